Context: an optimization exercise on an open-source flow, tuned for small area, a short achievable clock period and few clock cycles. The choices shown serve that exercise and are no tape-out recipe. In this exercise RTL edits were held to simulation tests only and were not proved equivalent to the original. The runs stand in the order in which they began. Some may have run side by side, so a run need not build on the results above it, and the first need not be the original design. The series may have gaps, and a smaller design here may also do less where the tests do not look.

**design/flow/run.sh**
```bash
#!/bin/bash
# synth_recipe.tcl (not shown) runs the flow's synth.tcl, then flattens the netlist and writes it again
# the make line also repeats each setting of config.mk as NAME=value (left out here)
make -C /OpenROAD-flow-scripts/flow DESIGN_CONFIG=/design/flow/config.mk WORK_HOME=/design/flow/orfs CLKGATE_MAP_FILE= SYNTH_SCRIPT=/design/flow/synth_recipe.tcl finish
```
**design/flow/config.mk**
```make
export PLATFORM = sky130hd
export DESIGN_NAME = worley_cell_noise_nearest
export DESIGN_NICKNAME = worley_cell_noise_nearest
export VERILOG_FILES = /design/flow/design.v
export SDC_FILE = /design/flow/constraint.sdc
export NUM_CORES = 4
export LEC_CHECK = 0
export CAP_MARGIN = 20
export CORE_MARGIN = 2
export CORE_UTILIZATION = 40
export SLEW_MARGIN = 20
```
**design/flow/constraint.sdc**
```tcl
create_clock -name core_clock -period 10.0 [get_ports {i_clk}]
set_input_delay 2.0000 -clock core_clock [delete_from_list [all_inputs] [get_ports {i_clk}]]
set_output_delay 2.0000 -clock core_clock [all_outputs]
set_load 0.01 [all_outputs]
```
**design/flow/design.v**
```verilog
`timescale 1ns / 1ps
package wcn_pkg;
    localparam logic [1:0] MODE_LOAD = 2'd0;
    localparam logic [1:0] MODE_E2D  = 2'd1;
    localparam logic [1:0] MODE_E3D  = 2'd2;
    localparam logic [1:0] MODE_NONE = 2'd3;
    localparam int DIST_W = 20;
    localparam logic [DIST_W-1:0] DIST_MAX = 20'hFFFFF;
    typedef enum logic [3:0] {
        ST_IDLE,
        ST_CLEAR,
        ST_CELL,
        ST_RD,
        ST_WAIT,
        ST_AXIS,
        ST_SQ,
        ST_ACC,
        ST_SQRT,
        ST_OUT
    } t_state;
endpackage
`timescale 1ns / 1ps
module wcn_ram #(
    parameter int WIDTH = 8,
    parameter int DEPTH = 256
) (
    input  logic                     i_clk,
    input  logic                     i_we,
    input  logic [$clog2(DEPTH)-1:0] i_waddr,
    input  logic [WIDTH-1:0]         i_wdata,
    input  logic [$clog2(DEPTH)-1:0] i_raddr,
    output logic [WIDTH-1:0]         o_rdata
);
    logic [WIDTH-1:0] r_mem [DEPTH];
    logic [WIDTH-1:0] r_rdata;
    always_ff @(posedge i_clk) begin
        if (i_we) begin
            r_mem[i_waddr] <= i_wdata;
        end
        r_rdata <= r_mem[i_raddr];
    end
    assign o_rdata = r_rdata;
endmodule
`timescale 1ns / 1ps
module wcn_sqrt #(
    parameter int IN_W = 64
) (
    input  logic              i_clk,
    input  logic              i_rst_n,
    input  logic              i_start,
    input  logic [IN_W-1:0]   i_value,
    output logic              o_done,
    output logic [IN_W/2-1:0] o_root
);
    localparam int RW = IN_W / 2;
    localparam int CW = $clog2(RW + 1);
    logic [IN_W-1:0] r_rem, n_rem;
    logic [RW-1:0]   r_root, n_root;
    logic [IN_W-1:0] r_src, n_src;
    logic [CW-1:0]   r_cnt, n_cnt;
    logic            r_busy, n_busy;
    logic            r_done, n_done;
    logic [IN_W+1:0] w_trial;
    logic [IN_W+1:0] w_part;
    always_comb begin
        w_part  = {r_rem, r_src[IN_W-1 -: 2]};
        w_trial = {r_root, 2'b01};
        n_rem   = r_rem;
        n_root  = r_root;
        n_src   = r_src;
        n_cnt   = r_cnt;
        n_busy  = r_busy;
        n_done  = 1'b0;
        if (i_start) begin
            n_rem  = '0;
            n_root = '0;
            n_src  = i_value;
            n_cnt  = CW'(RW);
            n_busy = 1'b1;
        end else if (r_busy) begin
            n_src = {r_src[IN_W-3:0], 2'b00};
            if (w_part >= w_trial) begin
                n_rem  = IN_W'(w_part - w_trial);
                n_root = {r_root[RW-2:0], 1'b1};
            end else begin
                n_rem  = IN_W'(w_part);
                n_root = {r_root[RW-2:0], 1'b0};
            end
            n_cnt = r_cnt - 1'b1;
            if (r_cnt == CW'(1)) begin
                n_busy = 1'b0;
                n_done = 1'b1;
            end
        end
    end
    always_ff @(posedge i_clk) begin
        if (!i_rst_n) begin
            r_busy <= 1'b0;
            r_done <= 1'b0;
            r_cnt  <= '0;
        end else begin
            r_busy <= n_busy;
            r_done <= n_done;
            r_cnt  <= n_cnt;
        end
        r_rem  <= n_rem;
        r_root <= n_root;
        r_src  <= n_src;
    end
    assign o_done = r_done;
    assign o_root = r_root;
endmodule
`timescale 1ns / 1ps
module wcn_core #(
    parameter int TABLE_SIZE = 256,
    parameter int FRAC_BITS  = 16
) (
    input  logic              i_clk,
    input  logic              i_rst_n,
    input  logic              i_valid,
    output logic              o_ready,
    input  logic [1:0]        i_mode,
    input  logic [31:0]       i_x,
    input  logic [31:0]       i_y,
    input  logic [31:0]       i_z,
    input  logic [7:0]        i_tidx,
    input  logic [7:0]        i_tval,
    output logic              o_res_valid,
    output logic [19:0]       o_res,
    input  logic              i_res_taken
);
    localparam int AW   = $clog2(TABLE_SIZE);
    localparam int LIMV = 16 << FRAC_BITS;
    localparam int DW   = FRAC_BITS + 5;        
    localparam int SQW  = 2 * DW;
    localparam int SUMW = SQW + 2;
    wcn_pkg::t_state r_st, n_st;
    logic [AW-1:0]   r_clr, n_clr;
    logic            r_3d, n_3d;
    logic signed [31:0] r_x, r_y, r_z, n_x, n_y, n_z;
    logic signed [32:0] r_tx, r_ty, r_tz, n_tx, n_ty, n_tz;
    logic [1:0]      r_i, r_j, r_k, n_i, n_j, n_k;
    logic [1:0]      r_ax, n_ax;       
    logic [2:0]      r_step, n_step;   
    logic [7:0]      r_h, n_h;         
    logic [DW-1:0]   r_d, n_d;
    logic [SUMW-1:0] r_sum, n_sum;
    logic [SUMW-1:0] r_best, n_best;
    logic            r_first, n_first;
    logic            r_ov, n_ov;
    logic [19:0]     r_res, n_res;
    logic            r_rv, n_rv;
    logic            w_we;
    logic [AW-1:0]   w_waddr, w_raddr;
    logic [7:0]      w_wdata, w_rdata;
    logic            w_sq_start, w_sq_done;
    logic [63:0]     w_sq_in;
    logic [31:0]     w_root;
    logic [SQW-1:0]  w_sq;
    wcn_ram #(.WIDTH(8), .DEPTH(TABLE_SIZE)) u_ram (
        .i_clk  (i_clk),
        .i_we   (w_we),
        .i_waddr(w_waddr),
        .i_wdata(w_wdata),
        .i_raddr(w_raddr),
        .o_rdata(w_rdata)
    );
    wcn_sqrt #(.IN_W(64)) u_sqrt (
        .i_clk  (i_clk),
        .i_rst_n(i_rst_n),
        .i_start(w_sq_start),
        .i_value(w_sq_in),
        .o_done (w_sq_done),
        .o_root (w_root)
    );
    function automatic logic signed [32:0] cell_of(input logic signed [31:0] v);
        logic signed [32:0] m;
        m = v;
        if (v[31]) begin
            cell_of = -((-m) >>> FRAC_BITS);
        end else begin
            cell_of = m >>> FRAC_BITS;
        end
    endfunction
    function automatic logic [DW-1:0] axis_d(input logic signed [31:0] c,
                                             input logic signed [32:0] t,
                                             input logic [7:0] h);
        logic signed [63:0] p;
        logic signed [63:0] off;
        logic signed [63:0] d;
        p   = 64'(t) <<< FRAC_BITS;
        off = 64'(h) <<< (FRAC_BITS - 8);
        if (!t[32] && t != 0) p = p + off;
        else if (t[32]) p = p - off;
        d = 64'(c) - p;
        if (d < 0) d = -d;
        if (d > 64'(LIMV)) d = 64'(LIMV);
        axis_d = DW'(d);
    endfunction
    assign w_sq = r_d * r_d;
    logic [AW-1:0] w_key;
    always_comb begin
        logic [AW-1:0] seed;
        seed  = AW'(r_ax + 2'd1);
        w_key = seed;
        if (r_3d) begin
            unique case (r_step)
                3'd0: w_key = seed;
                3'd1: w_key = AW'(r_tz) + AW'(r_h);
                3'd2: w_key = AW'(r_ty) + AW'(r_h);
                default: w_key = AW'(r_tx) + AW'(r_h);
            endcase
        end else begin
            unique case (r_step)
                3'd0: w_key = seed;
                3'd1: w_key = AW'(r_ty) + AW'(r_h);
                default: w_key = AW'(r_tx) + AW'(r_h);
            endcase
        end
    end
    logic [2:0] w_last_step;
    assign w_last_step = r_3d ? 3'd3 : 3'd2;
    always_comb begin
        logic [63:0] scaled;
        n_st = r_st; n_clr = r_clr; n_3d = r_3d;
        n_x = r_x; n_y = r_y; n_z = r_z;
        n_tx = r_tx; n_ty = r_ty; n_tz = r_tz;
        n_i = r_i; n_j = r_j; n_k = r_k;
        n_ax = r_ax; n_step = r_step; n_h = r_h;
        n_d = r_d; n_sum = r_sum;
        n_best = r_best; n_first = r_first; n_ov = r_ov;
        n_res = r_res; n_rv = r_rv;
        w_we = 1'b0; w_waddr = r_clr; w_wdata = 8'(r_clr);
        w_raddr = w_key;
        w_sq_start = 1'b0;
        scaled = '0;
        if (2 * FRAC_BITS <= 32) scaled = 64'(r_best) << (32 - 2 * FRAC_BITS);
        else scaled = 64'(r_best >> (2 * FRAC_BITS - 32));
        w_sq_in = scaled;
        o_ready = 1'b0;
        if (i_res_taken) n_rv = 1'b0;
        unique case (r_st)
            wcn_pkg::ST_CLEAR: begin
                w_we = 1'b1;
                n_clr = r_clr + 1'b1;
                if (r_clr == AW'(TABLE_SIZE - 1)) n_st = wcn_pkg::ST_IDLE;
            end
            wcn_pkg::ST_IDLE: begin
                o_ready = 1'b1;
                if (i_valid) begin
                    n_x = i_x; n_y = i_y; n_z = i_z;
                    n_3d = (i_mode == wcn_pkg::MODE_E3D);
                    unique case (i_mode)
                        wcn_pkg::MODE_LOAD: begin
                            w_we = 1'b1;
                            w_waddr = AW'(i_tidx);
                            w_wdata = i_tval;
                        end
                        wcn_pkg::MODE_E2D, wcn_pkg::MODE_E3D: begin
                            n_st = wcn_pkg::ST_CELL;
                            n_i = '0; n_j = '0; n_k = '0;
                            n_first = 1'b1;
                        end
                        default: ;
                    endcase
                end
            end
            wcn_pkg::ST_CELL: begin
                n_tx = cell_of(r_x) + 33'(r_i) - 33'sd1;
                n_ty = cell_of(r_y) + 33'(r_j) - 33'sd1;
                n_tz = cell_of(r_z) + 33'(r_k) - 33'sd1;
                n_ax = '0; n_step = '0; n_sum = '0;
                n_st = wcn_pkg::ST_RD;
            end
            wcn_pkg::ST_RD: begin
                n_st = wcn_pkg::ST_WAIT;
            end
            wcn_pkg::ST_WAIT: begin
                n_h = w_rdata;
                if (r_step == w_last_step) begin
                    n_st = wcn_pkg::ST_AXIS;
                end else begin
                    n_step = r_step + 1'b1;
                    n_st = wcn_pkg::ST_RD;
                end
            end
            wcn_pkg::ST_AXIS: begin
                if (r_ax == 2'd0) begin
                    n_d = axis_d(r_x, r_tx, r_h);
                end else if (r_ax == 2'd1) begin
                    n_d = axis_d(r_y, r_ty, r_h);
                end else begin
                    n_d = axis_d(r_z, r_tz, r_h);
                end
                n_st = wcn_pkg::ST_SQ;
            end
            wcn_pkg::ST_SQ: begin
                n_sum = r_sum + SUMW'(w_sq);
                if ((r_3d && r_ax == 2'd2) || (!r_3d && r_ax == 2'd1)) begin
                    n_st = wcn_pkg::ST_ACC;
                end else begin
                    n_ax = r_ax + 1'b1;
                    n_step = '0;
                    n_st = wcn_pkg::ST_RD;
                end
            end
            wcn_pkg::ST_ACC: begin
                if (r_first || r_sum < r_best) n_best = r_sum;
                n_first = 1'b0;
                n_st = wcn_pkg::ST_CELL;
                if (r_3d && r_k != 2'd2) begin
                    n_k = r_k + 1'b1;
                end else begin
                    n_k = '0;
                    if (r_j != 2'd2) begin
                        n_j = r_j + 1'b1;
                    end else begin
                        n_j = '0;
                        if (r_i != 2'd2) begin
                            n_i = r_i + 1'b1;
                        end else begin
                            n_st = wcn_pkg::ST_SQRT;
                            w_sq_start = 1'b0;
                        end
                    end
                end
                if (n_st == wcn_pkg::ST_SQRT) begin
                    n_ov = 1'b0;
                end
            end
            wcn_pkg::ST_SQRT: begin
                if (!r_ov) begin
                    w_sq_start = 1'b1;
                    n_ov = 1'b1;
                end else if (w_sq_done) begin
                    n_st = wcn_pkg::ST_OUT;
                end
            end
            wcn_pkg::ST_OUT: begin
                if (!r_rv || i_res_taken) begin
                    n_res = (w_root > 32'(wcn_pkg::DIST_MAX)) ? wcn_pkg::DIST_MAX
                                                              : w_root[19:0];
                    n_rv = 1'b1;
                    n_st = wcn_pkg::ST_IDLE;
                end
            end
            default: n_st = wcn_pkg::ST_IDLE;
        endcase
    end
    always_ff @(posedge i_clk) begin
        if (!i_rst_n) begin
            r_st  <= wcn_pkg::ST_CLEAR;
            r_clr <= '0;
            r_rv  <= 1'b0;
            r_ov  <= 1'b0;
        end else begin
            r_st  <= n_st;
            r_clr <= n_clr;
            r_rv  <= n_rv;
            r_ov  <= n_ov;
        end
        r_3d <= n_3d; r_x <= n_x; r_y <= n_y; r_z <= n_z;
        r_tx <= n_tx; r_ty <= n_ty; r_tz <= n_tz;
        r_i <= n_i; r_j <= n_j; r_k <= n_k;
        r_ax <= n_ax; r_step <= n_step; r_h <= n_h;
        r_d <= n_d; r_sum <= n_sum;
        r_best <= n_best; r_first <= n_first; r_res <= n_res;
    end
    assign o_res_valid = r_rv;
    assign o_res       = r_res;
endmodule
`timescale 1ns / 1ps
module worley_cell_noise_nearest #(
    parameter int TABLE_SIZE = 256,
    parameter int FRAC_BITS  = 16
) (
    input  logic         i_clk,
    input  logic         i_rst_n,
    input  logic         s_axis_tvalid,
    output logic         s_axis_tready,
    input  logic [111:0] s_axis_tdata,   
    input  logic [1:0]   s_axis_tuser,   
    output logic         m_axis_tvalid,
    input  logic         m_axis_tready,
    output logic [23:0]  m_axis_tdata    
);
    logic [19:0] w_res;
    wcn_core #(.TABLE_SIZE(TABLE_SIZE), .FRAC_BITS(FRAC_BITS)) u_core (
        .i_clk      (i_clk),
        .i_rst_n    (i_rst_n),
        .i_valid    (s_axis_tvalid),
        .o_ready    (s_axis_tready),
        .i_mode     (s_axis_tuser),
        .i_x        (s_axis_tdata[31:0]),
        .i_y        (s_axis_tdata[63:32]),
        .i_z        (s_axis_tdata[95:64]),
        .i_tidx     (s_axis_tdata[103:96]),
        .i_tval     (s_axis_tdata[111:104]),
        .o_res_valid(m_axis_tvalid),
        .o_res      (w_res),
        .i_res_taken(m_axis_tvalid && m_axis_tready)
    );
    assign m_axis_tdata = {4'b0000, w_res};
endmodule
```
==> impl_metrics.env, run 1 <==
export IMPL_antenna_found_initial=11
export IMPL_cts_setup_buffers=0
export IMPL_instances_no_fill=15666
export IMPL_gr_usage_all_layers=0.203
export IMPL_drt_wl_total_mm=366
export IMPL_synth_area_mm2=0.139
export IMPL_clkLatencyLatePin_ns=0.91
export IMPL_clk_path_buf_depth=4
export IMPL_drt_pre_antenna_iters=6
export IMPL_num_vias=89405
export IMPL_min_period_over_period=0.901
export IMPL_post_cts_resized=0
export IMPL_die_height_um=594
export IMPL_synth_flop_cell="edfxtp_1"
export IMPL_totalNegativeSetupSlack_ns=0
export IMPL_post_route_util=0.448
export IMPL_cp_end_kind="flop"
export IMPL_synth_area_leaders="edfxtp_1 53%, mux4_2 8.3%, fa_1 5.1%"
export IMPL_grt_max_degree=177
export IMPL_cts_clk_slew_worst_paths_ns=0.06
export IMPL_cp_max_fo=16
export IMPL_place_inst=15154
export IMPL_drv_slew=0
export IMPL_ioPinCount=144
export IMPL_min_period_ns=9.01
export IMPL_nets=11840
export IMPL_avgRoutedWirePerCell_um=23.4
export IMPL_drcViolationCount=0
export IMPL_synth_common_cells="2437 x edfxtp_1, 898 x nand2_1, 835 x nor2_1"
export IMPL_maxCapViolCount=0
export IMPL_hold_worst_slack_ns=0.418
export IMPL_critPathKind="reg2reg"
export IMPL_gp_congestion=0.907
export IMPL_die_area_mm2=0.353
export IMPL_vias_per_cell=5.71
export IMPL_yosys_area_top_type="edfxtp_1"
export IMPL_cts_max_level=5
export IMPL_die_x_um=594
export IMPL_rows=216
export IMPL_area_delta_synth_final_pct=11.3
export IMPL_synth_most_common_cell="edfxtp_1"
export IMPL_required_ns=10.70
export IMPL_setup_violations_final=0
export IMPL_yosysWarnings=3
export IMPL_synthCells=10823
export IMPL_min_path_type="reg2reg"
export IMPL_ys_seq_elements=2583
export IMPL_startpoint_type="flop"
export IMPL_synthDominantCellAreaShare=0.526
export IMPL_grt_overflow_total=0
export IMPL_core_area_mm2=0.346
export IMPL_relSlewSlack=0.230
export IMPL_yosysSeqAreaShare=0.547
export IMPL_portBuffers=139
export IMPL_tritoncts="built"
export IMPL_cts_hold_fix_buffers=0
export IMPL_clock_sinks=2583
export IMPL_status="complete, no violations"
export IMPL_syn_avg_cell_area_um2=12.9
export IMPL_ant_nets=0
export IMPL_hold_viol=0
export IMPL_grt_pass1_wl_mm=554
export IMPL_drtIter0Drc=8137
export IMPL_grt_pass1_vias=89472
export IMPL_grt_setup_unrepaired="no"
export IMPL_layout_drive_gt1_share=0.107
export IMPL_tightest_slew_ns=1.14
export IMPL_async_reset_ff_frac=0
export IMPL_synth_cell_types=105
export IMPL_max_freq_ghz=0.111
export IMPL_cp_arrival_ns=9.71
export IMPL_cts_root_buf="clkbuf_16"
export IMPL_start_util=0.402
export IMPL_dpl_hpwl_mm=245
export IMPL_numCtsBuffers=281
export IMPL_synth_edf_count=2437
export IMPL_fin_skew_ns=0.0569
## path summary, 6_finish.rpt
check	startpoint	depth (start not counted)	endpoint	slack [ns]
setup / recovery	u_core.r_tx[0]	22	u_core.r_d[17]	0.99
hold / removal	u_core.u_ram.r_rdata[2]	0	u_core.r_h[2]	0.42
setup reg to reg	u_core.r_tx[0]	22	u_core.r_d[17]	0.99
hold reg to reg	u_core.u_ram.r_rdata[2]	0	u_core.r_h[2]	0.42
## through the flow
stage / setup WS (ns) / area [µm²]
2_1_floorplan: 1.73 / 139000
3_3_place_gp: 0.834 / 146000
3_5_place_dp: 1.07 / 146000
4_1_cts: 1.01 / 155000
5_1_grt: 0.377 / 155000
6_report: 0.985 / 155000
## critical path: stages, from the launching register on
cell and delay [ns]:
edfxtp_1 0.58, or4_1 0.52, nor3_1 0.56, nand4_1 0.29, or3_1 0.64, mux2_2 0.35
a21oi_1 0.16, ha_1 0.38, a211oi_2 0.28, o21bai_1 0.20, a211oi_1 0.44, a21oi_1 0.25
nor4b_1 0.36, o21bai_1 0.19, or4b_4 0.52, or4_1 0.64, o211ai_2 0.22, o41ai_1 0.10
or4_1 0.46, or4_1 0.53, nor4_4 0.46, nand2_2 0.38, o221ai_1 0.31
## final cells by class
| class | instances | area, µm² |
|---|---|---|
| Inverter | 717 | 2690 |
| Clock buffer | 337 | 7370 |
| Sequential cell | 2583 | 76100 |
| Fill cell | 30771 | 191000 |
| Multi-Input combinational cell | 7013 | 58700 |
| Clock inverter | 170 | 1840 |
| Timing Repair Buffer | 263 | 2510 |
| Tap cell | 4578 | 5730 |
| Antenna cell | 5 | 12.5 |
## layer usage
| metal | GRT usage | routed length, µm |
|---|---|---|
| met2 | 0.332 | 174000 |
| met3 | 0.0270 | 23500 |
| met5 | 0 | 69 |
| met1 | 0.276 | 154000 |
| met4 | 0.0742 | 14000 |
## sequential cells by signal, summed over array words and instances, names as in the netlist, 6 cells and up
| name | count |
|---|---|
| u_core.r_best | 44 |
| u_core.r_clr | 8 |
| u_core.r_d | 21 |
| u_core.r_h | 8 |
| u_core.r_res | 20 |
| u_core.r_sum | 44 |
| u_core.r_tx | 33 |
| u_core.r_ty | 33 |
| u_core.r_tz | 33 |
| u_core.r_x | 32 |
| u_core.r_y | 32 |
| u_core.r_z | 32 |
| u_core.u_ram.r_mem | 2048 |
| u_core.u_ram.r_rdata | 8 |
| u_core.u_sqrt.r_cnt | 6 |
| u_core.u_sqrt.r_rem | 64 |
| u_core.u_sqrt.r_root | 32 |
| u_core.u_sqrt.r_src | 64 |
## cell usage in the layout, fill, tap and decap left out, drive strengths merged, types with 64 or more instances in the layout
cell,count
a21o,169
or3,85
o21ai,340
a311oi,73
dfxtp,146
mux4,512
nor2,835
nor2b,64
a21oi,437
xor2,194
ha,506
clkbuf,337
a211oi,254
mux2i,109
nand2,899
edfxtp,2437
nand3,139
inv,727
buf,124
and2,319
nand4,91
nor3,231
nand2b,85
a31oi,122
clkinv,119
xnor2,329
clkdlybuf4s50,139
nor4,88
fa,357
and3,76
## cell families after synthesis
group	count (synthesis)	share of synthesized area
AO/OA/AOI/OAI	1873	0.0901
XOR/XNOR	523	0.0329
adder cells (fa/ha/maj)	863	0.0968
buffers and inverters	1230	0.0335
flip-flops	2583	0.547
multiplexers	643	0.0925
other	1	0.0000269
AND/OR/NAND/NOR	3107	0.107
Testbench counts, summed over its fixed seeds: cycles 208,766.
Power of run 1 is not shown: the default activity estimate is doubtful for this run.
==> run 2, diff against run 1 <==
==> design/flow/design.v (replaced) <==
`timescale 1ns / 1ps
package wcn_pkg;
    localparam logic [1:0] MODE_LOAD = 2'd0;
    localparam logic [1:0] MODE_E2D  = 2'd1;
    localparam logic [1:0] MODE_E3D  = 2'd2;
    localparam logic [1:0] MODE_NONE = 2'd3;
    localparam logic [1:0] DST_L2  = 2'd0;    
    localparam logic [1:0] DST_L3  = 2'd1;    
    localparam logic [1:0] DST_FIN = 2'd2;    
endpackage
`timescale 1ns / 1ps
module wcn_ram (
    input  logic        i_clk,
    input  logic        i_rst_n,
    input  logic        i_we,
    input  logic [7:0]  i_waddr,
    input  logic [7:0]  i_wdata,
    input  logic [23:0] i_rows,      
    output logic [31:0] o_bank,      
    output logic [7:0]  o_t1,        
    output logic [7:0]  o_t2,
    output logic [7:0]  o_t3
);
    logic [2047:0] r_tbl;
    logic [7:0]    w_d0, w_d1;
    assign w_d0 = i_wdata & {8{i_rst_n}};
    assign w_d1 = i_wdata | {8{~i_rst_n}};
    for (genvar e = 0; e < 256; e++) begin : g_ent
        logic       w_en;
        logic [7:0] w_d;
        assign w_en = ~i_rst_n | (i_we & (i_waddr == 8'(e)));
        for (genvar b = 0; b < 8; b++) begin : g_bit
            assign w_d[b] = (((e >> b) % 2) == 1) ? w_d1[b] : w_d0[b];
        end
        always_ff @(posedge i_clk) begin
            if (w_en) r_tbl[8*e +: 8] <= w_d;
        end
    end
    for (genvar q = 0; q < 4; q++) begin : g_bank
        logic [511:0] w_bank;
        for (genvar r = 0; r < 64; r++) begin : g_row
            assign w_bank[8*r +: 8] = r_tbl[8*(4*r+q) +: 8];
        end
        always_ff @(posedge i_clk) begin
            o_bank[8*q +: 8] <= w_bank[8*i_rows[6*q +: 6] +: 8];
        end
    end
    assign o_t1 = r_tbl[8*1 +: 8];
    assign o_t2 = r_tbl[8*2 +: 8];
    assign o_t3 = r_tbl[8*3 +: 8];
endmodule
`timescale 1ns / 1ps
module wcn_sqrt (
    input  logic        i_clk,
    input  logic        i_rst_n,
    input  logic        i_start,
    input  logic [39:0] i_value,
    output logic        o_busy,
    output logic        o_valid,
    input  logic        i_ack,
    output logic [19:0] o_root
);
    logic [20:0] r_rem;
    logic [19:0] r_root;
    logic [39:0] r_src;
    logic [3:0]  r_cnt;
    logic        r_busy, r_valid;
    logic [22:0] w_p1, w_p2, w_t1, w_t2;
    logic [20:0] w_rem1, w_rem2;
    logic [19:0] w_root1, w_root2;
    logic        w_ge1, w_ge2;
    always_comb begin
        w_p1    = {r_rem, r_src[39:38]};
        w_t1    = {1'b0, r_root, 2'b01};
        w_ge1   = (w_p1 >= w_t1);
        w_rem1  = w_ge1 ? 21'(w_p1 - w_t1) : 21'(w_p1);
        w_root1 = {r_root[18:0], w_ge1};
        w_p2    = {w_rem1, r_src[37:36]};
        w_t2    = {1'b0, w_root1, 2'b01};
        w_ge2   = (w_p2 >= w_t2);
        w_rem2  = w_ge2 ? 21'(w_p2 - w_t2) : 21'(w_p2);
        w_root2 = {w_root1[18:0], w_ge2};
    end
    always_ff @(posedge i_clk) begin
        if (!i_rst_n) begin
            r_busy  <= 1'b0;
            r_valid <= 1'b0;
            r_cnt   <= '0;
        end else begin
            if (i_ack) r_valid <= 1'b0;
            if (i_start) begin
                r_busy <= 1'b1;
                r_cnt  <= 4'd0;
            end else if (r_busy) begin
                r_cnt <= r_cnt + 1'b1;
                if (r_cnt == 4'd9) begin
                    r_busy  <= 1'b0;
                    r_valid <= 1'b1;
                end
            end
        end
        if (i_start) begin
            r_rem  <= '0;
            r_root <= '0;
            r_src  <= i_value;
        end else if (r_busy) begin
            r_rem  <= w_rem2;
            r_root <= w_root2;
            r_src  <= {r_src[35:0], 4'b0000};
        end
    end
    assign o_busy  = r_busy;
    assign o_valid = r_valid;
    assign o_root  = r_root;
endmodule
`timescale 1ns / 1ps
module wcn_core (
    input  logic        i_clk,
    input  logic        i_rst_n,
    input  logic        i_valid,
    output logic        o_ready,
    input  logic [1:0]  i_mode,
    input  logic [31:0] i_x,
    input  logic [31:0] i_y,
    input  logic [31:0] i_z,
    input  logic [7:0]  i_tidx,
    input  logic [7:0]  i_tval,
    output logic        o_res_valid,
    output logic [19:0] o_res,
    input  logic        i_res_ready
);
    localparam int NFIFO = 2;           
    localparam int CAP   = NFIFO + 1;   
    logic        r_in_v;
    logic [1:0]  r_in_mode;
    logic [31:0] r_in_x, r_in_y, r_in_z;
    logic [7:0]  r_in_idx, r_in_val;
    logic        w_take;
    assign o_ready = ~r_in_v | w_take;
    always_ff @(posedge i_clk) begin
        if (!i_rst_n) begin
            r_in_v <= 1'b0;
        end else if (o_ready) begin
            r_in_v <= i_valid;
        end
        if (o_ready && i_valid) begin
            r_in_mode <= i_mode;
            r_in_x    <= i_x;
            r_in_y    <= i_y;
            r_in_z    <= i_z;
            r_in_idx  <= i_tidx;
            r_in_val  <= i_tval;
        end
    end
    function automatic logic [30:0] prep(input logic [31:0] c);
        logic        frac;
        logic [15:0] cl;
        logic        ge2, eq1, eq0, eqm1;
        logic [7:0]  off;
        frac = (c[15:0] != 16'd0);
        cl = c[31:16] + 16'(c[31] & frac);
        eq1  = (cl == 16'd1);
        eq0  = (cl == 16'd0);
        eqm1 = (cl == 16'hFFFF);
        ge2  = ~cl[15] & ~eq1 & ~eq0;
        off  = cl[7:0] - 8'd1;
        prep = {off, c[31] & frac, c[15:0],
                ge2 | eq1 | eq0, ge2 | eq1, ge2, eqm1, eq0, eq1};
    endfunction
    logic [30:0] r_px, r_py, r_pz;       
    logic        r_act, r_3d;
    logic [1:0]  r_lvl, r_a, r_j, r_k;
    logic [2:0]  r_cnt;                  
    logic        w_last, w_start, w_load, w_deliver;
    logic [7:0]  w_t1, w_t2, w_t3;
    logic [31:0] r_bank;
    logic [7:0]  r_l2 [3][3];            
    logic [7:0]  r_l3 [3][3];
    logic       w_m0_v, w_m0_ffirst, w_m0_gfirst, w_m0_lastax, w_m0_lastwin;
    logic [1:0] w_m0_dst, w_m0_a, w_m0_o;
    logic       r_m1_v, r_m1_ffirst, r_m1_gfirst, r_m1_lastax, r_m1_lastwin;
    logic [1:0] r_m1_dst, r_m1_a, r_m1_o;
    logic       r_m2_v, r_m2_ffirst, r_m2_gfirst, r_m2_lastax, r_m2_lastwin;
    logic [1:0] r_m2_dst, r_m2_a, r_m2_o;
    logic [23:0] r_rows;
    logic [1:0]  r_rot1, r_rot2;
    assign w_last = r_3d ? (r_lvl == 2'd2 && r_k == 2'd2 && r_j == 2'd2 && r_a == 2'd2)
                         : (r_lvl == 2'd2 && r_j == 2'd2 && r_a == 2'd1);
    assign w_start = r_in_v && (r_in_mode == wcn_pkg::MODE_E2D || r_in_mode == wcn_pkg::MODE_E3D)
                     && (!r_act || w_last) && (r_cnt < 3'(CAP));
    assign w_load  = r_in_v && r_in_mode == wcn_pkg::MODE_LOAD && !r_act;
    assign w_take  = w_start | w_load | (r_in_v && r_in_mode == wcn_pkg::MODE_NONE);
    logic [7:0] w_lane [3];
    always_comb begin
        for (int m = 0; m < 3; m++) begin
            w_lane[m] = r_bank[8 * 2'(r_rot2 + 2'(m)) +: 8];
        end
    end
    logic [7:0] w_src, w_off, w_base;
    always_comb begin
        w_m0_dst = '0; w_m0_o = '0; w_m0_ffirst = 1'b0; w_m0_gfirst = 1'b0;
        w_m0_lastax = 1'b0; w_m0_lastwin = 1'b0;
        w_m0_v = r_act;
        w_m0_a = r_a;
        w_src = w_t1;
        w_off = r_px[30:23];
        if (r_lvl == 2'd0) begin
            w_src = (r_a == 2'd0) ? w_t1 : (r_a == 2'd1) ? w_t2 : w_t3;
            w_off = r_3d ? r_pz[30:23] : r_py[30:23];
            w_m0_dst = wcn_pkg::DST_L2;
        end else if (r_lvl == 2'd1) begin
            w_src = r_l2[r_a][r_k];
            w_off = r_py[30:23];
            w_m0_dst = wcn_pkg::DST_L3;
        end else begin
            if (r_3d) w_src = r_l3[r_a][r_j];
            else if (r_j == 2'd0) w_src = w_lane[0];
            else w_src = r_l2[r_a][r_j];
            w_off = r_px[30:23];
            w_m0_dst = wcn_pkg::DST_FIN;
            w_m0_o = (r_a == 2'd1) ? r_j : r_k;
            w_m0_ffirst = (r_j == 2'd0 && r_k == 2'd0 && r_a == 2'd0);
            w_m0_gfirst = (r_j == 2'd0 && r_k == 2'd0);
            w_m0_lastax = r_3d ? (r_a == 2'd2) : (r_a == 2'd1);
            w_m0_lastwin = w_last;
        end
        w_base = w_src + w_off;
    end
    always_ff @(posedge i_clk) begin
        if (!i_rst_n) begin
            r_act <= 1'b0;
            r_m1_v <= 1'b0;
            r_m2_v <= 1'b0;
        end else begin
            if (w_start) begin
                r_act <= 1'b1;
            end else if (w_last) begin
                r_act <= 1'b0;
            end
            r_m1_v <= w_m0_v;
            r_m2_v <= r_m1_v;
        end
        if (w_start) begin
            r_3d <= (r_in_mode == wcn_pkg::MODE_E3D);
            r_px <= prep(r_in_x);
            r_py <= prep(r_in_y);
            r_pz <= prep(r_in_z);
            r_lvl <= 2'd0;
            r_a <= 2'd0;
            r_j <= 2'd0;
            r_k <= 2'd0;
        end else if (r_act) begin
            if (r_lvl == 2'd0) begin
                if (r_a == (r_3d ? 2'd2 : 2'd1)) begin
                    r_a <= 2'd0;
                    r_lvl <= r_3d ? 2'd1 : 2'd2;
                end else begin
                    r_a <= r_a + 2'd1;
                end
            end else if (r_lvl == 2'd1) begin
                if (r_a == 2'd2) begin
                    r_a <= 2'd0;
                    r_lvl <= 2'd2;
                end else begin
                    r_a <= r_a + 2'd1;
                end
            end else begin
                if (r_a == (r_3d ? 2'd2 : 2'd1)) begin
                    r_a <= 2'd0;
                    if (r_j == 2'd2) begin
                        r_j <= 2'd0;
                        r_k <= r_k + 2'd1;
                        r_lvl <= 2'd1;
                    end else begin
                        r_j <= r_j + 2'd1;
                    end
                end else begin
                    r_a <= r_a + 2'd1;
                end
            end
        end
        for (int q = 0; q < 4; q++) begin
            r_rows[6*q +: 6] <= (2'(q) >= w_base[1:0]) ? w_base[7:2] : w_base[7:2] + 6'd1;
        end
        r_rot1 <= w_base[1:0];
        r_rot2 <= r_rot1;
        r_m1_dst <= w_m0_dst; r_m1_a <= w_m0_a; r_m1_o <= w_m0_o;
        r_m1_ffirst <= w_m0_ffirst; r_m1_gfirst <= w_m0_gfirst;
        r_m1_lastax <= w_m0_lastax; r_m1_lastwin <= w_m0_lastwin;
        r_m2_dst <= r_m1_dst; r_m2_a <= r_m1_a; r_m2_o <= r_m1_o;
        r_m2_ffirst <= r_m1_ffirst; r_m2_gfirst <= r_m1_gfirst;
        r_m2_lastax <= r_m1_lastax; r_m2_lastwin <= r_m1_lastwin;
        if (r_m2_v && r_m2_dst == wcn_pkg::DST_L2) begin
            for (int m = 0; m < 3; m++) r_l2[r_m2_a][m] <= w_lane[m];
        end
        if (r_m2_v && r_m2_dst == wcn_pkg::DST_L3) begin
            for (int m = 0; m < 3; m++) r_l3[r_m2_a][m] <= w_lane[m];
        end
    end
    wcn_ram u_ram (
        .i_clk  (i_clk),
        .i_rst_n(i_rst_n),
        .i_we   (w_load),
        .i_waddr(r_in_idx),
        .i_wdata(r_in_val),
        .i_rows (r_rows),
        .o_bank (r_bank),
        .o_t1   (w_t1),
        .o_t2   (w_t2),
        .o_t3   (w_t3)
    );
    logic [30:0] r_qx, r_qy, r_qz;       
    logic        r_h_v, r_h_gfirst, r_h_lastax, r_h_lastwin;
    logic [1:0]  r_h_a, r_h_o;
    logic [7:0]  r_h [3];
    always_ff @(posedge i_clk) begin
        if (!i_rst_n) begin
            r_h_v <= 1'b0;
        end else begin
            r_h_v <= r_m2_v && r_m2_dst == wcn_pkg::DST_FIN;
        end
        if (r_m2_v && r_m2_dst == wcn_pkg::DST_FIN && r_m2_ffirst) begin
            r_qx <= r_px;
            r_qy <= r_py;
            r_qz <= r_pz;
        end
        for (int m = 0; m < 3; m++) r_h[m] <= w_lane[m];
        r_h_a <= r_m2_a;
        r_h_o <= r_m2_o;
        r_h_gfirst <= r_m2_gfirst;
        r_h_lastax <= r_m2_lastax;
        r_h_lastwin <= r_m2_lastwin;
    end
    logic signed [18:0] w_dd [3];
    always_comb begin
        logic [30:0] p;
        logic [1:0] o;
        logic signed [10:0] hi;
        p = (r_h_a == 2'd0) ? r_qx : (r_h_a == 2'd1) ? r_qy : r_qz;
        for (int m = 0; m < 3; m++) begin
            o = (r_h_a == 2'd0) ? 2'(m) : r_h_o;
            hi = (o == 2'd0) ? 11'sd256 : (o == 2'd1) ? 11'sd0 : -11'sd256;
            if (p[5'(o)]) hi = hi;
            else if (p[5'd3 + 5'(o)]) hi = hi - {3'b000, r_h[m]};
            else hi = hi + {3'b000, r_h[m]};
            w_dd[m] = {{2{p[22]}}, p[22:6]} + {hi, 8'd0};
        end
    end
    logic               r_d_v, r_d_gfirst, r_d_lastax, r_d_lastwin, r_d_firstax;
    logic signed [18:0] r_d [3];
    always_ff @(posedge i_clk) begin
        if (!i_rst_n) begin
            r_d_v <= 1'b0;
        end else begin
            r_d_v <= r_h_v;
        end
        for (int m = 0; m < 3; m++) r_d[m] <= w_dd[m];
        r_d_gfirst <= r_h_gfirst;
        r_d_lastax <= r_h_lastax;
        r_d_lastwin <= r_h_lastwin;
        r_d_firstax <= (r_h_a == 2'd0);
    end
    logic        r_s_v, r_s_gfirst, r_s_lastax, r_s_lastwin, r_s_firstax;
    logic [35:0] r_s [3];
    always_ff @(posedge i_clk) begin
        if (!i_rst_n) begin
            r_s_v <= 1'b0;
        end else begin
            r_s_v <= r_d_v;
        end
        for (int m = 0; m < 3; m++) begin
            logic [17:0] mag;
            mag = r_d[m][18] ? 18'(-r_d[m]) : 18'(r_d[m]);
            r_s[m] <= mag * mag;
        end
        r_s_gfirst <= r_d_gfirst;
        r_s_lastax <= r_d_lastax;
        r_s_lastwin <= r_d_lastwin;
        r_s_firstax <= r_d_firstax;
    end
    logic        r_a_v, r_a_gfirst, r_a_lastwin;
    logic [36:0] r_acc [3];
    always_ff @(posedge i_clk) begin
        if (!i_rst_n) begin
            r_a_v <= 1'b0;
        end else begin
            r_a_v <= r_s_v && r_s_lastax;
        end
        for (int m = 0; m < 3; m++) begin
            r_acc[m] <= (r_s_firstax ? 37'd0 : r_acc[m]) + 37'(r_s[m]);
        end
        r_a_gfirst <= r_s_gfirst;
        r_a_lastwin <= r_s_lastwin;
    end
    logic [36:0] r_best, w_m01, w_m2b, w_best;
    logic [36:0] w_b;
    always_comb begin
        w_b   = r_a_gfirst ? r_acc[2] : r_best;
        w_m01 = (r_acc[1] < r_acc[0]) ? r_acc[1] : r_acc[0];
        w_m2b = (r_acc[2] < w_b) ? r_acc[2] : w_b;
        w_best = (w_m2b < w_m01) ? w_m2b : w_m01;
    end
    always_ff @(posedge i_clk) begin
        if (r_a_v) r_best <= w_best;
    end
    logic [36:0] r_fq [NFIFO];
    logic [1:0]  r_fn;
    logic        w_push, w_pop;
    logic        w_sq_busy, w_sq_valid, w_sq_start;
    logic [19:0] w_root;
    logic        r_out_v;
    logic [19:0] r_out;
    assign w_push = r_a_v && r_a_lastwin;
    assign w_deliver = w_sq_valid && (!r_out_v || i_res_ready);
    assign w_sq_start = (r_fn != 2'd0) && !w_sq_busy && (!w_sq_valid || w_deliver);
    assign w_pop = w_sq_start;
    always_ff @(posedge i_clk) begin
        if (!i_rst_n) begin
            r_fn <= '0;
            r_cnt <= '0;
            r_out_v <= 1'b0;
        end else begin
            r_fn <= r_fn + 2'(w_push) - 2'(w_pop);
            r_cnt <= r_cnt + 3'(w_start) - 3'(w_deliver);
            if (w_deliver) r_out_v <= 1'b1;
            else if (i_res_ready) r_out_v <= 1'b0;
        end
        if (w_pop) r_fq[0] <= r_fq[1];
        if (w_push) begin
            if (w_pop) r_fq[~r_fn[0]] <= w_best;
            else r_fq[r_fn[0]] <= w_best;
        end
        if (w_deliver) r_out <= w_root;
    end
    wcn_sqrt u_sqrt (
        .i_clk  (i_clk),
        .i_rst_n(i_rst_n),
        .i_start(w_sq_start),
        .i_value({3'b000, r_fq[0]}),
        .o_busy (w_sq_busy),
        .o_valid(w_sq_valid),
        .i_ack  (w_deliver),
        .o_root (w_root)
    );
    assign o_res_valid = r_out_v;
    assign o_res       = r_out;
endmodule
`timescale 1ns / 1ps
module worley_cell_noise_nearest #(
    parameter int TABLE_SIZE = 256,
    parameter int FRAC_BITS  = 16
) (
    input  logic         i_clk,
    input  logic         i_rst_n,
    input  logic         s_axis_tvalid,
    output logic         s_axis_tready,
    input  logic [111:0] s_axis_tdata,   
    input  logic [1:0]   s_axis_tuser,   
    output logic         m_axis_tvalid,
    input  logic         m_axis_tready,
    output logic [23:0]  m_axis_tdata    
);
    logic [19:0] w_res;
    wcn_core u_core (
        .i_clk      (i_clk),
        .i_rst_n    (i_rst_n),
        .i_valid    (s_axis_tvalid),
        .o_ready    (s_axis_tready),
        .i_mode     (s_axis_tuser),
        .i_x        (s_axis_tdata[31:0]),
        .i_y        (s_axis_tdata[63:32]),
        .i_z        (s_axis_tdata[95:64]),
        .i_tidx     (s_axis_tdata[103:96]),
        .i_tval     (s_axis_tdata[111:104]),
        .o_res_valid(m_axis_tvalid),
        .o_res      (w_res),
        .i_res_ready(m_axis_tready)
    );
    assign m_axis_tdata = {4'b0000, w_res};
endmodule
==> impl_metrics.env, run 2 <==
export IMPL_cts_max_level=5
export IMPL_max_freq_ghz=0.112
export IMPL_top_register="u_core.u_ram.r_tbl"
export IMPL_vias_per_cell=5.52
export IMPL_yosysSeqAreaShare=0.552
export IMPL_maxCapViolCount=0
export IMPL_synth_area_leaders="edfxtp_1 50%, mux4_2 10%, fa_1 8.3%"
export IMPL_hold_viol=0
export IMPL_dpl_hpwl_mm=287
export IMPL_fin_skew_ns=0.0960
export IMPL_grt_setup_unrepaired="no"
export IMPL_synth_most_common_cell="edfxtp_1"
export IMPL_reg_top3="u_core.u_ram.r_tbl: 2048 flops, u_core.r_acc: 111 flops, u_core.r_s: 101 flops"
export IMPL_portBuffers=139
export IMPL_antenna_found_initial=13
export IMPL_cts_hold_fix_buffers=0
export IMPL_yosys_area_top_type="edfxtp_1"
export IMPL_cp_slowest_cell="nand4_1"
export IMPL_cp_max_fo=14
export IMPL_min_path_type="reg2reg"
export IMPL_drcViolationCount=0
export IMPL_synth_area_mm2=0.160
export IMPL_grt_pass1_vias=98300
export IMPL_min_period_ns=8.96
export IMPL_ys_seq_elements=3083
export IMPL_grt_overflow_total=0
export IMPL_critPathKind="reg2reg"
export IMPL_synthDominantCellAreaShare=0.496
export IMPL_totalNegativeSetupSlack_ns=0
export IMPL_nets=13311
export IMPL_yosysWarnings=9
export IMPL_cts_clk_slew_worst_paths_ns=0.06
export IMPL_post_cts_resized=0
export IMPL_ant_nets=0
export IMPL_core_area_mm2=0.397
export IMPL_final_common_cell="edfxtp_1"
export IMPL_numCtsBuffers=324
export IMPL_drv_slew=0
export IMPL_startpoint_type="flop"
export IMPL_tritoncts="built"
export IMPL_avgRoutedWirePerCell_um=23.7
export IMPL_synthCells=11613
export IMPL_cp_end_kind="flop"
export IMPL_synth_flop_cell="edfxtp_1"
export IMPL_rows=231
export IMPL_clk_path_buf_depth=4
export IMPL_gr_usage_all_layers=0.200
export IMPL_layout_drive_gt1_share=0.137
export IMPL_drt_wl_total_mm=412
export IMPL_status="complete, no violations"
export IMPL_clkLatencyLatePin_ns=0.96
export IMPL_die_height_um=636
export IMPL_cts_setup_buffers=0
export IMPL_cpPeakStageDelay_ns=0.74
export IMPL_required_ns=10.79
export IMPL_synth_common_cells="2637 x edfxtp_1, 1124 x inv_1, 841 x nor2_1"
export IMPL_ioPinCount=144
export IMPL_die_x_um=636
export IMPL_drt_pre_antenna_iters=6
export IMPL_mostFrequentLayoutCells="2637 x edfxtp_1, 1124 x inv_1, 841 x nor2_1, 789 x nand2_1, 720 x mux4_2"
export IMPL_fillers=34886
export IMPL_area_delta_synth_final_pct=12.3
export IMPL_tightest_slew_ns=1.30
export IMPL_async_reset_ff_frac=0
export IMPL_num_vias=95900
export IMPL_clock_sinks=3083
export IMPL_grt_max_degree=120
export IMPL_synth_cell_types=91
export IMPL_min_period_over_period=0.896
export IMPL_syn_avg_cell_area_um2=13.7
export IMPL_die_area_mm2=0.404
export IMPL_largest_register_ffs=2048
export IMPL_regToRegSetupSlack_ns=1.04
export IMPL_synth_edf_count=2637
export IMPL_start_util=0.402
export IMPL_relSlewSlack=0.124
export IMPL_drtIter0Drc=9336
export IMPL_setup_violations_final=0
export IMPL_cp_arrival_ns=9.75
export IMPL_cts_root_buf="clkbuf_16"
export IMPL_gp_congestion=0.923
export IMPL_grt_pass1_wl_mm=618
[run 2: changes by cell type after synthesis, sizes merged, moves of 89 or more]
cell,before,now
a211oi,254,56
a21oi,437,564
and2,319,59
dfxtp,146,446
edfxtp,2437,2637
fa,357,658
ha,506,677
inv,715,1133
mux2i,109,198
mux4,512,720
nand2,899,792
nor3,231,66
o21ai,340,577
[run 2: area by class of cell]
| class | count | area (µm²) | area share |
|---|---|---|---|
| clock inverter | 174 | 2100 | 0.0117 |
| multi-input combinational | 6856 | 65500 | 0.365 |
| sequential | 3083 | 88200 | 0.492 |
| tap | 5242 | 6560 | 0.0366 |
| timing repair buffer | 447 | 3810 | 0.0213 |
| clock buffer | 416 | 8790 | 0.0490 |
| inverter | 1146 | 4300 | 0.0240 |
| antenna | 5 | 12.5 | 0.0000698 |
[run 2: final timing paths]
check	start	to	cells past startpoint
setup / recovery	u_core.r_d[0][0]	u_core.r_s[2][35]	30
setup reg to reg	u_core.r_d[0][0]	u_core.r_s[2][35]	30
hold / removal	u_core.r_s_lastwin	u_core.r_a_lastwin	0
hold reg to reg	u_core.r_s_lastwin	u_core.r_a_lastwin	0
[run 2: logic make-up after synthesis]
kind of cell / count (synthesis) / share of synthesized area
simple gates: 2352 / 0.0661
buf+inv: 1677 / 0.0398
compound gates: 1795 / 0.0671
fa+ha+maj: 1335 / 0.136
flops: 3083 / 0.552
other cells: 1 / 0.0000235
mux: 934 / 0.115
xor+xnor: 436 / 0.0239
[run 2: per-stage QoR]
| stage | cell area, µm² | util | hold slack (ns) | setup slack [ns] | instances |
|---|---|---|---|---|---|
| floorplan | 160000 | - | 0.310 | 1.82 | 11616 |
| global placement | 168000 | 0.424 | 0.311 | 1.14 | 16766 |
| detailed placement | 168000 | 0.424 | 0.312 | 1.12 | 16772 |
| CTS | 179000 | 0.452 | 0.310 | 1.04 | 17362 |
| global route | 179000 | 0.452 | 0.318 | 0.615 | 17366 |
| finish | 179000 | 0.452 | 0.318 | 1.04 | 17369 |
[run 2: worst max-delay path: cells and delay by family (launching register included)]
family	cells	cell delay [ns]
adder cells (fa/ha/maj)	8	3.59
flip-flops	1	0.43
AO/OA/AOI/OAI	10	2.54
buffers and inverters	8	1.01
AND/OR/NAND/NOR	2	0.98
XOR/XNOR	2	0.30
[run 2: metal layers]
| layer | part of all wire | vias to the layer above | GRT usage |
|---|---|---|---|
| met5 | 0 | - | 0 |
| met2 | 0.50 | 3156 | 0.342 |
| met4 | 0.036 | 0 | 0.0683 |
| li1 | - | 42813 | - |
| met3 | 0.057 | 652 | 0.0216 |
| met1 | 0.41 | 49279 | 0.266 |
Testbench counts for the RTL of run 2, summed over its fixed seeds: cycles 11,873.
Power of run 2 is left out: the tool's default activity adds up to more than one toggle a clock period on the data nets, which glitch-free logic cannot reach.
==> run 3, diff against run 2 <==
--- a/design/flow/design.v
+++ b/design/flow/design.v
@@ -14,4 +14,4 @@
     input  logic        i_rst_n,
-    input  logic        i_we,
-    input  logic [7:0]  i_waddr,
+    input  logic [15:0] i_whi,       
+    input  logic [15:0] i_wlo,       
     input  logic [7:0]  i_wdata,
@@ -25,4 +25,6 @@
     logic [7:0]    w_d0, w_d1;
-    assign w_d0 = i_wdata & {8{i_rst_n}};
-    assign w_d1 = i_wdata | {8{~i_rst_n}};
+    logic          r_rst_n;
+    always_ff @(posedge i_clk) r_rst_n <= i_rst_n;
+    assign w_d0 = i_wdata & {8{r_rst_n}};
+    assign w_d1 = i_wdata | {8{~r_rst_n}};
     for (genvar e = 0; e < 256; e++) begin : g_ent
@@ -30,3 +32,3 @@
         logic [7:0] w_d;
-        assign w_en = ~i_rst_n | (i_we & (i_waddr == 8'(e)));
+        assign w_en = ~r_rst_n | (i_whi[e / 16] & i_wlo[e % 16]);
         for (genvar b = 0; b < 8; b++) begin : g_bit
@@ -67,17 +69,18 @@
     logic        r_busy, r_valid;
-    logic [22:0] w_p1, w_p2, w_t1, w_t2;
-    logic [20:0] w_rem1, w_rem2;
-    logic [19:0] w_root1, w_root2;
-    logic        w_ge1, w_ge2;
+    logic [22:0] w_p1;
+    logic [24:0] w_p2;
+    logic [23:0] w_d1;
+    logic [25:0] w_ea, w_eb;
+    logic        w_g1, w_g2;
+    logic [20:0] w_rem;
     always_comb begin
-        w_p1    = {r_rem, r_src[39:38]};
-        w_t1    = {1'b0, r_root, 2'b01};
-        w_ge1   = (w_p1 >= w_t1);
-        w_rem1  = w_ge1 ? 21'(w_p1 - w_t1) : 21'(w_p1);
-        w_root1 = {r_root[18:0], w_ge1};
-        w_p2    = {w_rem1, r_src[37:36]};
-        w_t2    = {1'b0, w_root1, 2'b01};
-        w_ge2   = (w_p2 >= w_t2);
-        w_rem2  = w_ge2 ? 21'(w_p2 - w_t2) : 21'(w_p2);
-        w_root2 = {w_root1[18:0], w_ge2};
+        w_p1 = {r_rem, r_src[39:38]};
+        w_p2 = {w_p1, r_src[37:36]};
+        w_d1 = {1'b0, w_p1} - {2'b00, r_root, 2'b01};
+        w_ea = {1'b0, w_p2} - {2'b00, r_root, 4'b0000} - {3'b000, r_root, 3'b000} - 26'd9;
+        w_eb = {1'b0, w_p2} - {3'b000, r_root, 3'b001};
+        w_g1 = ~w_d1[23];
+        w_g2 = w_g1 ? ~w_ea[25] : ~w_eb[25];
+        if (w_g1) w_rem = w_g2 ? w_ea[20:0] : {w_d1[18:0], r_src[37:36]};
+        else      w_rem = w_g2 ? w_eb[20:0] : w_p2[20:0];
     end
@@ -106,4 +109,4 @@
         end else if (r_busy) begin
-            r_rem  <= w_rem2;
-            r_root <= w_root2;
+            r_rem  <= w_rem;
+            r_root <= {r_root[17:0], w_g1, w_g2};
             r_src  <= {r_src[35:0], 4'b0000};
@@ -115,2 +118,337 @@
 endmodule
+module wcn_sq18 (
+    input  logic [17:0] e,
+    input  logic        n,
+    output logic [35:0] o_r0,
+    output logic [35:0] o_r1
+);
+    logic t1, t2, t3, t4, t5, t6, t7, t8, t9, t10, t11, t12, t13, t14, t15, t16;
+    logic t17, t18, t19, t20, t21, t22, t23, t24, t25, t26, t27, t28, t29, t30, t31, t32;
+    logic t33, t34, t35, t36, t37, t38, t39, t40, t41, t42, t43, t44, t45, t46, t47, t48;
+    logic t49, t50, t51, t52, t53, t54, t55, t56, t57, t58, t59, t60, t61, t62, t63, t64;
+    logic t65, t66, t67, t68, t69, t70, t71, t72, t73, t74, t75, t76, t77, t78, t79, t80;
+    logic t81, t82, t83, t84, t85, t86, t87, t88, t89, t90, t91, t92, t93, t94, t95, t96;
+    logic t97, t98, t99, t100, t101, t102, t103, t104, t105, t106, t107, t108, t109, t110, t111, t112;
+    logic t113, t114, t115, t116, t117, t118, t119, t120, t121, t122, t123, t124, t125, t126, t127, t128;
+    logic t129, t130, t131, t132, t133, t134, t135, t136, t137, t138, t139, t140, t141, t142, t143, t144;
+    logic t145, t146, t147, t148, t149, t150, t151, t152, t153, t154, t155, t156, t157, t158, t159, t160;
+    logic t161, t162, t163, t164, t165, t166, t167, t168, t169, t170, t171, t172, t173, t174, t175, t176;
+    logic t177, t178, t179, t180, t181, t182, t183, t184, t185, t186, t187, t188, t189, t190, t191, t192;
+    logic t193, t194, t195, t196, t197, t198, t199, t200, t201, t202, t203, t204, t205, t206, t207, t208;
+    logic t209, t210, t211, t212, t213, t214, t215, t216, t217, t218, t219, t220, t221, t222, t223, t224;
+    logic t225, t226, t227, t228, t229, t230, t231, t232, t233, t234, t235, t236, t237, t238, t239, t240;
+    logic t241, t242, t243, t244, t245, t246, t247, t248, t249, t250, t251, t252, t253, t254, t255, t256;
+    logic t257, t258, t259, t260, t261, t262, t263, t264, t265, t266, t267, t268, t269, t270, t271, t272;
+    logic t273, t274, t275, t276, t277, t278, t279, t280, t281, t282, t283, t284, t285, t286, t287, t288;
+    logic t289, t290, t291, t292, t293, t294, t295, t296, t297, t298, t299, t300, t301, t302, t303, t304;
+    logic t305, t306;
+    assign t1 = (e[0] & e[15]) ^ (e[1] & e[14]);
+    assign t2 = (e[0] & e[15]) & (e[1] & e[14]);
+    assign t3 = (e[0] & e[16]) ^ (e[1] & e[15]);
+    assign t4 = (e[0] & e[16]) & (e[1] & e[15]);
+    assign t5 = (e[0] & e[17]) ^ (e[1] & e[16]) ^ (e[2] & e[15]);
+    assign t6 = ((e[0] & e[17]) & (e[1] & e[16])) | ((e[0] & e[17]) & (e[2] & e[15])) | ((e[1] & e[16]) & (e[2] & e[15]));
+    assign t7 = (e[3] & e[14]) ^ (e[4] & e[13]);
+    assign t8 = (e[3] & e[14]) & (e[4] & e[13]);
+    assign t9 = (e[1] & e[17]) ^ (e[2] & e[16]);
+    assign t10 = (e[1] & e[17]) & (e[2] & e[16]);
+    assign t11 = (e[2] & e[17]) ^ (e[3] & e[16]);
+    assign t12 = (e[2] & e[17]) & (e[3] & e[16]);
+    assign t13 = (e[0] & e[9]) ^ (e[1] & e[8]);
+    assign t14 = (e[0] & e[9]) & (e[1] & e[8]);
+    assign t15 = (e[0] & e[10]) ^ (e[1] & e[9]);
+    assign t16 = (e[0] & e[10]) & (e[1] & e[9]);
+    assign t17 = (e[0] & e[11]) ^ (e[1] & e[10]) ^ (e[2] & e[9]);
+    assign t18 = ((e[0] & e[11]) & (e[1] & e[10])) | ((e[0] & e[11]) & (e[2] & e[9])) | ((e[1] & e[10]) & (e[2] & e[9]));
+    assign t19 = (e[3] & e[8]) ^ (e[4] & e[7]);
+    assign t20 = (e[3] & e[8]) & (e[4] & e[7]);
+    assign t21 = (e[0] & e[12]) ^ (e[1] & e[11]) ^ (e[2] & e[10]);
+    assign t22 = ((e[0] & e[12]) & (e[1] & e[11])) | ((e[0] & e[12]) & (e[2] & e[10])) | ((e[1] & e[11]) & (e[2] & e[10]));
+    assign t23 = (e[3] & e[9]) ^ (e[4] & e[8]);
+    assign t24 = (e[3] & e[9]) & (e[4] & e[8]);
+    assign t25 = (e[0] & e[13]) ^ (e[1] & e[12]) ^ (e[2] & e[11]);
+    assign t26 = ((e[0] & e[13]) & (e[1] & e[12])) | ((e[0] & e[13]) & (e[2] & e[11])) | ((e[1] & e[12]) & (e[2] & e[11]));
+    assign t27 = (e[3] & e[10]) ^ (e[4] & e[9]) ^ (e[5] & e[8]);
+    assign t28 = ((e[3] & e[10]) & (e[4] & e[9])) | ((e[3] & e[10]) & (e[5] & e[8])) | ((e[4] & e[9]) & (e[5] & e[8]));
+    assign t29 = (e[6] & e[7]) ^ e[7];
+    assign t30 = (e[6] & e[7]) & e[7];
+    assign t31 = (e[0] & e[14]) ^ (e[1] & e[13]) ^ (e[2] & e[12]);
+    assign t32 = ((e[0] & e[14]) & (e[1] & e[13])) | ((e[0] & e[14]) & (e[2] & e[12])) | ((e[1] & e[13]) & (e[2] & e[12]));
+    assign t33 = (e[3] & e[11]) ^ (e[4] & e[10]) ^ (e[5] & e[9]);
+    assign t34 = ((e[3] & e[11]) & (e[4] & e[10])) | ((e[3] & e[11]) & (e[5] & e[9])) | ((e[4] & e[10]) & (e[5] & e[9]));
+    assign t35 = (e[6] & e[8]) ^ (n & e[14]);
+    assign t36 = (e[6] & e[8]) & (n & e[14]);
+    assign t37 = t1 ^ (e[2] & e[13]) ^ (e[3] & e[12]);
+    assign t38 = (t1 & (e[2] & e[13])) | (t1 & (e[3] & e[12])) | ((e[2] & e[13]) & (e[3] & e[12]));
+    assign t39 = (e[4] & e[11]) ^ (e[5] & e[10]) ^ (e[6] & e[9]);
+    assign t40 = ((e[4] & e[11]) & (e[5] & e[10])) | ((e[4] & e[11]) & (e[6] & e[9])) | ((e[5] & e[10]) & (e[6] & e[9]));
+    assign t41 = (e[7] & e[8]) ^ e[8] ^ (n & e[15]);
+    assign t42 = ((e[7] & e[8]) & e[8]) | ((e[7] & e[8]) & (n & e[15])) | (e[8] & (n & e[15]));
+    assign t43 = t3 ^ (e[2] & e[14]) ^ (e[3] & e[13]);
+    assign t44 = (t3 & (e[2] & e[14])) | (t3 & (e[3] & e[13])) | ((e[2] & e[14]) & (e[3] & e[13]));
+    assign t45 = (e[4] & e[12]) ^ (e[5] & e[11]) ^ (e[6] & e[10]);
+    assign t46 = ((e[4] & e[12]) & (e[5] & e[11])) | ((e[4] & e[12]) & (e[6] & e[10])) | ((e[5] & e[11]) & (e[6] & e[10]));
+    assign t47 = (e[7] & e[9]) ^ (n & e[16]) ^ t2;
+    assign t48 = ((e[7] & e[9]) & (n & e[16])) | ((e[7] & e[9]) & t2) | ((n & e[16]) & t2);
+    assign t49 = t5 ^ t7 ^ (e[5] & e[12]);
+    assign t50 = (t5 & t7) | (t5 & (e[5] & e[12])) | (t7 & (e[5] & e[12]));
+    assign t51 = (e[6] & e[11]) ^ (e[7] & e[10]) ^ (e[8] & e[9]);
+    assign t52 = ((e[6] & e[11]) & (e[7] & e[10])) | ((e[6] & e[11]) & (e[8] & e[9])) | ((e[7] & e[10]) & (e[8] & e[9]));
+    assign t53 = e[9] ^ (n & e[17]) ^ t4;
+    assign t54 = (e[9] & (n & e[17])) | (e[9] & t4) | ((n & e[17]) & t4);
+    assign t55 = t9 ^ (e[3] & e[15]) ^ (e[4] & e[14]);
+    assign t56 = (t9 & (e[3] & e[15])) | (t9 & (e[4] & e[14])) | ((e[3] & e[15]) & (e[4] & e[14]));
+    assign t57 = (e[5] & e[13]) ^ (e[6] & e[12]) ^ (e[7] & e[11]);
+    assign t58 = ((e[5] & e[13]) & (e[6] & e[12])) | ((e[5] & e[13]) & (e[7] & e[11])) | ((e[6] & e[12]) & (e[7] & e[11]));
+    assign t59 = (e[8] & e[10]) ^ t6 ^ t8;
+    assign t60 = ((e[8] & e[10]) & t6) | ((e[8] & e[10]) & t8) | (t6 & t8);
+    assign t61 = t11 ^ (e[4] & e[15]) ^ (e[5] & e[14]);
+    assign t62 = (t11 & (e[4] & e[15])) | (t11 & (e[5] & e[14])) | ((e[4] & e[15]) & (e[5] & e[14]));
+    assign t63 = (e[6] & e[13]) ^ (e[7] & e[12]) ^ (e[8] & e[11]);
+    assign t64 = ((e[6] & e[13]) & (e[7] & e[12])) | ((e[6] & e[13]) & (e[8] & e[11])) | ((e[7] & e[12]) & (e[8] & e[11]));
+    assign t65 = (e[9] & e[10]) ^ e[10] ^ t10;
+    assign t66 = ((e[9] & e[10]) & e[10]) | ((e[9] & e[10]) & t10) | (e[10] & t10);
+    assign t67 = (e[3] & e[17]) ^ (e[4] & e[16]) ^ (e[5] & e[15]);
+    assign t68 = ((e[3] & e[17]) & (e[4] & e[16])) | ((e[3] & e[17]) & (e[5] & e[15])) | ((e[4] & e[16]) & (e[5] & e[15]));
+    assign t69 = (e[6] & e[14]) ^ (e[7] & e[13]) ^ (e[8] & e[12]);
+    assign t70 = ((e[6] & e[14]) & (e[7] & e[13])) | ((e[6] & e[14]) & (e[8] & e[12])) | ((e[7] & e[13]) & (e[8] & e[12]));
+    assign t71 = (e[9] & e[11]) ^ t12;
+    assign t72 = (e[9] & e[11]) & t12;
+    assign t73 = (e[4] & e[17]) ^ (e[5] & e[16]) ^ (e[6] & e[15]);
+    assign t74 = ((e[4] & e[17]) & (e[5] & e[16])) | ((e[4] & e[17]) & (e[6] & e[15])) | ((e[5] & e[16]) & (e[6] & e[15]));
+    assign t75 = (e[7] & e[14]) ^ (e[8] & e[13]) ^ (e[9] & e[12]);
+    assign t76 = ((e[7] & e[14]) & (e[8] & e[13])) | ((e[7] & e[14]) & (e[9] & e[12])) | ((e[8] & e[13]) & (e[9] & e[12]));
+    assign t77 = (e[10] & e[11]) ^ e[11];
+    assign t78 = (e[10] & e[11]) & e[11];
+    assign t79 = (e[5] & e[17]) ^ (e[6] & e[16]) ^ (e[7] & e[15]);
+    assign t80 = ((e[5] & e[17]) & (e[6] & e[16])) | ((e[5] & e[17]) & (e[7] & e[15])) | ((e[6] & e[16]) & (e[7] & e[15]));
+    assign t81 = (e[8] & e[14]) ^ (e[9] & e[13]);
+    assign t82 = (e[8] & e[14]) & (e[9] & e[13]);
+    assign t83 = (e[6] & e[17]) ^ (e[7] & e[16]) ^ (e[8] & e[15]);
+    assign t84 = ((e[6] & e[17]) & (e[7] & e[16])) | ((e[6] & e[17]) & (e[8] & e[15])) | ((e[7] & e[16]) & (e[8] & e[15]));
+    assign t85 = (e[9] & e[14]) ^ (e[10] & e[13]);
+    assign t86 = (e[9] & e[14]) & (e[10] & e[13]);
+    assign t87 = (e[7] & e[17]) ^ (e[8] & e[16]);
+    assign t88 = (e[7] & e[17]) & (e[8] & e[16]);
+    assign t89 = (e[8] & e[17]) ^ (e[9] & e[16]);
+    assign t90 = (e[8] & e[17]) & (e[9] & e[16]);
+    assign t91 = (e[0] & e[5]) ^ (e[1] & e[4]);
+    assign t92 = (e[0] & e[5]) & (e[1] & e[4]);
+    assign t93 = (e[0] & e[6]) ^ (e[1] & e[5]);
+    assign t94 = (e[0] & e[6]) & (e[1] & e[5]);
+    assign t95 = (e[0] & e[7]) ^ (e[1] & e[6]) ^ (e[2] & e[5]);
+    assign t96 = ((e[0] & e[7]) & (e[1] & e[6])) | ((e[0] & e[7]) & (e[2] & e[5])) | ((e[1] & e[6]) & (e[2] & e[5]));
+    assign t97 = (e[3] & e[4]) ^ e[4];
+    assign t98 = (e[3] & e[4]) & e[4];
+    assign t99 = (e[0] & e[8]) ^ (e[1] & e[7]) ^ (e[2] & e[6]);
+    assign t100 = ((e[0] & e[8]) & (e[1] & e[7])) | ((e[0] & e[8]) & (e[2] & e[6])) | ((e[1] & e[7]) & (e[2] & e[6]));
+    assign t101 = (e[3] & e[5]) ^ (n & e[8]);
+    assign t102 = (e[3] & e[5]) & (n & e[8]);
+    assign t103 = t13 ^ (e[2] & e[7]) ^ (e[3] & e[6]);
+    assign t104 = (t13 & (e[2] & e[7])) | (t13 & (e[3] & e[6])) | ((e[2] & e[7]) & (e[3] & e[6]));
+    assign t105 = (e[4] & e[5]) ^ e[5] ^ (n & e[9]);
+    assign t106 = ((e[4] & e[5]) & e[5]) | ((e[4] & e[5]) & (n & e[9])) | (e[5] & (n & e[9]));
+    assign t107 = t15 ^ (e[2] & e[8]) ^ (e[3] & e[7]);
+    assign t108 = (t15 & (e[2] & e[8])) | (t15 & (e[3] & e[7])) | ((e[2] & e[8]) & (e[3] & e[7]));
+    assign t109 = (e[4] & e[6]) ^ (n & e[10]) ^ t14;
+    assign t110 = ((e[4] & e[6]) & (n & e[10])) | ((e[4] & e[6]) & t14) | ((n & e[10]) & t14);
+    assign t111 = t17 ^ t19 ^ (e[5] & e[6]);
+    assign t112 = (t17 & t19) | (t17 & (e[5] & e[6])) | (t19 & (e[5] & e[6]));
+    assign t113 = e[6] ^ (n & e[11]) ^ t16;
+    assign t114 = (e[6] & (n & e[11])) | (e[6] & t16) | ((n & e[11]) & t16);
+    assign t115 = t21 ^ t23 ^ (e[5] & e[7]);
+    assign t116 = (t21 & t23) | (t21 & (e[5] & e[7])) | (t23 & (e[5] & e[7]));
+    assign t117 = (n & e[12]) ^ t18 ^ t20;
+    assign t118 = ((n & e[12]) & t18) | ((n & e[12]) & t20) | (t18 & t20);
+    assign t119 = t25 ^ t27 ^ t29;
+    assign t120 = (t25 & t27) | (t25 & t29) | (t27 & t29);
+    assign t121 = (n & e[13]) ^ t22 ^ t24;
+    assign t122 = ((n & e[13]) & t22) | ((n & e[13]) & t24) | (t22 & t24);
+    assign t123 = t31 ^ t33 ^ t35;
+    assign t124 = (t31 & t33) | (t31 & t35) | (t33 & t35);
+    assign t125 = t26 ^ t28 ^ t30;
+    assign t126 = (t26 & t28) | (t26 & t30) | (t28 & t30);
+    assign t127 = t37 ^ t39 ^ t41;
+    assign t128 = (t37 & t39) | (t37 & t41) | (t39 & t41);
+    assign t129 = t32 ^ t34 ^ t36;
+    assign t130 = (t32 & t34) | (t32 & t36) | (t34 & t36);
+    assign t131 = t43 ^ t45 ^ t47;
+    assign t132 = (t43 & t45) | (t43 & t47) | (t45 & t47);
+    assign t133 = t38 ^ t40 ^ t42;
+    assign t134 = (t38 & t40) | (t38 & t42) | (t40 & t42);
+    assign t135 = t49 ^ t51 ^ t53;
+    assign t136 = (t49 & t51) | (t49 & t53) | (t51 & t53);
+    assign t137 = t44 ^ t46 ^ t48;
+    assign t138 = (t44 & t46) | (t44 & t48) | (t46 & t48);
+    assign t139 = t55 ^ t57 ^ t59;
+    assign t140 = (t55 & t57) | (t55 & t59) | (t57 & t59);
+    assign t141 = t50 ^ t52 ^ t54;
+    assign t142 = (t50 & t52) | (t50 & t54) | (t52 & t54);
+    assign t143 = t61 ^ t63 ^ t65;
+    assign t144 = (t61 & t63) | (t61 & t65) | (t63 & t65);
+    assign t145 = t56 ^ t58 ^ t60;
+    assign t146 = (t56 & t58) | (t56 & t60) | (t58 & t60);
+    assign t147 = t67 ^ t69 ^ t71;
+    assign t148 = (t67 & t69) | (t67 & t71) | (t69 & t71);
+    assign t149 = t62 ^ t64 ^ t66;
+    assign t150 = (t62 & t64) | (t62 & t66) | (t64 & t66);
+    assign t151 = t73 ^ t75 ^ t77;
+    assign t152 = (t73 & t75) | (t73 & t77) | (t75 & t77);
+    assign t153 = t68 ^ t70 ^ t72;
+    assign t154 = (t68 & t70) | (t68 & t72) | (t70 & t72);
+    assign t155 = t79 ^ t81 ^ (e[10] & e[12]);
+    assign t156 = (t79 & t81) | (t79 & (e[10] & e[12])) | (t81 & (e[10] & e[12]));
+    assign t157 = t74 ^ t76 ^ t78;
+    assign t158 = (t74 & t76) | (t74 & t78) | (t76 & t78);
+    assign t159 = t83 ^ t85 ^ (e[11] & e[12]);
+    assign t160 = (t83 & t85) | (t83 & (e[11] & e[12])) | (t85 & (e[11] & e[12]));
+    assign t161 = e[12] ^ t80 ^ t82;
+    assign t162 = (e[12] & t80) | (e[12] & t82) | (t80 & t82);
+    assign t163 = t87 ^ (e[9] & e[15]) ^ (e[10] & e[14]);
+    assign t164 = (t87 & (e[9] & e[15])) | (t87 & (e[10] & e[14])) | ((e[9] & e[15]) & (e[10] & e[14]));
+    assign t165 = (e[11] & e[13]) ^ t84 ^ t86;
+    assign t166 = ((e[11] & e[13]) & t84) | ((e[11] & e[13]) & t86) | (t84 & t86);
+    assign t167 = t89 ^ (e[10] & e[15]) ^ (e[11] & e[14]);
+    assign t168 = (t89 & (e[10] & e[15])) | (t89 & (e[11] & e[14])) | ((e[10] & e[15]) & (e[11] & e[14]));
+    assign t169 = (e[12] & e[13]) ^ e[13] ^ t88;
+    assign t170 = ((e[12] & e[13]) & e[13]) | ((e[12] & e[13]) & t88) | (e[13] & t88);
+    assign t171 = (e[9] & e[17]) ^ (e[10] & e[16]) ^ (e[11] & e[15]);
+    assign t172 = ((e[9] & e[17]) & (e[10] & e[16])) | ((e[9] & e[17]) & (e[11] & e[15])) | ((e[10] & e[16]) & (e[11] & e[15]));
+    assign t173 = (e[12] & e[14]) ^ t90;
+    assign t174 = (e[12] & e[14]) & t90;
+    assign t175 = (e[10] & e[17]) ^ (e[11] & e[16]) ^ (e[12] & e[15]);
+    assign t176 = ((e[10] & e[17]) & (e[11] & e[16])) | ((e[10] & e[17]) & (e[12] & e[15])) | ((e[11] & e[16]) & (e[12] & e[15]));
+    assign t177 = (e[13] & e[14]) ^ e[14];
+    assign t178 = (e[13] & e[14]) & e[14];
+    assign t179 = (e[11] & e[17]) ^ (e[12] & e[16]);
+    assign t180 = (e[11] & e[17]) & (e[12] & e[16]);
+    assign t181 = (e[12] & e[17]) ^ (e[13] & e[16]);
+    assign t182 = (e[12] & e[17]) & (e[13] & e[16]);
+    assign t183 = (e[0] & e[3]) ^ (e[1] & e[2]);
+    assign t184 = (e[0] & e[3]) & (e[1] & e[2]);
+    assign t185 = (e[0] & e[4]) ^ (e[1] & e[3]);
+    assign t186 = (e[0] & e[4]) & (e[1] & e[3]);
+    assign t187 = t91 ^ (e[2] & e[3]) ^ e[3];
+    assign t188 = (t91 & (e[2] & e[3])) | (t91 & e[3]) | ((e[2] & e[3]) & e[3]);
+    assign t189 = t93 ^ (e[2] & e[4]) ^ (n & e[6]);
+    assign t190 = (t93 & (e[2] & e[4])) | (t93 & (n & e[6])) | ((e[2] & e[4]) & (n & e[6]));
+    assign t191 = t95 ^ t97 ^ (n & e[7]);
+    assign t192 = (t95 & t97) | (t95 & (n & e[7])) | (t97 & (n & e[7]));
+    assign t193 = t99 ^ t101 ^ t96;
+    assign t194 = (t99 & t101) | (t99 & t96) | (t101 & t96);
+    assign t195 = t103 ^ t105 ^ t100;
+    assign t196 = (t103 & t105) | (t103 & t100) | (t105 & t100);
+    assign t197 = t107 ^ t109 ^ t104;
+    assign t198 = (t107 & t109) | (t107 & t104) | (t109 & t104);
+    assign t199 = t111 ^ t113 ^ t108;
+    assign t200 = (t111 & t113) | (t111 & t108) | (t113 & t108);
+    assign t201 = t115 ^ t117 ^ t112;
+    assign t202 = (t115 & t117) | (t115 & t112) | (t117 & t112);
+    assign t203 = t119 ^ t121 ^ t116;
+    assign t204 = (t119 & t121) | (t119 & t116) | (t121 & t116);
+    assign t205 = t123 ^ t125 ^ t120;
+    assign t206 = (t123 & t125) | (t123 & t120) | (t125 & t120);
+    assign t207 = t127 ^ t129 ^ t124;
+    assign t208 = (t127 & t129) | (t127 & t124) | (t129 & t124);
+    assign t209 = t131 ^ t133 ^ t128;
+    assign t210 = (t131 & t133) | (t131 & t128) | (t133 & t128);
+    assign t211 = t135 ^ t137 ^ t132;
+    assign t212 = (t135 & t137) | (t135 & t132) | (t137 & t132);
+    assign t213 = t139 ^ t141 ^ t136;
+    assign t214 = (t139 & t141) | (t139 & t136) | (t141 & t136);
+    assign t215 = t143 ^ t145 ^ t140;
+    assign t216 = (t143 & t145) | (t143 & t140) | (t145 & t140);
+    assign t217 = t147 ^ t149 ^ t144;
+    assign t218 = (t147 & t149) | (t147 & t144) | (t149 & t144);
+    assign t219 = t151 ^ t153 ^ t148;
+    assign t220 = (t151 & t153) | (t151 & t148) | (t153 & t148);
+    assign t221 = t155 ^ t157 ^ t152;
+    assign t222 = (t155 & t157) | (t155 & t152) | (t157 & t152);
+    assign t223 = t159 ^ t161 ^ t156;
+    assign t224 = (t159 & t161) | (t159 & t156) | (t161 & t156);
+    assign t225 = t163 ^ t165 ^ t160;
+    assign t226 = (t163 & t165) | (t163 & t160) | (t165 & t160);
+    assign t227 = t167 ^ t169 ^ t164;
+    assign t228 = (t167 & t169) | (t167 & t164) | (t169 & t164);
+    assign t229 = t171 ^ t173 ^ t168;
+    assign t230 = (t171 & t173) | (t171 & t168) | (t173 & t168);
+    assign t231 = t175 ^ t177 ^ t172;
+    assign t232 = (t175 & t177) | (t175 & t172) | (t177 & t172);
+    assign t233 = t179 ^ (e[13] & e[15]) ^ t176;
+    assign t234 = (t179 & (e[13] & e[15])) | (t179 & t176) | ((e[13] & e[15]) & t176);
+    assign t235 = t181 ^ (e[14] & e[15]) ^ e[15];
+    assign t236 = (t181 & (e[14] & e[15])) | (t181 & e[15]) | ((e[14] & e[15]) & e[15]);
+    assign t237 = (e[13] & e[17]) ^ (e[14] & e[16]);
+    assign t238 = (e[13] & e[17]) & (e[14] & e[16]);
+    assign t239 = (e[14] & e[17]) ^ (e[15] & e[16]);
+    assign t240 = (e[14] & e[17]) & (e[15] & e[16]);
+    assign t241 = (e[0] & e[1]) ^ e[1];
+    assign t242 = (e[0] & e[1]) & e[1];
+    assign t243 = (e[0] & e[2]) ^ (n & e[2]);
+    assign t244 = (e[0] & e[2]) & (n & e[2]);
+    assign t245 = t183 ^ e[2] ^ (n & e[3]);
+    assign t246 = (t183 & e[2]) | (t183 & (n & e[3])) | (e[2] & (n & e[3]));
+    assign t247 = t185 ^ (n & e[4]) ^ t184;
+    assign t248 = (t185 & (n & e[4])) | (t185 & t184) | ((n & e[4]) & t184);
+    assign t249 = t187 ^ (n & e[5]) ^ t186;
+    assign t250 = (t187 & (n & e[5])) | (t187 & t186) | ((n & e[5]) & t186);
+    assign t251 = t189 ^ t92 ^ t188;
+    assign t252 = (t189 & t92) | (t189 & t188) | (t92 & t188);
+    assign t253 = t191 ^ t94 ^ t190;
+    assign t254 = (t191 & t94) | (t191 & t190) | (t94 & t190);
+    assign t255 = t193 ^ t98 ^ t192;
+    assign t256 = (t193 & t98) | (t193 & t192) | (t98 & t192);
+    assign t257 = t195 ^ t102 ^ t194;
+    assign t258 = (t195 & t102) | (t195 & t194) | (t102 & t194);
+    assign t259 = t197 ^ t106 ^ t196;
+    assign t260 = (t197 & t106) | (t197 & t196) | (t106 & t196);
+    assign t261 = t199 ^ t110 ^ t198;
+    assign t262 = (t199 & t110) | (t199 & t198) | (t110 & t198);
+    assign t263 = t201 ^ t114 ^ t200;
+    assign t264 = (t201 & t114) | (t201 & t200) | (t114 & t200);
+    assign t265 = t203 ^ t118 ^ t202;
+    assign t266 = (t203 & t118) | (t203 & t202) | (t118 & t202);
+    assign t267 = t205 ^ t122 ^ t204;
+    assign t268 = (t205 & t122) | (t205 & t204) | (t122 & t204);
+    assign t269 = t207 ^ t126 ^ t206;
+    assign t270 = (t207 & t126) | (t207 & t206) | (t126 & t206);
+    assign t271 = t209 ^ t130 ^ t208;
+    assign t272 = (t209 & t130) | (t209 & t208) | (t130 & t208);
+    assign t273 = t211 ^ t134 ^ t210;
+    assign t274 = (t211 & t134) | (t211 & t210) | (t134 & t210);
+    assign t275 = t213 ^ t138 ^ t212;
+    assign t276 = (t213 & t138) | (t213 & t212) | (t138 & t212);
+    assign t277 = t215 ^ t142 ^ t214;
+    assign t278 = (t215 & t142) | (t215 & t214) | (t142 & t214);
+    assign t279 = t217 ^ t146 ^ t216;
+    assign t280 = (t217 & t146) | (t217 & t216) | (t146 & t216);
+    assign t281 = t219 ^ t150 ^ t218;
+    assign t282 = (t219 & t150) | (t219 & t218) | (t150 & t218);
+    assign t283 = t221 ^ t154 ^ t220;
+    assign t284 = (t221 & t154) | (t221 & t220) | (t154 & t220);
+    assign t285 = t223 ^ t158 ^ t222;
+    assign t286 = (t223 & t158) | (t223 & t222) | (t158 & t222);
+    assign t287 = t225 ^ t162 ^ t224;
+    assign t288 = (t225 & t162) | (t225 & t224) | (t162 & t224);
+    assign t289 = t227 ^ t166 ^ t226;
+    assign t290 = (t227 & t166) | (t227 & t226) | (t166 & t226);
+    assign t291 = t229 ^ t170 ^ t228;
+    assign t292 = (t229 & t170) | (t229 & t228) | (t170 & t228);
+    assign t293 = t231 ^ t174 ^ t230;
+    assign t294 = (t231 & t174) | (t231 & t230) | (t174 & t230);
+    assign t295 = t233 ^ t178 ^ t232;
+    assign t296 = (t233 & t178) | (t233 & t232) | (t178 & t232);
+    assign t297 = t235 ^ t180 ^ t234;
+    assign t298 = (t235 & t180) | (t235 & t234) | (t180 & t234);
+    assign t299 = t237 ^ t182 ^ t236;
+    assign t300 = (t237 & t182) | (t237 & t236) | (t182 & t236);
+    assign t301 = t239 ^ e[16] ^ t238;
+    assign t302 = (t239 & e[16]) | (t239 & t238) | (e[16] & t238);
+    assign t303 = (e[15] & e[17]) ^ t240;
+    assign t304 = (e[15] & e[17]) & t240;
+    assign t305 = (e[16] & e[17]) ^ e[17];
+    assign t306 = (e[16] & e[17]) & e[17];
+    assign o_r0 = {t306, t305, t303, t301, t299, t297, t295, t293, t291, t289, t287, t285, t283, t281, t279, t277, t275, t273, t271, t269, t267, t265, t263, t261, t259, t257, t255, t253, t251, t249, t247, t245, t243, t241, (n & e[0]), e[0]};
+    assign o_r1 = {1'b0, t304, t302, t300, t298, t296, t294, t292, t290, t288, t286, t284, t282, t280, t278, t276, t274, t272, t270, t268, t266, t264, t262, t260, t258, t256, t254, t252, t250, t248, t246, t244, t242, (n & e[1]), 1'b0, n};
+endmodule
 `timescale 1ns / 1ps
@@ -133,36 +471,34 @@
     localparam int CAP   = NFIFO + 1;   
-    logic        r_in_v;
-    logic [1:0]  r_in_mode;
-    logic [31:0] r_in_x, r_in_y, r_in_z;
-    logic [7:0]  r_in_idx, r_in_val;
-    logic        w_take;
-    assign o_ready = ~r_in_v | w_take;
+    logic        w_acc, w_start, w_load;
+    logic [15:0] r_whi, r_wlo;
+    logic [7:0]  r_wval;
+    assign w_acc   = i_valid && o_ready;
+    assign w_start = w_acc && (i_mode == wcn_pkg::MODE_E2D || i_mode == wcn_pkg::MODE_E3D);
+    assign w_load  = w_acc && (i_mode == wcn_pkg::MODE_LOAD);
     always_ff @(posedge i_clk) begin
         if (!i_rst_n) begin
-            r_in_v <= 1'b0;
-        end else if (o_ready) begin
-            r_in_v <= i_valid;
-        end
-        if (o_ready && i_valid) begin
-            r_in_mode <= i_mode;
-            r_in_x    <= i_x;
-            r_in_y    <= i_y;
-            r_in_z    <= i_z;
-            r_in_idx  <= i_tidx;
-            r_in_val  <= i_tval;
+            r_whi <= '0;
+        end else begin
+            r_whi <= w_load ? (16'd1 << i_tidx[7:4]) : 16'd0;
         end
+        r_wlo  <= 16'd1 << i_tidx[3:0];
+        r_wval <= i_tval;
     end
     function automatic logic [30:0] prep(input logic [31:0] c);
-        logic        frac;
-        logic [15:0] cl;
-        logic        ge2, eq1, eq0, eqm1;
+        logic        inc;
+        logic [15:0] hi;
+        logic        hz, h1, hm1, hm2, eq1, eq0, eqm1, ge2;
         logic [7:0]  off;
-        frac = (c[15:0] != 16'd0);
-        cl = c[31:16] + 16'(c[31] & frac);
-        eq1  = (cl == 16'd1);
-        eq0  = (cl == 16'd0);
-        eqm1 = (cl == 16'hFFFF);
-        ge2  = ~cl[15] & ~eq1 & ~eq0;
-        off  = cl[7:0] - 8'd1;
-        prep = {off, c[31] & frac, c[15:0],
+        hi   = c[31:16];
+        inc  = c[31] & (c[15:0] != 16'd0);    
+        hz   = (hi == 16'h0000);
+        h1   = (hi == 16'h0001);
+        hm1  = (hi == 16'hFFFF);
+        hm2  = (hi == 16'hFFFE);
+        eq1  = h1;
+        eq0  = hz | (inc & hm1);
+        eqm1 = inc ? hm2 : hm1;
+        ge2  = ~c[31] & ~hz & ~h1;
+        off  = inc ? hi[7:0] : hi[7:0] - 8'd1;
+        prep = {off, inc, c[15:0],
                 ge2 | eq1 | eq0, ge2 | eq1, ge2, eqm1, eq0, eq1};
@@ -170,6 +506,8 @@
     logic [30:0] r_px, r_py, r_pz;       
-    logic        r_act, r_3d;
+    logic        r_act, r_3d, r_last;
     logic [1:0]  r_lvl, r_a, r_j, r_k;
+    logic [5:0]  r_left;                 
     logic [2:0]  r_cnt;                  
-    logic        w_last, w_start, w_load, w_deliver;
+    logic        r_cntok;
+    logic        w_deliver;
     logic [7:0]  w_t1, w_t2, w_t3;
@@ -178,4 +516,4 @@
     logic [7:0]  r_l3 [3][3];
-    logic       w_m0_v, w_m0_ffirst, w_m0_gfirst, w_m0_lastax, w_m0_lastwin;
-    logic [1:0] w_m0_dst, w_m0_a, w_m0_o;
+    logic       w_m0_ffirst, w_m0_gfirst, w_m0_lastax, w_m0_lastwin;
+    logic [1:0] w_m0_dst, w_m0_o;
     logic       r_m1_v, r_m1_ffirst, r_m1_gfirst, r_m1_lastax, r_m1_lastwin;
@@ -186,8 +524,3 @@
     logic [1:0]  r_rot1, r_rot2;
-    assign w_last = r_3d ? (r_lvl == 2'd2 && r_k == 2'd2 && r_j == 2'd2 && r_a == 2'd2)
-                         : (r_lvl == 2'd2 && r_j == 2'd2 && r_a == 2'd1);
-    assign w_start = r_in_v && (r_in_mode == wcn_pkg::MODE_E2D || r_in_mode == wcn_pkg::MODE_E3D)
-                     && (!r_act || w_last) && (r_cnt < 3'(CAP));
-    assign w_load  = r_in_v && r_in_mode == wcn_pkg::MODE_LOAD && !r_act;
-    assign w_take  = w_start | w_load | (r_in_v && r_in_mode == wcn_pkg::MODE_NONE);
+    assign o_ready = (!r_act || r_last) && r_cntok;
     logic [7:0] w_lane [3];
@@ -202,4 +535,2 @@
         w_m0_lastax = 1'b0; w_m0_lastwin = 1'b0;
-        w_m0_v = r_act;
-        w_m0_a = r_a;
         w_src = w_t1;
@@ -211,3 +542,6 @@
         end else if (r_lvl == 2'd1) begin
-            w_src = r_l2[r_a][r_k];
+            w_src = '0;
+            for (int a = 0; a < 3; a++)
+                for (int k = 0; k < 3; k++)
+                    if (r_a == 2'(a) && r_k == 2'(k)) w_src = r_l2[a][k];
             w_off = r_py[30:23];
@@ -215,5 +549,7 @@
         end else begin
-            if (r_3d) w_src = r_l3[r_a][r_j];
-            else if (r_j == 2'd0) w_src = w_lane[0];
-            else w_src = r_l2[r_a][r_j];
+            w_src = '0;
+            for (int a = 0; a < 3; a++)
+                for (int j = 0; j < 3; j++)
+                    if (r_a == 2'(a) && r_j == 2'(j))
+                        w_src = r_3d ? r_l3[a][j] : (j == 0) ? w_lane[0] : r_l2[a][j];
             w_off = r_px[30:23];
@@ -224,3 +560,3 @@
             w_m0_lastax = r_3d ? (r_a == 2'd2) : (r_a == 2'd1);
-            w_m0_lastwin = w_last;
+            w_m0_lastwin = r_last;
         end
@@ -231,2 +567,3 @@
             r_act <= 1'b0;
+            r_last <= 1'b0;
             r_m1_v <= 1'b0;
@@ -236,13 +573,20 @@
                 r_act <= 1'b1;
-            end else if (w_last) begin
-                r_act <= 1'b0;
+                r_last <= 1'b0;
+            end else begin
+                if (r_last) r_act <= 1'b0;
+                r_last <= r_act && !r_last && r_left == 6'd1;
             end
-            r_m1_v <= w_m0_v;
+            r_m1_v <= r_act;
             r_m2_v <= r_m1_v;
         end
-        if (w_start) begin
-            r_3d <= (r_in_mode == wcn_pkg::MODE_E3D);
-            r_px <= prep(r_in_x);
-            r_py <= prep(r_in_y);
-            r_pz <= prep(r_in_z);
+        if (o_ready) begin
+            r_3d <= (i_mode == wcn_pkg::MODE_E3D);
+            r_left <= (i_mode == wcn_pkg::MODE_E3D) ? 6'd38 : 6'd7;
+            r_px <= prep(i_x);
+            r_py <= prep(i_y);
+            r_pz <= prep(i_z);
+        end else begin
+            r_left <= r_left - 6'd1;
+        end
+        if (!r_act || r_last) begin
             r_lvl <= 2'd0;
@@ -251,3 +595,3 @@
             r_k <= 2'd0;
-        end else if (r_act) begin
+        end else begin
             if (r_lvl == 2'd0) begin
@@ -286,3 +630,3 @@
         r_rot2 <= r_rot1;
-        r_m1_dst <= w_m0_dst; r_m1_a <= w_m0_a; r_m1_o <= w_m0_o;
+        r_m1_dst <= w_m0_dst; r_m1_a <= r_a; r_m1_o <= w_m0_o;
         r_m1_ffirst <= w_m0_ffirst; r_m1_gfirst <= w_m0_gfirst;
@@ -292,7 +636,9 @@
         r_m2_lastax <= r_m1_lastax; r_m2_lastwin <= r_m1_lastwin;
-        if (r_m2_v && r_m2_dst == wcn_pkg::DST_L2) begin
-            for (int m = 0; m < 3; m++) r_l2[r_m2_a][m] <= w_lane[m];
-        end
-        if (r_m2_v && r_m2_dst == wcn_pkg::DST_L3) begin
-            for (int m = 0; m < 3; m++) r_l3[r_m2_a][m] <= w_lane[m];
+        for (int a = 0; a < 3; a++) begin
+            if (r_m2_v && r_m2_dst == wcn_pkg::DST_L2 && r_m2_a == 2'(a)) begin
+                for (int m = 0; m < 3; m++) r_l2[a][m] <= w_lane[m];
+            end
+            if (r_m2_v && r_m2_dst == wcn_pkg::DST_L3 && r_m2_a == 2'(a)) begin
+                for (int m = 0; m < 3; m++) r_l3[a][m] <= w_lane[m];
+            end
         end
@@ -302,5 +648,5 @@
         .i_rst_n(i_rst_n),
-        .i_we   (w_load),
-        .i_waddr(r_in_idx),
-        .i_wdata(r_in_val),
+        .i_whi  (r_whi),
+        .i_wlo  (r_wlo),
+        .i_wdata(r_wval),
         .i_rows (r_rows),
@@ -311,6 +657,19 @@
     );
-    logic [30:0] r_qx, r_qy, r_qz;       
-    logic        r_h_v, r_h_gfirst, r_h_lastax, r_h_lastwin;
-    logic [1:0]  r_h_a, r_h_o;
+    logic [22:0] r_qx, r_qy, r_qz;       
+    logic        w_fin;
+    logic [22:0] w_hp;
+    assign w_fin = r_m2_v && r_m2_dst == wcn_pkg::DST_FIN;
+    always_comb begin
+        logic [22:0] qx, qy, qz;
+        qx = r_m2_ffirst ? r_px[22:0] : r_qx;
+        qy = r_m2_ffirst ? r_py[22:0] : r_qy;
+        qz = r_m2_ffirst ? r_pz[22:0] : r_qz;
+        w_hp = (r_m2_a == 2'd0) ? qx : (r_m2_a == 2'd1) ? qy : qz;
+    end
+    logic        r_h_v, r_h_gfirst, r_h_lastax, r_h_lastwin, r_h_firstax;
     logic [7:0]  r_h [3];
+    logic [2:0]  r_h_add, r_h_sub;       
+    logic [1:0]  r_h_o [3];              
+    logic [8:0]  r_h_rhi;
+    logic [7:0]  r_h_rlo;
     always_ff @(posedge i_clk) begin
@@ -319,12 +678,19 @@
         end else begin
-            r_h_v <= r_m2_v && r_m2_dst == wcn_pkg::DST_FIN;
+            r_h_v <= w_fin;
+        end
+        if (w_fin && r_m2_ffirst) begin
+            r_qx <= r_px[22:0];
+            r_qy <= r_py[22:0];
+            r_qz <= r_pz[22:0];
         end
-        if (r_m2_v && r_m2_dst == wcn_pkg::DST_FIN && r_m2_ffirst) begin
-            r_qx <= r_px;
-            r_qy <= r_py;
-            r_qz <= r_pz;
-        end
-        for (int m = 0; m < 3; m++) r_h[m] <= w_lane[m];
-        r_h_a <= r_m2_a;
-        r_h_o <= r_m2_o;
+        for (int m = 0; m < 3; m++) begin
+            logic [1:0] o;
+            o = (r_m2_a == 2'd0) ? 2'(m) : r_m2_o;
+            r_h[m] <= w_lane[m];
+            r_h_o[m] <= o;
+            r_h_sub[m] <= w_hp[5'd3 + 5'(o)];
+            r_h_add[m] <= ~w_hp[5'd3 + 5'(o)] & ~w_hp[5'(o)];
+        end
+        r_h_rhi <= w_hp[22:14];
+        r_h_rlo <= w_hp[13:6];
         r_h_gfirst <= r_m2_gfirst;
@@ -332,20 +698,7 @@
         r_h_lastwin <= r_m2_lastwin;
-    end
-    logic signed [18:0] w_dd [3];
-    always_comb begin
-        logic [30:0] p;
-        logic [1:0] o;
-        logic signed [10:0] hi;
-        p = (r_h_a == 2'd0) ? r_qx : (r_h_a == 2'd1) ? r_qy : r_qz;
-        for (int m = 0; m < 3; m++) begin
-            o = (r_h_a == 2'd0) ? 2'(m) : r_h_o;
-            hi = (o == 2'd0) ? 11'sd256 : (o == 2'd1) ? 11'sd0 : -11'sd256;
-            if (p[5'(o)]) hi = hi;
-            else if (p[5'd3 + 5'(o)]) hi = hi - {3'b000, r_h[m]};
-            else hi = hi + {3'b000, r_h[m]};
-            w_dd[m] = {{2{p[22]}}, p[22:6]} + {hi, 8'd0};
-        end
+        r_h_firstax <= (r_m2_a == 2'd0);
     end
     logic               r_d_v, r_d_gfirst, r_d_lastax, r_d_lastwin, r_d_firstax;
-    logic signed [18:0] r_d [3];
+    logic [17:0]        r_de [3];
+    logic [2:0]         r_dn;
     always_ff @(posedge i_clk) begin
@@ -356,3 +709,10 @@
         end
-        for (int m = 0; m < 3; m++) r_d[m] <= w_dd[m];
+        for (int m = 0; m < 3; m++) begin
+            logic [10:0] hb, hv, mm;
+            hb = (r_h_o[m] == 2'd0) ? 11'd256 : (r_h_o[m] == 2'd1) ? 11'd0 : 11'h700;
+            hv = r_h_sub[m] ? ~{3'b000, r_h[m]} : r_h_add[m] ? {3'b000, r_h[m]} : 11'd0;
+            mm = {{2{r_h_rhi[8]}}, r_h_rhi} + hb + hv + 11'(r_h_sub[m]);
+            r_de[m] <= {mm[9:0], r_h_rlo} ^ {18{mm[10]}};
+            r_dn[m] <= mm[10];
+        end
         r_d_gfirst <= r_h_gfirst;
@@ -360,6 +720,15 @@
         r_d_lastwin <= r_h_lastwin;
-        r_d_firstax <= (r_h_a == 2'd0);
+        r_d_firstax <= r_h_firstax;
     end
     logic        r_s_v, r_s_gfirst, r_s_lastax, r_s_lastwin, r_s_firstax;
-    logic [35:0] r_s [3];
+    logic [35:0] r_r0 [3], r_r1 [3];
+    logic [35:0] w_r0 [3], w_r1 [3];
+    for (genvar m = 0; m < 3; m++) begin : g_sq
+        wcn_sq18 u_sq (
+            .e   (r_de[m]),
+            .n   (r_dn[m]),
+            .o_r0(w_r0[m]),
+            .o_r1(w_r1[m])
+        );
+    end
     always_ff @(posedge i_clk) begin
@@ -371,5 +740,4 @@
         for (int m = 0; m < 3; m++) begin
-            logic [17:0] mag;
-            mag = r_d[m][18] ? 18'(-r_d[m]) : 18'(r_d[m]);
-            r_s[m] <= mag * mag;
+            r_r0[m] <= w_r0[m];
+            r_r1[m] <= w_r1[m];
         end
@@ -389,3 +757,3 @@
         for (int m = 0; m < 3; m++) begin
-            r_acc[m] <= (r_s_firstax ? 37'd0 : r_acc[m]) + 37'(r_s[m]);
+            r_acc[m] <= (r_s_firstax ? 37'd0 : r_acc[m]) + {1'b0, r_r0[m]} + {1'b0, r_r1[m]};
         end
@@ -394,11 +762,23 @@
     end
-    logic [36:0] r_best, w_m01, w_m2b, w_best;
-    logic [36:0] w_b;
+    logic [36:0] r_best, w_best;
+    logic        r_push;
     always_comb begin
-        w_b   = r_a_gfirst ? r_acc[2] : r_best;
-        w_m01 = (r_acc[1] < r_acc[0]) ? r_acc[1] : r_acc[0];
-        w_m2b = (r_acc[2] < w_b) ? r_acc[2] : w_b;
-        w_best = (w_m2b < w_m01) ? w_m2b : w_m01;
+        logic l01, l02, l12, l0b, l1b, l2b, w0, w1, w2;
+        l01 = r_acc[0] <= r_acc[1];
+        l02 = r_acc[0] <= r_acc[2];
+        l12 = r_acc[1] <= r_acc[2];
+        l0b = r_a_gfirst || r_acc[0] <= r_best;
+        l1b = r_a_gfirst || r_acc[1] <= r_best;
+        l2b = r_a_gfirst || r_acc[2] <= r_best;
+        w0 = l01 && l02 && l0b;
+        w1 = !w0 && l12 && l1b;
+        w2 = !w0 && !w1 && l2b;
+        w_best = w0 ? r_acc[0] : w1 ? r_acc[1] : w2 ? r_acc[2] : r_best;
     end
     always_ff @(posedge i_clk) begin
+        if (!i_rst_n) begin
+            r_push <= 1'b0;
+        end else begin
+            r_push <= r_a_v && r_a_lastwin;
+        end
         if (r_a_v) r_best <= w_best;
@@ -412,4 +792,4 @@
     logic [19:0] r_out;
-    assign w_push = r_a_v && r_a_lastwin;
-    assign w_deliver = w_sq_valid && (!r_out_v || i_res_ready);
+    assign w_push = r_push;
+    assign w_deliver = w_sq_valid && !r_out_v;
     assign w_sq_start = (r_fn != 2'd0) && !w_sq_busy && (!w_sq_valid || w_deliver);
@@ -420,2 +800,3 @@
             r_cnt <= '0;
+            r_cntok <= 1'b1;
             r_out_v <= 1'b0;
@@ -424,2 +805,3 @@
             r_cnt <= r_cnt + 3'(w_start) - 3'(w_deliver);
+            r_cntok <= (r_cnt + 3'(w_start) - 3'(w_deliver)) < 3'(CAP);
             if (w_deliver) r_out_v <= 1'b1;
@@ -429,4 +811,4 @@
         if (w_push) begin
-            if (w_pop) r_fq[~r_fn[0]] <= w_best;
-            else r_fq[r_fn[0]] <= w_best;
+            if (w_pop) r_fq[~r_fn[0]] <= r_best;
+            else r_fq[r_fn[0]] <= r_best;
         end
==> impl_metrics.env, run 3 <==
export IMPL_area_delta_synth_final_pct=12.2
export IMPL_ant_nets=0
export IMPL_min_period_ns=5.24
export IMPL_largest_register_ffs=2048
export IMPL_drv_slew=0
export IMPL_critPathKind="reg2reg"
export IMPL_regToRegSetupSlack_ns=4.76
export IMPL_rows=223
export IMPL_vias_per_cell=5.48
export IMPL_post_cts_resized=0
export IMPL_timing_rr_end="u_core.r_acc[1][36]"
export IMPL_grt_setup_unrepaired="no"
export IMPL_cts_setup_buffers=0
export IMPL_layout_drive_gt1_share=0.151
export IMPL_cp_slowest_cell="buf_4"
export IMPL_reg_top3="u_core.u_ram.r_tbl: 2048 flops, u_core.r_acc: 111 flops, u_core.r_r0: 108 flops"
export IMPL_required_ns=10.81
export IMPL_clkLatencyLatePin_ns=0.93
export IMPL_multiInputGateArea_mm2=0.0559
export IMPL_grt_overflow_total=0
export IMPL_synthCells=9828
export IMPL_ff2ff_path_depth=14
export IMPL_cts_hold_fix_buffers=0
export IMPL_mostFrequentLayoutCells="2523 x edfxtp_1, 964 x nand2_1, 707 x mux4_2, 624 x dfxtp_1, 604 x inv_1"
export IMPL_status="complete, no violations"
export IMPL_nets=11167
export IMPL_cpPeakStageDelay_ns=0.70
export IMPL_fillers=32077
export IMPL_cp_arrival_ns=6.05
export IMPL_synth_area_mm2=0.148
export IMPL_dpl_hpwl_mm=263
export IMPL_setup_violations_final=0
export IMPL_hold_viol=0
export IMPL_cts_clk_slew_worst_paths_ns=0.06
export IMPL_clk_path_buf_depth=4
export IMPL_drt_pre_antenna_iters=6
export IMPL_grt_pass1_vias=85367
export IMPL_final_area_mm2=0.166
export IMPL_yosysSeqAreaShare=0.598
export IMPL_synth_area_leaders="edfxtp_1 51%, mux4_2 11%, dfxtp_1 8.7%"
export IMPL_tritoncts="built"
export IMPL_numCtsBuffers=336
export IMPL_place_inst=14575
export IMPL_synth_flop_cell="edfxtp_1"
export IMPL_ioPinCount=144
export IMPL_instances_no_fill=15191
export IMPL_crit_chain="buf_4 -> nor2_1 -> fa_1 -> ha_1 -> a21o_1 -> a221oi_1 -> a221oi_1 -> a211oi_1 -> o21ai_0 -> a21oi_1 -> nand3_1 -> a31o_2 -> a21oi_1 -> xnor2_1"
export IMPL_startpoint_type="flop"
export IMPL_synthDominantCellAreaShare=0.511
export IMPL_final_common_cell="edfxtp_1"
export IMPL_seqCellArea_mm2=0.0887
export IMPL_synth_common_cells="2523 x edfxtp_1, 964 x nand2_1, 707 x mux4_2"
export IMPL_synth_most_common_cell="edfxtp_1"
export IMPL_ys_seq_elements=3167
export IMPL_fin_skew_ns=0.0703
export IMPL_gr_usage_all_layers=0.205
export IMPL_min_from="u_core.r_m2_gfirst"
export IMPL_die_x_um=613
export IMPL_min_path_type="reg2reg"
export IMPL_r2r_start="u_core.r_s_firstax"
export IMPL_totalNegativeSetupSlack_ns=0
export IMPL_hold_end="u_core.r_h_gfirst"
export IMPL_drtIter0Drc=7671
export IMPL_die_area_mm2=0.376
export IMPL_place_area_mm2=0.155
export IMPL_yosysWarnings=23
export IMPL_wl_met1_mm=161
export IMPL_antenna_found_initial=12
export IMPL_async_reset_ff_frac=0
export IMPL_syn_avg_cell_area_um2=15.1
export IMPL_die_height_um=613
export IMPL_relSlewSlack=0.202
export IMPL_dr_wl_met2_mm=191
export IMPL_whs_path_depth=0
export IMPL_tightest_slew_ns=1.19
export IMPL_yosys_area_top_type="edfxtp_1"
export IMPL_drt_wl_total_mm=388
export IMPL_cts_max_level=5
export IMPL_cts_root_buf="clkbuf_16"
export IMPL_max_freq_ghz=0.191
export IMPL_maxCapViolCount=0
export IMPL_cp_end_kind="flop"
export IMPL_core_area_mm2=0.369
export IMPL_top_register="u_core.u_ram.r_tbl"
export IMPL_synth_cell_types=81
export IMPL_cp_max_fo=67
export IMPL_drcViolationCount=0
export IMPL_grt_pass1_wl_mm=572
export IMPL_synth_edf_count=2523
export IMPL_grt_max_degree=114
export IMPL_avgRoutedWirePerCell_um=25.5
export IMPL_start_util=0.402
export IMPL_top_layer="met5"
export IMPL_min_period_over_period=0.524
export IMPL_num_vias=83266
export IMPL_clock_sinks=3167
export IMPL_portBuffers=139
export IMPL_wl_met3_mm=22.2
export IMPL_gp_congestion=0.881
## run 3: worst max-delay path by stage
stage / start / endpoint / slack, ns / cells after the start
after detailed placement: u_core.r_s_firstax / u_core.r_acc[1][36] / 4.81 / 14
after global placement: s_axis_tdata[9] / u_core.r_px[29] / 4.01 / 8
after floorplan: u_core.r_out_v / u_core.r_fq[0][0] / 5.02 / 9
final: u_core.r_s_firstax / u_core.r_acc[1][36] / 4.76 / 14
after CTS: u_core.r_last / s_axis_tready / 4.71 / 4
after global routing: u_core.r_s_firstax / u_core.r_acc[1][36] / 4.31 / 14
## run 3: per-stage QoR
stage | setup WS, ns | util | hold WS [ns]
3_5_place_dp | 4.81 | 0.421 | 0.312
2_1_floorplan | 5.02 | - | 0.310
4_1_cts | 4.71 | 0.451 | 0.326
5_1_grt | 4.31 | 0.451 | 0.331
6_report | 4.76 | 0.451 | 0.326
3_3_place_gp | 4.01 | 0.421 | 0.311
## run 3: cell families after synthesis
logic type,synth area share
DFF,0.598
and+or+nand+nor,0.0693
adders and majority gates,0.116
AOI/OAI and AO/OA,0.0463
buffers and inverters,0.0275
muxes,0.126
xor gates and xnor gates,0.0176
other,0.0000253
## run 3: worst max-delay path: cells and delay by family, from the launching register on
family	cells	cell delay, ns
fa+ha+maj	2	0.91
flops	1	0.68
compound gates	8	2.35
xor+xnor	1	0.13
buf+inv	1	0.70
simple gates	2	0.32
## run 3: layer usage
layer	track usage	vias up
met5	0	-
met4	0.0668	6
met3	0.0238	567
met2	0.345	2735
met1	0.276	43423
li1	-	36535
## run 3: area by class of cell
| type | instances | area share |
|---|---|---|
| flip-flops and latches | 3167 | 0.533 |
| multi-input cells | 5590 | 0.336 |
| clock buffers | 442 | 0.0559 |
| well taps | 4950 | 0.0372 |
| repair buffers | 265 | 0.0145 |
| inverters | 605 | 0.0137 |
| clock inverters | 170 | 0.00976 |
| diodes | 2 | 0.0000301 |
Testbench counts for the RTL of run 3, summed over its fixed seeds: cycles 11,944.
Power of run 3 is not shown: the default activity estimate is doubtful for this run.
==> run 4, diff against run 3 <==
--- a/design/flow/design.v
+++ b/design/flow/design.v
@@ -41,8 +41,11 @@
     for (genvar q = 0; q < 4; q++) begin : g_bank
-        logic [511:0] w_bank;
-        for (genvar r = 0; r < 64; r++) begin : g_row
-            assign w_bank[8*r +: 8] = r_tbl[8*(4*r+q) +: 8];
+        logic [7:0] w_rd;
+        always_comb begin
+            w_rd = '0;
+            for (int r = 0; r < 64; r++) begin
+                w_rd = w_rd | ({8{i_rows[6*q +: 6] == 6'(r)}} & r_tbl[8*(4*r+q) +: 8]);
+            end
         end
         always_ff @(posedge i_clk) begin
-            o_bank[8*q +: 8] <= w_bank[8*i_rows[6*q +: 6] +: 8];
+            o_bank[8*q +: 8] <= w_rd;
         end
@@ -469,3 +472,3 @@
 );
-    localparam int NFIFO = 2;           
+    localparam int NFIFO = 4;           
     localparam int CAP   = NFIFO + 1;   
@@ -509,3 +512,3 @@
     logic [5:0]  r_left;                 
-    logic [2:0]  r_cnt;                  
+    logic [3:0]  r_cnt;                  
     logic        r_cntok;
@@ -786,3 +789,3 @@
     logic [36:0] r_fq [NFIFO];
-    logic [1:0]  r_fn;
+    logic [3:0]  r_fn;
     logic        w_push, w_pop;
@@ -794,3 +797,3 @@
     assign w_deliver = w_sq_valid && !r_out_v;
-    assign w_sq_start = (r_fn != 2'd0) && !w_sq_busy && (!w_sq_valid || w_deliver);
+    assign w_sq_start = (r_fn != 4'd0) && !w_sq_busy && (!w_sq_valid || w_deliver);
     assign w_pop = w_sq_start;
@@ -803,5 +806,5 @@
         end else begin
-            r_fn <= r_fn + 2'(w_push) - 2'(w_pop);
-            r_cnt <= r_cnt + 3'(w_start) - 3'(w_deliver);
-            r_cntok <= (r_cnt + 3'(w_start) - 3'(w_deliver)) < 3'(CAP);
+            r_fn <= r_fn + 4'(w_push) - 4'(w_pop);
+            r_cnt <= r_cnt + 4'(w_start) - 4'(w_deliver);
+            r_cntok <= (r_cnt + 4'(w_start) - 4'(w_deliver)) < 4'(CAP);
             if (w_deliver) r_out_v <= 1'b1;
@@ -809,6 +812,5 @@
         end
-        if (w_pop) r_fq[0] <= r_fq[1];
-        if (w_push) begin
-            if (w_pop) r_fq[~r_fn[0]] <= r_best;
-            else r_fq[r_fn[0]] <= r_best;
+        for (int i = 0; i < NFIFO; i++) begin
+            if (w_push && 4'(i) == r_fn - 4'(w_pop)) r_fq[i] <= r_best;
+            else if (w_pop && i < NFIFO - 1) r_fq[i] <= r_fq[i + 1];
         end
--- a/design/flow/config.mk
+++ b/design/flow/config.mk
@@ -10,2 +10,3 @@
 export CORE_UTILIZATION = 40
+export SETUP_SLACK_MARGIN = 5
 export SLEW_MARGIN = 20
==> impl_metrics.env, run 4 <==
export IMPL_regToRegSetupSlack_ns=5.32
export IMPL_hold_end="u_core.r_rot2[0]"
export IMPL_tritoncts="built"
export IMPL_status="complete, no violations"
export IMPL_largest_register_ffs=2048
export IMPL_cpPeakStageDelay_ns=0.69
export IMPL_die_area_mm2=0.376
export IMPL_max_freq_ghz=0.209
export IMPL_min_from="u_core.r_rot1[0]"
export IMPL_ff2ff_path_depth=18
export IMPL_grt_overflow_total=0
export IMPL_synth_area_leaders="edfxtp_1 53%, dfxtp_1 8.7%, fa_1 6.5%"
export IMPL_drtIter0Drc=13715
export IMPL_cp_max_fo=30
export IMPL_drt_wl_total_mm=517
export IMPL_yosysWarnings=25
export IMPL_maxCapViolCount=0
export IMPL_die_height_um=613
export IMPL_fin_skew_ns=0.0965
export IMPL_multiInputGateArea_mm2=0.0540
export IMPL_cts_root_buf="clkbuf_16"
export IMPL_min_period_ns=4.79
export IMPL_synth_edf_count=2597
export IMPL_nets=12562
export IMPL_async_reset_ff_frac=0
export IMPL_mostFrequentLayoutCells="2597 x edfxtp_1, 956 x nand2_1, 627 x dfxtp_1, 618 x inv_1, 605 x ha_1"
export IMPL_tightest_slew_ns=1.27
export IMPL_synthCells=10968
export IMPL_fillers=32587
export IMPL_drt_pre_antenna_iters=6
export IMPL_portBuffers=139
export IMPL_synth_flop_cell="edfxtp_1"
export IMPL_crit_chain="nand2b_2 -> nand2_1 -> inv_4 -> clkdlybuf4s50_1"
export IMPL_numCtsBuffers=340
export IMPL_critPathKind="reg2out"
export IMPL_cp_slowest_cell="clkdlybuf4s50_1"
export IMPL_layout_drive_gt1_share=0.0977
export IMPL_die_x_um=613
export IMPL_totalNegativeSetupSlack_ns=0
export IMPL_clock_sinks=3244
export IMPL_synthDominantCellAreaShare=0.525
export IMPL_yosysSeqAreaShare=0.612
export IMPL_final_common_cell="edfxtp_1"
export IMPL_start_util=0.402
export IMPL_synth_most_common_cell="edfxtp_1"
export IMPL_vias_per_cell=6.01
export IMPL_top_register="u_core.u_ram.r_tbl"
export IMPL_seqCellArea_mm2=0.0910
export IMPL_num_vias=99840
export IMPL_hold_viol=0
export IMPL_gr_usage_all_layers=0.268
export IMPL_synth_cell_types=100
export IMPL_timing_rr_end="u_core.r_rows[16]"
export IMPL_setup_violations_final=0
export IMPL_cp_end_kind="output port"
export IMPL_ioPinCount=144
export IMPL_synth_area_mm2=0.148
export IMPL_min_period_over_period=0.479
export IMPL_grt_pass1_wl_mm=725
export IMPL_cts_max_level=5
export IMPL_reg_top3="u_core.u_ram.r_tbl: 2048 flops, u_core.r_fq: 148 flops, u_core.r_acc: 111 flops"
export IMPL_avgRoutedWirePerCell_um=31.1
export IMPL_drcViolationCount=0
export IMPL_yosys_area_top_type="edfxtp_1"
export IMPL_startpoint_type="flop"
export IMPL_gp_congestion=0.996
export IMPL_cp_arrival_ns=2.79
export IMPL_grt_setup_unrepaired="yes"
export IMPL_clk_path_buf_depth=4
export IMPL_dpl_hpwl_mm=355
export IMPL_drv_slew=0
export IMPL_clkLatencyLatePin_ns=0.97
export IMPL_synth_common_cells="2597 x edfxtp_1, 957 x nand2_1, 647 x dfxtp_1"
export IMPL_rows=223
export IMPL_ys_seq_elements=3244
export IMPL_grt_pass1_vias=97304
export IMPL_relSlewSlack=0.154
export IMPL_required_ns=8.00
export IMPL_grt_max_degree=84
export IMPL_cts_clk_slew_worst_paths_ns=0.06
export IMPL_syn_avg_cell_area_um2=13.5
export IMPL_ant_nets=0
export IMPL_min_path_type="reg2reg"
export IMPL_r2r_start="u_core.r_rot2[1]"
export IMPL_core_area_mm2=0.369
export IMPL_cts_hold_fix_buffers=0
export IMPL_whs_path_depth=0
export IMPL_area_delta_synth_final_pct=13.5
export IMPL_antenna_found_initial=37
[run 4: cell families after synthesis]
group | after synthesis | synth area share
other | 1 | 0.0000253
and+or+nand+nor | 2831 | 0.0922
AOI/OAI and AO/OA | 2214 | 0.111
xor gates and xnor gates | 278 | 0.0164
muxes | 313 | 0.0255
DFF | 3244 | 0.612
adders and majority gates | 1088 | 0.116
buffers and inverters | 999 | 0.0262
[run 4: through the flow]
step | instance area (µm²) | hold WS, ns | setup WS (ns) | util | std cells
2_1_floorplan | 149000 | 0.310 | 5.08 | - | 10971
3_3_place_gp | 157000 | 0.312 | 4.79 | 0.425 | 15954
5_1_grt | 169000 | 0.319 | 4.98 | 0.457 | 16595
4_1_cts | 168000 | 0.324 | 5.05 | 0.456 | 16585
6_report | 169000 | 0.325 | 5.21 | 0.457 | 16608
3_5_place_dp | 157000 | 0.312 | 4.85 | 0.425 | 15955
[run 4: layout make-up]
type	instances	area share
sequential	3244	0.540
multi-input combinational	6728	0.321
clock buffer	440	0.0547
tap	4950	0.0367
timing repair buffer	422	0.0214
inverter	620	0.0138
clock inverter	189	0.0130
antenna	15	0.000223
[run 4: worst max-delay path by stage]
stage / start / slack (ns) / end / cells past startpoint
6_report: u_core.r_last / 5.21 / s_axis_tready / 4
2_1_floorplan: u_core.r_best[22] / 5.08 / u_core.r_best[0] / 13
5_1_grt: u_core.r_a[1] / 4.98 / u_core.r_rows[11] / 21
4_1_cts: u_core.r_a[1] / 5.05 / u_core.r_rows[11] / 20
3_5_place_dp: u_core.r_j[0] / 4.85 / u_core.r_rows[16] / 16
3_3_place_gp: u_core.r_3d / 4.79 / u_core.r_rows[17] / 20
[run 4: timing repair]
item / in CTS / in global routing
resized for setup: 6 / 14
gates cloned: 0 / 0
setup buffers: 1 / 0
setup endpoints to repair: 12 / 18
[run 4: worst max-delay path: cells and delay by family, from the launching register on]
family        cells  cell delay (ns)
simple gates      2             0.49
flops             1             0.32
buf+inv           2             1.04
[run 4: layer usage]
layer / part of all wire / up-vias / wire (µm) / track usage
met2: 0.46 / 6228 / 237000 / 0.425
met4: 0.051 / 14 / 26300 / 0.119
met1: 0.38 / 50490 / 198000 / 0.353
li1: - / 41967 / - / -
met3: 0.11 / 1141 / 56800 / 0.0603
met5: 0.00018 / - / 92 / 0
Testbench counts for the RTL of run 4, summed over its fixed seeds: cycles 11,093.
Power of run 4 is not shown: the default activity estimate is doubtful for this run.
==> run 5, diff against run 4 <==
==> design/flow/flow/run.sh (new file) <==
#!/bin/bash
# Standard layout, with timing repair aimed further below the clock period.
bash standard.sh SETUP_SLACK_MARGIN=6.5 finish > standard.log 2>&1
==> design/flow/standard.sh (new file) <==
#!/bin/bash
# synth_recipe.tcl (not shown) runs the flow's synth.tcl, then flattens the netlist and writes it again
# the make line also repeats each setting of config.mk as NAME=value (left out here)
make -C /OpenROAD-flow-scripts/flow DESIGN_CONFIG=/design/flow/config.mk WORK_HOME=/design/flow/orfs CLKGATE_MAP_FILE= SYNTH_SCRIPT=/design/flow/synth_recipe.tcl "${@:-finish}"
removed: design/flow/run.sh
==> impl_metrics.env, run 5 <==
export IMPL_startpoint_type="flop"
export IMPL_async_reset_ff_frac=0
export IMPL_vias_per_cell=6.06
export IMPL_synth_edf_count=2597
export IMPL_ioPinCount=144
export IMPL_area_delta_synth_final_pct=17.6
export IMPL_syn_avg_cell_area_um2=13.5
export IMPL_totalNegativeSetupSlack_ns=0
export IMPL_nets=12816
export IMPL_tightest_slew_ns=1.24
export IMPL_cpPeakStageDelay_ns=0.57
export IMPL_cp_arrival_ns=4.77
export IMPL_clkLatencyLatePin_ns=0.99
export IMPL_avgRoutedWirePerCell_um=31.5
export IMPL_core_area_mm2=0.369
export IMPL_cts_clk_slew_worst_paths_ns=0.06
export IMPL_antenna_found_initial=33
export IMPL_fin_skew_ns=0.111
export IMPL_cp_slowest_cell="o21ai_0"
export IMPL_dpl_hpwl_mm=355
export IMPL_drt_pre_antenna_iters=6
export IMPL_cts_max_level=5
export IMPL_grt_max_degree=142
export IMPL_required_ns=10.90
export IMPL_cp_max_fo=8
export IMPL_synthCells=10968
export IMPL_gp_congestion=1.01
export IMPL_yosysWarnings=25
export IMPL_reg_top3="u_core.u_ram.r_tbl: 2048 flops, u_core.r_fq: 148 flops, u_core.r_acc: 111 flops"
export IMPL_synth_area_leaders="edfxtp_1 53%, dfxtp_1 8.7%, fa_1 6.5%"
export IMPL_yosysSeqAreaShare=0.612
export IMPL_die_x_um=613
export IMPL_die_height_um=613
export IMPL_synth_common_cells="2597 x edfxtp_1, 957 x nand2_1, 647 x dfxtp_1"
export IMPL_die_area_mm2=0.376
export IMPL_clk_path_buf_depth=4
export IMPL_ant_nets=0
export IMPL_crit_chain="buf_12 -> nor2b_2 -> mux2i_1 -> o21ai_0 -> ha_2 -> inv_2 -> fa_2 -> inv_2 -> a21oi_2 -> o21bai_2 -> a21o_1 -> a21oi_2 -> xnor2_2 -> nand2_4 -> nor3_4 -> xnor2_1"
export IMPL_relSlewSlack=0.168
export IMPL_post_route_util=0.473
export IMPL_final_common_cell="edfxtp_1"
export IMPL_drtIter0Drc=13770
export IMPL_grt_overflow_total=0
export IMPL_min_period_ns=3.87
export IMPL_instances_no_fill=16869
export IMPL_synth_most_common_cell="edfxtp_1"
export IMPL_synth_cell_types=100
export IMPL_cp_end_kind="flop"
export IMPL_top_register="u_core.u_ram.r_tbl"
export IMPL_mostFrequentLayoutCells="2597 x edfxtp_1, 940 x nand2_1, 587 x inv_1, 523 x ha_1, 520 x dfxtp_1"
export IMPL_largest_register_ffs=2048
export IMPL_min_period_over_period=0.387
export IMPL_yosys_area_top_type="edfxtp_1"
export IMPL_status="complete, no violations"
export IMPL_drv_slew=0
export IMPL_portBuffers=139
export IMPL_gr_usage_all_layers=0.274
export IMPL_place_area_mm2=0.157
export IMPL_rows=223
export IMPL_synthDominantCellAreaShare=0.525
export IMPL_layout_drive_gt1_share=0.167
export IMPL_maxCapViolCount=0
export IMPL_place_inst=15951
export IMPL_tritoncts="built"
export IMPL_drt_wl_total_mm=532
export IMPL_setup_violations_final=0
export IMPL_grt_pass1_wl_mm=742
export IMPL_num_vias=102254
export IMPL_cts_root_buf="clkbuf_16"
export IMPL_critPathKind="reg2reg"
export IMPL_hold_viol=0
export IMPL_min_path_type="reg2reg"
export IMPL_synth_flop_cell="edfxtp_1"
export IMPL_drcViolationCount=0
export IMPL_numCtsBuffers=337
export IMPL_synth_area_mm2=0.148
export IMPL_max_freq_ghz=0.259
export IMPL_cts_hold_fix_buffers=0
export IMPL_clock_sinks=3244
export IMPL_grt_setup_unrepaired="yes"
export IMPL_crit_buf_inv=3
export IMPL_ys_seq_elements=3244
export IMPL_start_util=0.402
export IMPL_grt_pass1_vias=100513
export IMPL_path_delay_family="compound AO/OA/AOI/OAI gates"
export IMPL_final_area_mm2=0.175
## run 5: cell counts after synthesis
No cell type changed its count.
## run 5: worst paths after layout
kind,end,slack [ns],start,cells past startpoint
max,u_core.r_rows[11],6.13,u_core.r_3d,16
min,u_core.r_rot2[0],0.30,u_core.r_rot1[0],0
max reg2reg,u_core.r_rows[11],6.13,u_core.r_3d,16
min reg2reg,u_core.r_rot2[0],0.30,u_core.r_rot1[0],0
## run 5: layer usage
| layer | up-vias | share of wire | GRT usage |
|---|---|---|---|
| li1 | 42548 | - | - |
| met4 | 16 | 0.067 | 0.151 |
| met1 | 51661 | 0.37 | 0.353 |
| met5 | - | 0.00021 | 0 |
| met2 | 6574 | 0.46 | 0.434 |
| met3 | 1455 | 0.11 | 0.0549 |
## run 5: timing repair
action,in CTS,in global routing
setup buffers,157,78
pin swaps,183,183
endpoints found under the setup margin,1059,432
gates cloned,23,11
gates resized for setup,651,353
## run 5: logic make-up (layout without fill, tap and decap cells)
kind of cell / Yosys count / in the layout / share of synthesized area
AOI/OAI and AO/OA: 2214 / 2215 / 0.111
xor gates and xnor gates: 278 / 278 / 0.0164
adders and majority gates: 1088 / 1088 / 0.116
buffers and inverters: 999 / 1918 / 0.0262
DFF: 3244 / 3244 / 0.612
muxes: 313 / 313 / 0.0255
other: 1 / 28 / 0.0000253
and+or+nand+nor: 2831 / 2835 / 0.0922
## run 5: final cells by class
type,count,area [µm²]
clock buffers,450,9380
well taps,4950,6190
flip-flops and latches,3244,91200
fillers,31892,194000
clock inverters,174,1690
diodes,24,60.1
multi-input cells,6733,57200
inverters,620,2360
repair buffers,674,6650
## run 5: stage by stage
| step | worst slack (ns) | hold WS [ns] |
|---|---|---|
| after floorplan | 6.17 | 0.310 |
| after global placement | 4.95 | 0.311 |
| after detailed placement | 5.01 | 0.312 |
| after CTS | 6.15 | 0.307 |
| after global routing | 5.98 | 0.320 |
| final | 6.13 | 0.303 |
Power of run 5 is not shown: the default activity estimate is doubtful for this run.
==> run 6, diff against run 5 <==
==> design/flow/flow/run.sh (replaced) <==
#!/bin/bash
set -o pipefail
bash standard.sh SETUP_SLACK_MARGIN=6.5 finish > standard.log 2>&1
==> impl_metrics.env, run 6 <==
export IMPL_synth_flop_cell="edfxtp_1"
export IMPL_min_period_ns=3.87
export IMPL_hold_worst_slack_ns=0.303
export IMPL_drt_pre_antenna_iters=6
export IMPL_cts_max_level=5
export IMPL_die_height_um=613
export IMPL_ioPinCount=144
export IMPL_vias_per_cell=6.06
export IMPL_place_inst=15951
export IMPL_synth_area_leaders="edfxtp_1 53%, dfxtp_1 8.7%, fa_1 6.5%"
export IMPL_setup_violations_final=0
export IMPL_area_delta_synth_final_pct=17.6
export IMPL_grt_pass1_vias=100513
export IMPL_drcViolationCount=0
export IMPL_avgRoutedWirePerCell_um=31.5
export IMPL_rows=223
export IMPL_nets=12816
export IMPL_synth_edf_count=2597
export IMPL_cts_root_buf="clkbuf_16"
export IMPL_die_area_mm2=0.376
export IMPL_die_x_um=613
export IMPL_ys_seq_elements=3244
export IMPL_num_vias=102254
export IMPL_clkLatencyLatePin_ns=0.99
export IMPL_cp_arrival_ns=4.77
export IMPL_drt_wl_total_mm=532
export IMPL_multiInputGateArea_mm2=0.0572
export IMPL_synthCells=10968
export IMPL_tightest_slew_ns=1.24
export IMPL_required_ns=10.90
export IMPL_largest_register_ffs=2048
export IMPL_gp_congestion=1.01
export IMPL_ant_nets=0
export IMPL_cp_max_fo=8
export IMPL_syn_avg_cell_area_um2=13.5
export IMPL_post_route_util=0.473
export IMPL_dpl_hpwl_mm=355
export IMPL_clock_sinks=3244
export IMPL_grt_max_degree=142
export IMPL_tritoncts="built"
export IMPL_gr_usage_all_layers=0.274
export IMPL_max_freq_ghz=0.259
export IMPL_portBuffers=139
export IMPL_status="complete, no violations"
export IMPL_async_reset_ff_frac=0
export IMPL_grt_setup_unrepaired="yes"
export IMPL_yosysSeqAreaShare=0.612
export IMPL_met2_usage=0.434
export IMPL_final_common_cell="edfxtp_1"
export IMPL_relSlewSlack=0.168
export IMPL_met3_usage=0.0549
export IMPL_grt_pass1_wl_mm=742
export IMPL_grt_overflow_total=0
export IMPL_cp_end_kind="flop"
export IMPL_maxCapViolCount=0
export IMPL_mostFrequentLayoutCells="2597 x edfxtp_1, 940 x nand2_1, 587 x inv_1, 523 x ha_1, 520 x dfxtp_1"
export IMPL_min_path_type="reg2reg"
export IMPL_top_register="u_core.u_ram.r_tbl"
export IMPL_synthDominantCellAreaShare=0.525
export IMPL_startpoint_type="flop"
export IMPL_synth_cell_types=100
export IMPL_min_period_over_period=0.387
export IMPL_hold_viol=0
export IMPL_instances_no_fill=16869
export IMPL_start_util=0.402
export IMPL_numCtsBuffers=337
export IMPL_antenna_found_initial=33
export IMPL_critPathKind="reg2reg"
export IMPL_drtIter0Drc=13770
export IMPL_seqCellArea_mm2=0.0912
export IMPL_fillers=31892
export IMPL_yosysWarnings=25
export IMPL_cts_clk_slew_worst_paths_ns=0.06
export IMPL_yosys_area_top_type="edfxtp_1"
export IMPL_fin_skew_ns=0.111
export IMPL_grt_met1_usage=0.353
export IMPL_drv_slew=0
export IMPL_totalNegativeSetupSlack_ns=0
export IMPL_synth_most_common_cell="edfxtp_1"
export IMPL_clk_path_buf_depth=4
export IMPL_cts_hold_fix_buffers=0
export IMPL_top_usage_layer="met2"
export IMPL_core_area_mm2=0.369
export IMPL_reg_top3="u_core.u_ram.r_tbl: 2048 flops, u_core.r_fq: 148 flops, u_core.r_acc: 111 flops"
export IMPL_synth_common_cells="2597 x edfxtp_1, 957 x nand2_1, 647 x dfxtp_1"
export IMPL_synth_area_mm2=0.148
export IMPL_layout_drive_gt1_share=0.167
-- run 6: cell counts in the layout (fill, tap and decap cells not counted) --
Identical to the previous run, type by type.
-- run 6: cells by family (layout without fill, tap and decap cells) --
| kind of cell | count (synthesis) | count (layout) | synth area share |
|---|---|---|---|
| AOI/OAI and AO/OA | 2214 | 2215 | 0.111 |
| xor gates and xnor gates | 278 | 278 | 0.0164 |
| adders and majority gates | 1088 | 1088 | 0.116 |
| buffers and inverters | 999 | 1918 | 0.0262 |
| DFF | 3244 | 3244 | 0.612 |
| muxes | 313 | 313 | 0.0255 |
| other | 1 | 28 | 0.0000253 |
| and+or+nand+nor | 2831 | 2835 | 0.0922 |
-- run 6: cell type report --
cell class / count / area share
clock buffer: 450 / 0.0537
antenna: 24 / 0.000344
timing repair buffer: 674 / 0.0380
multi-input combinational: 6733 / 0.327
inverter: 620 / 0.0135
clock inverter: 174 / 0.00970
tap: 4950 / 0.0355
sequential: 3244 / 0.522
-- run 6: metal layers --
layer,share of wire,vias to the layer above
met2,0.46,6574
li1,-,42548
met4,0.067,16
met1,0.37,51661
met5,0.00021,-
met3,0.11,1455
-- run 6: per-stage QoR --
stage	area [µm²]	setup slack, ns
2_1_floorplan	149000	6.17
3_3_place_gp	157000	4.95
3_5_place_dp	157000	5.01
4_1_cts	172000	6.15
5_1_grt	175000	5.98
6_report	175000	6.13
-- run 6: worst paths after layout --
path | startpoint | endpoint | slack [ns] | cells past startpoint
setup / recovery | u_core.r_3d | u_core.r_rows[11] | 6.13 | 16
hold / removal | u_core.r_rot1[0] | u_core.r_rot2[0] | 0.30 | 0
setup reg to reg | u_core.r_3d | u_core.r_rows[11] | 6.13 | 16
hold reg to reg | u_core.r_rot1[0] | u_core.r_rot2[0] | 0.30 | 0
-- run 6: worst max-delay path, cell delays in order (launching register included) --
cell and delay, ns:
edfxtp_1 0.40, buf_12 0.16, nor2b_2 0.55, mux2i_1 0.16
o21ai_0 0.57, ha_2 0.36, inv_2 0.05, fa_2 0.37
inv_2 0.07, a21oi_2 0.05, o21bai_2 0.15, a21o_1 0.15
a21oi_2 0.07, xnor2_2 0.25, nand2_4 0.13, nor3_4 0.20
xnor2_1 0.14
-- run 6: what timing repair did --
item                       in CTS  in global routing
pin swaps                     183                183
cloned                         23                 11
setup endpoints to repair    1059                432
setup buffers                 157                 78
resized for setup             651                353
Power of run 6 is not shown: the default activity estimate is doubtful for this run.
==> run 7, diff against run 6 <==
--- a/design/flow/design.v
+++ b/design/flow/design.v
@@ -17,4 +17,6 @@
     input  logic [7:0]  i_wdata,
-    input  logic [23:0] i_rows,      
-    output logic [31:0] o_bank,      
+    input  logic [23:0] i_rows_a,    
+    input  logic [23:0] i_rows_b,    
+    output logic [31:0] o_bank_a,    
+    output logic [31:0] o_bank_b,
     output logic [7:0]  o_t1,        
@@ -40,12 +42,15 @@
     end
-    for (genvar q = 0; q < 4; q++) begin : g_bank
-        logic [7:0] w_rd;
-        always_comb begin
-            w_rd = '0;
-            for (int r = 0; r < 64; r++) begin
-                w_rd = w_rd | ({8{i_rows[6*q +: 6] == 6'(r)}} & r_tbl[8*(4*r+q) +: 8]);
-            end
+    function automatic logic [7:0] bank_rd(input logic [2047:0] t, input int q,
+                                           input logic [5:0] row);
+        logic [7:0] d;
+        d = '0;
+        for (int r = 0; r < 64; r++) begin
+            d = d | ({8{row == 6'(r)}} & t[8*(4*r+q) +: 8]);
         end
+        bank_rd = d;
+    endfunction
+    for (genvar q = 0; q < 4; q++) begin : g_bank
         always_ff @(posedge i_clk) begin
-            o_bank[8*q +: 8] <= w_rd;
+            o_bank_a[8*q +: 8] <= bank_rd(r_tbl, q, i_rows_a[6*q +: 6]);
+            o_bank_b[8*q +: 8] <= bank_rd(r_tbl, q, i_rows_b[6*q +: 6]);
         end
@@ -472,18 +477,34 @@
 );
-    localparam int NFIFO = 4;           
-    localparam int CAP   = NFIFO + 1;   
+    localparam int NFIFO = 3;           
+    localparam int CAP   = NFIFO + 2;   
     logic        w_acc, w_start, w_load;
-    logic [15:0] r_whi, r_wlo;
-    logic [7:0]  r_wval;
-    assign w_acc   = i_valid && o_ready;
+    logic        r_ldp;                  
+    logic [15:0] r_lhi, r_llo;           
+    logic [7:0]  r_lval, r_lidx;
+    logic        w_idle, w_ldgo, w_ldw, w_wr, w_ldrd_go, w_bypfree;
+    logic        r_ldrd;                 
+    logic [7:0]  r_byp_idx, r_byp_old;   
+    logic        w_bready;
+    logic [3:0]  r_cnt;                  
+    logic        r_cntok;
+    logic        w_deliver;
+    logic        r_rdy, r_rdy_o, w_rdy_n;
+    assign o_ready = r_rdy_o;
+    assign w_acc   = i_valid && r_rdy;
     assign w_start = w_acc && (i_mode == wcn_pkg::MODE_E2D || i_mode == wcn_pkg::MODE_E3D);
     assign w_load  = w_acc && (i_mode == wcn_pkg::MODE_LOAD);
+    assign w_ldgo  = r_ldp && w_idle && !r_ldrd;
+    assign w_wr    = w_ldgo || w_ldw;
     always_ff @(posedge i_clk) begin
         if (!i_rst_n) begin
-            r_whi <= '0;
+            r_ldp <= 1'b0;
         end else begin
-            r_whi <= w_load ? (16'd1 << i_tidx[7:4]) : 16'd0;
+            r_ldp <= w_load || (r_ldp && !w_wr);
+        end
+        if (w_load) begin
+            r_lidx <= i_tidx;
+            r_lhi  <= 16'd1 << i_tidx[7:4];
+            r_llo  <= 16'd1 << i_tidx[3:0];
+            r_lval <= i_tval;
         end
-        r_wlo  <= 16'd1 << i_tidx[3:0];
-        r_wval <= i_tval;
     end
@@ -508,60 +529,120 @@
     endfunction
-    logic [30:0] r_px, r_py, r_pz;       
-    logic        r_act, r_3d, r_last;
-    logic [1:0]  r_lvl, r_a, r_j, r_k;
-    logic [5:0]  r_left;                 
-    logic [3:0]  r_cnt;                  
-    logic        r_cntok;
-    logic        w_deliver;
     logic [7:0]  w_t1, w_t2, w_t3;
-    logic [31:0] r_bank;
-    logic [7:0]  r_l2 [3][3];            
-    logic [7:0]  r_l3 [3][3];
-    logic       w_m0_ffirst, w_m0_gfirst, w_m0_lastax, w_m0_lastwin;
-    logic [1:0] w_m0_dst, w_m0_o;
-    logic       r_m1_v, r_m1_ffirst, r_m1_gfirst, r_m1_lastax, r_m1_lastwin;
-    logic [1:0] r_m1_dst, r_m1_a, r_m1_o;
-    logic       r_m2_v, r_m2_ffirst, r_m2_gfirst, r_m2_lastax, r_m2_lastwin;
-    logic [1:0] r_m2_dst, r_m2_a, r_m2_o;
-    logic [23:0] r_rows;
-    logic [1:0]  r_rot1, r_rot2;
-    assign o_ready = (!r_act || r_last) && r_cntok;
-    logic [7:0] w_lane [3];
+    logic [31:0] r_bank_b, r_bank_a;
+    localparam logic [1:0] BLK_FREE = 2'd0, BLK_FILL = 2'd1, BLK_FULL = 2'd2;
+    logic [30:0] r_pbx, r_pby, r_pbz;    
+    logic        r_b_act, r_b_3d, r_b_lvl;
+    logic [1:0]  r_b_a, r_b_k;
+    logic        r_b_wp;                 
+    logic [1:0]  r_blk_st [2];
+    logic [7:0]  r_blk [2][3][3];        
+    logic [7:0]  r_blk_offx [2];
+    logic        r_blk_3d [2], r_blk_first [2], r_blk_last [2];
+    logic [1:0]  r_blk_k [2];
+    logic [68:0] r_blk_p [2];            
+    logic [7:0]  r_bl2 [3][3];           
+    logic        w_b_claim, w_b_stall, w_b_issue, w_b_last, w_b_nop;
+    logic [7:0]  w_b_src, w_b_off, w_b_base;
+    assign w_b_claim = r_b_act && (r_b_3d ? (r_b_lvl && r_b_a == 2'd0) : (r_b_a == 2'd0));
+    assign w_b_stall = w_b_claim && r_blk_st[r_b_wp] != BLK_FREE
+                       && !(w_a_lastw && r_a_rp == r_b_wp);
+    assign w_b_nop   = !r_b_lvl && r_b_a == 2'd3;
+    assign w_b_issue = r_b_act && !w_b_stall;
+    assign w_b_last  = w_b_issue && (r_b_3d ? (r_b_lvl && r_b_k == 2'd2 && r_b_a == 2'd2)
+                                             : (r_b_a == 2'd1));
+    assign w_bready  = r_rdy;
     always_comb begin
-        for (int m = 0; m < 3; m++) begin
-            w_lane[m] = r_bank[8 * 2'(r_rot2 + 2'(m)) +: 8];
+        w_b_src = '0;
+        if (!r_b_lvl) begin
+            w_b_src = (r_b_a == 2'd0) ? w_t1 : (r_b_a == 2'd1) ? w_t2 : w_t3;
+            w_b_off = r_b_3d ? r_pbz[30:23] : r_pby[30:23];
+        end else begin
+            for (int a = 0; a < 3; a++)
+                for (int k = 0; k < 3; k++)
+                    if (r_b_a == 2'(a) && r_b_k == 2'(k)) w_b_src = r_bl2[a][k];
+            w_b_off = r_pby[30:23];
         end
+        w_b_base = w_b_src + w_b_off;
     end
-    logic [7:0] w_src, w_off, w_base;
+    logic [23:0] r_rows_b;
+    logic [7:0]  r_bb_base;              
+    logic        r_bb_v, r_bb_blk, r_bb_bw, r_bb_end;
+    logic        r_bb_ld, r_b1_ld, r_b2_ld;    
+    logic [1:0]  r_bb_a;
+    logic [1:0]  r_b1_rot, r_b2_rot, r_b1_a, r_b2_a;
+    logic        r_b1_v, r_b2_v, r_b1_blk, r_b2_blk, r_b1_bw, r_b2_bw, r_b1_end, r_b2_end;
+    logic [7:0]  w_lane_b [3];
     always_comb begin
-        w_m0_dst = '0; w_m0_o = '0; w_m0_ffirst = 1'b0; w_m0_gfirst = 1'b0;
-        w_m0_lastax = 1'b0; w_m0_lastwin = 1'b0;
-        w_src = w_t1;
-        w_off = r_px[30:23];
-        if (r_lvl == 2'd0) begin
-            w_src = (r_a == 2'd0) ? w_t1 : (r_a == 2'd1) ? w_t2 : w_t3;
-            w_off = r_3d ? r_pz[30:23] : r_py[30:23];
-            w_m0_dst = wcn_pkg::DST_L2;
-        end else if (r_lvl == 2'd1) begin
-            w_src = '0;
-            for (int a = 0; a < 3; a++)
-                for (int k = 0; k < 3; k++)
-                    if (r_a == 2'(a) && r_k == 2'(k)) w_src = r_l2[a][k];
-            w_off = r_py[30:23];
-            w_m0_dst = wcn_pkg::DST_L3;
+        for (int m = 0; m < 3; m++) w_lane_b[m] = r_bank_b[8 * 2'(r_b2_rot + 2'(m)) +: 8];
+    end
+    logic        r_a_act, r_a_rp;
+    logic [1:0]  r_a_a, r_a_j;
+    logic        w_a_lastw, w_a_next, w_a_item, w_done_b;
+    logic [7:0]  w_a_src, w_a_base;
+    logic        w_a_3d;
+    assign w_a_3d    = r_blk_3d[r_a_rp];
+    assign w_a_lastw = r_a_act && r_a_j == 2'd2 && r_a_a == (w_a_3d ? 2'd2 : 2'd1);
+    assign w_done_b  = r_b2_v && r_b2_blk && r_b2_end;
+    assign w_a_next  = (!r_a_act && r_blk_st[r_a_rp] == BLK_FULL && (!r_blk_first[r_a_rp] || r_cntok))
+                    || (w_a_lastw && (r_blk_st[!r_a_rp] == BLK_FULL || (w_done_b && r_b2_bw == !r_a_rp))
+                        && (!r_blk_first[!r_a_rp] || r_cntok));
+    assign w_a_item  = (!r_a_act && w_a_next && r_blk_first[r_a_rp])
+                    || (w_a_lastw && w_a_next && r_blk_first[!r_a_rp]);
+    assign w_ldw     = r_b2_ld;
+    assign w_ldrd_go = r_ldp && !r_ldrd && !w_idle && w_bypfree && !r_b_act;
+    assign w_bypfree = !(r_blk_pre[0] && r_blk_st[0] != BLK_FREE)
+                    && !(r_blk_pre[1] && r_blk_st[1] != BLK_FREE)
+                    && !r_a0_pre && !r_m1_pre && !r_m2_pre;
+    assign w_idle    = !r_b_act && !r_a_act && !r_a0_v && !r_bb_v
+                    && r_blk_st[0] == BLK_FREE && r_blk_st[1] == BLK_FREE;
+    always_comb begin
+        logic       n_b_act, n_ldp, n_a_act;
+        logic [1:0] n_st [2];
+        n_b_act = w_start || (r_b_act && !w_b_last);
+        n_ldp   = w_load || (r_ldp && !w_wr);
+        n_a_act = w_a_next || (r_a_act && !w_a_lastw);
+        for (int q = 0; q < 2; q++) begin
+            n_st[q] = r_blk_st[q];
+            if (w_b_issue && w_b_claim && r_b_wp == q[0]) n_st[q] = BLK_FILL;
+            else if (w_done_b && r_b2_bw == q[0]) n_st[q] = BLK_FULL;
+            else if (w_a_lastw && r_a_rp == q[0]) n_st[q] = BLK_FREE;
+        end
+        w_rdy_n = !n_b_act
+               && (!n_ldp || (!n_a_act && !r_a_act && !(w_b_issue && !w_b_nop)
+                              && n_st[0] == BLK_FREE && n_st[1] == BLK_FREE));
+    end
+    always_ff @(posedge i_clk) begin
+        if (!i_rst_n) begin
+            r_rdy <= 1'b1;
         end else begin
-            w_src = '0;
-            for (int a = 0; a < 3; a++)
-                for (int j = 0; j < 3; j++)
-                    if (r_a == 2'(a) && r_j == 2'(j))
-                        w_src = r_3d ? r_l3[a][j] : (j == 0) ? w_lane[0] : r_l2[a][j];
-            w_off = r_px[30:23];
-            w_m0_dst = wcn_pkg::DST_FIN;
-            w_m0_o = (r_a == 2'd1) ? r_j : r_k;
-            w_m0_ffirst = (r_j == 2'd0 && r_k == 2'd0 && r_a == 2'd0);
-            w_m0_gfirst = (r_j == 2'd0 && r_k == 2'd0);
-            w_m0_lastax = r_3d ? (r_a == 2'd2) : (r_a == 2'd1);
-            w_m0_lastwin = r_last;
+            r_rdy <= w_rdy_n;
         end
-        w_base = w_src + w_off;
+        r_rdy_o <= w_rdy_n;
+    end
+    always_comb begin
+        w_a_src = '0;
+        for (int a = 0; a < 3; a++)
+            for (int j = 0; j < 3; j++)
+                if (r_a_a == 2'(a) && r_a_j == 2'(j)) w_a_src = r_blk[r_a_rp][a][j];
+        w_a_base = w_a_src + r_blk_offx[r_a_rp];
+    end
+    logic        r_a0_rp, r_m1_rp, r_m2_rp;    
+    logic        r_blk_pre [2];          
+    logic        r_a0_pre, r_m1_pre, r_m2_pre;   
+    logic [3:0]  r_m2_hit;               
+    logic [31:0] w_bank_a;
+    logic [22:0] w_pax, w_pay, w_paz;    
+    logic [23:0] r_rows_a;
+    logic [7:0]  r_a0_base;              
+    logic        r_a0_v, r_a0_ffirst, r_a0_gfirst, r_a0_lastax, r_a0_lastwin;
+    logic [1:0]  r_a0_a, r_a0_o;
+    logic [1:0]  r_rot1, r_rot2;
+    logic       r_m1_v, r_m1_ffirst, r_m1_gfirst, r_m1_lastax, r_m1_lastwin;
+    logic [1:0] r_m1_a, r_m1_o;
+    logic       r_m2_v, r_m2_ffirst, r_m2_gfirst, r_m2_lastax, r_m2_lastwin;
+    logic [1:0] r_m2_a, r_m2_o;
+    logic [7:0] w_lane [3];
+    always_comb begin
+        for (int q = 0; q < 4; q++) w_bank_a[8*q +: 8] = r_m2_hit[q] ? r_byp_old : r_bank_a[8*q +: 8];
+        for (int m = 0; m < 3; m++) w_lane[m] = w_bank_a[8 * 2'(r_rot2 + 2'(m)) +: 8];
     end
@@ -569,5 +650,22 @@
         if (!i_rst_n) begin
-            r_act <= 1'b0;
-            r_last <= 1'b0;
+            r_b_act <= 1'b0;
+            r_b_wp <= 1'b0;
+            r_blk_st[0] <= BLK_FREE;
+            r_blk_st[1] <= BLK_FREE;
+            r_bb_v <= 1'b0;
+            r_b1_v <= 1'b0;
+            r_bb_ld <= 1'b0;
+            r_b1_ld <= 1'b0;
+            r_b2_ld <= 1'b0;
+            r_ldrd <= 1'b0;
+            r_b2_v <= 1'b0;
+            r_a_act <= 1'b0;
+            r_a_rp <= 1'b0;
+            r_a0_v <= 1'b0;
             r_m1_v <= 1'b0;
+            r_a0_pre <= 1'b0;
+            r_m1_pre <= 1'b0;
+            r_m2_pre <= 1'b0;
+            r_blk_pre[0] <= 1'b0;
+            r_blk_pre[1] <= 1'b0;
             r_m2_v <= 1'b0;
@@ -575,52 +673,60 @@
             if (w_start) begin
-                r_act <= 1'b1;
-                r_last <= 1'b0;
-            end else begin
-                if (r_last) r_act <= 1'b0;
-                r_last <= r_act && !r_last && r_left == 6'd1;
+                r_b_act <= 1'b1;
+            end else if (w_b_last) begin
+                r_b_act <= 1'b0;
+            end
+            if (w_b_issue && w_b_claim) begin
+                r_b_wp <= !r_b_wp;
+            end
+            r_bb_v <= w_b_issue && !w_b_nop;
+            r_b1_v <= r_bb_v;
+            r_bb_ld <= w_ldrd_go;
+            r_b1_ld <= r_bb_ld;
+            r_b2_ld <= r_b1_ld;
+            if (w_ldrd_go) r_ldrd <= 1'b1;
+            else if (w_ldw) r_ldrd <= 1'b0;
+            r_b2_v <= r_b1_v;
+            for (int q = 0; q < 2; q++) begin
+                if (w_b_issue && w_b_claim && r_b_wp == q[0]) r_blk_st[q] <= BLK_FILL;
+                else if (w_done_b && r_b2_bw == q[0]) r_blk_st[q] <= BLK_FULL;
+                else if (w_a_lastw && r_a_rp == q[0]) r_blk_st[q] <= BLK_FREE;
+            end
+            if (w_a_next) r_a_act <= 1'b1;
+            else if (w_a_lastw) r_a_act <= 1'b0;
+            if (w_a_lastw) r_a_rp <= !r_a_rp;
+            r_a0_v <= r_a_act;
+            r_m1_v <= r_a0_v;
+            r_a0_pre <= r_a_act && (w_ldw || r_blk_pre[r_a_rp]);
+            r_m1_pre <= w_ldw ? r_a0_v : r_a0_pre;
+            r_m2_pre <= r_m1_pre;
+            for (int q = 0; q < 2; q++) begin
+                if (w_ldw) r_blk_pre[q] <= r_blk_st[q] != BLK_FREE;
+                else if (w_b_issue && w_b_claim && r_b_wp == q[0]) r_blk_pre[q] <= 1'b0;
             end
-            r_m1_v <= r_act;
             r_m2_v <= r_m1_v;
         end
-        if (o_ready) begin
-            r_3d <= (i_mode == wcn_pkg::MODE_E3D);
-            r_left <= (i_mode == wcn_pkg::MODE_E3D) ? 6'd38 : 6'd7;
-            r_px <= prep(i_x);
-            r_py <= prep(i_y);
-            r_pz <= prep(i_z);
-        end else begin
-            r_left <= r_left - 6'd1;
-        end
-        if (!r_act || r_last) begin
-            r_lvl <= 2'd0;
-            r_a <= 2'd0;
-            r_j <= 2'd0;
-            r_k <= 2'd0;
-        end else begin
-            if (r_lvl == 2'd0) begin
-                if (r_a == (r_3d ? 2'd2 : 2'd1)) begin
-                    r_a <= 2'd0;
-                    r_lvl <= r_3d ? 2'd1 : 2'd2;
+        if (w_bready) begin
+            r_b_3d <= (i_mode == wcn_pkg::MODE_E3D);
+            r_pbx <= prep(i_x);
+            r_pby <= prep(i_y);
+            r_pbz <= prep(i_z);
+        end
+        if (w_start) begin
+            r_b_lvl <= 1'b0;
+            r_b_a <= 2'd0;
+            r_b_k <= 2'd0;
+        end else if (w_b_issue) begin
+            if (!r_b_lvl) begin
+                if (r_b_a == (r_b_3d ? 2'd3 : 2'd1)) begin
+                    r_b_a <= 2'd0;
+                    r_b_lvl <= 1'b1;
                 end else begin
-                    r_a <= r_a + 2'd1;
-                end
-            end else if (r_lvl == 2'd1) begin
-                if (r_a == 2'd2) begin
-                    r_a <= 2'd0;
-                    r_lvl <= 2'd2;
-                end else begin
-                    r_a <= r_a + 2'd1;
+                    r_b_a <= r_b_a + 2'd1;
                 end
             end else begin
-                if (r_a == (r_3d ? 2'd2 : 2'd1)) begin
-                    r_a <= 2'd0;
-                    if (r_j == 2'd2) begin
-                        r_j <= 2'd0;
-                        r_k <= r_k + 2'd1;
-                        r_lvl <= 2'd1;
-                    end else begin
-                        r_j <= r_j + 2'd1;
-                    end
+                if (r_b_a == 2'd2) begin
+                    r_b_a <= 2'd0;
+                    r_b_k <= r_b_k + 2'd1;
                 end else begin
-                    r_a <= r_a + 2'd1;
+                    r_b_a <= r_b_a + 2'd1;
                 end
@@ -628,33 +734,92 @@
         end
+        if (w_b_issue && w_b_claim) begin
+            r_blk_offx[r_b_wp] <= r_pbx[30:23];
+            r_blk_p[r_b_wp] <= {r_pbx[22:0], r_pby[22:0], r_pbz[22:0]};
+            r_blk_3d[r_b_wp] <= r_b_3d;
+            r_blk_k[r_b_wp] <= r_b_3d ? r_b_k : 2'd0;
+            r_blk_first[r_b_wp] <= !r_b_3d || r_b_k == 2'd0;
+            r_blk_last[r_b_wp] <= !r_b_3d || r_b_k == 2'd2;
+        end
         for (int q = 0; q < 4; q++) begin
-            r_rows[6*q +: 6] <= (2'(q) >= w_base[1:0]) ? w_base[7:2] : w_base[7:2] + 6'd1;
+            r_rows_b[6*q +: 6] <= (2'(q) >= r_bb_base[1:0]) ? r_bb_base[7:2] : r_bb_base[7:2] + 6'd1;
         end
-        r_rot1 <= w_base[1:0];
-        r_rot2 <= r_rot1;
-        r_m1_dst <= w_m0_dst; r_m1_a <= r_a; r_m1_o <= w_m0_o;
-        r_m1_ffirst <= w_m0_ffirst; r_m1_gfirst <= w_m0_gfirst;
-        r_m1_lastax <= w_m0_lastax; r_m1_lastwin <= w_m0_lastwin;
-        r_m2_dst <= r_m1_dst; r_m2_a <= r_m1_a; r_m2_o <= r_m1_o;
-        r_m2_ffirst <= r_m1_ffirst; r_m2_gfirst <= r_m1_gfirst;
-        r_m2_lastax <= r_m1_lastax; r_m2_lastwin <= r_m1_lastwin;
+        r_bb_base <= w_ldrd_go ? r_lidx : w_b_base;
+        r_bb_a <= r_b_a;
+        r_bb_blk <= !r_b_3d || r_b_lvl;
+        r_bb_bw <= w_b_claim ? r_b_wp : !r_b_wp;
+        r_bb_end <= (r_b_3d ? r_b_a == 2'd2 : r_b_a == 2'd1);
+        r_b1_rot <= r_bb_base[1:0];
+        r_b2_rot <= r_b1_rot;
+        r_b1_a <= r_bb_a;
+        r_b2_a <= r_b1_a;
+        r_b1_blk <= r_bb_blk;
+        r_b2_blk <= r_b1_blk;
+        r_b1_bw <= r_bb_bw;
+        r_b2_bw <= r_b1_bw;
+        r_b1_end <= r_bb_end;
+        r_b2_end <= r_b1_end;
         for (int a = 0; a < 3; a++) begin
-            if (r_m2_v && r_m2_dst == wcn_pkg::DST_L2 && r_m2_a == 2'(a)) begin
-                for (int m = 0; m < 3; m++) r_l2[a][m] <= w_lane[m];
+            if (r_b2_v && !r_b2_blk && r_b2_a == 2'(a)) begin
+                for (int m = 0; m < 3; m++) r_bl2[a][m] <= w_lane_b[m];
             end
-            if (r_m2_v && r_m2_dst == wcn_pkg::DST_L3 && r_m2_a == 2'(a)) begin
-                for (int m = 0; m < 3; m++) r_l3[a][m] <= w_lane[m];
+            for (int q = 0; q < 2; q++) begin
+                if (r_b2_v && r_b2_blk && r_b2_a == 2'(a) && r_b2_bw == q[0]) begin
+                    for (int m = 0; m < 3; m++) r_blk[q][a][m] <= w_lane_b[m];
+                end
             end
         end
+        if (!r_a_act || w_a_lastw) begin
+            r_a_a <= 2'd0;
+            r_a_j <= 2'd0;
+        end else if (r_a_a == (w_a_3d ? 2'd2 : 2'd1)) begin
+            r_a_a <= 2'd0;
+            r_a_j <= r_a_j + 2'd1;
+        end else begin
+            r_a_a <= r_a_a + 2'd1;
+        end
+        for (int q = 0; q < 4; q++) begin
+            r_rows_a[6*q +: 6] <= (2'(q) >= r_a0_base[1:0]) ? r_a0_base[7:2] : r_a0_base[7:2] + 6'd1;
+        end
+        r_a0_base <= w_a_base;
+        for (int q = 0; q < 4; q++) begin
+            r_m2_hit[q] <= r_m1_pre && r_rows_a[6*q +: 6] == r_byp_idx[7:2] && r_byp_idx[1:0] == 2'(q);
+        end
+        if (w_ldw) begin
+            r_byp_idx <= r_lidx;
+            r_byp_old <= w_lane_b[0];
+        end
+        r_a0_rp <= r_a_rp;
+        r_m1_rp <= r_a0_rp;
+        r_m2_rp <= r_m1_rp;
+        r_a0_a <= r_a_a;
+        r_a0_o <= (r_a_a == 2'd1) ? r_a_j : r_blk_k[r_a_rp];
+        r_a0_ffirst <= r_blk_first[r_a_rp] && r_a_j == 2'd0 && r_a_a == 2'd0;
+        r_a0_gfirst <= r_blk_first[r_a_rp] && r_a_j == 2'd0;
+        r_a0_lastax <= (r_a_a == (w_a_3d ? 2'd2 : 2'd1));
+        r_a0_lastwin <= r_blk_last[r_a_rp] && w_a_lastw;
+        r_rot1 <= r_a0_base[1:0];
+        r_rot2 <= r_rot1;
+        r_m1_a <= r_a0_a;
+        r_m1_o <= r_a0_o;
+        r_m1_ffirst <= r_a0_ffirst;
+        r_m1_gfirst <= r_a0_gfirst;
+        r_m1_lastax <= r_a0_lastax;
+        r_m1_lastwin <= r_a0_lastwin;
+        r_m2_a <= r_m1_a; r_m2_o <= r_m1_o;
+        r_m2_ffirst <= r_m1_ffirst; r_m2_gfirst <= r_m1_gfirst;
+        r_m2_lastax <= r_m1_lastax; r_m2_lastwin <= r_m1_lastwin;
     end
     wcn_ram u_ram (
-        .i_clk  (i_clk),
-        .i_rst_n(i_rst_n),
-        .i_whi  (r_whi),
-        .i_wlo  (r_wlo),
-        .i_wdata(r_wval),
-        .i_rows (r_rows),
-        .o_bank (r_bank),
-        .o_t1   (w_t1),
-        .o_t2   (w_t2),
-        .o_t3   (w_t3)
+        .i_clk   (i_clk),
+        .i_rst_n (i_rst_n),
+        .i_whi   (r_lhi & {16{w_wr}}),
+        .i_wlo   (r_llo),
+        .i_wdata (r_lval),
+        .i_rows_a(r_rows_a),
+        .i_rows_b(r_rows_b),
+        .o_bank_a(r_bank_a),
+        .o_bank_b(r_bank_b),
+        .o_t1    (w_t1),
+        .o_t2    (w_t2),
+        .o_t3    (w_t3)
     );
@@ -663,8 +828,9 @@
     logic [22:0] w_hp;
-    assign w_fin = r_m2_v && r_m2_dst == wcn_pkg::DST_FIN;
+    assign w_fin = r_m2_v;
+    assign {w_pax, w_pay, w_paz} = r_blk_p[r_m2_rp];
     always_comb begin
         logic [22:0] qx, qy, qz;
-        qx = r_m2_ffirst ? r_px[22:0] : r_qx;
-        qy = r_m2_ffirst ? r_py[22:0] : r_qy;
-        qz = r_m2_ffirst ? r_pz[22:0] : r_qz;
+        qx = r_m2_ffirst ? w_pax : r_qx;
+        qy = r_m2_ffirst ? w_pay : r_qy;
+        qz = r_m2_ffirst ? w_paz : r_qz;
         w_hp = (r_m2_a == 2'd0) ? qx : (r_m2_a == 2'd1) ? qy : qz;
@@ -684,5 +850,5 @@
         if (w_fin && r_m2_ffirst) begin
-            r_qx <= r_px[22:0];
-            r_qy <= r_py[22:0];
-            r_qz <= r_pz[22:0];
+            r_qx <= w_pax;
+            r_qy <= w_pay;
+            r_qz <= w_paz;
         end
@@ -791,4 +957,5 @@
     logic        w_push, w_pop;
-    logic        w_sq_busy, w_sq_valid, w_sq_start;
-    logic [19:0] w_root;
+    logic [1:0]  w_sq_busy, w_sq_valid, w_sq_start;
+    logic [19:0] w_root [2];
+    logic        r_sptr, r_dptr;         
     logic        r_out_v;
@@ -796,5 +963,9 @@
     assign w_push = r_push;
-    assign w_deliver = w_sq_valid && !r_out_v;
-    assign w_sq_start = (r_fn != 4'd0) && !w_sq_busy && (!w_sq_valid || w_deliver);
-    assign w_pop = w_sq_start;
+    assign w_deliver = w_sq_valid[r_dptr] && !r_out_v;
+    always_comb begin
+        for (int u = 0; u < 2; u++) begin
+            w_sq_start[u] = (r_fn != 4'd0) && r_sptr == u[0] && !w_sq_busy[u] && !w_sq_valid[u];
+        end
+    end
+    assign w_pop = |w_sq_start;
     always_ff @(posedge i_clk) begin
@@ -805,8 +976,12 @@
             r_out_v <= 1'b0;
+            r_sptr <= 1'b0;
+            r_dptr <= 1'b0;
         end else begin
             r_fn <= r_fn + 4'(w_push) - 4'(w_pop);
-            r_cnt <= r_cnt + 4'(w_start) - 4'(w_deliver);
-            r_cntok <= (r_cnt + 4'(w_start) - 4'(w_deliver)) < 4'(CAP);
+            r_cnt <= r_cnt + 4'(w_a_item) - 4'(w_deliver);
+            r_cntok <= (r_cnt + 4'(w_a_item) - 4'(w_deliver)) < 4'(CAP);
             if (w_deliver) r_out_v <= 1'b1;
             else if (i_res_ready) r_out_v <= 1'b0;
+            if (w_pop) r_sptr <= !r_sptr;
+            if (w_deliver) r_dptr <= !r_dptr;
         end
@@ -816,14 +991,16 @@
         end
-        if (w_deliver) r_out <= w_root;
+        if (w_deliver) r_out <= w_root[r_dptr];
+    end
+    for (genvar u = 0; u < 2; u++) begin : g_sqrt
+        wcn_sqrt u_sqrt (
+            .i_clk  (i_clk),
+            .i_rst_n(i_rst_n),
+            .i_start(w_sq_start[u]),
+            .i_value({3'b000, r_fq[0]}),
+            .o_busy (w_sq_busy[u]),
+            .o_valid(w_sq_valid[u]),
+            .i_ack  (w_deliver && r_dptr == u[0]),
+            .o_root (w_root[u])
+        );
     end
-    wcn_sqrt u_sqrt (
-        .i_clk  (i_clk),
-        .i_rst_n(i_rst_n),
-        .i_start(w_sq_start),
-        .i_value({3'b000, r_fq[0]}),
-        .o_busy (w_sq_busy),
-        .o_valid(w_sq_valid),
-        .i_ack  (w_deliver),
-        .o_root (w_root)
-    );
     assign o_res_valid = r_out_v;
==> design/flow/flow/run.sh (replaced) <==
#!/bin/bash
set -o pipefail
bash standard.sh SETUP_SLACK_MARGIN=6.5 CAP_MARGIN=25 finish > standard.log 2>&1
==> impl_metrics.env, run 7 <==
export IMPL_yosys_area_top_type="edfxtp_1"
export IMPL_totalNegativeSetupSlack_ns=0
export IMPL_min_period_ns=3.85
export IMPL_clk_path_buf_depth=4
export IMPL_portBuffers=139
export IMPL_setup_violations_final=0
export IMPL_nets=16539
export IMPL_top_register="u_core.u_ram.r_tbl"
export IMPL_clkLatencyLatePin_ns=1.06
export IMPL_grt_max_degree=173
export IMPL_max_freq_ghz=0.260
export IMPL_vias_per_cell=6.90
export IMPL_die_height_um=673
export IMPL_start_util=0.402
export IMPL_synth_edf_count=2897
export IMPL_fillers=39440
export IMPL_tritoncts="built"
export IMPL_syn_avg_cell_area_um2=12.7
export IMPL_grt_pass1_vias=139491
export IMPL_critPathKind="reg2reg"
export IMPL_num_vias=149313
export IMPL_ioPinCount=144
export IMPL_place_area_mm2=0.194
export IMPL_regToRegSetupSlack_ns=6.15
export IMPL_synth_common_cells="2897 x edfxtp_1, 1276 x nand2_1, 1013 x a22o_1"
export IMPL_instances_no_fill=21652
export IMPL_synth_area_leaders="edfxtp_1 49%, dfxtp_1 8.7%, fa_1 5.6%"
export IMPL_synthDominantCellAreaShare=0.486
export IMPL_min_path_type="reg2reg"
export IMPL_synth_most_common_cell="edfxtp_1"
export IMPL_required_ns=10.89
export IMPL_startpoint_type="flop"
export IMPL_whs_path_depth=0
export IMPL_grt_setup_unrepaired="yes"
export IMPL_numCtsBuffers=417
export IMPL_cts_max_level=5
export IMPL_avgRoutedWirePerCell_um=48.2
export IMPL_drt_pre_antenna_iters=9
export IMPL_grt_overflow_total=0
export IMPL_grt_pass1_wl_mm=1340
export IMPL_async_reset_ff_frac=0
export IMPL_die_area_mm2=0.453
export IMPL_cp_max_fo=6
export IMPL_area_delta_synth_final_pct=20.2
export IMPL_rows=245
export IMPL_cp_arrival_ns=4.73
export IMPL_cts_hold_fix_buffers=0
export IMPL_place_inst=20376
export IMPL_timing_rr_end="u_core.g_sqrt[1].u_sqrt.r_rem[12]"
export IMPL_die_x_um=673
export IMPL_yosysWarnings=34
export IMPL_maxCapViolCount=0
export IMPL_ant_nets=0
export IMPL_drv_slew=0
export IMPL_synthCells=14062
export IMPL_cts_root_buf="clkbuf_16"
export IMPL_gr_usage_all_layers=0.447
export IMPL_final_area_mm2=0.215
export IMPL_dpl_hpwl_mm=726
export IMPL_gp_congestion=1.08
export IMPL_cts_clk_slew_worst_paths_ns=0.06
export IMPL_yosysSeqAreaShare=0.573
export IMPL_timing_critical_path_from="u_core.g_sqrt[1].u_sqrt.r_root[6]"
export IMPL_drtIter0Drc=23783
export IMPL_drcViolationCount=0
export IMPL_clock_sinks=3676
export IMPL_reg_top3="u_core.u_ram.r_tbl: 2048 flops, u_core.r_blk: 144 flops, u_core.r_blk_p: 138 flops"
export IMPL_synth_cell_types=93
export IMPL_core_area_mm2=0.446
export IMPL_layout_drive_gt1_share=0.207
export IMPL_status="complete, no violations"
export IMPL_final_common_cell="edfxtp_1"
export IMPL_hold_viol=0
export IMPL_ys_seq_elements=3676
export IMPL_hold_end="u_core.r_m2_a[0]"
export IMPL_mostFrequentLayoutCells="2897 x edfxtp_1, 1150 x nand2_1, 1011 x a22o_1, 954 x a221oi_1, 841 x buf_4"
export IMPL_synth_flop_cell="edfxtp_1"
export IMPL_synth_area_mm2=0.179
export IMPL_drt_wl_total_mm=1040
export IMPL_ff2ff_path_depth=16
export IMPL_fin_skew_ns=0.0938
export IMPL_antenna_found_initial=134
export IMPL_min_period_over_period=0.385
export IMPL_tightest_slew_ns=1.29
export IMPL_relSlewSlack=0.142
export IMPL_r2r_start="u_core.g_sqrt[1].u_sqrt.r_root[6]"
export IMPL_cp_end_kind="flop"
export IMPL_min_from="u_core.r_m1_a[0]"
export IMPL_largest_register_ffs=2048
-- run 7: final cells by class --
| class | instances | area (µm²) | area share |
|---|---|---|---|
| flip-flops and latches | 3676 | 103000 | 0.478 |
| multi-input cells | 9214 | 76900 | 0.357 |
| clock buffers | 531 | 11300 | 0.0525 |
| repair buffers | 1183 | 11100 | 0.0517 |
| well taps | 5928 | 7420 | 0.0344 |
| inverters | 714 | 2700 | 0.0125 |
| clock inverters | 245 | 2660 | 0.0123 |
| diodes | 161 | 403 | 0.00187 |
-- run 7: what timing repair did --
| item | 4_1_cts | 5_1_grt |
|---|---|---|
| hold endpoints to repair | 0 | 0 |
| cloned | 29 | 13 |
| pin swaps | 206 | 190 |
| setup buffers | 175 | 109 |
| gates resized for setup | 686 | 388 |
| setup endpoints to repair | 2497 | 1036 |
-- run 7: logic make-up after synthesis --
family,synth area share
simple gates,0.0997
buf+inv,0.0253
xor+xnor,0.0195
flops,0.573
fa+ha+maj,0.106
other cells,0.0000209
mux,0.0293
compound gates,0.147
-- run 7: per-layer routing --
layer | global-route usage | routed length, µm
met1 | 0.533 | 374000
met2 | 0.645 | 436000
met3 | 0.168 | 127000
met4 | 0.356 | 105000
met5 | 0.00702 | 1170
-- run 7: how the worst max path moves through the flow --
stage,end,slack [ns],cells past startpoint
2_1_floorplan,u_core.r_blk_st[0][1],5.71,10
3_3_place_gp,u_core.u_ram.r_tbl[1920],5.50,5
3_5_place_dp,u_core.r_fq[0][4],5.46,12
4_1_cts,s_axis_tready,6.16,1
5_1_grt,u_core.g_sqrt[1].u_sqrt.r_rem[12],6.03,16
6_report,u_core.g_sqrt[1].u_sqrt.r_rem[12],6.15,16
-- run 7: worst max-delay path: stages (launching register included) --
cell	delay, ns
dfxtp_4	0.37
ha_4	0.27
inv_2	0.04
fa_1	0.52
ha_4	0.31
and3_4	0.17
o211ai_1	0.15
a21oi_4	0.22
o21ai_4	0.10
o21a_1	0.23
o31a_1	0.35
mux2i_4	0.22
buf_12	0.14
buf_12	0.13
mux2i_1	0.18
nor2_1	0.05
a221o_1	0.28
-- run 7: through the flow --
stage	setup slack, ns	hold WS, ns	utilization
3_5_place_dp	5.46	0.312	0.435
6_report	6.15	0.325	0.483
4_1_cts	6.16	0.325	0.476
3_3_place_gp	5.50	0.310	0.433
2_1_floorplan	5.71	0.310	-
5_1_grt	6.03	0.326	0.483
Testbench counts for the RTL of run 7, summed over its fixed seeds: cycles 8,550.
Power of run 7 is not shown: the default activity estimate is doubtful for this run.

## afterwards: timing with drivers on the ports
How much do the figures lean on ideal ports? The routed layouts below were timed once more, with nothing changed but the port constraints.
Step 1: set_driving_cell puts a clkbuf_16 on i_clk and a buf_2 on each other input, an assumption about the parent block.
Step 2 adds t to the input delays and takes it off the output delays; t is the mean of the earliest and latest rising clock arrival at the registers after step 1. Input paths then give back, and output paths get back, about the clock's delay inside the block.
a / b / c = ideal ports / drivers / drivers and shift; a / b = the first two.
run | t (ns) | slack for setup (ns) | hold slack, ns | worst slew at a driven data input, ns
run 1 | 0.971 | 0.985 / 0.985 / 0.985 | 0.418 / 0.418 / 0.418 | 0.05
run 2 | 1.018 | 1.044 / 1.044 / 1.044 | 0.318 / 0.318 / 0.318 | 0.10
run 3 | 1.002 | 4.760 / 4.760 / 4.760 | 0.326 / 0.326 / 0.326 | 0.22
run 4 | 1.027 | 5.214 / 5.112 / 5.322 | 0.325 / 0.325 / 0.325 | 0.31
run 5 | 1.046 | 6.133 / 6.112 / 5.523 | 0.303 / 0.303 / 0.303 | 0.08
run 6 | 1.046 | 6.133 / 6.112 / 5.523 | 0.303 / 0.303 / 0.303 | 0.08
run 7 | 1.143 | 6.155 / 6.135 / 5.577 | 0.325 / 0.325 / 0.325 | 0.09
After both steps setup and hold are still met in every run listed.
